Source: an optimization exercise on an open RTL-to-GDS flow (aim: small area and a short achievable clock period). Production flows keep margins and buffers that such runs may drop. In this exercise RTL edits were held to simulation tests only and were not proved equivalent to the original. The runs stand in the order in which they began. Some may have run side by side, so a run need not build on the results above it, and the first need not be the original design. Not every run is shown, and edits may drop behaviour that the tests do not exercise. Power figures rest on the tool's default switching activity, not on a simulated workload.

==> flow/config.mk <==
export PLATFORM = sky130hd
export DESIGN_NAME = reversible_deque
export DESIGN_NICKNAME = reversible_deque
export VERILOG_FILES = /design/flow/design.v
export SDC_FILE = /design/flow/constraint.sdc
export NUM_CORES = 4
export LEC_CHECK = 0
export CAP_MARGIN = 20
export CORE_MARGIN = 2
export CORE_UTILIZATION = 40
export SETUP_SLACK_MARGIN = 2.0
export SLEW_MARGIN = 20
==> flow/constraint.sdc <==
create_clock -name core_clock -period 6.0 [get_ports {clk}]
set_input_delay 1.2000 -clock core_clock [delete_from_list [all_inputs] [get_ports {clk}]]
set_output_delay 1.2000 -clock core_clock [all_outputs]
set_load 0.01 [all_outputs]
==> flow/design.v <==
package rdq_pkg;
  localparam int unsigned DEPTH = 256;
  localparam int unsigned AW = (DEPTH > 1) ? $clog2(DEPTH) : 1;
  localparam int unsigned FW = $clog2(DEPTH + 1);
  localparam int unsigned KIND_W = 2;
  localparam int unsigned CHAR_W = 8;
  localparam int unsigned POS_W  = 10;
  localparam int unsigned STAT_W = 2;
  localparam int unsigned LEN_W  = 11;
  localparam int unsigned CMP_W = (FW > POS_W) ? FW : POS_W;
  typedef enum logic [KIND_W-1:0] {
    KIND_REVERSE    = 2'd0,
    KIND_PUSH_FRONT = 2'd1,
    KIND_PUSH_BACK  = 2'd2,
    KIND_READ       = 2'd3
  } kind_t;
  typedef enum logic [STAT_W-1:0] {
    STAT_OK        = 2'd0,
    STAT_FULL      = 2'd1,
    STAT_BAD_POS   = 2'd2,
    STAT_UNUSED    = 2'd3
  } status_t;
  typedef struct packed {
    logic              wr_en;
    logic              rd_en;
    logic [AW-1:0]     addr;
    logic [CHAR_W-1:0] wdata;
  } mem_req_t;
  function automatic logic [AW-1:0] wrap_add(input logic [AW-1:0] a,
                                             input logic [AW-1:0] b);
    logic [AW:0] sum;
    logic [AW:0] lim;
    lim = DEPTH;
    sum = {1'b0, a} + {1'b0, b};
    if (sum >= lim) begin
      sum = sum - lim;
    end
    wrap_add = sum[AW-1:0];
  endfunction
endpackage
module rdq_store (
  input  logic                          clk,
  input  rdq_pkg::mem_req_t             req,
  output logic [rdq_pkg::CHAR_W-1:0]    rdata
);
  logic [rdq_pkg::CHAR_W-1:0] mem [rdq_pkg::DEPTH];
  always_ff @(posedge clk) begin
    if (req.wr_en) begin
      mem[req.addr] <= req.wdata;
    end
  end
  always_ff @(posedge clk) begin
    if (req.rd_en) begin
      rdata <= mem[req.addr];
    end
  end
endmodule
module rdq_ctrl (
  input  logic                         clk,
  input  logic                         rst,
  input  logic                         accept,
  input  rdq_pkg::kind_t               kind,
  input  logic [rdq_pkg::CHAR_W-1:0]   char_in,
  input  logic [rdq_pkg::POS_W-1:0]    position,
  output rdq_pkg::mem_req_t            req,
  output rdq_pkg::status_t             status_now,
  output logic [rdq_pkg::FW-1:0]       fill_now
);
  logic [rdq_pkg::AW-1:0] head;
  logic [rdq_pkg::AW-1:0] head_next;
  logic [rdq_pkg::FW-1:0] fill;
  logic [rdq_pkg::FW-1:0] fill_next;
  logic                   rev;
  logic                   rev_next;
  logic                   full;
  logic                   phys_back;
  logic [rdq_pkg::AW-1:0] head_dec;
  logic [rdq_pkg::AW-1:0] off;
  logic [rdq_pkg::CMP_W-1:0] pos_ext;
  logic [rdq_pkg::CMP_W-1:0] fill_ext;
  logic [rdq_pkg::FW-1:0]    rev_off;
  assign full     = (fill == rdq_pkg::FW'(rdq_pkg::DEPTH));
  assign head_dec = (head == '0) ? rdq_pkg::AW'(rdq_pkg::DEPTH - 1) : head - 1'b1;
  assign pos_ext  = rdq_pkg::CMP_W'(position);
  assign fill_ext = rdq_pkg::CMP_W'(fill);
  assign rev_off  = fill - 1'b1 - rdq_pkg::FW'(position);
  assign off      = rev ? rev_off[rdq_pkg::AW-1:0] : rdq_pkg::AW'(position);
  always_comb begin
    head_next  = head;
    fill_next  = fill;
    rev_next   = rev;
    status_now = rdq_pkg::STAT_OK;
    phys_back  = 1'b0;
    req.wr_en  = 1'b0;
    req.rd_en  = 1'b0;
    req.addr   = head;
    req.wdata  = char_in;
    case (kind)
      rdq_pkg::KIND_REVERSE: begin
        rev_next = ~rev;
      end
      rdq_pkg::KIND_PUSH_FRONT, rdq_pkg::KIND_PUSH_BACK: begin
        phys_back = (kind == rdq_pkg::KIND_PUSH_BACK) ? ~rev : rev;
        if (full) begin
          status_now = rdq_pkg::STAT_FULL;
        end else begin
          req.wr_en = accept;
          fill_next = fill + 1'b1;
          if (phys_back) begin
            req.addr = rdq_pkg::wrap_add(head, fill[rdq_pkg::AW-1:0]);
          end else begin
            req.addr  = head_dec;
            head_next = head_dec;
          end
        end
      end
      rdq_pkg::KIND_READ: begin
        if (pos_ext >= fill_ext) begin
          status_now = rdq_pkg::STAT_BAD_POS;
        end else begin
          req.rd_en = accept;
          req.addr  = rdq_pkg::wrap_add(head, off);
        end
      end
      default: begin
        status_now = rdq_pkg::STAT_OK;
      end
    endcase
    fill_now = fill_next;
  end
  always_ff @(posedge clk) begin
    if (rst) begin
      head <= '0;
      fill <= '0;
      rev  <= 1'b0;
    end else if (accept) begin
      head <= head_next;
      fill <= fill_next;
      rev  <= rev_next;
    end
  end
endmodule
module reversible_deque (
  input  logic                         clk,
  input  logic                         rst,
  input  logic                         start,
  output logic                         busy,
  input  logic [rdq_pkg::KIND_W-1:0]   kind,
  input  logic [rdq_pkg::CHAR_W-1:0]   char_in,
  input  logic [rdq_pkg::POS_W-1:0]    position,
  output logic                         done,
  output logic [rdq_pkg::CHAR_W-1:0]   data_out,
  output logic [rdq_pkg::STAT_W-1:0]   status,
  output logic [rdq_pkg::LEN_W-1:0]    length
);
  logic                        accept;
  rdq_pkg::mem_req_t           req;
  rdq_pkg::status_t            status_now;
  logic [rdq_pkg::FW-1:0]      fill_now;
  logic [rdq_pkg::CHAR_W-1:0]  rdata;
  rdq_pkg::status_t            status_q;
  logic [rdq_pkg::LEN_W-1:0]   length_q;
  logic                        read_ok;
  assign busy   = 1'b0;
  assign accept = start & ~busy;
  rdq_ctrl u_ctrl (
    .clk        (clk),
    .rst        (rst),
    .accept     (accept),
    .kind       (rdq_pkg::kind_t'(kind)),
    .char_in    (char_in),
    .position   (position),
    .req        (req),
    .status_now (status_now),
    .fill_now   (fill_now)
  );
  rdq_store u_store (
    .clk   (clk),
    .req   (req),
    .rdata (rdata)
  );
  always_ff @(posedge clk) begin
    if (rst) begin
      done <= 1'b0;
    end else begin
      done <= accept;
    end
  end
  always_ff @(posedge clk) begin
    if (accept) begin
      status_q <= status_now;
      length_q <= rdq_pkg::LEN_W'(fill_now);
      read_ok  <= req.rd_en;
    end
  end
  assign data_out = read_ok ? rdata : '0;
  assign status   = status_q;
  assign length   = length_q;
endmodule
==> flow/run.sh <==
#!/bin/bash
# synth_recipe.tcl (not shown) runs the flow's synth.tcl, then flattens the netlist and writes it again
# the make line also repeats each setting of config.mk as NAME=value (left out here)
make -C /OpenROAD-flow-scripts/flow DESIGN_CONFIG=/design/flow/config.mk WORK_HOME=/design/flow/orfs CLKGATE_MAP_FILE= SYNTH_SCRIPT=/design/flow/synth_recipe.tcl finish
==> impl_metrics.env, run 1 <==
export IMPL_status="no timing/DRC/antenna violations"
export IMPL_synth_seq_area_share=0.768
export IMPL_wl_per_cell_um=29.2
export IMPL_finalSetupViolations=0
export IMPL_yosys_area_top_type="edfxtp_1"
export IMPL_final_setup_tns_ns=0
export IMPL_ys_top_cells_by_area="edfxtp_1 (76%), mux4_2 (14%), a22oi_1 (2.4%)"
export IMPL_die_h_um=455
export IMPL_cp_end_kind="flip-flop"
export IMPL_gp_congestion=0.869
export IMPL_clock_path_buffers=3
export IMPL_path_class="in -> reg"
export IMPL_p_sw_uw=9090
export IMPL_area_growth_pct=28.3
export IMPL_grt_total_usage=0.209
export IMPL_numCtsBuffers=208
export IMPL_clock_sinks=2087
export IMPL_power_density_nw_per_um2=336
export IMPL_relSlewSlack=0.279
export IMPL_yosysTopAreaCellShare=0.763
export IMPL_fmax_ghz=0.212
export IMPL_drt_first_pass_iters=11
export IMPL_period_needed_ns=4.72
export IMPL_switching_share=0.259
export IMPL_htree_num_levels=4
export IMPL_tightest_slew_ns=1.08
export IMPL_clockPowerShare=0.356
export IMPL_drive_gt1_frac=0.437
export IMPL_path_max_fanout=11
export IMPL_avgSynthCellArea_um2=20.9
export IMPL_port_buffer_count=42
export IMPL_yosysUniqueCellTypes=57
export IMPL_core_area_um2=202000
export IMPL_cts_clk_slew_worst_paths_ns=0.06
export IMPL_power_leakage_uw=0.0326
export IMPL_hpwlAfterDp_um=130000
export IMPL_grt_first_pass_wirelength_um=313000
export IMPL_intPower_uw=26000
export IMPL_async_reset_ff_frac=0
export IMPL_sequentialPowerShare=0.460
export IMPL_drtIter0Drc=4324
export IMPL_yosysWarnings=3
export IMPL_min_path_type="reg -> reg"
export IMPL_final_cell_mix="edfxtp_1 (2068), mux4_2 (512), buf_4 (290)"
export IMPL_antenna_found_initial=3
export IMPL_dieArea_um2=207000
export IMPL_fp_dieW_um=455
export IMPL_slew_violations=0
export IMPL_finalClockSkew_ns=0.0640
export IMPL_clk_latency_ns=0.87
export IMPL_fin_util=0.516
export IMPL_ys_seq_elements=2087
export IMPL_core_rowCount=165
export IMPL_peakVddDrop_mv=0.314
export IMPL_gr_total_overflow=0
export IMPL_drc_errors=0
export IMPL_layout_commonest_cell="edfxtp_1"
export IMPL_cap_violations=0
export IMPL_cts_tree="built"
export IMPL_cp_start_kind="primary input"
export IMPL_initial_core_util=0.402
export IMPL_grt_max_degree=161
export IMPL_hold_buffers=0
export IMPL_fin_nets=4675
export IMPL_final_antenna_net_count=0
export IMPL_grt_pass1_vias=43100
export IMPL_combPwrFrac=0.184
export IMPL_cp_arrival_ns=5.31
export IMPL_wl_um=218000
export IMPL_route_vias_total=42400
export IMPL_required_ns=6.59
export IMPL_rsz0062_at_grt="true"
export IMPL_synth_main_ff_cell="edfxtp_1"
export IMPL_cts_root_buf="clkbuf_16"
export IMPL_postSynthCellCount=3889
export IMPL_routed_via_density=5.69
export IMPL_period_share=0.787
export IMPL_hold_viol_final=0
export IMPL_syn_area_um2=81400
export IMPL_synth_edff_count=2068
export IMPL_ios=46
[registers in the layout, summed over array words and instances (netlist names)]
signal / count
done: 1
u_ctrl.fill: 9
status_q: 2
read_ok: 1
u_ctrl.head: 8
u_store.mem: 2048
u_store.rdata: 8
u_ctrl.rev: 1
length_q: 9
[worst paths after layout]
kind / startpoint / slack, ns / to / depth (start not counted)
worst min-delay path: u_ctrl.fill[1]$_SDFFE_PP0P_ / 0.54 / u_ctrl.fill[1]$_SDFFE_PP0P_ / 2
worst max register to register: u_ctrl.fill[3]$_SDFFE_PP0P_ / 1.33 / u_store.rdata[5]$_DFFE_PP_ / 20
worst min register to register: u_ctrl.fill[1]$_SDFFE_PP0P_ / 0.54 / u_ctrl.fill[1]$_SDFFE_PP0P_ / 2
worst max-delay path: position[5] / 1.28 / u_store.rdata[5]$_DFFE_PP_ / 20
[cell families after synthesis]
| kind of cell | after synthesis | share of synthesized area |
|---|---|---|
| buffers and inverters | 273 | 0.0146 |
| flip-flops | 2087 | 0.768 |
| other | 1 | 0.0000461 |
| AO/OA/AOI/OAI | 504 | 0.0427 |
| multiplexers | 516 | 0.142 |
| adder cells (fa/ha/maj) | 42 | 0.00673 |
| XOR/XNOR | 40 | 0.00430 |
| AND/OR/NAND/NOR | 426 | 0.0218 |
[power by group through the flow]
stage	sequential, uW	clock (uW)	combinational, uW
2_1_floorplan	16400	0	3100
3_3_place_gp	16400	0	5300
3_5_place_dp	16400	0	5320
4_1_cts	16100	12700	6120
5_1_grt	16100	13300	6750
6_report	16100	12500	6460
[per-stage QoR]
stage               hold slack [ns]  total power [uW]  cell area [um^2]  std cells  worst slack (ns)
detailed placement            0.582             21700             91600       6800            -0.597
global route                  0.568             36100            104000       7452              1.21
CTS                           0.539             34900            103000       7373              1.39
floorplan                     0.521             19500             84400       3891             0.831
finish                        0.536             35100            104000       7452              1.28
global placement              0.581             21700             91600       6800            -0.618
[repair_timing]
action,4_1_cts,5_1_grt
pin swaps,190,146
setup buffers,171,70
endpoints found under the setup margin,2056,2056
endpoints found under the hold margin,0,0
resized for setup,403,173
gates cloned,24,7
[Yosys cell counts, drive strengths merged (4+ instances only)]
cell type  count
dfxtp         19
a311oi         5
inv           34
o41ai         32
nand2b         5
ha            39
xor2           9
nand3          9
o21bai         5
nor2         288
a22oi        256
a211oi         4
and2          13
edfxtp      2068
o21ai         15
nor4           5
nand4         12
mux4         512
nor2b          6
a21oi        152
a21o           9
nor3          11
nand2         66
and3           4
xnor2         31
buf           95
a221oi         6
clkbuf       144
[routing by layer]
layer	wire, um	vias to the layer above	GRT usage
met2	108000	1594	0.343
met4	5600	0	0.0603
met3	14400	329	0.0333
met1	89900	22600	0.291
met5	0	-	0
li1	-	17900	-
[worst max-delay path, stage by stage]
cell and delay, ns:
clkdlybuf4s15_2 0.21, inv_1 0.13, ha_4 0.23, o21ai_2 0.06
nor2_2 0.06, a2111oi_4 0.37, a21bo_4 0.29, a21oi_2 0.14
o211a_4 0.19, buf_12 0.15, buf_4 0.14, buf_12 0.14
buf_16 0.16, buf_16 0.15, buf_12 0.14, mux4_2 0.55
a22oi_2 0.23, a21oi_2 0.13, o41ai_4 0.47, nand4_1 0.13
[cell type report]
class                   count  area (um^2)
repair buffers            744        10100
flip-flops and latches   2087        62500
fillers                 15700        97900
clock inverters           124         1110
well taps                2672         3340
multi-input cells        1535        21800
diodes                      2         5.00
inverters                  34          150
clock buffers             254         5400
==> run 2: changes to the inputs <==
==> flow/design.v (replaced) <==
package rdq_pkg;
  localparam int unsigned DEPTH  = 256;
  localparam int unsigned AW     = 8;
  localparam int unsigned FW     = 9;
  localparam int unsigned KIND_W = 2;
  localparam int unsigned CHAR_W = 8;
  localparam int unsigned POS_W  = 10;
  localparam int unsigned STAT_W = 2;
  localparam int unsigned LEN_W  = 11;
  localparam int unsigned LO_W   = 4;
  localparam int unsigned HI_W   = AW - LO_W;
  localparam int unsigned NGRP   = 1 << HI_W;
  localparam int unsigned GSZ    = 1 << LO_W;
endpackage
module rdq_store (
  input  logic                                clk,
  input  logic [15:0]                         wf_hi,
  input  logic [15:0]                         wf_lo,
  input  logic [15:0]                         wb_hi,
  input  logic [15:0]                         wb_lo,
  input  logic [7:0]                          wdata,
  input  logic [7:0]                          raddr,
  output logic [7:0]                          rdata
);
  logic [7:0] mem [rdq_pkg::DEPTH];
  for (genvar i = 0; i < rdq_pkg::DEPTH; i++) begin : g_row
    logic we;
    assign we = (wf_hi[i / 16] & wf_lo[i % 16]) | (wb_hi[i / 16] & wb_lo[i % 16]);
    always_ff @(posedge clk) begin
      if (we) mem[i] <= wdata;
    end
  end
  logic [rdq_pkg::NGRP-1:0][7:0] cand;
  logic [rdq_pkg::NGRP-1:0][7:0] cand_q;
  logic [rdq_pkg::HI_W-1:0] hi_q;
  always_comb begin
    for (int g = 0; g < rdq_pkg::NGRP; g++) begin
      cand[g] = mem[g * rdq_pkg::GSZ + int'(raddr[rdq_pkg::LO_W-1:0])];
    end
  end
  always_ff @(posedge clk) begin
    cand_q <= cand;
    hi_q   <= raddr[rdq_pkg::AW-1:rdq_pkg::LO_W];
  end
  assign rdata = cand_q[hi_q];
endmodule
module rdq_ctrl (
  input  logic                         clk,
  input  logic                         rst,
  input  logic                         start,
  input  logic [1:0]                   kind,
  input  logic [9:0]                   position,
  output logic [15:0]                  wf_hi,     
  output logic [15:0]                  wf_lo,     
  output logic [15:0]                  wb_hi,     
  output logic [15:0]                  wb_lo,     
  output logic [7:0]                   raddr,
  output logic                         rd_ok,
  output logic [1:0]                   status_now,
  output logic [8:0]                   fill_now
);
  logic [7:0] head;    
  logic [7:0] back;    
  logic [8:0] fill;
  logic       rev;
  logic       full;
  logic [7:0] head_dec;
  logic       is_push, is_read, phys_back, push_ok;
  logic       pf, pb;
  assign full     = fill[8];
  assign head_dec = head - 8'd1;
  assign is_push  = kind[0] ^ kind[1];
  assign is_read  = kind[0] & kind[1];
  assign phys_back = kind[1] ^ rev;
  assign push_ok  = is_push & ~full;
  assign pf       = start & push_ok & ~phys_back;
  assign pb       = start & push_ok & phys_back;
  always_comb begin
    for (int h = 0; h < 16; h++) begin
      wf_hi[h] = pf & (head_dec[7:4] == 4'(h));
      wb_hi[h] = pb & (back[7:4] == 4'(h));
      wf_lo[h] = (head_dec[3:0] == 4'(h));
      wb_lo[h] = (back[3:0] == 4'(h));
    end
  end
  assign raddr = (rev ? back : head) + (position[7:0] ^ {8{rev}});
  assign rd_ok = is_read & ({1'b0, fill} > position);
  always_comb begin
    status_now = 2'd0;
    if (is_push & full) status_now = 2'd1;
    if (is_read & ~rd_ok) status_now = 2'd2;
  end
  assign fill_now = push_ok ? fill + 9'd1 : fill;
  always_ff @(posedge clk) begin
    if (rst) begin
      head <= '0;
      back <= '0;
      fill <= '0;
      rev  <= 1'b0;
    end else if (start) begin
      fill <= fill_now;
      if (kind == 2'd0) rev <= ~rev;
      if (push_ok) begin
        if (phys_back) back <= back + 8'd1;
        else           head <= head_dec;
      end
    end
  end
endmodule
module reversible_deque (
  input  logic                         clk,
  input  logic                         rst,
  input  logic                         start,
  output logic                         busy,
  input  logic [rdq_pkg::KIND_W-1:0]   kind,
  input  logic [rdq_pkg::CHAR_W-1:0]   char_in,
  input  logic [rdq_pkg::POS_W-1:0]    position,
  output logic                         done,
  output logic [rdq_pkg::CHAR_W-1:0]   data_out,
  output logic [rdq_pkg::STAT_W-1:0]   status,
  output logic [rdq_pkg::LEN_W-1:0]    length
);
  logic [15:0] wf_hi, wf_lo, wb_hi, wb_lo;
  logic [7:0]  raddr;
  logic        rd_ok;
  logic [1:0]  status_now;
  logic [8:0]  fill_now;
  logic [7:0]  rdata;
  logic [1:0]  status_q;
  logic [8:0]  length_q;
  logic        read_ok;
  assign busy = 1'b0;
  rdq_ctrl u_ctrl (
    .clk        (clk),
    .rst        (rst),
    .start      (start),
    .kind       (kind),
    .position   (position),
    .wf_hi      (wf_hi),
    .wf_lo      (wf_lo),
    .wb_hi      (wb_hi),
    .wb_lo      (wb_lo),
    .raddr      (raddr),
    .rd_ok      (rd_ok),
    .status_now (status_now),
    .fill_now   (fill_now)
  );
  rdq_store u_store (
    .clk   (clk),
    .wf_hi (wf_hi),
    .wf_lo (wf_lo),
    .wb_hi (wb_hi),
    .wb_lo (wb_lo),
    .wdata (char_in),
    .raddr (raddr),
    .rdata (rdata)
  );
  always_ff @(posedge clk) begin
    if (rst) done <= 1'b0;
    else     done <= start;
  end
  always_ff @(posedge clk) begin
    status_q <= status_now;
    length_q <= fill_now;
    read_ok  <= start & rd_ok;
  end
  assign data_out = read_ok ? rdata : 8'd0;
  assign status   = status_q;
  assign length   = {2'b00, length_q};
endmodule
==> run 2 against run 1 <==
Against the previous run:
- still clean on timing, DRC and antenna
- maximum frequency increased by 11%
- routed wire length increased by 49%
- worst hold slack got worse by 0.069 ns
- sequential power increased by 13%
- clock skew decreased by 0.014 ns
- first-iteration DRC count increased by 140%
- final area decreased by 1.7%
- count of clock-buffer cells in the layout increased by 50
- synthesized cell count increased by 47%
- global-route usage increased by 7.3 points
- largest cell class unchanged
==> impl_metrics.env, run 2 <==
export IMPL_critPathTopFamily="multiplexers"
export IMPL_peakVddDrop_mv=0.341
export IMPL_gp_congestion=0.982
export IMPL_synth_mux_area_frac=0.0460
export IMPL_final_setup_tns_ns=0
export IMPL_avgSynthCellArea_um2=15.3
export IMPL_cts_tree="built"
export IMPL_synth_main_ff_cell="edfxtp_1"
export IMPL_yosys_area_share_xor_xnor=0.00550
export IMPL_hpwlAfterDp_um=193000
export IMPL_tightest_slew_ns=1.31
export IMPL_cp_start_kind="flip-flop"
export IMPL_cp_depth=6
export IMPL_die_h_um=471
export IMPL_ys_seq_elements=2219
export IMPL_synthSimpleGateAreaFrac=0.0661
export IMPL_grt_total_usage=0.283
export IMPL_status="no timing/DRC/antenna violations"
export IMPL_fin_nets=6152
export IMPL_gr_total_overflow=0
export IMPL_cp_arrival_ns=3.07
export IMPL_grt_pass1_vias=55500
export IMPL_finalSetupViolations=0
export IMPL_cts_clk_slew_worst_paths_ns=0.06
export IMPL_rsz0062_at_grt="true"
export IMPL_reg_top3="u_store.mem: 2048 flops, u_store.cand_q: 128 flops"
export IMPL_drc_errors=0
export IMPL_path_max_fanout=8
export IMPL_dieArea_um2=222000
export IMPL_period_share=0.712
export IMPL_wl_met1_um=116000
export IMPL_core_rowCount=171
export IMPL_clk_latency_ns=0.90
export IMPL_slew_violations=0
export IMPL_layout_commonest_cell="edfxtp_1"
export IMPL_synth_seq_area_share=0.745
export IMPL_yosysTopAreaCellShare=0.706
export IMPL_fp_dieW_um=471
export IMPL_p_sw_uw=12500
export IMPL_final_cell_mix="edfxtp_1 (2048), buf_4 (484), nand2_1 (471)"
export IMPL_synth_compound_area_frac=0.110
export IMPL_cts_root_buf="clkbuf_16"
export IMPL_power_leakage_uw=0.0341
export IMPL_switching_share=0.308
export IMPL_combPwrFrac=0.209
export IMPL_wl_um=324000
export IMPL_clock_path_buffers=3
export IMPL_routed_via_density=6.47
export IMPL_grt_first_pass_wirelength_um=442000
export IMPL_synth_fa_ha_area_frac=0.00411
export IMPL_drive_gt1_frac=0.189
export IMPL_period_needed_ns=4.27
export IMPL_yosysWarnings=4
export IMPL_grt_max_degree=190
export IMPL_power_density_nw_per_um2=397
export IMPL_relSlewSlack=0.121
export IMPL_finalClockSkew_ns=0.0501
export IMPL_clockPowerShare=0.345
export IMPL_synth_comb_area_leader="compound AO/OA/AOI/OAI gates"
export IMPL_cp_slowest_cell="mux4_2"
export IMPL_hold_viol_final=0
export IMPL_synthTopCellsByCount="edfxtp_1 (2048), nand2_1 (481), o22ai_1 (313)"
export IMPL_initial_core_util=0.402
export IMPL_intPower_uw=28200
export IMPL_min_path_type="reg -> reg"
export IMPL_final_antenna_net_count=0
export IMPL_core_area_um2=217000
export IMPL_hold_buffers=0
export IMPL_antenna_found_initial=22
export IMPL_syn_area_um2=87100
export IMPL_worstPathCellList="buf_12 > buf_12 > mux4_2 > mux4_2 > and2_4 > buf_6"
export IMPL_cap_violations=0
export IMPL_yosysUniqueCellTypes=78
export IMPL_holdPathStages=1
export IMPL_reg2reg_depth=11
export IMPL_area_growth_pct=17.8
export IMPL_cp_slowest_stage_delay_ns=0.56
export IMPL_max_flop_register="u_store.mem"
export IMPL_drtIter0Drc=10500
export IMPL_yosys_cell_count_top_type="edfxtp_1"
export IMPL_required_ns=4.80
export IMPL_cp_end_kind="primary output"
export IMPL_route_vias_total=59300
export IMPL_top_layer="met5"
export IMPL_ys_top_cells_by_area="edfxtp_1 (71%), dfxtp_1 (3.9%), o22ai_1 (2.2%)"
export IMPL_sequentialPowerShare=0.446
export IMPL_finalPower_uw=40800
export IMPL_ios=46
export IMPL_path_class="reg -> out"
export IMPL_synth_edff_count=2048
export IMPL_yosys_area_top_type="edfxtp_1"
export IMPL_largest_reg_flops=2048
export IMPL_fin_util=0.473
export IMPL_fmax_ghz=0.234
export IMPL_numCtsBuffers=217
export IMPL_critPathBufInv=3
export IMPL_postSynthCellCount=5710
export IMPL_drt_first_pass_iters=9
export IMPL_hold_slack_ns=0.467
export IMPL_wl_per_cell_um=35.3
export IMPL_met3_length_um=45500
export IMPL_port_buffer_count=42
export IMPL_wl_met2_um=140000
export IMPL_clock_sinks=2219
export IMPL_async_reset_ff_frac=0
export IMPL_htree_num_levels=4
[run 2: changes by cell type in the layout (fill, tap and decap cells not counted), moves of 185 or more]
| cell | previous run | this run |
|---|---|---|
| mux4_2 | 512 | 67 |
| nand3_1 | 9 | 245 |
| nand2_1 | 29 | 471 |
| o21ai_0 | 6 | 191 |
| buf_4 | 290 | 484 |
| nor2_4 | 259 | 16 |
| o22ai_1 | 1 | 299 |
[run 2: cells by family (layout without fill, tap and decap cells)]
kind of cell | count (synthesis) | after routing
flops | 2219 | 2219
compound gates | 1417 | 1417
simple gates | 1216 | 1216
buf+inv | 468 | 1051
mux | 308 | 308
xor+xnor | 53 | 53
fa+ha+maj | 28 | 28
other cells | 1 | 19
[run 2: worst paths after layout]
path,from,endpoint,slack [ns]
max,u_store.hi_q[0]$_DFF_P_,data_out[1],1.73
min reg2reg,u_store.mem[225][4]$_DFFE_PP_,u_store.cand_q[116]$_DFF_P_,0.47
min,u_store.mem[225][4]$_DFFE_PP_,u_store.cand_q[116]$_DFF_P_,0.47
max reg2reg,u_ctrl.rev$_SDFFE_PP0P_,u_store.cand_q[20]$_DFF_P_,2.01
[run 2: final cells by class]
cell class	count	area, um^2
Clock inverter	109	1260
Multi-Input combinational cell	3025	20700
Antenna cell	16	40.0
Clock buffer	304	6120
Tap cell	2854	3570
Timing Repair Buffer	616	5920
Inverter	22	95.1
Sequential cell	2219	64900
Fill cell	18500	114000
[run 2: power by group through the flow]
stage | registers, uW | logic, uW | clock network (uW)
after CTS | 18100 | 8090 | 14100
final | 18200 | 8520 | 14000
after detailed placement | 18400 | 7700 | 0
after global placement | 18400 | 7630 | 0
after floorplan | 17800 | 4090 | 0
after global routing | 18100 | 8650 | 14700
[run 2: timing repair]
| action | in CTS | in global routing |
|---|---|---|
| gates cloned | 6 | 5 |
| resized for setup | 106 | 33 |
| setup endpoints to repair | 452 | 325 |
| pin swaps | 6 | 4 |
| setup buffers | 39 | 3 |
[run 2: through the flow]
step | worst slack, ns | cells | cell area (um^2)
final | 1.73 | 9165 | 103000
after global routing | 1.73 | 9154 | 103000
after CTS | 1.75 | 9141 | 102000
after detailed placement | 0.646 | 8683 | 94100
after global placement | 0.714 | 8683 | 94000
after floorplan | 2.10 | 5712 | 87100
[run 2: per-layer routing]
layer	up-vias	track usage
met5	-	0.00562
met4	20	0.165
met3	1005	0.0916
met2	4823	0.413
met1	29800	0.368
li1	23600	-
==> run 3: changes to the inputs <==
==> flow/design.v (replaced) <==
package rdq_pkg;
  localparam int unsigned DEPTH  = 256;
  localparam int unsigned AW     = 8;
  localparam int unsigned FW     = 9;
  localparam int unsigned KIND_W = 2;
  localparam int unsigned CHAR_W = 8;
  localparam int unsigned POS_W  = 10;
  localparam int unsigned STAT_W = 2;
  localparam int unsigned LEN_W  = 11;
  localparam int unsigned LO_W   = 4;
  localparam int unsigned HI_W   = AW - LO_W;
  localparam int unsigned NGRP   = 1 << HI_W;
  localparam int unsigned GSZ    = 1 << LO_W;
endpackage
module rdq_store (
  input  logic        clk,
  input  logic        pw_valid,
  input  logic [7:0]  pw_addr,
  input  logic [7:0]  pw_data,
  input  logic [7:0]  raddr,
  output logic [7:0]  rdata
);
  logic [7:0] mem [rdq_pkg::DEPTH];
  logic [15:0] w_hi, w_lo;
  always_comb begin
    for (int h = 0; h < 16; h++) begin
      w_hi[h] = pw_valid & (pw_addr[7:4] == 4'(h));
      w_lo[h] = (pw_addr[3:0] == 4'(h));
    end
  end
  for (genvar i = 0; i < rdq_pkg::DEPTH; i++) begin : g_row
    always_ff @(posedge clk) begin
      if (w_hi[i / 16] & w_lo[i % 16]) mem[i] <= pw_data;
    end
  end
  logic [rdq_pkg::NGRP-1:0][7:0] cand;
  logic [rdq_pkg::NGRP-1:0][7:0] cand_q;
  logic [rdq_pkg::HI_W-1:0]      hi_q;
  logic                          hit_q;
  logic [7:0]                    byp_q;
  always_comb begin
    for (int g = 0; g < rdq_pkg::NGRP; g++) begin
      cand[g] = mem[g * rdq_pkg::GSZ + int'(raddr[rdq_pkg::LO_W-1:0])];
    end
  end
  always_ff @(posedge clk) begin
    cand_q <= cand;
    hi_q   <= raddr[rdq_pkg::AW-1:rdq_pkg::LO_W];
    hit_q  <= pw_valid & (raddr == pw_addr);
    byp_q  <= pw_data;
  end
  assign rdata = hit_q ? byp_q : cand_q[hi_q];
endmodule
module rdq_ctrl (
  input  logic        clk,
  input  logic        rst,
  input  logic        start,
  input  logic [1:0]  kind,
  input  logic [7:0]  char_in,
  input  logic [9:0]  position,
  output logic        pw_valid,
  output logic [7:0]  pw_addr,
  output logic [7:0]  pw_data,
  output logic [7:0]  raddr,
  output logic        rd_ok,
  output logic [1:0]  status_now,
  output logic [8:0]  fill_now
);
  logic [7:0] head;    
  logic [7:0] back;    
  logic [8:0] fill;
  logic       rev;
  logic       full;
  logic [7:0] head_dec;
  logic       is_push, is_read, phys_back, push_ok;
  assign full      = fill[8];
  assign head_dec  = head - 8'd1;
  assign is_push   = kind[0] ^ kind[1];
  assign is_read   = kind[0] & kind[1];
  assign phys_back = kind[1] ^ rev;
  assign push_ok   = is_push & ~full;
  assign raddr = (rev ? back : head) + (position[7:0] ^ {8{rev}});
  assign rd_ok = is_read & ({1'b0, fill} > position);
  always_comb begin
    status_now = 2'd0;
    if (is_push & full) status_now = 2'd1;
    if (is_read & ~rd_ok) status_now = 2'd2;
  end
  assign fill_now = push_ok ? fill + 9'd1 : fill;
  always_ff @(posedge clk) begin
    if (rst) begin
      head <= '0;
      back <= '0;
      fill <= '0;
      rev  <= 1'b0;
    end else if (start) begin
      fill <= fill_now;
      if (kind == 2'd0) rev <= ~rev;
      if (push_ok) begin
        if (phys_back) back <= back + 8'd1;
        else           head <= head_dec;
      end
    end
  end
  always_ff @(posedge clk) begin
    pw_valid <= start & push_ok & ~rst;
    pw_addr  <= phys_back ? back : head_dec;
    pw_data  <= char_in;
  end
endmodule
module reversible_deque (
  input  logic                         clk,
  input  logic                         rst,
  input  logic                         start,
  output logic                         busy,
  input  logic [rdq_pkg::KIND_W-1:0]   kind,
  input  logic [rdq_pkg::CHAR_W-1:0]   char_in,
  input  logic [rdq_pkg::POS_W-1:0]    position,
  output logic                         done,
  output logic [rdq_pkg::CHAR_W-1:0]   data_out,
  output logic [rdq_pkg::STAT_W-1:0]   status,
  output logic [rdq_pkg::LEN_W-1:0]    length
);
  logic        pw_valid;
  logic [7:0]  pw_addr, pw_data;
  logic [7:0]  raddr;
  logic        rd_ok;
  logic [1:0]  status_now;
  logic [8:0]  fill_now;
  logic [7:0]  rdata;
  logic [1:0]  status_q;
  logic [8:0]  length_q;
  logic        read_ok;
  assign busy = 1'b0;
  rdq_ctrl u_ctrl (
    .clk        (clk),
    .rst        (rst),
    .start      (start),
    .kind       (kind),
    .char_in    (char_in),
    .position   (position),
    .pw_valid   (pw_valid),
    .pw_addr    (pw_addr),
    .pw_data    (pw_data),
    .raddr      (raddr),
    .rd_ok      (rd_ok),
    .status_now (status_now),
    .fill_now   (fill_now)
  );
  rdq_store u_store (
    .clk   (clk),
    .pw_valid (pw_valid),
    .pw_addr  (pw_addr),
    .pw_data  (pw_data),
    .raddr (raddr),
    .rdata (rdata)
  );
  always_ff @(posedge clk) begin
    if (rst) done <= 1'b0;
    else     done <= start;
  end
  always_ff @(posedge clk) begin
    status_q <= status_now;
    length_q <= fill_now;
    read_ok  <= start & rd_ok;
  end
  assign data_out = read_ok ? rdata : 8'd0;
  assign status   = status_q;
  assign length   = {2'b00, length_q};
endmodule
==> run 3 against run 2 <==
Against the previous run:
- final cell count down 2.6%
- clock skew increased by 0.0069 ns
- via count down 4.3%
- die area barely moved
- power up 1.4%
- count of clock-buffer cells in the layout fell by 15
- combinational power rose by 3.4%
- sequential share of layout area up 1.7 points
- flip-flop and latch count grew 26
- largest cell class unchanged
==> impl_metrics.env, run 3 <==
export IMPL_grt_total_usage=0.267
export IMPL_tightest_slew_ns=1.25
export IMPL_clock_path_buffers=3
export IMPL_synth_comb_area_leader="compound AO/OA/AOI/OAI gates"
export IMPL_fmax_ghz=0.229
export IMPL_period_share=0.728
export IMPL_r2r_end="u_store.mem[221][1]$_DFFE_PP_"
export IMPL_path_max_fanout=6
export IMPL_drive_gt1_frac=0.151
export IMPL_slew_violations=0
export IMPL_ys_seq_elements=2245
export IMPL_cts_root_buf="clkbuf_16"
export IMPL_finalClockSkew_ns=0.0570
export IMPL_grt_first_pass_wirelength_um=421000
export IMPL_relSlewSlack=0.169
export IMPL_route_vias_total=56700
export IMPL_die_h_um=471
export IMPL_dieArea_um2=221000
export IMPL_routed_via_density=6.35
export IMPL_area_growth_pct=15.8
export IMPL_yosys_cell_count_top_type="edfxtp_1"
export IMPL_gr_total_overflow=0
export IMPL_synth_edff_count=2048
export IMPL_final_antenna_net_count=0
export IMPL_power_leakage_uw=0.0329
export IMPL_synthSimpleGateAreaFrac=0.0715
export IMPL_yosysUniqueCellTypes=79
export IMPL_ys_top_cells_by_area="edfxtp_1 (71%), dfxtp_1 (4.5%), mux2i_1 (2.3%)"
export IMPL_async_reset_ff_frac=0
export IMPL_cp_arrival_ns=3.17
export IMPL_yosys_area_top_type="edfxtp_1"
export IMPL_gp_congestion=0.921
export IMPL_finalPower_uw=41300
export IMPL_ios=46
export IMPL_hpwlAfterDp_um=183000
export IMPL_wl_met2_um=135000
export IMPL_final_setup_tns_ns=0
export IMPL_power_density_nw_per_um2=410
export IMPL_synth_fa_ha_area_frac=0.00325
export IMPL_drtIter0Drc=9154
export IMPL_drc_errors=0
export IMPL_core_area_um2=217000
export IMPL_clock_sinks=2245
export IMPL_r2r_start="u_ctrl.pw_addr[4]$_DFF_P_"
export IMPL_port_buffer_count=42
export IMPL_synth_main_ff_cell="edfxtp_1"
export IMPL_yosysTopAreaCellShare=0.706
export IMPL_min_path_type="reg -> reg"
export IMPL_synthTopCellsByCount="edfxtp_1 (2048), nand2_1 (457), nor2_1 (425)"
export IMPL_top_layer="met5"
export IMPL_cts_tree="built"
export IMPL_synth_seq_area_share=0.751
export IMPL_met3_length_um=38300
export IMPL_peakVddDrop_mv=0.368
export IMPL_wl_um=305000
export IMPL_numCtsBuffers=214
export IMPL_core_rowCount=171
export IMPL_final_cell_mix="edfxtp_1 (2048), nand2_1 (452), nor2_1 (394)"
export IMPL_avgSynthCellArea_um2=15.2
export IMPL_cp_start_kind="flip-flop"
export IMPL_rsz0062_at_grt="true"
export IMPL_fin_nets=5917
export IMPL_synth_mux_area_frac=0.0480
export IMPL_yosys_area_share_xor_xnor=0.00585
export IMPL_hold_path_end="u_store.cand_q[83]$_DFF_P_"
export IMPL_fp_dieW_um=471
export IMPL_holdPathStages=1
export IMPL_wl_met1_um=114000
export IMPL_layout_commonest_cell="edfxtp_1"
export IMPL_reg2reg_depth=4
export IMPL_largest_reg_flops=2048
export IMPL_drt_first_pass_iters=7
export IMPL_finalSetupViolations=0
export IMPL_synth_compound_area_frac=0.0971
export IMPL_grt_pass1_vias=53200
export IMPL_cts_clk_slew_worst_paths_ns=0.07
export IMPL_status="no timing/DRC/antenna violations"
export IMPL_max_flop_register="u_store.mem"
export IMPL_clk_latency_ns=0.89
export IMPL_postSynthCellCount=5719
export IMPL_antenna_found_initial=19
export IMPL_cp_end_kind="primary output"
export IMPL_cap_violations=0
export IMPL_startpoint="u_store.hi_q[0]$_DFF_P_"
export IMPL_reg_top3="u_store.mem: 2048 flops, u_store.cand_q: 128 flops"
export IMPL_syn_area_um2=87100
export IMPL_period_needed_ns=4.37
export IMPL_grt_max_degree=171
export IMPL_required_ns=4.80
export IMPL_path_class="reg -> out"
export IMPL_hold_viol_final=0
export IMPL_min_delay_start="u_store.mem[175][3]$_DFFE_PP_"
export IMPL_r2r_slack_ns=1.86
export IMPL_yosysWarnings=4
export IMPL_wl_per_cell_um=34.2
export IMPL_htree_num_levels=4
export IMPL_initial_core_util=0.402
-- run 3: changes by cell type after synthesis, sizes merged, moves of 31 or more --
cell    previous run  this run
clkbuf           236       197
a22oi            136       168
mux2i            173       204
o22ai            313        67
nor2             174       428
nand2            493       457
-- run 3: worst max-delay path, stage by stage, from the launching register on --
cell	delay, ns
dfxtp_4	0.39
buf_12	0.14
buf_12	0.12
mux4_2	0.65
mux4_2	0.53
a22o_4	0.28
buf_6	0.14
-- run 3: cell type report --
type,instances,area [um^2]
multi-input cells,3028,20200
repair buffers,364,4080
clock inverters,118,1350
well taps,2854,3570
fillers,18500,116000
clock buffers,289,6020
diodes,11,27.5
inverters,19,95.1
flip-flops and latches,2245,65500
-- run 3: logic make-up (layout without fill, tap and decap cells) --
family,count (synthesis),in the layout
and+or+nand+nor,1398,1398
DFF,2245,2245
muxes,326,326
other,1,14
buffers and inverters,448,790
adders and majority gates,22,22
AOI/OAI and AO/OA,1223,1223
xor gates and xnor gates,56,56
-- run 3: worst max path at each step --
stage	endpoint	slack [ns]	cells after the start
after floorplan	u_store.cand_q[104]$_DFF_P_	2.12	11
after CTS	data_out[7]	1.67	6
after detailed placement	u_store.cand_q[67]$_DFF_P_	0.59	13
final	data_out[2]	1.63	6
after global routing	data_out[2]	1.65	6
after global placement	u_store.cand_q[67]$_DFF_P_	0.58	13
-- run 3: per-stage QoR --
| stage | cell area, um^2 | utilization | hold WS, ns | worst slack (ns) | std cells |
|---|---|---|---|---|---|
| 4_1_cts | 100000 | 0.464 | 0.478 | 1.67 | 8904 |
| 3_5_place_dp | 92200 | 0.426 | 0.461 | 0.591 | 8452 |
| 2_1_floorplan | 87100 | - | 0.439 | 2.12 | 5721 |
| 6_report | 101000 | 0.465 | 0.479 | 1.63 | 8928 |
| 5_1_grt | 101000 | 0.465 | 0.489 | 1.65 | 8917 |
| 3_3_place_gp | 92100 | 0.425 | 0.464 | 0.577 | 8446 |
-- run 3: metal layers --
layer / up-vias / track usage
li1: 22800 / -
met1: 28800 / 0.362
met2: 4315 / 0.398
met3: 823 / 0.0650
met4: 10 / 0.144
met5: - / 0
-- run 3: what timing repair did --
action	4_1_cts	5_1_grt
cloned	4	3
setup buffers	41	7
pin swaps	11	7
endpoints found under the setup margin	127	75
gates resized for setup	107	23
hold buffers	0	0
-- run 3: power by group --
group / leakage [uW] / switching [uW] / internal [uW] / total, uW
logic: 0.00921 / 5880 / 2930 / 8810
registers: 0.0201 / 778 / 17600 / 18300
clock network: 0.00361 / 6090 / 8060 / 14200
total: 0.0329 / 12700 / 28600 / 41300
==> run 4: changes to the inputs <==
--- a/flow/design.v
+++ b/flow/design.v
@@ -19,4 +19,5 @@
   input  logic [7:0]  pw_data,
   input  logic [7:0]  raddr,
+  input  logic        rd_en,     
   output logic [7:0]  rdata
 );
@@ -34,21 +35,37 @@
     end
   end
+  logic [rdq_pkg::GSZ-1:0]       lo_oh;
   logic [rdq_pkg::NGRP-1:0][7:0] cand;
   logic [rdq_pkg::NGRP-1:0][7:0] cand_q;
-  logic [rdq_pkg::HI_W-1:0]      hi_q;
-  logic                          hit_q;
+  logic [rdq_pkg::NGRP-1:0]      sel_q;    
+  logic                          byp_sel_q;
   logic [7:0]                    byp_q;
+  logic                          hit;
   always_comb begin
+    for (int j = 0; j < rdq_pkg::GSZ; j++) begin
+      lo_oh[j] = (raddr[rdq_pkg::LO_W-1:0] == rdq_pkg::LO_W'(j));
+    end
     for (int g = 0; g < rdq_pkg::NGRP; g++) begin
-      cand[g] = mem[g * rdq_pkg::GSZ + int'(raddr[rdq_pkg::LO_W-1:0])];
+      cand[g] = '0;
+      for (int j = 0; j < rdq_pkg::GSZ; j++) begin
+        cand[g] = cand[g] | (mem[g * rdq_pkg::GSZ + j] & {8{lo_oh[j]}});
+      end
     end
   end
+  assign hit = pw_valid & (raddr == pw_addr);
   always_ff @(posedge clk) begin
-    cand_q <= cand;
-    hi_q   <= raddr[rdq_pkg::AW-1:rdq_pkg::LO_W];
-    hit_q  <= pw_valid & (raddr == pw_addr);
-    byp_q  <= pw_data;
+    cand_q    <= cand;
+    byp_q     <= pw_data;
+    byp_sel_q <= rd_en & hit;
+    for (int g = 0; g < rdq_pkg::NGRP; g++) begin
+      sel_q[g] <= rd_en & ~hit & (raddr[rdq_pkg::AW-1:rdq_pkg::LO_W] == rdq_pkg::HI_W'(g));
+    end
   end
-  assign rdata = hit_q ? byp_q : cand_q[hi_q];
+  always_comb begin
+    rdata = byp_q & {8{byp_sel_q}};
+    for (int g = 0; g < rdq_pkg::NGRP; g++) begin
+      rdata = rdata | (cand_q[g] & {8{sel_q[g]}});
+    end
+  end
 endmodule
 module rdq_ctrl (
@@ -131,5 +148,4 @@
   logic [1:0]  status_q;
   logic [8:0]  length_q;
-  logic        read_ok;
   assign busy = 1'b0;
   rdq_ctrl u_ctrl (
@@ -154,4 +170,5 @@
     .pw_data  (pw_data),
     .raddr (raddr),
+    .rd_en (start & rd_ok),
     .rdata (rdata)
   );
@@ -163,7 +180,6 @@
     status_q <= status_now;
     length_q <= fill_now;
-    read_ok  <= start & rd_ok;
   end
-  assign data_out = read_ok ? rdata : 8'd0;
+  assign data_out = rdata;
   assign status   = status_q;
   assign length   = {2'b00, length_q};
--- a/flow/config.mk
+++ b/flow/config.mk
@@ -8,5 +8,7 @@
 export CAP_MARGIN = 20
 export CORE_MARGIN = 2
-export CORE_UTILIZATION = 40
-export SETUP_SLACK_MARGIN = 2.0
+export CORE_UTILIZATION = 60
+export CTS_BUF_LIST = sky130_fd_sc_hd__clkbuf_4 sky130_fd_sc_hd__clkbuf_8
+export CTS_CLUSTER_SIZE = 30
+export SETUP_SLACK_MARGIN = 3.4
 export SLEW_MARGIN = 20
==> run 4 against run 3 <==
Against the previous run:
- flip-flop and latch count grew 11
- final cell count decreased by 5.4%
- core utilization up 29 points
- worst hold slack got worse by 0.012 ns
- maximum frequency fell by 2.8%
- synthesized cell count fell by 1.9%
- non-clock buffer count is 307 higher
- global-route usage rose by 17 points
- critical path depth down 2
- synthesized area decreased by 0.43%
- power is 4.1% higher
- register-to-register slack gained 0.41 ns
- critical endpoint is now data_out[5]
- largest power group unchanged
==> impl_metrics.env, run 4 <==
export IMPL_synth_fa_ha_area_frac=0.00326
export IMPL_antenna_found_initial=13
export IMPL_sequentialPowerShare=0.429
export IMPL_initial_core_util=0.604
export IMPL_switching_share=0.316
export IMPL_nFillCells=8603
export IMPL_dieArea_um2=148000
export IMPL_synth_seq_area_share=0.757
export IMPL_cp_arrival_ns=3.29
export IMPL_r2r_end="u_store.cand_q[33]$_DFF_P_"
export IMPL_cp_start_kind="flip-flop"
export IMPL_grt_first_pass_wirelength_um=441000
export IMPL_path_max_fanout=5
export IMPL_tightest_slew_ns=1.44
export IMPL_top_usage_layer="met2"
export IMPL_largest_reg_flops=2048
export IMPL_routed_via_density=7.15
export IMPL_wl_per_cell_um=38.7
export IMPL_postSynthCellCount=5611
export IMPL_grtUsageMet3=0.139
export IMPL_hold_path_end="u_store.cand_q[3]$_DFF_P_"
export IMPL_holdPathStages=2
export IMPL_setup_slack_ns=1.51
export IMPL_status="no timing/DRC/antenna violations"
export IMPL_cp_end_kind="primary output"
export IMPL_syn_area_um2=86700
export IMPL_rsz0062_at_grt="true"
export IMPL_yosys_cell_count_top_type="edfxtp_1"
export IMPL_p_sw_uw=13600
export IMPL_final_cell_mix="edfxtp_1 (2048), nand2_1 (449), clkbuf_8 (418)"
export IMPL_startpoint="u_store.sel_q[7]$_DFF_P_"
export IMPL_hold_buffers=0
export IMPL_area_growth_pct=25.6
export IMPL_register_area_um2=65700
export IMPL_r2r_start="u_ctrl.rev$_SDFFE_PP0P_"
export IMPL_synthTopCellsByCount="edfxtp_1 (2048), nand2_1 (486), nor2_1 (408)"
export IMPL_yosys_area_top_type="edfxtp_1"
export IMPL_yosysTopAreaCellShare=0.709
export IMPL_async_reset_ff_frac=0
export IMPL_clock_path_buffers=4
export IMPL_cpMostUsedCell="buf_6"
export IMPL_power_leakage_uw=0.0365
export IMPL_pre_cts_slack_ns=0.473
export IMPL_grt_use_met2=0.613
export IMPL_cts_root_buf="clkbuf_8"
export IMPL_max_flop_register="u_store.mem"
export IMPL_clock_sinks=2256
export IMPL_drc_errors=0
export IMPL_power_density_nw_per_um2=395
export IMPL_yosysWarnings=4
export IMPL_drtIter0Drc=10500
export IMPL_period_share=0.749
export IMPL_layout_commonest_cell="edfxtp_1"
export IMPL_core_area_um2=143000
export IMPL_combPwrFrac=0.257
export IMPL_ys_seq_elements=2256
export IMPL_hpwlAfterDp_um=171000
export IMPL_wl_um=327000
export IMPL_r2r_slack_ns=2.27
export IMPL_relSlewSlack=0.0387
export IMPL_path_class="reg -> out"
export IMPL_synth_mux_area_frac=0.0478
export IMPL_fmax_ghz=0.223
export IMPL_intPower_uw=29400
export IMPL_avgSynthCellArea_um2=15.5
export IMPL_cp_slowest_stage_delay_ns=1.07
export IMPL_yosys_area_share_xor_xnor=0.00602
export IMPL_grt_total_usage=0.435
export IMPL_cts_tree="built"
export IMPL_worstPathCellList="buf_6 > a222oi_1 > nand2_2 > buf_6"
export IMPL_yosysUniqueCellTypes=79
export IMPL_ios=46
export IMPL_ys_top_cells_by_area="edfxtp_1 (71%), dfxtp_1 (4.8%), nand2_1 (2.1%)"
export IMPL_drt_first_pass_iters=8
export IMPL_gp_congestion=0.927
export IMPL_final_setup_tns_ns=0
export IMPL_synth_main_ff_cell="edfxtp_1"
export IMPL_synth_comb_area_leader="compound AO/OA/AOI/OAI gates"
export IMPL_drive_gt1_frac=0.328
export IMPL_die_h_um=384
export IMPL_hold_viol_final=0
export IMPL_required_ns=4.80
export IMPL_cap_violations=0
export IMPL_peakVddDrop_mv=0.337
export IMPL_reg2reg_depth=15
export IMPL_grt_max_degree=202
export IMPL_clockPowerShare=0.314
export IMPL_fp_dieW_um=384
export IMPL_multi_input_area_um2=24100
export IMPL_finalSetupViolations=0
export IMPL_use_met1=0.602
export IMPL_cts_clk_slew_worst_paths_ns=0.06
export IMPL_synthSimpleGateAreaFrac=0.0667
export IMPL_synth_compound_area_frac=0.0975
export IMPL_finalClockSkew_ns=0.0541
export IMPL_period_needed_ns=4.49
export IMPL_grt_pass1_vias=55900
export IMPL_gr_total_overflow=0
export IMPL_fin_nets=6289
export IMPL_port_buffer_count=42
export IMPL_core_rowCount=139
export IMPL_slew_violations=0
export IMPL_reg_top3="u_store.mem: 2048 flops, u_store.cand_q: 128 flops, u_store.sel_q: 16 flops"
export IMPL_synth_edff_count=2048
export IMPL_clk_latency_ns=1.07
export IMPL_htree_num_levels=5
export IMPL_cp_slowest_cell="a222oi_1"
export IMPL_final_antenna_net_count=0
export IMPL_route_vias_total=60300
export IMPL_min_path_type="reg -> reg"
export IMPL_min_delay_start="u_store.mem[0][3]$_DFFE_PP_"
export IMPL_numCtsBuffers=370
[run 4: cell types whose count changed in the layout (fill, tap and decap cells not counted), sizes merged, moves of 23 or more]
cell	delta
a221o	+28
a221oi	+23
a31oi	-23
buf	+302
clkbuf	+285
mux2i	-26
nand2	+29
nand3	-85
o22ai	-38
[run 4: logic make-up (layout without fill, tap and decap cells)]
family,count (synthesis),after routing
other cells,1,17
buf+inv,437,1351
xor+xnor,58,58
flops,2256,2256
mux,310,310
compound gates,1208,1208
fa+ha+maj,22,22
simple gates,1319,1320
[run 4: stage by stage]
stage	hold slack, ns	area (um^2)	std cells	total power [uW]	util
floorplan	0.408	88000	5613	22400	-
finish	0.467	109000	8445	43000	0.759
CTS	0.454	106000	8349	41600	0.740
global route	0.452	109000	8433	43500	0.759
detailed placement	0.430	90600	7360	25700	0.632
global placement	0.435	90600	7358	25600	0.631
[run 4: power groups by stage]
stage | clock (uW) | combinational (uW) | sequential [uW]
2_1_floorplan | 0 | 4180 | 18200
3_3_place_gp | 0 | 6980 | 18600
3_5_place_dp | 0 | 7040 | 18600
4_1_cts | 13400 | 9860 | 18300
5_1_grt | 14100 | 11100 | 18400
6_report | 13500 | 11000 | 18400
[run 4: per-layer routing]
metal | part of all wire | up-vias
met1 | 0.35 | 30000
met2 | 0.43 | 5680
met3 | 0.15 | 1120
met4 | 0.067 | 8
li1 | - | 23500
met5 | 0.00018 | -
[run 4: final cells by class]
class / instances / share of cell area
flip-flops and latches: 2256 / 0.603
inverters: 23 / 0.00117
repair inverters: 1 / 0.0000804
clock buffers: 569 / 0.0632
diodes: 14 / 0.000322
multi-input cells: 2921 / 0.221
clock inverters: 87 / 0.00434
repair buffers: 671 / 0.0843
well taps: 1903 / 0.0219
[run 4: timing repair]
action / 4_1_cts / 5_1_grt
setup buffers: 275 / 74
resized for setup: 1130 / 357
endpoints found under the setup margin: 2208 / 1147
gates cloned: 58 / 8
pin swaps: 213 / 179
[run 4: worst max-delay path by stage]
stage,slack [ns],endpoint,cells after the start
global route,1.64,data_out[5],4
CTS,1.84,data_out[2],3
finish,1.51,data_out[5],4
global placement,0.48,u_store.cand_q[123]$_DFF_P_,12
floorplan,2.25,u_store.sel_q[3]$_DFF_P_,10
detailed placement,0.47,u_store.cand_q[123]$_DFF_P_,12
[run 4: worst max-delay path, delay by kind of cell, from the launching register on]
kind                   cells  cell delay, ns
AOI/OAI and AO/OA          1            1.07
buffers and inverters      2            0.39
DFF                        1            0.41
and+or+nand+nor            1            0.37
==> run 5: changes to the inputs <==
==> flow/design.v (replaced) <==
package rdq_pkg;
  localparam int unsigned DEPTH  = 256;
  localparam int unsigned AW     = 8;
  localparam int unsigned FW     = 9;
  localparam int unsigned KIND_W = 2;
  localparam int unsigned CHAR_W = 8;
  localparam int unsigned POS_W  = 10;
  localparam int unsigned STAT_W = 2;
  localparam int unsigned LEN_W  = 11;
endpackage
module rdq_store (
  input  logic            clk,
  input  logic [15:0]     wf_hi,
  input  logic [15:0]     wf_lo,
  input  logic [15:0]     wb_hi,
  input  logic [15:0]     wb_lo,
  input  logic [7:0]      wdata,
  input  logic [3:0][3:0] rsel,
  input  logic            rd_en,
  output logic [7:0]      rdata
);
  logic [7:0] mem [rdq_pkg::DEPTH];
  for (genvar i = 0; i < rdq_pkg::DEPTH; i++) begin : g_row
    logic we;
    assign we = (wf_hi[i / 16] & wf_lo[i % 16]) | (wb_hi[i / 16] & wb_lo[i % 16]);
    always_ff @(posedge clk) begin
      if (we) mem[i] <= wdata;
    end
  end
  logic [63:0][7:0] lv1;
  logic [15:0][7:0] lv2;
  logic [3:0][7:0]  lv3;
  logic [3:0]       top_sel;
  assign top_sel = rsel[3] & {4{rd_en}};
  always_comb begin
    for (int q = 0; q < 64; q++) begin
      lv1[q] = '0;
      for (int k = 0; k < 4; k++) lv1[q] = lv1[q] | (mem[4 * q + k] & {8{rsel[0][k]}});
    end
    for (int q = 0; q < 16; q++) begin
      lv2[q] = '0;
      for (int k = 0; k < 4; k++) lv2[q] = lv2[q] | (lv1[4 * q + k] & {8{rsel[1][k]}});
    end
    for (int q = 0; q < 4; q++) begin
      lv3[q] = '0;
      for (int k = 0; k < 4; k++) lv3[q] = lv3[q] | (lv2[4 * q + k] & {8{rsel[2][k]}});
    end
    rdata = '0;
    for (int k = 0; k < 4; k++) rdata = rdata | (lv3[k] & {8{top_sel[k]}});
  end
endmodule
module rdq_ctrl (
  input  logic                         clk,
  input  logic                         rst,
  input  logic                         start,
  input  logic [1:0]                   kind,
  input  logic [9:0]                   position,
  output logic [15:0]                  wf_hi,     
  output logic [15:0]                  wf_lo,     
  output logic [15:0]                  wb_hi,     
  output logic [15:0]                  wb_lo,     
  output logic [3:0][3:0]              rsel,      
  output logic                         rd_ok,
  output logic [1:0]                   status_now,
  output logic [8:0]                   fill_now
);
  logic [7:0] head;    
  logic [7:0] back;    
  logic [8:0] fill;
  logic       rev;
  logic       full;
  logic [7:0] head_dec;
  logic       is_push, is_read, phys_back, push_ok;
  assign full     = fill[8];
  assign head_dec = head - 8'd1;
  assign is_push  = kind[0] ^ kind[1];
  assign is_read  = kind[0] & kind[1];
  assign phys_back = kind[1] ^ rev;
  assign push_ok  = is_push & ~full;
  logic k1, k2;
  assign k1 = start & kind[0] & ~kind[1];
  assign k2 = start & kind[1] & ~kind[0];
  always_comb begin
    for (int h = 0; h < 16; h++) begin
      wf_hi[h] = (k1 & ~full & ~rev & (head_dec[7:4] == 4'(h))) |
                 (k2 & ~full &  rev & (head_dec[7:4] == 4'(h)));
      wb_hi[h] = (k1 & ~full &  rev & (back[7:4] == 4'(h))) |
                 (k2 & ~full & ~rev & (back[7:4] == 4'(h)));
      wf_lo[h] = (head_dec[3:0] == 4'(h));
      wb_lo[h] = (back[3:0] == 4'(h));
    end
  end
  logic [7:0]       rbase, roff;
  logic [3:0][3:0]  bd_oh, pd_oh, dsum;
  logic [3:0]       dgen, dprop;
  logic [4:0]       dcar;
  assign rbase = rev ? back : head;
  assign roff  = position[7:0] ^ {8{rev}};
  always_comb begin
    for (int i = 0; i < 4; i++) begin
      for (int k = 0; k < 4; k++) begin
        bd_oh[i][k] = (rbase[2*i +: 2] == 2'(k));
        pd_oh[i][k] = (roff[2*i +: 2] == 2'(k));
      end
      for (int k = 0; k < 4; k++) begin
        dsum[i][k] = 1'b0;
        for (int m = 0; m < 4; m++) begin
          dsum[i][k] = dsum[i][k] | (pd_oh[i][m] & bd_oh[i][(k - m) & 3]);
        end
      end
      dgen[i]  = (roff[2*i+1] & rbase[2*i+1]) |
                 ((roff[2*i+1] | rbase[2*i+1]) & roff[2*i] & rbase[2*i]);
      dprop[i] = dsum[i][3];
    end
    dcar[0] = 1'b0;
    dcar[1] = dgen[0];
    dcar[2] = dgen[1] | (dprop[1] & dgen[0]);
    dcar[3] = dgen[2] | (dprop[2] & dgen[1]) | (dprop[2] & dprop[1] & dgen[0]);
    dcar[4] = 1'b0;
    for (int i = 0; i < 4; i++) begin
      for (int k = 0; k < 4; k++) begin
        rsel[i][k] = dcar[i] ? dsum[i][(k - 1) & 3] : dsum[i][k];
      end
    end
  end
  logic [3:0] dlt, deq;
  logic       pos_lt;
  always_comb begin
    for (int i = 0; i < 4; i++) begin
      dlt[i] = (position[2*i +: 2] < fill[2*i +: 2]);
      deq[i] = (position[2*i +: 2] == fill[2*i +: 2]);
    end
    pos_lt = dlt[3] | (deq[3] & dlt[2]) | (deq[3] & deq[2] & dlt[1]) |
             (deq[3] & deq[2] & deq[1] & dlt[0]);
  end
  assign rd_ok = is_read & ~position[9] & ~position[8] & (full | pos_lt);
  always_comb begin
    status_now = 2'd0;
    if (is_push & full) status_now = 2'd1;
    if (is_read & ~rd_ok) status_now = 2'd2;
  end
  assign fill_now = push_ok ? fill + 9'd1 : fill;
  always_ff @(posedge clk) begin
    if (rst) begin
      head <= '0;
      back <= '0;
      fill <= '0;
      rev  <= 1'b0;
    end else if (start) begin
      fill <= fill_now;
      if (kind == 2'd0) rev <= ~rev;
      if (push_ok) begin
        if (phys_back) back <= back + 8'd1;
        else           head <= head_dec;
      end
    end
  end
endmodule
module reversible_deque (
  input  logic                         clk,
  input  logic                         rst,
  input  logic                         start,
  output logic                         busy,
  input  logic [rdq_pkg::KIND_W-1:0]   kind,
  input  logic [rdq_pkg::CHAR_W-1:0]   char_in,
  input  logic [rdq_pkg::POS_W-1:0]    position,
  output logic                         done,
  output logic [rdq_pkg::CHAR_W-1:0]   data_out,
  output logic [rdq_pkg::STAT_W-1:0]   status,
  output logic [rdq_pkg::LEN_W-1:0]    length
);
  logic [15:0] wf_hi, wf_lo, wb_hi, wb_lo;
  logic [3:0][3:0] rsel;
  logic        rd_ok;
  logic [1:0]  status_now;
  logic [8:0]  fill_now;
  logic [7:0]  rdata;
  logic [7:0]  data_q;
  logic [1:0]  status_q;
  logic [8:0]  length_q;
  assign busy = 1'b0;
  rdq_ctrl u_ctrl (
    .clk        (clk),
    .rst        (rst),
    .start      (start),
    .kind       (kind),
    .position   (position),
    .wf_hi      (wf_hi),
    .wf_lo      (wf_lo),
    .wb_hi      (wb_hi),
    .wb_lo      (wb_lo),
    .rsel       (rsel),
    .rd_ok      (rd_ok),
    .status_now (status_now),
    .fill_now   (fill_now)
  );
  rdq_store u_store (
    .clk   (clk),
    .wf_hi (wf_hi),
    .wf_lo (wf_lo),
    .wb_hi (wb_hi),
    .wb_lo (wb_lo),
    .wdata (char_in),
    .rsel  (rsel),
    .rd_en (rd_ok),
    .rdata (rdata)
  );
  always_ff @(posedge clk) begin
    if (rst) done <= 1'b0;
    else     done <= start;
  end
  always_ff @(posedge clk) begin
    data_q   <= rdata;
    status_q <= status_now;
    length_q <= fill_now;
  end
  assign data_out = data_q;
  assign status   = status_q;
  assign length   = {2'b00, length_q};
endmodule
==> run 5 against run 4 <==
Against the previous run:
- critical path depth rose by 10
- setup slack improved by 0.62 ns
- worst hold slack improved by 0.092 ns
- clock skew rose by 0.010 ns
- via count fell by 13%
==> impl_metrics.env, run 5 <==
export IMPL_clock_sinks=2094
export IMPL_wl_um=264000
export IMPL_top_layer="met5"
export IMPL_cp_arrival_ns=4.71
export IMPL_drive_gt1_frac=0.400
export IMPL_dieArea_um2=139000
export IMPL_switching_share=0.280
export IMPL_clockPowerShare=0.341
export IMPL_cp_end_kind="flip-flop"
export IMPL_hold_viol_final=0
export IMPL_period_needed_ns=3.88
export IMPL_die_h_um=373
export IMPL_wl_met1_um=96500
export IMPL_cts_clk_slew_worst_paths_ns=0.06
export IMPL_fp_dieW_um=373
export IMPL_finalClockSkew_ns=0.0645
export IMPL_period_share=0.646
export IMPL_hpwlAfterDp_um=136000
export IMPL_power_leakage_uw=0.0321
export IMPL_sequentialPowerShare=0.464
export IMPL_synth_seq_area_share=0.764
export IMPL_grt_pass1_vias=50600
export IMPL_finalSetupViolations=0
export IMPL_synthSimpleGateAreaFrac=0.0177
export IMPL_setup_slack_ns=2.12
export IMPL_nFillCells=7478
export IMPL_yosys_area_share_xor_xnor=0.00438
export IMPL_peakVddDrop_mv=0.309
export IMPL_area_growth_pct=27.5
export IMPL_pre_cts_slack_ns=0.376
export IMPL_yosysWarnings=4
export IMPL_cp_start_kind="flip-flop"
export IMPL_drt_first_pass_iters=11
export IMPL_grt_first_pass_wirelength_um=366000
export IMPL_yosysTopAreaCellShare=0.752
export IMPL_grt_max_degree=151
export IMPL_final_antenna_net_count=0
export IMPL_synthTopCellsByCount="edfxtp_1 (2048), o22ai_1 (528), mux2_2 (513)"
export IMPL_routed_via_density=7.24
export IMPL_cts_tree="built"
export IMPL_fmax_ghz=0.258
export IMPL_max_flop_register="u_store.mem"
export IMPL_gp_congestion=0.903
export IMPL_cap_violations=0
export IMPL_synth_fa_ha_area_frac=0.00291
export IMPL_fin_nets=5268
export IMPL_numCtsBuffers=345
export IMPL_ys_top_cells_by_area="edfxtp_1 (75%), mux2_2 (7.1%), a222oi_1 (6.3%)"
export IMPL_synth_mux_area_frac=0.0721
export IMPL_clock_path_buffers=4
export IMPL_drtIter0Drc=9855
export IMPL_async_reset_ff_frac=0
export IMPL_drc_errors=0
export IMPL_grt_total_usage=0.368
export IMPL_wl_met2_um=121000
export IMPL_met3_length_um=32500
export IMPL_reg_top3="u_store.mem: 2048 flops, length_q: 9 flops, u_ctrl.fill: 9 flops"
export IMPL_layout_commonest_cell="edfxtp_1"
export IMPL_cpMostUsedCell="buf_12"
export IMPL_cts_root_buf="clkbuf_8"
export IMPL_required_ns=6.84
export IMPL_path_max_fanout=34
export IMPL_largest_reg_flops=2048
export IMPL_yosysUniqueCellTypes=65
export IMPL_relSlewSlack=0.247
export IMPL_postSynthCellCount=4635
export IMPL_synth_main_ff_cell="edfxtp_1"
export IMPL_route_vias_total=52500
export IMPL_yosys_cell_count_top_type="edfxtp_1"
export IMPL_antenna_found_initial=6
export IMPL_path_class="reg -> reg"
export IMPL_ys_seq_elements=2094
export IMPL_initial_core_util=0.604
export IMPL_htree_num_levels=5
export IMPL_core_area_um2=135000
export IMPL_syn_area_um2=81700
export IMPL_ios=46
export IMPL_gr_total_overflow=0
export IMPL_clk_latency_ns=1.03
export IMPL_synth_comb_area_leader="compound AO/OA/AOI/OAI gates"
export IMPL_p_sw_uw=9720
export IMPL_power_density_nw_per_um2=333
export IMPL_wl_per_cell_um=36.4
export IMPL_combPwrFrac=0.195
export IMPL_tightest_slew_ns=1.13
export IMPL_synth_edff_count=2048
export IMPL_yosys_area_top_type="edfxtp_1"
export IMPL_min_path_type="in -> reg"
export IMPL_final_cell_mix="edfxtp_1 (2048), a222oi_1 (512), mux2_2 (510)"
export IMPL_final_setup_tns_ns=0
export IMPL_core_rowCount=135
export IMPL_slew_violations=0
export IMPL_status="no timing/DRC/antenna violations"
export IMPL_rsz0062_at_grt="true"
export IMPL_intPower_uw=25000
export IMPL_avgSynthCellArea_um2=17.6
export IMPL_worstPathCellList="buf_12 > inv_16 > mux2i_4 > xnor2_4 > buf_12 > mux2_8 > buf_16 > buf_12 > a222oi_1 > o22ai_1 > nor2_2 > o22a_4 > a32o_2 > o2111ai_2"
export IMPL_cp_slowest_stage_delay_ns=0.58
export IMPL_cp_slowest_cell="a222oi_1"
export IMPL_port_buffer_count=42
export IMPL_synth_compound_area_frac=0.119
==> run 5: final timing paths <==
| path | from | endpoint | slack [ns] | cells past startpoint |
|---|---|---|---|---|
| hold reg to reg | u_ctrl.head[1]$_SDFFE_PP0P_ | u_ctrl.head[1]$_SDFFE_PP0P_ | 0.56 | 2 |
| setup / recovery | u_ctrl.rev$_SDFFE_PP0P_ | data_q[7]$_DFF_P_ | 2.12 | 14 |
| hold / removal | char_in[4] | u_store.mem[3][4]$_DFFE_PP_ | 0.56 | 1 |
| setup reg to reg | u_ctrl.rev$_SDFFE_PP0P_ | data_q[7]$_DFF_P_ | 2.12 | 14 |
==> run 5: area by class of cell <==
class | count | area (um^2) | share of cell area
diodes | 5 | 12.5 | 0.000120
clock buffers | 470 | 5740 | 0.0550
clock inverters | 116 | 613 | 0.00588
inverters | 22 | 106 | 0.00102
multi-input cells | 2160 | 23600 | 0.226
flip-flops and latches | 2094 | 62500 | 0.599
well taps | 1781 | 2230 | 0.0214
repair buffers | 603 | 9540 | 0.0915
==> run 5: kinds of logic (layout without fill, tap and decap cells) <==
kind of cell	after synthesis	count (layout)
other	1	8
AOI/OAI and AO/OA	1220	1220
xor gates and xnor gates	40	40
DFF	2094	2094
adders and majority gates	19	19
buffers and inverters	408	1211
and+or+nand+nor	330	345
muxes	523	533
==> run 5: stage by stage <==
step	instance area (um^2)	hold WS, ns	utilization	std cells	power, uW
2_1_floorplan	86400	0.456	-	4637	19500
3_3_place_gp	88600	0.495	0.655	6223	21500
3_5_place_dp	88600	0.524	0.655	6223	21600
4_1_cts	101000	0.501	0.749	7113	34300
5_1_grt	104000	0.532	0.771	7249	35600
6_report	104000	0.559	0.771	7251	34700
==> run 5: critical path, delay by kind of cell, from the launching register on <==
kind / cells / cell delay, ns
AND/OR/NAND/NOR: 1 / 0.25
flip-flops: 1 / 0.35
buffers and inverters: 5 / 0.72
AO/OA/AOI/OAI: 5 / 1.49
XOR/XNOR: 1 / 0.17
multiplexers: 2 / 0.69
==> run 5: metal layers <==
layer / vias up / GRT usage
met1: 26700 / 0.501
met2: 3884 / 0.554
met3: 682 / 0.0956
li1: 21300 / -
met5: - / 0
met4: 2 / 0.188
==> run 5: what timing repair did <==
item,CTS,global route
pin swaps,285,257
gates resized for setup,420,167
setup buffers,266,119
hold buffers,0,0
setup endpoints to repair,2078,2077
gates cloned,38,14
==> run 5: power by group through the flow <==
stage | Clock [uW] | Combinational, uW | Sequential (uW)
floorplan | 0 | 3060 | 16400
global placement | 0 | 5120 | 16400
detailed placement | 0 | 5140 | 16400
CTS | 11900 | 6250 | 16100
global route | 12600 | 6890 | 16100
finish | 11800 | 6770 | 16100
==> run 6: changes to the inputs <==
--- a/flow/design.v
+++ b/flow/design.v
@@ -69,4 +69,5 @@
   logic [8:0] fill;
   logic       rev;
+  logic [7:0] rbase;   
   logic       full;
   logic [7:0] head_dec;
@@ -91,24 +92,22 @@
     end
   end
-  logic [7:0]       rbase, roff;
-  logic [3:0][3:0]  bd_oh, pd_oh, dsum;
+  logic [3:0][3:0]  pd_oh, dsum, dgt;
+  logic [3:0][3:0][3:0] dtab;
   logic [3:0]       dgen, dprop;
-  logic [4:0]       dcar;
-  assign rbase = rev ? back : head;
-  assign roff  = position[7:0] ^ {8{rev}};
+  logic [3:0]       dcar;
   always_comb begin
     for (int i = 0; i < 4; i++) begin
-      for (int k = 0; k < 4; k++) begin
-        bd_oh[i][k] = (rbase[2*i +: 2] == 2'(k));
-        pd_oh[i][k] = (roff[2*i +: 2] == 2'(k));
+      for (int m = 0; m < 4; m++) begin
+        pd_oh[i][m] = (position[2*i +: 2] == 2'(m));
+        for (int k = 0; k < 4; k++) begin
+          dtab[i][k][m] = rev ? (rbase[2*i +: 2] == 2'((k + m + 1) & 3))
+                              : (rbase[2*i +: 2] == 2'((k - m) & 3));
+        end
+        dgt[i][m] = rev ? (rbase[2*i +: 2] > 2'(m)) : (rbase[2*i +: 2] > 2'(3 - m));
       end
       for (int k = 0; k < 4; k++) begin
-        dsum[i][k] = 1'b0;
-        for (int m = 0; m < 4; m++) begin
-          dsum[i][k] = dsum[i][k] | (pd_oh[i][m] & bd_oh[i][(k - m) & 3]);
-        end
+        dsum[i][k] = |(pd_oh[i] & dtab[i][k]);
       end
-      dgen[i]  = (roff[2*i+1] & rbase[2*i+1]) |
-                 ((roff[2*i+1] | rbase[2*i+1]) & roff[2*i] & rbase[2*i]);
+      dgen[i]  = |(pd_oh[i] & dgt[i]);
       dprop[i] = dsum[i][3];
     end
@@ -117,5 +116,4 @@
     dcar[2] = dgen[1] | (dprop[1] & dgen[0]);
     dcar[3] = dgen[2] | (dprop[2] & dgen[1]) | (dprop[2] & dprop[1] & dgen[0]);
-    dcar[4] = 1'b0;
     for (int i = 0; i < 4; i++) begin
       for (int k = 0; k < 4; k++) begin
@@ -141,17 +139,29 @@
   end
   assign fill_now = push_ok ? fill + 9'd1 : fill;
+  logic [7:0] head_nx, back_nx;
+  logic       rev_nx;
+  always_comb begin
+    head_nx = head;
+    back_nx = back;
+    rev_nx  = rev;
+    if (kind == 2'd0) rev_nx = ~rev;
+    if (push_ok) begin
+      if (phys_back) back_nx = back + 8'd1;
+      else           head_nx = head_dec;
+    end
+  end
   always_ff @(posedge clk) begin
     if (rst) begin
-      head <= '0;
-      back <= '0;
-      fill <= '0;
-      rev  <= 1'b0;
+      head  <= '0;
+      back  <= '0;
+      fill  <= '0;
+      rev   <= 1'b0;
+      rbase <= '0;
     end else if (start) begin
-      fill <= fill_now;
-      if (kind == 2'd0) rev <= ~rev;
-      if (push_ok) begin
-        if (phys_back) back <= back + 8'd1;
-        else           head <= head_dec;
-      end
+      fill  <= fill_now;
+      head  <= head_nx;
+      back  <= back_nx;
+      rev   <= rev_nx;
+      rbase <= rev_nx ? back_nx : head_nx;
     end
   end
--- a/flow/config.mk
+++ b/flow/config.mk
@@ -11,4 +11,5 @@
 export CTS_BUF_LIST = sky130_fd_sc_hd__clkbuf_4 sky130_fd_sc_hd__clkbuf_8
 export CTS_CLUSTER_SIZE = 30
-export SETUP_SLACK_MARGIN = 3.4
+export SETUP_SLACK_MARGIN = 3.0
 export SLEW_MARGIN = 20
+export TNS_END_PERCENT = 5
==> run 6 against run 5 <==
Against the previous run:
- die area is 2.1% lower
- combinational power is 18% lower
- sequential share of layout area is 4.6 points higher
- flip-flop and latch count is 8 higher
==> impl_metrics.env, run 6 <==
export IMPL_cap_violations=0
export IMPL_power_density_nw_per_um2=343
export IMPL_fin_util=0.735
export IMPL_critPathBufInv=4
export IMPL_grt_first_pass_wirelength_um=354000
export IMPL_yosysTopAreaCellShare=0.769
export IMPL_dp_cells=6546
export IMPL_synth_seq_area_share=0.782
export IMPL_finalSetupViolations=0
export IMPL_yosysWarnings=4
export IMPL_grt_max_degree=151
export IMPL_finalPower_uw=33200
export IMPL_cp_end_kind="flip-flop"
export IMPL_period_share=0.592
export IMPL_power_leakage_uw=0.0312
export IMPL_fmax_ghz=0.282
export IMPL_fp_dieW_um=369
export IMPL_clk_latency_ns=1.04
export IMPL_final_setup_tns_ns=0
export IMPL_layout_commonest_cell="edfxtp_1"
export IMPL_drc_errors=0
export IMPL_period_needed_ns=3.55
export IMPL_route_vias_total=52300
export IMPL_worstPathCellList="buf_12 > xnor2_4 > nand3_1 > o21ai_4 > buf_12 > buf_12 > buf_12 > a221oi_1 > o22ai_1 > o21ai_1 > a41oi_2 > or4_1"
export IMPL_die_h_um=369
export IMPL_synth_edff_count=2048
export IMPL_wl_per_cell_um=35.4
export IMPL_drive_gt1_frac=0.279
export IMPL_grt_pass1_vias=49500
export IMPL_core_area_um2=132000
export IMPL_gr_total_overflow=0
export IMPL_ios=46
export IMPL_cp_arrival_ns=4.44
export IMPL_synth_main_ff_cell="edfxtp_1"
export IMPL_min_path_type="reg -> reg"
export IMPL_max_flop_register="u_store.mem"
export IMPL_grt_use_met2=0.540
export IMPL_area_growth_pct=21.2
export IMPL_cts_clk_slew_worst_paths_ns=0.06
export IMPL_status="no timing/DRC/antenna violations"
export IMPL_htree_num_levels=5
export IMPL_clock_path_buffers=4
export IMPL_grt_total_usage=0.366
export IMPL_yosys_cell_count_top_type="edfxtp_1"
export IMPL_core_rowCount=133
export IMPL_grtUsageMet3=0.0994
export IMPL_ys_seq_elements=2102
export IMPL_avgSynthCellArea_um2=17.2
export IMPL_reg_top3="u_store.mem: 2048 flops, length_q: 9 flops, u_ctrl.fill: 9 flops"
export IMPL_ys_top_cells_by_area="edfxtp_1 (77%), a221oi_1 (5.6%), a22o_1 (5.6%)"
export IMPL_cp_slowest_cell="or4_1"
export IMPL_cp_slowest_stage_delay_ns=0.51
export IMPL_final_antenna_net_count=0
export IMPL_syn_area_um2=80000
export IMPL_use_met1=0.512
export IMPL_clock_sinks=2102
export IMPL_finalClockSkew_ns=0.0707
export IMPL_cts_tree="built"
export IMPL_drt_first_pass_iters=6
export IMPL_async_reset_ff_frac=0
export IMPL_cpMostUsedCell="buf_12"
export IMPL_numCtsBuffers=342
export IMPL_slew_violations=0
export IMPL_critPathTopFamily="compound AO/OA/AOI/OAI gates"
export IMPL_yosys_area_top_type="edfxtp_1"
export IMPL_final_cell_mix="edfxtp_1 (2048), a22o_1 (512), buf_4 (475)"
export IMPL_postSynthCellCount=4644
export IMPL_top_usage_layer="met2"
export IMPL_relSlewSlack=0.196
export IMPL_wl_um=258000
export IMPL_initial_core_util=0.606
export IMPL_rsz0062_at_grt="true"
export IMPL_hpwlAfterDp_um=140000
export IMPL_path_max_fanout=58
export IMPL_cts_root_buf="clkbuf_8"
export IMPL_gp_congestion=0.893
export IMPL_tightest_slew_ns=1.21
export IMPL_required_ns=6.89
export IMPL_largest_reg_flops=2048
export IMPL_fin_nets=5341
export IMPL_cp_start_kind="flip-flop"
export IMPL_routed_via_density=7.17
export IMPL_peakVddDrop_mv=0.333
export IMPL_hold_viol_final=0
export IMPL_path_class="reg -> reg"
export IMPL_dieArea_um2=136000
export IMPL_drtIter0Drc=7321
export IMPL_final_cell_count_no_fill=7294
export IMPL_port_buffer_count=42
export IMPL_synthTopCellsByCount="edfxtp_1 (2048), o22ai_1 (515), a221oi_1 (512), a22o_1 (512), clkbuf_1 (315)"
export IMPL_yosysUniqueCellTypes=63
export IMPL_antenna_found_initial=10
## run 6: changes by cell type after synthesis, sizes merged, moves of 33 or more
| cell | before | now |
|---|---|---|
| clkbuf | 282 | 315 |
| o21ai | 28 | 153 |
| a221oi | 2 | 513 |
| a222oi | 512 | 7 |
| a22o | 1 | 512 |
| nor2 | 142 | 65 |
| mux2 | 514 | 0 |
## run 6: worst paths after layout
path	cells past startpoint	to	slack, ns	from
worst max register to register	12	data_q[1]$_DFF_P_	2.45	u_ctrl.rbase[0]$_SDFFE_PP0P_
worst max-delay path	12	data_q[1]$_DFF_P_	2.45	u_ctrl.rbase[0]$_SDFFE_PP0P_
worst min-delay path	1	length_q[7]$_DFF_P_	0.50	u_ctrl.fill[7]$_SDFFE_PP0P_
worst min register to register	1	length_q[7]$_DFF_P_	0.50	u_ctrl.fill[7]$_SDFFE_PP0P_
## run 6: final cells by class
type	count	area, um^2
antenna	11	27.5
clock buffer	464	5670
fill	7991	35000
timing repair buffer	697	7330
inverter	19	78.8
multi-input combinational	2137	18600
tap	1755	2200
clock inverter	109	483
sequential	2102	62600
## run 6: what timing repair did
| item | in CTS | in global routing |
|---|---|---|
| cloned | 14 | 15 |
| setup buffers | 88 | 45 |
| hold buffers | 0 | 0 |
| resized for setup | 402 | 269 |
| setup endpoints to repair | 2076 | 2083 |
| pin swaps | 76 | 80 |
## run 6: cells by family (layout without fill, tap and decap cells)
kind of cell	count (synthesis)	in the layout	share of synthesized area
simple gates	265	265	0.0155
buf+inv	409	1289	0.0198
other cells	1	14	0.0000469
flops	2102	2102	0.782
xor+xnor	63	63	0.00699
compound gates	1777	1777	0.171
fa+ha+maj	20	20	0.00311
mux	7	9	0.00150
## run 6: worst register-to-register path, stage by stage (launching register included)
cell and delay, ns:
dfxtp_4 0.40, buf_12 0.14, xnor2_4 0.15, nand3_1 0.15, o21ai_4 0.16, buf_12 0.20
buf_12 0.17, buf_12 0.37, a221oi_1 0.39, o22ai_1 0.19, o21ai_1 0.37, a41oi_2 0.28
or4_1 0.51
## run 6: through the flow
stage,worst slack (ns),cell area (um^2),hold slack (ns)
final,2.45,97000,0.504
after global routing,2.44,97000,0.523
after CTS,2.52,94800,0.506
after detailed placement,0.219,85700,0.495
after global placement,0.229,85700,0.495
after floorplan,2.19,80300,0.456
## run 6: report_power, final
group	internal (uW)	switching [uW]
registers	16100	40.2
clock network	6100	5420
logic	2030	3510
total	24300	8960
## run 6: layer usage
metal  wire (um)  vias up
met1       95800    26500
met5         141        -
met2      116000     3738
met3       32800      701
li1            -    21300
met4       13000       11
==> run 7: changes to the inputs <==
==> flow/flow/run.sh (new file) <==
#!/bin/bash
export BUFFER_PORTS_ARGS="-buffer_cell sky130_fd_sc_hd__buf_4"
bash standard.sh > standard.log 2>&1
==> flow/standard.sh (new file) <==
#!/bin/bash
# synth_recipe.tcl (not shown) runs the flow's synth.tcl, then flattens the netlist and writes it again
# the make line also repeats each setting of config.mk as NAME=value (left out here)
make -C /OpenROAD-flow-scripts/flow DESIGN_CONFIG=/design/flow/config.mk WORK_HOME=/design/flow/orfs CLKGATE_MAP_FILE= SYNTH_SCRIPT=/design/flow/synth_recipe.tcl "${@:-finish}"
removed: flow/run.sh
==> run 7 against run 6 <==
Against the previous run:
- still clean
- final cell count fell by 1.1%
- register-to-register slack worse by 0.03 ns
- die area is the same
- routed wire length is 2.9% lower
- clock power about the same
- final area decreased by 1.3%
- non-clock buffer count shrank 96
- count of clock-buffer cells in the layout up 6
- sequential share of layout area up 0.88 points
- highest routed layer unchanged
==> impl_metrics.env, run 7 <==
export IMPL_grt_pass1_vias=48900
export IMPL_hold_slack_ns=0.503
export IMPL_synth_edff_count=2048
export IMPL_hpwlAfterDp_um=138000
export IMPL_async_reset_ff_frac=0
export IMPL_drc_errors=0
export IMPL_pre_cts_slack_ns=0.513
export IMPL_clk_latency_ns=1.04
export IMPL_final_antenna_net_count=0
export IMPL_cp_slowest_stage_delay_ns=0.40
export IMPL_yosysWarnings=4
export IMPL_ios=46
export IMPL_cap_violations=0
export IMPL_path_max_fanout=92
export IMPL_gp_congestion=0.886
export IMPL_slew_violations=0
export IMPL_min_path_type="reg -> reg"
export IMPL_initial_core_util=0.606
export IMPL_syn_area_um2=80000
export IMPL_gr_total_overflow=0
export IMPL_final_cell_mix="edfxtp_1 (2048), a22o_1 (512), buf_4 (461)"
export IMPL_power_density_nw_per_um2=346
export IMPL_cp_start_kind="flip-flop"
export IMPL_grt_total_usage=0.362
export IMPL_wl_per_cell_um=34.7
export IMPL_setup_slack_ns=2.42
export IMPL_power_leakage_uw=0.0307
export IMPL_route_vias_total=51500
export IMPL_avgSynthCellArea_um2=17.2
export IMPL_core_area_um2=132000
export IMPL_hold_buffers=0
export IMPL_drtIter0Drc=7870
export IMPL_synth_main_ff_cell="edfxtp_1"
export IMPL_ys_top_cells_by_area="edfxtp_1 (77%), a221oi_1 (5.6%), a22o_1 (5.6%)"
export IMPL_yosysTopAreaCellShare=0.769
export IMPL_path_class="reg -> reg"
export IMPL_rsz0062_at_grt="true"
export IMPL_antenna_found_initial=11
export IMPL_fmax_ghz=0.279
export IMPL_finalClockSkew_ns=0.0655
export IMPL_hold_viol_final=0
export IMPL_drt_first_pass_iters=6
export IMPL_cts_tree="built"
export IMPL_final_setup_tns_ns=0
export IMPL_cpMostUsedCell="buf_4"
export IMPL_yosys_area_top_type="edfxtp_1"
export IMPL_finalSetupViolations=0
export IMPL_peakVddDrop_mv=0.297
export IMPL_reg_top3="u_store.mem: 2048 flops, length_q: 9 flops, u_ctrl.fill: 9 flops"
export IMPL_grt_max_degree=157
export IMPL_fin_nets=5247
export IMPL_routed_via_density=7.13
export IMPL_fp_dieW_um=369
export IMPL_worstPathCellList="buf_4 > xor2_2 > nand2b_1 > o21ai_4 > buf_4 > buf_12 > a22o_1 > a221oi_1 > o22ai_1 > o21ai_2 > a41oi_1 > buf_4 > or4_1"
export IMPL_htree_num_levels=5
export IMPL_area_growth_pct=19.6
export IMPL_grt_first_pass_wirelength_um=352000
export IMPL_postSynthCellCount=4644
export IMPL_layout_commonest_cell="edfxtp_1"
export IMPL_clock_path_buffers=4
export IMPL_relSlewSlack=0.162
export IMPL_critPathBufInv=4
export IMPL_cp_arrival_ns=4.44
export IMPL_tightest_slew_ns=1.25
export IMPL_die_h_um=369
export IMPL_cp_slowest_cell="or4_1"
export IMPL_period_needed_ns=3.58
export IMPL_port_buffer_count=42
export IMPL_clock_sinks=2102
export IMPL_status="no timing/DRC/antenna violations"
export IMPL_cts_root_buf="clkbuf_8"
export IMPL_yosysUniqueCellTypes=63
export IMPL_critPathTopFamily="compound AO/OA/AOI/OAI gates"
export IMPL_dieArea_um2=136000
export IMPL_cts_clk_slew_worst_paths_ns=0.06
export IMPL_largest_reg_flops=2048
export IMPL_fin_util=0.725
export IMPL_drive_gt1_frac=0.269
export IMPL_max_flop_register="u_store.mem"
export IMPL_required_ns=6.86
export IMPL_wl_um=251000
export IMPL_synthTopCellsByCount="edfxtp_1 (2048), o22ai_1 (515), a221oi_1 (512), a22o_1 (512), clkbuf_1 (315)"
export IMPL_synth_seq_area_share=0.782
export IMPL_ys_seq_elements=2102
export IMPL_period_share=0.597
export IMPL_cp_end_kind="flip-flop"
export IMPL_core_rowCount=133
export IMPL_yosys_cell_count_top_type="edfxtp_1"
export IMPL_numCtsBuffers=344
[run 7: cell types whose count changed in the layout (fill, tap and decap cells not counted), sizes merged, moves of 2 or more]
cell and delta:
diode -8, clkbuf -4, clkinvlp -2, clkinv +17, bufinv +2, clkdlybuf4s50 -27
buf -57, dlygate4sd2 -2
[run 7: logic make-up (layout without fill, tap and decap cells)]
kind of cell | after synthesis | count (layout) | share of synthesized area
buffers and inverters | 409 | 1217 | 0.0198
AO/OA/AOI/OAI | 1777 | 1777 | 0.171
multiplexers | 7 | 8 | 0.00150
XOR/XNOR | 63 | 63 | 0.00699
other | 1 | 6 | 0.0000469
adder cells (fa/ha/maj) | 20 | 20 | 0.00311
flip-flops | 2102 | 2102 | 0.782
AND/OR/NAND/NOR | 265 | 266 | 0.0155
[run 7: stage by stage]
step | cells | power (uW) | area, um^2
6_report | 7214 | 33100 | 95700
3_5_place_dp | 6502 | 20600 | 85300
5_1_grt | 7213 | 33900 | 95700
3_3_place_gp | 6502 | 20600 | 85300
2_1_floorplan | 4646 | 18700 | 80300
4_1_cts | 7181 | 32800 | 94600
[run 7: area by class of cell]
type | instances | area, um^2
sequential | 2102 | 62600
fill | 8341 | 36300
timing repair buffer | 601 | 5980
clock inverter | 127 | 614
tap | 1755 | 2200
inverter | 19 | 78.8
multi-input combinational | 2137 | 18400
clock buffer | 470 | 5750
antenna | 3 | 7.51
[run 7: final timing paths]
path                                      from                  end  slack (ns)  cells past startpoint
setup / recovery  u_ctrl.rbase[1]$_SDFFE_PP0P_    data_q[3]$_DFF_P_        2.42                     13
hold / removal     u_ctrl.fill[7]$_SDFFE_PP0P_  length_q[7]$_DFF_P_        0.50                      1
setup reg to reg  u_ctrl.rbase[1]$_SDFFE_PP0P_    data_q[3]$_DFF_P_        2.42                     13
hold reg to reg    u_ctrl.fill[7]$_SDFFE_PP0P_  length_q[7]$_DFF_P_        0.50                      1
[run 7: power by group]
| part | switching, uW | total [uW] | leakage [uW] | internal (uW) |
|---|---|---|---|---|
| registers | 32.6 | 16200 | 0.0188 | 16100 |
| logic | 3310 | 5120 | 0.00843 | 1810 |
| clock network | 5480 | 11800 | 0.00339 | 6300 |
[run 7: what timing repair did]
item / 4_1_cts / 5_1_grt
gates cloned: 11 / 6
pin swaps: 61 / 49
gates resized for setup: 426 / 159
endpoints found under the setup margin: 2056 / 1931
endpoints found under the hold margin: 0 / 0
setup buffers: 71 / 24
[run 7: metal layers]
| metal | routed length, um | track usage |
|---|---|---|
| met1 | 95500 | 0.505 |
| met2 | 113000 | 0.535 |
| met3 | 30200 | 0.102 |
| met4 | 11700 | 0.163 |
| met5 | 110 | 0 |
==> run 8: changes to the inputs <==
==> flow/run.sh (new file) <==
#!/bin/bash
# synth_recipe.tcl (not shown) runs the flow's synth.tcl, then flattens the netlist and writes it again
# the make line also repeats each setting of config.mk as NAME=value (left out here)
make -C /OpenROAD-flow-scripts/flow DESIGN_CONFIG=/design/flow/config.mk WORK_HOME=/design/flow/orfs CLKGATE_MAP_FILE= SYNTH_SCRIPT=/design/flow/synth_recipe.tcl finish
--- a/flow/config.mk
+++ b/flow/config.mk
@@ -9,5 +9,6 @@
 export CORE_MARGIN = 2
 export CORE_UTILIZATION = 60
-export CTS_BUF_LIST = sky130_fd_sc_hd__clkbuf_4 sky130_fd_sc_hd__clkbuf_8
+export CTS_BUF_LIST = sky130_fd_sc_hd__clkbuf_8 sky130_fd_sc_hd__clkbuf_16
+export CTS_CLUSTER_DIAMETER = 80
 export CTS_CLUSTER_SIZE = 30
 export SETUP_SLACK_MARGIN = 3.0
removed: flow/flow/run.sh
removed: flow/standard.sh
==> run 8 against run 7 <==
Against the previous run:
- still clean
- critical path depth is the same
- sequential power is essentially flat
- routed wire length shrank 1.8%
- first-iteration DRC count shrank 3.6%
- die area is the same
- final cell count shrank 5.1%
- global-route usage shrank 0.70 points
- sequential share of layout area grew 1.7 points
- count of clock-buffer cells in the layout shrank 370
- clock skew shrank 0.025 ns
- final area shrank 2.6%
- core utilization shrank 1.9 points
==> impl_metrics.env, run 8 <==
export IMPL_yosysTopAreaCellShare=0.769
export IMPL_port_buffer_count=42
export IMPL_peakVddDrop_mv=0.270
export IMPL_final_antenna_net_count=0
export IMPL_clockPowerShare=0.277
export IMPL_async_reset_ff_frac=0
export IMPL_worstPathCellList="buf_4 > and2_4 > o32a_1 > o21a_2 > mux2i_4 > o21ai_4 > buf_12 > buf_16 > o22ai_1 > o21ai_2 > a41oi_2 > buf_6 > or4_1"
export IMPL_min_path_type="reg -> reg"
export IMPL_cp_slowest_cell="or4_1"
export IMPL_yosys_cell_count_top_type="edfxtp_1"
export IMPL_initial_core_util=0.606
export IMPL_fin_nets=5067
export IMPL_drt_first_pass_iters=6
export IMPL_gp_congestion=0.893
export IMPL_hpwlAfterDp_um=140000
export IMPL_min_delay_start="u_ctrl.fill[7]$_SDFFE_PP0P_"
export IMPL_area_growth_pct=16.5
export IMPL_cts_tree="built"
export IMPL_sequentialPowerShare=0.547
export IMPL_relSlewSlack=0.223
export IMPL_r2r_slack_ns=2.34
export IMPL_hold_path_end="length_q[7]$_DFF_P_"
export IMPL_switching_share=0.276
export IMPL_core_rowCount=133
export IMPL_r2r_start="u_ctrl.rev$_SDFFE_PP0P_"
export IMPL_grt_total_usage=0.355
export IMPL_critPathTopFamily="compound AO/OA/AOI/OAI gates"
export IMPL_clk_latency_ns=0.77
export IMPL_htree_num_levels=3
export IMPL_wl_per_cell_um=36.0
export IMPL_cp_start_kind="primary input"
export IMPL_yosysWarnings=4
export IMPL_synth_main_ff_cell="edfxtp_1"
export IMPL_holdPathStages=1
export IMPL_max_flop_register="u_store.mem"
export IMPL_postSynthCellCount=4644
export IMPL_critPathBufInv=4
export IMPL_cp_end_kind="flip-flop"
export IMPL_tightest_slew_ns=1.17
export IMPL_combPwrFrac=0.177
export IMPL_cap_violations=0
export IMPL_wl_um=246000
export IMPL_reg_top3="u_store.mem: 2048 flops, length_q: 9 flops, u_ctrl.fill: 9 flops"
export IMPL_numCtsBuffers=95
export IMPL_r2r_end="data_q[1]$_DFF_P_"
export IMPL_grt_first_pass_wirelength_um=344000
export IMPL_period_share=0.619
export IMPL_drtIter0Drc=7590
export IMPL_route_vias_total=50000
export IMPL_ys_seq_elements=2102
export IMPL_final_cell_mix="edfxtp_1 (2048), a22o_1 (512), buf_4 (474)"
export IMPL_power_leakage_uw=0.0292
export IMPL_power_density_nw_per_um2=317
export IMPL_intPower_uw=21400
export IMPL_grt_max_degree=151
export IMPL_layout_commonest_cell="edfxtp_1"
export IMPL_yosys_area_top_type="edfxtp_1"
export IMPL_core_area_um2=132000
export IMPL_synth_seq_area_share=0.782
export IMPL_required_ns=6.63
export IMPL_ys_top_cells_by_area="edfxtp_1 (77%), a221oi_1 (5.6%), a22o_1 (5.6%)"
export IMPL_path_max_fanout=40
export IMPL_cts_clk_slew_worst_paths_ns=0.11
export IMPL_path_class="in -> reg"
export IMPL_synth_edff_count=2048
export IMPL_hold_viol_final=0
export IMPL_die_h_um=369
export IMPL_fmax_ghz=0.269
export IMPL_drive_gt1_frac=0.217
export IMPL_period_needed_ns=3.71
export IMPL_ios=46
export IMPL_syn_area_um2=80000
export IMPL_fp_dieW_um=369
export IMPL_synthTopCellsByCount="edfxtp_1 (2048), o22ai_1 (515), a221oi_1 (512), a22o_1 (512), clkbuf_1 (315)"
export IMPL_final_setup_tns_ns=0
export IMPL_clock_sinks=2102
export IMPL_reg2reg_depth=12
export IMPL_cp_slowest_stage_delay_ns=0.52
export IMPL_finalClockSkew_ns=0.0405
export IMPL_grt_pass1_vias=47000
export IMPL_largest_reg_flops=2048
export IMPL_cp_arrival_ns=4.34
export IMPL_cp_depth=13
export IMPL_drc_errors=0
export IMPL_hold_buffers=0
export IMPL_gr_total_overflow=0
export IMPL_avgSynthCellArea_um2=17.2
export IMPL_clock_path_buffers=3
export IMPL_status="no timing/DRC/antenna violations"
export IMPL_dieArea_um2=136000
export IMPL_fin_util=0.706
export IMPL_routed_via_density=7.30
export IMPL_finalSetupViolations=0
export IMPL_p_sw_uw=8150
export IMPL_cts_root_buf="clkbuf_16"
export IMPL_slew_violations=0
export IMPL_antenna_found_initial=10
export IMPL_yosysUniqueCellTypes=63
export IMPL_rsz0062_at_grt="true"
## run 8: cell count changes in the layout (fill, tap and decap cells not counted), sizes merged, moves of 3 or more
cell,delta
inv,+37
clkinv,-103
dlygate4sd2,+3
buf,+41
clkbuf,-371
clkdlybuf4s50,+26
## run 8: worst max-delay path by stage
stage / slack [ns] / end / startpoint
finish: 2.29 / data_q[0]$_DFF_P_ / position[1]
global route: 2.27 / data_q[5]$_DFF_P_ / position[1]
CTS: 2.37 / data_q[1]$_DFF_P_ / position[0]
detailed placement: 0.22 / data_q[3]$_DFF_P_ / position[0]
global placement: 0.23 / data_q[3]$_DFF_P_ / position[0]
floorplan: 2.19 / data_q[1]$_DFF_P_ / position[0]
## run 8: layout make-up
type                            count  area [um^2]
Antenna cell                        1         2.50
Clock buffer                      100         2500
Clock inverter                     63          754
Fill cell                        8320        38800
Inverter                           19         78.8
Multi-Input combinational cell   2137        18200
Sequential cell                  2102        62600
Tap cell                         1755         2200
Timing Repair Buffer              670         6820
## run 8: cells by family (layout without fill, tap and decap cells)
group	after synthesis	count (layout)	synth area share
buffers and inverters	409	852	0.0198
adder cells (fa/ha/maj)	20	20	0.00311
AO/OA/AOI/OAI	1777	1777	0.171
other	1	4	0.0000469
flip-flops	2102	2102	0.782
XOR/XNOR	63	63	0.00699
multiplexers	7	9	0.00150
AND/OR/NAND/NOR	265	265	0.0155
## run 8: stage by stage
stage | instances | hold slack, ns | setup WS [ns] | total power (uW) | area [um^2]
final | 6847 | 0.511 | 2.29 | 29600 | 93200
after global routing | 6846 | 0.529 | 2.27 | 30300 | 93200
after CTS | 6810 | 0.512 | 2.37 | 29200 | 91900
after detailed placement | 6546 | 0.495 | 0.219 | 20700 | 85700
after global placement | 6545 | 0.495 | 0.229 | 20600 | 85700
after floorplan | 4646 | 0.456 | 2.19 | 18700 | 80300
## run 8: timing repair
| item | in CTS | in global routing |
|---|---|---|
| gates cloned | 11 | 6 |
| setup buffers | 90 | 30 |
| hold endpoints to repair | 0 | 0 |
| gates resized for setup | 401 | 185 |
| pin swaps | 79 | 53 |
| setup endpoints to repair | 2076 | 2079 |
## run 8: power groups by stage
stage	Combinational (uW)	Sequential [uW]	Clock (uW)
4_1_cts	4860	16200	8240
2_1_floorplan	2270	16500	0
5_1_grt	5370	16200	8720
3_5_place_dp	4180	16500	0
6_report	5220	16200	8180
3_3_place_gp	4160	16500	0
## run 8: routing by layer
layer  vias to the layer above  global-route usage  routed length [um]
li1                      20600                   -                   -
met1                     25600               0.501               94200
met2                      3280               0.531              111000
met3                       513              0.0897               29600
met4                         8               0.149               11100
met5                         -                   0                  57
==> run 9: changes to the inputs <==
--- a/flow/design.v
+++ b/flow/design.v
@@ -31,6 +31,10 @@
   logic [15:0][7:0] lv2;
   logic [3:0][7:0]  lv3;
-  logic [3:0]       top_sel;
-  assign top_sel = rsel[3] & {4{rd_en}};
+  logic [3:0][7:0]  lv3_q;
+  logic [3:0]       top_q;
+  always_ff @(posedge clk) begin
+    lv3_q <= lv3;
+    top_q <= rsel[3] & {4{rd_en}};
+  end
   always_comb begin
     for (int q = 0; q < 64; q++) begin
@@ -47,5 +51,5 @@
     end
     rdata = '0;
-    for (int k = 0; k < 4; k++) rdata = rdata | (lv3[k] & {8{top_sel[k]}});
+    for (int k = 0; k < 4; k++) rdata = rdata | (lv3_q[k] & {8{top_q[k]}});
   end
 endmodule
@@ -186,5 +190,4 @@
   logic [8:0]  fill_now;
   logic [7:0]  rdata;
-  logic [7:0]  data_q;
   logic [1:0]  status_q;
   logic [8:0]  length_q;
@@ -221,9 +224,8 @@
   end
   always_ff @(posedge clk) begin
-    data_q   <= rdata;
     status_q <= status_now;
     length_q <= fill_now;
   end
-  assign data_out = data_q;
+  assign data_out = rdata;
   assign status   = status_q;
   assign length   = {2'b00, length_q};
==> flow/flow/run.sh (new file) <==
#!/bin/bash
export BUFFER_PORTS_ARGS="-buffer_cell sky130_fd_sc_hd__buf_4"
bash standard.sh > standard.log 2>&1
==> flow/standard.sh (new file) <==
#!/bin/bash
# synth_recipe.tcl (not shown) runs the flow's synth.tcl, then flattens the netlist and writes it again
# the make line also repeats each setting of config.mk as NAME=value (left out here)
make -C /OpenROAD-flow-scripts/flow DESIGN_CONFIG=/design/flow/config.mk WORK_HOME=/design/flow/orfs CLKGATE_MAP_FILE= SYNTH_SCRIPT=/design/flow/synth_recipe.tcl "${@:-finish}"
--- a/flow/config.mk
+++ b/flow/config.mk
@@ -9,6 +9,5 @@
 export CORE_MARGIN = 2
 export CORE_UTILIZATION = 60
-export CTS_BUF_LIST = sky130_fd_sc_hd__clkbuf_8 sky130_fd_sc_hd__clkbuf_16
-export CTS_CLUSTER_DIAMETER = 80
+export CTS_BUF_LIST = sky130_fd_sc_hd__clkbuf_4 sky130_fd_sc_hd__clkbuf_8
 export CTS_CLUSTER_SIZE = 30
 export SETUP_SLACK_MARGIN = 3.0
removed: flow/run.sh
==> run 9 against run 8 <==
Against the previous run:
- still clean
- final cell count up 8.9%
- core utilization up 2.9 points
- synthesized area up 1.6%
- synthesized cell count up 8.1%
- register-to-register slack better by 0.39 ns
- flip-flop and latch count up 28
- global-route usage up 0.77 points
- combinational power up 9.4%
- sequential power up 3%
==> impl_metrics.env, run 9 <==
export IMPL_drt_first_pass_iters=9
export IMPL_wl_um=268000
export IMPL_numCtsBuffers=349
export IMPL_reg2reg_depth=10
export IMPL_fmax_ghz=0.292
export IMPL_final_cell_count_no_fill=7457
export IMPL_core_rowCount=135
export IMPL_initial_core_util=0.602
export IMPL_cts_tree="built"
export IMPL_routed_via_density=7.14
export IMPL_cp_slowest_stage_delay_ns=0.42
export IMPL_clock_sinks=2130
export IMPL_register_area_um2=63200
export IMPL_postSynthCellCount=5021
export IMPL_setup_slack_ns=2.57
export IMPL_min_path_type="reg -> reg"
export IMPL_drc_errors=0
export IMPL_synth_seq_area_share=0.777
export IMPL_period_share=0.571
export IMPL_clk_latency_ns=1.03
export IMPL_hold_slack_ns=0.503
export IMPL_clock_path_buffers=4
export IMPL_drive_gt1_frac=0.268
export IMPL_avgSynthCellArea_um2=16.2
export IMPL_status="no timing/DRC/antenna violations"
export IMPL_nFillCells=8246
export IMPL_peakVddDrop_mv=0.257
export IMPL_drtIter0Drc=8811
export IMPL_antenna_found_initial=6
export IMPL_gp_congestion=0.882
export IMPL_ys_seq_elements=2130
export IMPL_wl_per_cell_um=35.9
export IMPL_die_h_um=372
export IMPL_route_vias_total=53200
export IMPL_gr_total_overflow=0
export IMPL_period_needed_ns=3.43
export IMPL_ios=46
export IMPL_dieArea_um2=138000
export IMPL_final_cell_mix="edfxtp_1 (2048), a22oi_1 (1028), a21oi_1 (476)"
export IMPL_path_class="reg -> out"
export IMPL_hold_buffers=0
export IMPL_area_growth_pct=22.0
export IMPL_r2r_slack_ns=2.73
export IMPL_worstPathCellList="a22oi_2 > nand2_2 > buf_4"
export IMPL_power_density_nw_per_um2=350
export IMPL_relSlewSlack=0.224
export IMPL_syn_area_um2=81300
export IMPL_hpwlAfterDp_um=142000
export IMPL_grt_total_usage=0.362
export IMPL_yosysTopAreaCellShare=0.756
export IMPL_cp_start_kind="flip-flop"
export IMPL_htree_num_levels=5
export IMPL_fin_nets=5460
export IMPL_rsz0062_at_grt="true"
export IMPL_finalClockSkew_ns=0.0381
export IMPL_fp_dieW_um=372
export IMPL_reg_top3="u_store.mem: 2048 flops, u_store.lv3_q: 32 flops"
export IMPL_cts_clk_slew_worst_paths_ns=0.06
export IMPL_grt_first_pass_wirelength_um=355000
export IMPL_yosys_cell_count_top_type="edfxtp_1"
export IMPL_async_reset_ff_frac=0
export IMPL_layout_commonest_cell="edfxtp_1"
export IMPL_synth_main_ff_cell="edfxtp_1"
export IMPL_holdPathStages=1
export IMPL_final_setup_tns_ns=0
export IMPL_cp_slowest_cell="dfxtp_4"
export IMPL_dp_cells=6654
export IMPL_grt_pass1_vias=49200
export IMPL_cp_end_kind="primary output"
export IMPL_largest_reg_flops=2048
export IMPL_hold_viol_final=0
export IMPL_path_max_fanout=8
export IMPL_cts_root_buf="clkbuf_8"
export IMPL_pre_cts_slack_ns=0.887
export IMPL_synth_edff_count=2048
export IMPL_ys_top_cells_by_area="edfxtp_1 (76%), a22oi_1 (9.6%), a21oi_1 (3.3%)"
export IMPL_r2r_end="u_store.mem[156][1]$_DFFE_PP_"
export IMPL_yosys_area_top_type="edfxtp_1"
export IMPL_yosysUniqueCellTypes=67
export IMPL_max_flop_register="u_store.mem"
export IMPL_synthTopCellsByCount="edfxtp_1 (2048), a22oi_1 (1042), a21oi_1 (534)"
export IMPL_port_buffer_count=42
export IMPL_cp_arrival_ns=2.23
export IMPL_cap_violations=0
export IMPL_power_leakage_uw=0.0306
export IMPL_multi_input_area_um2=21600
export IMPL_required_ns=4.80
export IMPL_core_area_um2=135000
export IMPL_crit_end="data_out[0]"
export IMPL_yosysWarnings=4
export IMPL_final_antenna_net_count=0
export IMPL_slew_violations=0
export IMPL_finalSetupViolations=0
export IMPL_startpoint="u_store.top_q[2]$_DFF_P_"
export IMPL_grt_max_degree=145
export IMPL_r2r_start="u_ctrl.rev$_SDFFE_PP0P_"
export IMPL_tightest_slew_ns=1.16
## run 9: cell types whose count changed in the layout (fill, tap and decap cells not counted), moves of 53 or more
cell       before   now
a221oi_1      467     0
a21oi_1        10   476
o41ai_2         0    53
a22oi_1         2  1028
a22o_1        512     0
o21ai_2        68     1
clkbuf_4        0   129
o22ai_4        36   169
clkbuf_16     105    17
o41ai_4         0    58
buf_4         474   253
clkbuf_8        0   375
o22ai_1       452    58
clkinv_1        0    61
## run 9: where the power goes
part	switching (uW)	internal, uW	total, uW
Sequential	234	16500	16700
Combinational	3770	1940	5710
Clock	5570	6730	12300
## run 9: worst max-delay path, delay by kind of cell (launching register included)
| family | cells | cell delay, ns |
|---|---|---|
| and+or+nand+nor | 1 | 0.18 |
| AOI/OAI and AO/OA | 1 | 0.41 |
| buffers and inverters | 1 | 0.18 |
| DFF | 1 | 0.42 |
## run 9: cell families after synthesis
group                    Yosys count  synth area share
adder cells (fa/ha/maj)           19           0.00292
AO/OA/AOI/OAI                   2032             0.170
flip-flops                      2130             0.777
buffers and inverters            424            0.0224
XOR/XNOR                          64           0.00689
multiplexers                      12           0.00148
other                              1         0.0000461
AND/OR/NAND/NOR                  339            0.0196
## run 9: routing by layer
metal  track usage  share of wire  vias to the layer above
li1              -              -                    21800
met1         0.516           0.37                    26900
met2         0.539           0.46                     3921
met3        0.0976           0.13                      596
met4         0.140          0.044                        2
met5             0        0.00035                        -
## run 9: per-stage QoR
stage           util  area (um^2)  power (uW)
6_report       0.735        99200       34700
5_1_grt        0.735        99200       35600
4_1_cts        0.706        95300       33500
3_5_place_dp   0.642        86700       21000
3_3_place_gp   0.642        86600       20900
2_1_floorplan      -        83800       19100
## run 9: layout make-up
type | count | area share
diodes | 9 | 0.000227
clock buffers | 504 | 0.0618
clock inverters | 96 | 0.00551
inverters | 21 | 0.000997
multi-input cells | 2476 | 0.218
flip-flops and latches | 2130 | 0.637
well taps | 1781 | 0.0225
repair buffers | 440 | 0.0543
## run 9: timing repair
item,4_1_cts,5_1_grt
hold endpoints to repair,0,0
setup buffers,46,117
pin swaps,35,109
endpoints found under the setup margin,2092,2056
resized for setup,197,350
cloned,4,27
## run 9: how the worst min path moves through the flow
stage	from	slack, ns	to
2_1_floorplan	u_ctrl.fill[7]$_SDFFE_PP0P_	0.46	length_q[7]$_DFF_P_
3_3_place_gp	u_ctrl.fill[7]$_SDFFE_PP0P_	0.48	length_q[7]$_DFF_P_
3_5_place_dp	u_ctrl.fill[7]$_SDFFE_PP0P_	0.48	length_q[7]$_DFF_P_
4_1_cts	position[8]	0.44	status_q[1]$_SDFF_PP1_
5_1_grt	position[8]	0.49	status_q[1]$_SDFF_PP1_
6_report	u_ctrl.fill[7]$_SDFFE_PP0P_	0.50	length_q[7]$_DFF_P_
==> run 10: changes to the inputs <==
--- a/flow/config.mk
+++ b/flow/config.mk
@@ -9,5 +9,6 @@
 export CORE_MARGIN = 2
 export CORE_UTILIZATION = 60
-export CTS_BUF_LIST = sky130_fd_sc_hd__clkbuf_4 sky130_fd_sc_hd__clkbuf_8
+export CTS_BUF_LIST = sky130_fd_sc_hd__clkbuf_8 sky130_fd_sc_hd__clkbuf_16
+export CTS_CLUSTER_DIAMETER = 70
 export CTS_CLUSTER_SIZE = 30
 export SETUP_SLACK_MARGIN = 3.0
==> run 10 against run 9 <==
Against the previous run:
- synthesized area is the same
- register-to-register slack gained 0.10 ns
- final area shrank 2.8%
- critical path depth grew 10
- first-iteration DRC count shrank 5.4%
- setup slack gained 0.21 ns
- power shrank 7.3%
- final cell count shrank 5.5%
- via count shrank 3.1%
- core utilization shrank 2.1 points
- still clean on timing, DRC and antenna
- maximum frequency grew 6.7%
==> impl_metrics.env, run 10 <==
export IMPL_grt_pass1_vias=47400
export IMPL_holdPathStages=1
export IMPL_yosysWarnings=4
export IMPL_r2r_end="u_store.mem[152][3]$_DFFE_PP_"
export IMPL_r2r_start="u_ctrl.back[3]$_SDFFE_PP0P_"
export IMPL_postSynthCellCount=5021
export IMPL_hold_buffers=0
export IMPL_finalSetupViolations=0
export IMPL_finalClockSkew_ns=0.0328
export IMPL_gp_congestion=0.882
export IMPL_cp_arrival_ns=3.84
export IMPL_status="no timing/DRC/antenna violations"
export IMPL_r2r_slack_ns=2.83
export IMPL_grt_max_degree=145
export IMPL_initial_core_util=0.602
export IMPL_syn_area_um2=81300
export IMPL_reg2reg_depth=4
export IMPL_max_flop_register="u_store.mem"
export IMPL_cp_slowest_cell="o41ai_2"
export IMPL_path_class="in -> reg"
export IMPL_final_cell_mix="edfxtp_1 (2048), a22oi_1 (1030), a21oi_1 (498)"
export IMPL_cap_violations=0
export IMPL_slew_violations=0
export IMPL_cts_root_buf="clkbuf_16"
export IMPL_final_antenna_net_count=0
export IMPL_wl_um=262000
export IMPL_area_growth_pct=18.6
export IMPL_fmax_ghz=0.311
export IMPL_clk_latency_ns=0.80
export IMPL_ios=46
export IMPL_layout_commonest_cell="edfxtp_1"
export IMPL_reg_top3="u_store.mem: 2048 flops, u_store.lv3_q: 32 flops"
export IMPL_fp_dieW_um=372
export IMPL_core_area_um2=135000
export IMPL_final_cell_count_no_fill=7047
export IMPL_antenna_found_initial=7
export IMPL_synth_edff_count=2048
export IMPL_pre_cts_slack_ns=0.887
export IMPL_cpMostUsedCell="buf_12"
export IMPL_tightest_slew_ns=1.07
export IMPL_async_reset_ff_frac=0
export IMPL_wl_per_cell_um=37.1
export IMPL_path_max_fanout=9
export IMPL_power_density_nw_per_um2=333
export IMPL_min_path_type="reg -> reg"
export IMPL_ys_seq_elements=2130
export IMPL_synth_seq_area_share=0.777
export IMPL_cp_slowest_stage_delay_ns=0.59
export IMPL_fin_util=0.714
export IMPL_hold_path_end="length_q[7]$_DFF_P_"
export IMPL_numCtsBuffers=121
export IMPL_drt_first_pass_iters=10
export IMPL_drc_errors=0
export IMPL_cp_end_kind="flip-flop"
export IMPL_worstPathCellList="buf_6 > nand2b_4 > o21ai_4 > xnor2_4 > buf_4 > a221oi_4 > or2_4 > buf_12 > buf_12 > buf_16 > a21oi_1 > o41ai_2 > nand4_1"
export IMPL_setup_slack_ns=2.79
export IMPL_synth_main_ff_cell="edfxtp_1"
export IMPL_period_needed_ns=3.21
export IMPL_peakVddDrop_mv=0.293
export IMPL_yosysUniqueCellTypes=67
export IMPL_largest_reg_flops=2048
export IMPL_port_buffer_count=42
export IMPL_required_ns=6.62
export IMPL_clock_sinks=2130
export IMPL_rsz0062_at_grt="true"
export IMPL_yosys_cell_count_top_type="edfxtp_1"
export IMPL_period_share=0.535
export IMPL_core_rowCount=135
export IMPL_grt_first_pass_wirelength_um=353000
export IMPL_routed_via_density=7.32
export IMPL_fin_nets=5201
export IMPL_grt_total_usage=0.360
export IMPL_ys_top_cells_by_area="edfxtp_1 (76%), a22oi_1 (9.6%), a21oi_1 (3.3%)"
export IMPL_relSlewSlack=0.289
export IMPL_synthTopCellsByCount="edfxtp_1 (2048), a22oi_1 (1042), a21oi_1 (534)"
export IMPL_min_delay_start="u_ctrl.fill[7]$_SDFFE_PP0P_"
export IMPL_hpwlAfterDp_um=142000
export IMPL_power_leakage_uw=0.0291
export IMPL_nFillCells=8462
export IMPL_dp_cells=6654
export IMPL_cp_start_kind="primary input"
export IMPL_yosysTopAreaCellShare=0.756
export IMPL_drtIter0Drc=8333
export IMPL_clock_path_buffers=3
export IMPL_cts_tree="built"
export IMPL_hold_viol_final=0
export IMPL_cts_clk_slew_worst_paths_ns=0.10
export IMPL_gr_total_overflow=0
export IMPL_route_vias_total=51600
export IMPL_dieArea_um2=138000
export IMPL_avgSynthCellArea_um2=16.2
export IMPL_die_h_um=372
export IMPL_drive_gt1_frac=0.217
export IMPL_yosys_area_top_type="edfxtp_1"
export IMPL_final_setup_tns_ns=0
export IMPL_htree_num_levels=3
## run 10: cell counts after synthesis
Identical to the previous run, type by type.
## run 10: layout make-up
cell class	count	area [um^2]	share of cell area
Timing Repair Buffer	408	4960	0.0514
Clock buffer	123	3080	0.0319
Tap cell	1781	2230	0.0231
Clock inverter	104	1490	0.0155
Multi-Input combinational cell	2477	21400	0.222
Antenna cell	3	7.51	0.0000779
Sequential cell	2130	63200	0.655
Inverter	21	101	0.00105
## run 10: what timing repair did
action,4_1_cts,5_1_grt
resized for setup,265,217
pin swaps,58,97
cloned,9,31
setup endpoints to repair,2092,2070
setup buffers,53,70
## run 10: kinds of logic (layout without fill, tap and decap cells)
kind of cell / Yosys count / count (layout) / synth area share
and+or+nand+nor: 339 / 347 / 0.0196
adders and majority gates: 19 / 19 / 0.00292
xor gates and xnor gates: 64 / 64 / 0.00689
other: 1 / 6 / 0.0000461
AOI/OAI and AO/OA: 2032 / 2032 / 0.170
muxes: 12 / 12 / 0.00148
buffers and inverters: 424 / 656 / 0.0224
DFF: 2130 / 2130 / 0.777
## run 10: worst max-delay path by stage
stage                             startpoint  depth (start not counted)  slack (ns)                       endpoint
finish                           position[0]                         13        2.79      u_store.lv3_q[17]$_DFF_P_
global placement                 position[1]                         11        0.97       u_store.lv3_q[0]$_DFF_P_
CTS                 u_store.top_q[2]$_DFF_P_                          3        2.81                    data_out[3]
detailed placement                     start                          7        0.89  u_store.mem[202][2]$_DFFE_PP_
floorplan                        position[2]                         13        2.80       u_store.top_q[2]$_DFF_P_
global route                     position[1]                         14        2.76       u_store.lv3_q[8]$_DFF_P_
## run 10: per-stage QoR
step	hold WS (ns)	total power [uW]	instance area [um^2]
global route	0.529	32900	96400
floorplan	0.456	19100	83800
detailed placement	0.478	21000	86700
global placement	0.484	20900	86600
CTS	0.501	31300	93700
finish	0.501	32100	96400
## run 10: worst max-delay path, delay by kind of cell
kind                      cells  cell delay [ns]
xor gates and xnor gates      1             0.14
buffers and inverters         5             0.73
and+or+nand+nor               3             0.52
AOI/OAI and AO/OA             4             1.23
## run 10: layer usage
layer | vias to the layer above | track usage | share of wire
li1 | 21200 | - | -
met1 | 26400 | 0.519 | 0.37
met2 | 3502 | 0.551 | 0.46
met3 | 479 | 0.0839 | 0.13
met4 | 8 | 0.115 | 0.042
met5 | - | 0 | 0.00020
## run 10: report_power, final
| part | switching (uW) | internal [uW] | total, uW |
|---|---|---|---|
| sequential | 239 | 16400 | 16700 |
| clock | 5670 | 4320 | 9980 |
| combinational | 3680 | 1820 | 5510 |
==> run 11: changes to the inputs <==
--- a/flow/design.v
+++ b/flow/design.v
@@ -11,9 +11,8 @@
 module rdq_store (
   input  logic            clk,
-  input  logic [15:0]     wf_hi,
-  input  logic [15:0]     wf_lo,
-  input  logic [15:0]     wb_hi,
-  input  logic [15:0]     wb_lo,
-  input  logic [7:0]      wdata,
+  input  logic            pw_valid,
+  input  logic [7:0]      pw_addr,
+  input  logic [7:0]      pw_data,
+  input  logic            rd_hit,
   input  logic [3:0][3:0] rsel,
   input  logic            rd_en,
@@ -21,9 +20,14 @@
 );
   logic [7:0] mem [rdq_pkg::DEPTH];
+  logic [15:0] w_hi, w_lo;
+  always_comb begin
+    for (int h = 0; h < 16; h++) begin
+      w_hi[h] = pw_valid & (pw_addr[7:4] == 4'(h));
+      w_lo[h] = (pw_addr[3:0] == 4'(h));
+    end
+  end
   for (genvar i = 0; i < rdq_pkg::DEPTH; i++) begin : g_row
-    logic we;
-    assign we = (wf_hi[i / 16] & wf_lo[i % 16]) | (wb_hi[i / 16] & wb_lo[i % 16]);
     always_ff @(posedge clk) begin
-      if (we) mem[i] <= wdata;
+      if (w_hi[i / 16] & w_lo[i % 16]) mem[i] <= pw_data;
     end
   end
@@ -33,7 +37,11 @@
   logic [3:0][7:0]  lv3_q;
   logic [3:0]       top_q;
+  logic             hit_q;
+  logic [7:0]       byp_q;
   always_ff @(posedge clk) begin
     lv3_q <= lv3;
-    top_q <= rsel[3] & {4{rd_en}};
+    byp_q <= pw_data;
+    top_q <= rsel[3] & {4{rd_en & ~rd_hit}};
+    hit_q <= rd_en & rd_hit;
   end
   always_comb begin
@@ -50,5 +58,5 @@
       for (int k = 0; k < 4; k++) lv3[q] = lv3[q] | (lv2[4 * q + k] & {8{rsel[2][k]}});
     end
-    rdata = '0;
+    rdata = byp_q & {8{hit_q}};
     for (int k = 0; k < 4; k++) rdata = rdata | (lv3_q[k] & {8{top_q[k]}});
   end
@@ -60,8 +68,9 @@
   input  logic [1:0]                   kind,
   input  logic [9:0]                   position,
-  output logic [15:0]                  wf_hi,     
-  output logic [15:0]                  wf_lo,     
-  output logic [15:0]                  wb_hi,     
-  output logic [15:0]                  wb_lo,     
+  input  logic [7:0]                   char_in,
+  output logic                         pw_valid,  
+  output logic [7:0]                   pw_addr,   
+  output logic [7:0]                   pw_data,   
+  output logic                         rd_hit,    
   output logic [3:0][3:0]              rsel,      
   output logic                         rd_ok,
@@ -83,17 +92,12 @@
   assign phys_back = kind[1] ^ rev;
   assign push_ok  = is_push & ~full;
-  logic k1, k2;
-  assign k1 = start & kind[0] & ~kind[1];
-  assign k2 = start & kind[1] & ~kind[0];
-  always_comb begin
-    for (int h = 0; h < 16; h++) begin
-      wf_hi[h] = (k1 & ~full & ~rev & (head_dec[7:4] == 4'(h))) |
-                 (k2 & ~full &  rev & (head_dec[7:4] == 4'(h)));
-      wb_hi[h] = (k1 & ~full &  rev & (back[7:4] == 4'(h))) |
-                 (k2 & ~full & ~rev & (back[7:4] == 4'(h)));
-      wf_lo[h] = (head_dec[3:0] == 4'(h));
-      wb_lo[h] = (back[3:0] == 4'(h));
-    end
-  end
+  logic [7:0] pw_pos;
+  always_ff @(posedge clk) begin
+    pw_valid <= start & push_ok & ~rst;
+    pw_addr  <= phys_back ? back : head_dec;
+    pw_pos   <= kind[0] ? 8'd0 : fill[7:0];
+    pw_data  <= char_in;
+  end
+  assign rd_hit = pw_valid & (position[7:0] == pw_pos);
   logic [3:0][3:0]  pd_oh, dsum, dgt;
   logic [3:0][3:0][3:0] dtab;
@@ -184,5 +188,6 @@
   output logic [rdq_pkg::LEN_W-1:0]    length
 );
-  logic [15:0] wf_hi, wf_lo, wb_hi, wb_lo;
+  logic        pw_valid, rd_hit;
+  logic [7:0]  pw_addr, pw_data;
   logic [3:0][3:0] rsel;
   logic        rd_ok;
@@ -199,8 +204,9 @@
     .kind       (kind),
     .position   (position),
-    .wf_hi      (wf_hi),
-    .wf_lo      (wf_lo),
-    .wb_hi      (wb_hi),
-    .wb_lo      (wb_lo),
+    .char_in    (char_in),
+    .pw_valid   (pw_valid),
+    .pw_addr    (pw_addr),
+    .pw_data    (pw_data),
+    .rd_hit     (rd_hit),
     .rsel       (rsel),
     .rd_ok      (rd_ok),
@@ -210,9 +216,8 @@
   rdq_store u_store (
     .clk   (clk),
-    .wf_hi (wf_hi),
-    .wf_lo (wf_lo),
-    .wb_hi (wb_hi),
-    .wb_lo (wb_lo),
-    .wdata (char_in),
+    .pw_valid (pw_valid),
+    .pw_addr  (pw_addr),
+    .pw_data  (pw_data),
+    .rd_hit   (rd_hit),
     .rsel  (rsel),
     .rd_en (rd_ok),
==> run 11 against run 10 <==
Against the previous run:
- non-clock buffer count shrank 124
- global-route usage down 3.0 points
- worst hold slack better by 0.014 ns
- register-to-register slack got worse by 0.21 ns
- count of clock-buffer cells in the layout is 2 lower
==> impl_metrics.env, run 11 <==
export IMPL_postSynthCellCount=5056
export IMPL_drc_errors=0
export IMPL_peakVddDrop_mv=0.304
export IMPL_core_area_um2=135000
export IMPL_finalPower_uw=31600
export IMPL_synth_edff_count=2048
export IMPL_ys_seq_elements=2164
export IMPL_worstPathCellList="a222oi_1 > nand2_1 > buf_6"
export IMPL_drt_first_pass_iters=6
export IMPL_synth_seq_area_share=0.783
export IMPL_clk_latency_ns=0.79
export IMPL_cp_depth=3
export IMPL_hold_viol_final=0
export IMPL_tightest_slew_ns=1.13
export IMPL_period_share=0.606
export IMPL_gp_congestion=0.857
export IMPL_power_density_nw_per_um2=343
export IMPL_fp_dieW_um=373
export IMPL_grt_pass1_vias=45600
export IMPL_grt_total_usage=0.330
export IMPL_hold_buffers=0
export IMPL_wl_per_cell_um=32.8
export IMPL_drtIter0Drc=6984
export IMPL_numCtsBuffers=120
export IMPL_avgSynthCellArea_um2=16.1
export IMPL_yosys_area_top_type="edfxtp_1"
export IMPL_fin_util=0.681
export IMPL_cp_end_kind="primary output"
export IMPL_cap_violations=0
export IMPL_max_flop_register="u_store.mem"
export IMPL_htree_num_levels=3
export IMPL_reg_top3="u_store.mem: 2048 flops, u_store.lv3_q: 32 flops"
export IMPL_critPathTopFamily="compound AO/OA/AOI/OAI gates"
export IMPL_ios=46
export IMPL_yosysWarnings=4
export IMPL_cp_slowest_cell="a222oi_1"
export IMPL_final_cell_count_no_fill=6992
export IMPL_dieArea_um2=139000
export IMPL_finalClockSkew_ns=0.0433
export IMPL_die_h_um=373
export IMPL_relSlewSlack=0.244
export IMPL_gr_total_overflow=0
export IMPL_status="no timing/DRC/antenna violations"
export IMPL_clock_sinks=2164
export IMPL_r2r_slack_ns=2.62
export IMPL_syn_area_um2=81500
export IMPL_synth_main_ff_cell="edfxtp_1"
export IMPL_clock_path_buffers=3
export IMPL_final_setup_tns_ns=0
export IMPL_final_cell_mix="edfxtp_1 (2048), a22oi_1 (733), nor2_1 (310)"
export IMPL_cp_slowest_stage_delay_ns=0.65
export IMPL_fmax_ghz=0.275
export IMPL_r2r_start="u_ctrl.pw_addr[7]$_DFF_P_"
export IMPL_fin_nets=5134
export IMPL_largest_reg_flops=2048
export IMPL_dp_cells=6612
export IMPL_route_vias_total=48300
export IMPL_hold_slack_ns=0.516
export IMPL_core_rowCount=135
export IMPL_final_antenna_net_count=0
export IMPL_wl_um=230000
export IMPL_slew_violations=0
export IMPL_grt_first_pass_wirelength_um=329000
export IMPL_finalSetupViolations=0
export IMPL_required_ns=4.80
export IMPL_yosys_cell_count_top_type="edfxtp_1"
export IMPL_power_leakage_uw=0.0288
export IMPL_path_max_fanout=6
export IMPL_cts_clk_slew_worst_paths_ns=0.10
export IMPL_cp_start_kind="flip-flop"
export IMPL_async_reset_ff_frac=0
export IMPL_yosysUniqueCellTypes=68
export IMPL_reg2reg_depth=3
export IMPL_min_path_type="reg -> reg"
export IMPL_grt_max_degree=175
export IMPL_cts_tree="built"
export IMPL_antenna_found_initial=12
export IMPL_port_buffer_count=42
export IMPL_initial_core_util=0.603
export IMPL_period_needed_ns=3.64
export IMPL_cp_arrival_ns=2.44
export IMPL_routed_via_density=6.91
export IMPL_r2r_end="u_store.mem[138][7]$_DFFE_PP_"
export IMPL_rsz0062_at_grt="true"
export IMPL_yosysTopAreaCellShare=0.755
export IMPL_ys_top_cells_by_area="edfxtp_1 (75%), a22oi_1 (7.4%), dfxtp_1 (2.8%)"
export IMPL_critPathBufInv=1
export IMPL_startpoint="u_store.hit_q$_DFF_P_"
export IMPL_crit_end="data_out[3]"
export IMPL_area_growth_pct=12.9
export IMPL_hpwlAfterDp_um=125000
export IMPL_cts_root_buf="clkbuf_16"
export IMPL_synthTopCellsByCount="edfxtp_1 (2048), a22oi_1 (807), nor2_1 (319)"
export IMPL_path_class="reg -> out"
export IMPL_layout_commonest_cell="edfxtp_1"
export IMPL_drive_gt1_frac=0.154
-- run 11: cell count changes after synthesis, sizes merged, moves of 34 or more --
cell	previous run	this run
nand2	123	308
a22o	0	160
o22ai	261	42
dfxtp	82	116
a221oi	5	161
o41ai	130	8
a22oi	1042	809
nor2	77	319
o21ai	17	215
a21oi	536	119
-- run 11: area by class of cell --
class | count | area (um^2)
timing repair buffer | 284 | 3600
fill | 9044 | 43100
inverter | 25 | 103
sequential | 2164 | 63900
clock inverter | 107 | 1390
multi-input combinational | 2504 | 17800
clock buffer | 121 | 3030
tap | 1781 | 2230
antenna | 6 | 15.0
-- run 11: cell families (layout without fill, tap and decap cells) --
family                   count (synthesis)  count (layout)  synth area share
flip-flops                            2164            2164             0.783
AO/OA/AOI/OAI                         1655            1657             0.148
AND/OR/NAND/NOR                        744             745            0.0372
buffers and inverters                  399             537            0.0201
XOR/XNOR                                70              70           0.00752
adder cells (fa/ha/maj)                 14              14           0.00209
multiplexers                             9              15           0.00175
other                                    1               9         0.0000460
-- run 11: power breakdown --
part           internal (uW)  leakage [uW]  switching [uW]
Combinational           1640       0.00726            3240
Clock                   4230       0.00215            5560
Sequential             16600        0.0194             281
-- run 11: stage by stage --
step | instance area (um^2) | worst slack, ns
3_3_place_gp | 83900 | 1.25
2_1_floorplan | 81500 | 2.36
3_5_place_dp | 83900 | 1.13
5_1_grt | 92000 | 2.47
6_report | 92000 | 2.36
4_1_cts | 91600 | 2.44
-- run 11: how the worst min path moves through the flow --
stage / cells past startpoint / from / to / slack [ns]
floorplan: 2 / u_ctrl.fill[8]$_SDFFE_PP0P_ / status_q[0]$_SDFF_PP0_ / 0.45
global placement: 2 / u_ctrl.back[1]$_SDFFE_PP0P_ / u_ctrl.back[1]$_SDFFE_PP0P_ / 0.49
detailed placement: 1 / u_ctrl.fill[7]$_SDFFE_PP0P_ / length_q[7]$_DFF_P_ / 0.48
CTS: 1 / char_in[1] / u_ctrl.pw_data[1]$_DFF_P_ / 0.47
global route: 1 / char_in[1] / u_ctrl.pw_data[1]$_DFF_P_ / 0.49
finish: 2 / u_ctrl.back[1]$_SDFFE_PP0P_ / u_ctrl.back[1]$_SDFFE_PP0P_ / 0.52
-- run 11: metal layers --
metal	track usage	wire, um	vias to the layer above	part of all wire
li1	-	-	20600	-
met1	0.490	93400	24800	0.41
met2	0.495	105000	2533	0.46
met3	0.0562	22000	395	0.096
met4	0.125	8700	8	0.038
met5	0	57	-	0.00025
-- run 11: timing repair --
| item | 4_1_cts | 5_1_grt |
|---|---|---|
| endpoints found under the setup margin | 946 | 1345 |
| pin swaps | 152 | 73 |
| cloned | 25 | 0 |
| resized for setup | 362 | 79 |
| setup buffers | 109 | 12 |
-- run 11: worst min-delay path, cell delays in order, from the launching register on --
cell and delay, ns:
dfxtp_1 0.35, nand2_1 0.07, a21oi_1 0.06
==> run 12: changes to the inputs <==
==> flow/design.v: back to that of run 9 <==
--- a/flow/config.mk
+++ b/flow/config.mk
@@ -8,5 +8,5 @@
 export CAP_MARGIN = 20
 export CORE_MARGIN = 2
-export CORE_UTILIZATION = 60
+export CORE_UTILIZATION = 70
 export CTS_BUF_LIST = sky130_fd_sc_hd__clkbuf_8 sky130_fd_sc_hd__clkbuf_16
 export CTS_CLUSTER_DIAMETER = 70
==> run 12 against run 11 <==
Against the previous run:
- die area shrank 14%
- setup slack better by 0.41 ns
- synthesized area shrank 0.23%
- critical path depth increased by 11
- synthesized cell count shrank 0.69%
- non-clock buffer count is 71 higher
==> impl_metrics.env, run 12 <==
export IMPL_cap_violations=0
export IMPL_placed_area_um2=86100
export IMPL_htree_num_levels=3
export IMPL_ios=46
export IMPL_fp_dieW_um=345
export IMPL_finalSetupViolations=0
export IMPL_cp_arrival_ns=3.86
export IMPL_finalPower_uw=30700
export IMPL_r2r_end="u_store.lv3_q[4]$_DFF_P_"
export IMPL_async_reset_ff_frac=0
export IMPL_hold_slack_ns=0.511
export IMPL_slew_violations=0
export IMPL_clock_sinks=2130
export IMPL_reg_top3="u_store.mem: 2048 flops, u_store.lv3_q: 32 flops"
export IMPL_synth_main_ff_cell="edfxtp_1"
export IMPL_die_h_um=345
export IMPL_yosysUniqueCellTypes=67
export IMPL_dp_cells=6381
export IMPL_postSynthCellCount=5021
export IMPL_tightest_slew_ns=1.13
export IMPL_reg2reg_depth=12
export IMPL_area_growth_pct=16.3
export IMPL_synth_edff_count=2048
export IMPL_drive_gt1_frac=0.199
export IMPL_final_setup_tns_ns=0
export IMPL_cp_end_kind="flip-flop"
export IMPL_initial_core_util=0.703
export IMPL_multi_input_area_um2=21500
export IMPL_required_ns=6.63
export IMPL_drtIter0Drc=10100
export IMPL_peakVddDrop_mv=0.453
export IMPL_grt_total_usage=0.414
export IMPL_largest_reg_flops=2048
export IMPL_yosys_area_top_type="edfxtp_1"
export IMPL_ys_top_cells_by_area="edfxtp_1 (76%), a22oi_1 (9.6%), a21oi_1 (3.3%)"
export IMPL_holdPathStages=1
export IMPL_avgSynthCellArea_um2=16.2
export IMPL_cts_clk_slew_worst_paths_ns=0.10
export IMPL_fin_nets=5133
export IMPL_clock_path_buffers=3
export IMPL_hold_viol_final=0
export IMPL_dieArea_um2=119000
export IMPL_register_area_um2=63200
export IMPL_r2r_slack_ns=2.81
export IMPL_fmax_ghz=0.309
export IMPL_clk_latency_ns=0.77
export IMPL_min_path_type="reg -> reg"
export IMPL_period_share=0.539
export IMPL_core_area_um2=116000
export IMPL_cts_tree="built"
export IMPL_grt_first_pass_wirelength_um=347000
export IMPL_final_cell_mix="edfxtp_1 (2048), a22oi_1 (1041), a21oi_1 (517)"
export IMPL_drt_first_pass_iters=9
export IMPL_max_flop_register="u_store.mem"
export IMPL_antenna_found_initial=2
export IMPL_grt_pass1_vias=48100
export IMPL_cts_root_buf="clkbuf_16"
export IMPL_yosysTopAreaCellShare=0.756
export IMPL_power_density_nw_per_um2=325
export IMPL_period_needed_ns=3.23
export IMPL_gr_total_overflow=0
export IMPL_relSlewSlack=0.250
export IMPL_numCtsBuffers=106
export IMPL_route_vias_total=52600
export IMPL_yosys_cell_count_top_type="edfxtp_1"
export IMPL_final_antenna_net_count=0
export IMPL_routed_via_density=7.84
export IMPL_hold_path_end="length_q[7]$_DFF_P_"
export IMPL_nFillCells=5724
export IMPL_path_max_fanout=12
export IMPL_ys_seq_elements=2130
export IMPL_core_rowCount=125
export IMPL_cp_start_kind="primary input"
export IMPL_hold_buffers=0
export IMPL_r2r_start="u_ctrl.rbase[1]$_SDFFE_PP0P_"
export IMPL_rsz0062_at_grt="true"
export IMPL_wl_per_cell_um=38.4
export IMPL_layout_commonest_cell="edfxtp_1"
export IMPL_gp_congestion=0.923
export IMPL_hpwlAfterDp_um=139000
export IMPL_path_class="in -> reg"
export IMPL_wl_um=257000
export IMPL_status="no timing/DRC/antenna violations"
export IMPL_synth_seq_area_share=0.777
export IMPL_yosysWarnings=4
export IMPL_drc_errors=0
export IMPL_power_leakage_uw=0.0281
export IMPL_syn_area_um2=81300
export IMPL_synthTopCellsByCount="edfxtp_1 (2048), a22oi_1 (1042), a21oi_1 (534)"
export IMPL_grt_max_degree=168
export IMPL_min_delay_start="u_ctrl.fill[7]$_SDFFE_PP0P_"
export IMPL_stdcell_area_um2=94600
export IMPL_port_buffer_count=42
export IMPL_final_cell_count_no_fill=6706
export IMPL_finalClockSkew_ns=0.0323
==> run 12: stage by stage <==
| stage | setup slack [ns] | util |
|---|---|---|
| global route | 2.71 | 0.817 |
| global placement | 0.910 | 0.744 |
| CTS | 2.83 | 0.801 |
| detailed placement | 0.830 | 0.744 |
| floorplan | 2.80 | - |
| finish | 2.77 | 0.817 |
==> run 12: what timing repair did <==
| action | 4_1_cts | 5_1_grt |
|---|---|---|
| cloned | 10 | 18 |
| gates resized for setup | 304 | 163 |
| setup endpoints to repair | 2092 | 2085 |
| setup buffers | 58 | 40 |
| pin swaps | 51 | 95 |
==> run 12: logic make-up (layout without fill, tap and decap cells) <==
| logic type | after synthesis | after routing | synth area share |
|---|---|---|---|
| xor+xnor | 64 | 64 | 0.00689 |
| other cells | 1 | 8 | 0.0000461 |
| mux | 12 | 12 | 0.00148 |
| compound gates | 2032 | 2034 | 0.170 |
| simple gates | 339 | 345 | 0.0196 |
| fa+ha+maj | 19 | 19 | 0.00292 |
| buf+inv | 424 | 570 | 0.0224 |
| flops | 2130 | 2130 | 0.777 |
==> run 12: per-layer routing <==
metal,vias to the layer above,track usage,share of wire
met5,-,0,0.00024
met4,6,0.231,0.070
met3,841,0.110,0.15
met2,4593,0.608,0.44
met1,26100,0.574,0.34
li1,21000,-,-
==> run 12: worst max path at each step <==
stage | startpoint | to | slack (ns) | depth (start not counted)
final | position[1] | u_store.lv3_q[15]$_DFF_P_ | 2.77 | 14
after global routing | position[1] | u_store.lv3_q[10]$_DFF_P_ | 2.71 | 14
after CTS | position[1] | u_store.lv3_q[8]$_DFF_P_ | 2.83 | 15
after detailed placement | position[1] | u_store.lv3_q[1]$_DFF_P_ | 0.83 | 11
after global placement | position[1] | u_store.lv3_q[1]$_DFF_P_ | 0.91 | 11
after floorplan | position[2] | u_store.top_q[2]$_DFF_P_ | 2.80 | 13
==> run 12: worst max-delay path, stage by stage <==
cell	delay (ns)
buf_6	0.12
o211ai_1	0.18
buf_4	0.18
nand2_4	0.10
xnor2_4	0.18
mux2i_2	0.20
o21ai_1	0.16
a21oi_4	0.19
buf_12	0.22
buf_12	0.17
buf_12	0.15
a21oi_1	0.06
o41ai_2	0.58
nand4_1	0.13
==> run 12: area by class of cell <==
cell class                      instances  area share
Multi-Input combinational cell       2477       0.227
Clock buffer                          107      0.0283
Sequential cell                      2130       0.668
Tap cell                             1524      0.0202
Inverter                               21     0.00101
Timing Repair Buffer                  355      0.0433
Antenna cell                            5    0.000132
Clock inverter                         87      0.0119
==> run 12: where the power goes <==
part | switching [uW] | leakage [uW] | total (uW) | internal [uW]
Clock | 5150 | 0.00185 | 8820 | 3670
Combinational | 3580 | 0.00715 | 5170 | 1590
Sequential | 304 | 0.0191 | 16700 | 16400
==> run 13: changes to the inputs <==
--- a/flow/design.v
+++ b/flow/design.v
@@ -11,9 +11,8 @@
 module rdq_store (
   input  logic            clk,
-  input  logic [15:0]     wf_hi,
-  input  logic [15:0]     wf_lo,
-  input  logic [15:0]     wb_hi,
-  input  logic [15:0]     wb_lo,
-  input  logic [7:0]      wdata,
+  input  logic            pw_valid,
+  input  logic [7:0]      pw_addr,
+  input  logic [7:0]      pw_data,
+  input  logic            rd_hit,
   input  logic [3:0][3:0] rsel,
   input  logic            rd_en,
@@ -21,9 +20,14 @@
 );
   logic [7:0] mem [rdq_pkg::DEPTH];
+  logic [15:0] w_hi, w_lo;
+  always_comb begin
+    for (int h = 0; h < 16; h++) begin
+      w_hi[h] = pw_valid & (pw_addr[7:4] == 4'(h));
+      w_lo[h] = (pw_addr[3:0] == 4'(h));
+    end
+  end
   for (genvar i = 0; i < rdq_pkg::DEPTH; i++) begin : g_row
-    logic we;
-    assign we = (wf_hi[i / 16] & wf_lo[i % 16]) | (wb_hi[i / 16] & wb_lo[i % 16]);
     always_ff @(posedge clk) begin
-      if (we) mem[i] <= wdata;
+      if (w_hi[i / 16] & w_lo[i % 16]) mem[i] <= pw_data;
     end
   end
@@ -33,7 +37,9 @@
   logic [3:0][7:0]  lv3_q;
   logic [3:0]       top_q;
+  logic [7:0]       byp_q;
   always_ff @(posedge clk) begin
     lv3_q <= lv3;
-    top_q <= rsel[3] & {4{rd_en}};
+    top_q <= rsel[3] & {4{rd_en & ~rd_hit}};
+    byp_q <= pw_data & {8{rd_en & rd_hit}};
   end
   always_comb begin
@@ -50,5 +56,5 @@
       for (int k = 0; k < 4; k++) lv3[q] = lv3[q] | (lv2[4 * q + k] & {8{rsel[2][k]}});
     end
-    rdata = '0;
+    rdata = byp_q;
     for (int k = 0; k < 4; k++) rdata = rdata | (lv3_q[k] & {8{top_q[k]}});
   end
@@ -60,8 +66,9 @@
   input  logic [1:0]                   kind,
   input  logic [9:0]                   position,
-  output logic [15:0]                  wf_hi,     
-  output logic [15:0]                  wf_lo,     
-  output logic [15:0]                  wb_hi,     
-  output logic [15:0]                  wb_lo,     
+  input  logic [7:0]                   char_in,
+  output logic                         pw_valid,  
+  output logic [7:0]                   pw_addr,   
+  output logic [7:0]                   pw_data,   
+  output logic                         rd_hit,    
   output logic [3:0][3:0]              rsel,      
   output logic                         rd_ok,
@@ -83,17 +90,12 @@
   assign phys_back = kind[1] ^ rev;
   assign push_ok  = is_push & ~full;
-  logic k1, k2;
-  assign k1 = start & kind[0] & ~kind[1];
-  assign k2 = start & kind[1] & ~kind[0];
-  always_comb begin
-    for (int h = 0; h < 16; h++) begin
-      wf_hi[h] = (k1 & ~full & ~rev & (head_dec[7:4] == 4'(h))) |
-                 (k2 & ~full &  rev & (head_dec[7:4] == 4'(h)));
-      wb_hi[h] = (k1 & ~full &  rev & (back[7:4] == 4'(h))) |
-                 (k2 & ~full & ~rev & (back[7:4] == 4'(h)));
-      wf_lo[h] = (head_dec[3:0] == 4'(h));
-      wb_lo[h] = (back[3:0] == 4'(h));
-    end
-  end
+  logic [7:0] pw_pos;
+  always_ff @(posedge clk) begin
+    pw_valid <= start & push_ok & ~rst;
+    pw_addr  <= phys_back ? back : head_dec;
+    pw_pos   <= kind[0] ? 8'd0 : fill[7:0];
+    pw_data  <= char_in;
+  end
+  assign rd_hit = pw_valid & (position[7:0] == pw_pos);
   logic [3:0][3:0]  pd_oh, dsum, dgt;
   logic [3:0][3:0][3:0] dtab;
@@ -184,5 +186,6 @@
   output logic [rdq_pkg::LEN_W-1:0]    length
 );
-  logic [15:0] wf_hi, wf_lo, wb_hi, wb_lo;
+  logic        pw_valid, rd_hit;
+  logic [7:0]  pw_addr, pw_data;
   logic [3:0][3:0] rsel;
   logic        rd_ok;
@@ -199,8 +202,9 @@
     .kind       (kind),
     .position   (position),
-    .wf_hi      (wf_hi),
-    .wf_lo      (wf_lo),
-    .wb_hi      (wb_hi),
-    .wb_lo      (wb_lo),
+    .char_in    (char_in),
+    .pw_valid   (pw_valid),
+    .pw_addr    (pw_addr),
+    .pw_data    (pw_data),
+    .rd_hit     (rd_hit),
     .rsel       (rsel),
     .rd_ok      (rd_ok),
@@ -210,9 +214,8 @@
   rdq_store u_store (
     .clk   (clk),
-    .wf_hi (wf_hi),
-    .wf_lo (wf_lo),
-    .wb_hi (wb_hi),
-    .wb_lo (wb_lo),
-    .wdata (char_in),
+    .pw_valid (pw_valid),
+    .pw_addr  (pw_addr),
+    .pw_data  (pw_data),
+    .rd_hit   (rd_hit),
     .rsel  (rsel),
     .rd_en (rd_ok),
--- a/flow/config.mk
+++ b/flow/config.mk
@@ -8,5 +8,5 @@
 export CAP_MARGIN = 20
 export CORE_MARGIN = 2
-export CORE_UTILIZATION = 70
+export CORE_UTILIZATION = 60
 export CTS_BUF_LIST = sky130_fd_sc_hd__clkbuf_8 sky130_fd_sc_hd__clkbuf_16
 export CTS_CLUSTER_DIAMETER = 70
==> run 13 against run 12 <==
Against the previous run:
- still clean
- maximum frequency decreased by 18%
- core utilization decreased by 14 points
- non-clock buffer count decreased by 99
- final area decreased by 3.4%
==> impl_metrics.env, run 13 <==
export IMPL_status="no timing/DRC/antenna violations"
export IMPL_postSynthCellCount=5062
export IMPL_final_cell_mix="edfxtp_1 (2048), a22oi_1 (742), nor2_1 (308)"
export IMPL_gr_total_overflow=0
export IMPL_cts_root_buf="clkbuf_16"
export IMPL_die_h_um=373
export IMPL_combPwrFrac=0.152
export IMPL_relSlewSlack=0.245
export IMPL_antenna_found_initial=4
export IMPL_numCtsBuffers=121
export IMPL_cts_clk_slew_worst_paths_ns=0.10
export IMPL_synth_comb_area_leader="compound AO/OA/AOI/OAI gates"
export IMPL_ys_top_cells_by_area="edfxtp_1 (75%), a22oi_1 (7.3%), dfxtp_1 (2.8%)"
export IMPL_routed_via_density=6.96
export IMPL_fp_dieW_um=373
export IMPL_p_sw_uw=9040
export IMPL_startpoint="u_store.top_q[1]$_DFF_P_"
export IMPL_path_class="reg -> out"
export IMPL_drtIter0Drc=7330
export IMPL_grt_total_usage=0.331
export IMPL_drt_first_pass_iters=6
export IMPL_power_density_nw_per_um2=344
export IMPL_yosysWarnings=4
export IMPL_synth_compound_area_frac=0.148
export IMPL_power_leakage_uw=0.0286
export IMPL_period_share=0.656
export IMPL_grt_pass1_vias=45600
export IMPL_period_needed_ns=3.93
export IMPL_synth_seq_area_share=0.782
export IMPL_synth_fa_ha_area_frac=0.00209
export IMPL_clock_path_buffers=3
export IMPL_tightest_slew_ns=1.13
export IMPL_cp_start_kind="flip-flop"
export IMPL_synth_main_ff_cell="edfxtp_1"
export IMPL_ios=46
export IMPL_intPower_uw=22400
export IMPL_rsz0062_at_grt="true"
export IMPL_grt_first_pass_wirelength_um=332000
export IMPL_syn_area_um2=81600
export IMPL_clockPowerShare=0.308
export IMPL_gp_congestion=0.858
export IMPL_yosysTopAreaCellShare=0.754
export IMPL_route_vias_total=48500
export IMPL_path_max_fanout=8
export IMPL_nFillCells=9069
export IMPL_hpwlAfterDp_um=127000
export IMPL_dieArea_um2=139000
export IMPL_peakVddDrop_mv=0.327
export IMPL_synth_mux_area_frac=0.00175
export IMPL_hold_viol_final=0
export IMPL_register_area_um2=63900
export IMPL_final_antenna_net_count=0
export IMPL_finalSetupViolations=0
export IMPL_max_flop_register="u_store.mem"
export IMPL_clock_sinks=2163
export IMPL_synthSimpleGateAreaFrac=0.0377
export IMPL_area_growth_pct=12.0
export IMPL_fin_nets=5117
export IMPL_async_reset_ff_frac=0
export IMPL_yosys_cell_count_top_type="edfxtp_1"
export IMPL_slew_violations=0
export IMPL_stdcell_area_um2=91400
export IMPL_layout_commonest_cell="edfxtp_1"
export IMPL_cp_arrival_ns=2.73
export IMPL_multi_input_area_um2=17500
export IMPL_final_cell_count_no_fill=6972
export IMPL_fmax_ghz=0.254
export IMPL_drc_errors=0
export IMPL_required_ns=4.80
export IMPL_cp_end_kind="primary output"
export IMPL_port_buffer_count=42
export IMPL_clk_latency_ns=0.78
export IMPL_finalClockSkew_ns=0.0299
export IMPL_yosysUniqueCellTypes=68
export IMPL_avgSynthCellArea_um2=16.1
export IMPL_synth_edff_count=2048
export IMPL_final_setup_tns_ns=0
export IMPL_ys_seq_elements=2163
export IMPL_placed_area_um2=83800
export IMPL_min_delay_start="u_ctrl.back[1]$_SDFFE_PP0P_"
export IMPL_sequentialPowerShare=0.540
export IMPL_core_area_um2=135000
export IMPL_reg_top3="u_store.mem: 2048 flops, u_store.lv3_q: 32 flops"
export IMPL_wl_um=232000
export IMPL_synthTopCellsByCount="edfxtp_1 (2048), a22oi_1 (791), nor2_1 (319)"
export IMPL_r2r_start="u_ctrl.rev$_SDFFE_PP0P_"
export IMPL_yosys_area_share_xor_xnor=0.00752
export IMPL_initial_core_util=0.604
export IMPL_wl_per_cell_um=33.3
export IMPL_switching_share=0.288
export IMPL_yosys_area_top_type="edfxtp_1"
export IMPL_largest_reg_flops=2048
export IMPL_core_rowCount=135
export IMPL_cts_tree="built"
export IMPL_drive_gt1_frac=0.136
export IMPL_cap_violations=0
export IMPL_grt_max_degree=156
export IMPL_dp_cells=6611
export IMPL_htree_num_levels=3
export IMPL_min_path_type="reg -> reg"
[run 13: power groups by stage]
stage	sequential (uW)	clock, uW	combinational (uW)
floorplan	17100	0	2230
global placement	17300	0	3890
detailed placement	17300	0	3900
CTS	16900	9740	4670
global route	16900	10300	4960
finish	16900	9680	4780
[run 13: final cells by class]
class,count,area share
diodes,3,0.0000822
clock buffers,123,0.0337
clock inverters,106,0.0139
inverters,25,0.00116
multi-input cells,2515,0.192
flip-flops and latches,2163,0.699
well taps,1781,0.0244
repair buffers,256,0.0357
[run 13: cells by family after synthesis]
family,Yosys count
AOI/OAI and AO/OA,1655
xor gates and xnor gates,70
adders and majority gates,14
buffers and inverters,398
DFF,2163
muxes,9
other,1
and+or+nand+nor,752
[run 13: worst paths after layout]
| kind | to | slack, ns | depth (start not counted) |
|---|---|---|---|
| max | data_out[4] | 2.07 | 3 |
| max reg2reg | u_store.lv3_q[27]$_DFF_P_ | 2.65 | 12 |
| min reg2reg | u_ctrl.back[1]$_SDFFE_PP0P_ | 0.51 | 2 |
| min | u_ctrl.back[1]$_SDFFE_PP0P_ | 0.51 | 2 |
[run 13: worst max-delay path, stage by stage (launching register included)]
cell      delay, ns
dfxtp_4        0.40
a222oi_1       0.93
nand2_1        0.38
buf_6          0.24
[run 13: what timing repair did]
action                                  4_1_cts  5_1_grt
gates resized for setup                     317       33
endpoints found under the setup margin      662     1059
setup buffers                                96        1
gates cloned                                 31        1
hold buffers                                  0        0
pin swaps                                   161       11
[run 13: per-layer routing]
metal	GRT usage	wire, um
met5	0	15
met4	0.118	9380
met3	0.0637	25600
met2	0.492	105000
met1	0.494	92100
[run 13: through the flow]
stage                     hold WS, ns   util  worst slack, ns  total power, uW
after floorplan                 0.448      -             2.36            19400
after global placement          0.500  0.620             1.11            21200
after detailed placement        0.483  0.620             1.01            21200
after CTS                       0.484  0.675             2.19            31300
after global routing            0.508  0.676             2.12            32200
final                           0.515  0.676             2.07            31400
==> run 14: changes to the inputs <==
--- a/flow/design.v
+++ b/flow/design.v
@@ -37,9 +37,12 @@
   logic [3:0][7:0]  lv3_q;
   logic [3:0]       top_q;
-  logic [7:0]       byp_q;
+  logic [3:0]       sel2, byp_slot;
+  always_comb begin
+    sel2 = rsel[2] & {4{~rd_hit}};
+    for (int k = 0; k < 4; k++) byp_slot[k] = rd_hit & (pw_addr[7:6] == 2'(k));
+  end
   always_ff @(posedge clk) begin
     lv3_q <= lv3;
-    top_q <= rsel[3] & {4{rd_en & ~rd_hit}};
-    byp_q <= pw_data & {8{rd_en & rd_hit}};
+    top_q <= rsel[3] & {4{rd_en}};
   end
   always_comb begin
@@ -53,8 +56,8 @@
     end
     for (int q = 0; q < 4; q++) begin
-      lv3[q] = '0;
-      for (int k = 0; k < 4; k++) lv3[q] = lv3[q] | (lv2[4 * q + k] & {8{rsel[2][k]}});
-    end
-    rdata = byp_q;
+      lv3[q] = pw_data & {8{byp_slot[q]}};
+      for (int k = 0; k < 4; k++) lv3[q] = lv3[q] | (lv2[4 * q + k] & {8{sel2[k]}});
+    end
+    rdata = '0;
     for (int k = 0; k < 4; k++) rdata = rdata | (lv3_q[k] & {8{top_q[k]}});
   end
--- a/flow/config.mk
+++ b/flow/config.mk
@@ -8,5 +8,5 @@
 export CAP_MARGIN = 20
 export CORE_MARGIN = 2
-export CORE_UTILIZATION = 60
+export CORE_UTILIZATION = 70
 export CTS_BUF_LIST = sky130_fd_sc_hd__clkbuf_8 sky130_fd_sc_hd__clkbuf_16
 export CTS_CLUSTER_DIAMETER = 70
==> run 14 against run 13 <==
Against the previous run:
- final area rose by 0.22%
- clock power shrank 7.3%
- largest power group unchanged
- via count increased by 3.1%
- global-route usage is 6.0 points higher
- core utilization up 12 points
- highest routed layer unchanged
- count of clock-buffer cells in the layout fell by 13
- synthesized area is 0.57% lower
- still clean on timing, DRC and antenna
- critical endpoint is now u_store.lv3_q[19]$_DFF_P_
- synthesized cell count shrank 3.6%
- worst hold slack got worse by 0.0023 ns
- critical path depth increased by 11
==> impl_metrics.env, run 14 <==
export IMPL_port_buffer_count=42
export IMPL_drtIter0Drc=8927
export IMPL_cp_start_kind="primary input"
export IMPL_switching_share=0.288
export IMPL_hold_buffers=0
export IMPL_clk_latency_ns=0.76
export IMPL_power_density_nw_per_um2=342
export IMPL_layout_commonest_cell="edfxtp_1"
export IMPL_setup_slack_ns=2.52
export IMPL_peakVddDrop_mv=0.429
export IMPL_p_sw_uw=9030
export IMPL_tightest_slew_ns=1.24
export IMPL_intPower_uw=22300
export IMPL_r2r_start="u_ctrl.rev$_SDFFE_PP0P_"
export IMPL_synth_seq_area_share=0.785
export IMPL_combPwrFrac=0.172
export IMPL_grt_total_usage=0.391
export IMPL_ys_top_cells_by_area="edfxtp_1 (76%), a221oi_1 (4.2%), a22o_1 (4.1%)"
export IMPL_max_flop_register="u_store.mem"
export IMPL_critPathBufInv=5
export IMPL_power_leakage_uw=0.0282
export IMPL_wl_um=236000
export IMPL_core_area_um2=115000
export IMPL_yosys_cell_count_top_type="edfxtp_1"
export IMPL_rsz0062_at_grt="true"
export IMPL_min_path_type="reg -> reg"
export IMPL_synth_edff_count=2048
export IMPL_critPathTopFamily="compound AO/OA/AOI/OAI gates"
export IMPL_fp_dieW_um=344
export IMPL_cts_tree="built"
export IMPL_hold_path_end="length_q[7]$_DFF_P_"
export IMPL_yosys_area_top_type="edfxtp_1"
export IMPL_required_ns=6.62
export IMPL_cp_arrival_ns=4.10
export IMPL_pre_cts_slack_ns=1.03
export IMPL_ys_seq_elements=2155
export IMPL_postSynthCellCount=4879
export IMPL_area_growth_pct=12.9
export IMPL_clock_path_buffers=3
export IMPL_route_vias_total=50000
export IMPL_synth_main_ff_cell="edfxtp_1"
export IMPL_antenna_found_initial=16
export IMPL_finalClockSkew_ns=0.0291
export IMPL_hpwlAfterDp_um=123000
export IMPL_numCtsBuffers=108
export IMPL_htree_num_levels=3
export IMPL_r2r_slack_ns=2.61
export IMPL_wl_per_cell_um=36.2
export IMPL_sequentialPowerShare=0.541
export IMPL_cp_slowest_stage_delay_ns=0.35
export IMPL_relSlewSlack=0.173
export IMPL_grt_pass1_vias=45900
export IMPL_gp_congestion=0.913
export IMPL_avgSynthCellArea_um2=16.6
export IMPL_drive_gt1_frac=0.174
export IMPL_hold_viol_final=0
export IMPL_final_antenna_net_count=0
export IMPL_period_share=0.580
export IMPL_core_rowCount=124
export IMPL_grt_first_pass_wirelength_um=329000
export IMPL_async_reset_ff_frac=0
export IMPL_path_max_fanout=11
export IMPL_drc_errors=0
export IMPL_final_cell_mix="edfxtp_1 (2048), a22o_1 (384), a221oi_1 (365)"
export IMPL_cp_end_kind="flip-flop"
export IMPL_die_h_um=344
export IMPL_reg_top3="u_store.mem: 2048 flops, u_store.lv3_q: 32 flops"
export IMPL_final_setup_tns_ns=0
export IMPL_holdPathStages=1
export IMPL_grt_max_degree=208
export IMPL_cts_clk_slew_worst_paths_ns=0.10
export IMPL_reg2reg_depth=14
export IMPL_drt_first_pass_iters=7
export IMPL_syn_area_um2=81100
export IMPL_r2r_end="u_store.lv3_q[19]$_DFF_P_"
export IMPL_gr_total_overflow=0
export IMPL_min_delay_start="u_ctrl.fill[7]$_SDFFE_PP0P_"
export IMPL_fin_nets=4941
export IMPL_period_needed_ns=3.48
export IMPL_dieArea_um2=119000
export IMPL_status="no timing/DRC/antenna violations"
export IMPL_worstPathCellList="buf_12 > o21ai_4 > o22ai_4 > a21oi_4 > xnor2_4 > buf_6 > a211oi_1 > o211ai_1 > buf_6 > buf_4 > bufbuf_16 > o22ai_1 > o21ai_0 > o2111ai_2"
export IMPL_cpMostUsedCell="buf_6"
export IMPL_cap_violations=0
export IMPL_synthTopCellsByCount="edfxtp_1 (2048), a221oi_1 (385), a22o_1 (384)"
export IMPL_yosysTopAreaCellShare=0.758
export IMPL_ios=46
export IMPL_yosysUniqueCellTypes=68
export IMPL_initial_core_util=0.707
export IMPL_routed_via_density=7.68
export IMPL_yosysWarnings=4
export IMPL_slew_violations=0
export IMPL_cts_root_buf="clkbuf_16"
export IMPL_fmax_ghz=0.287
export IMPL_clockPowerShare=0.287
export IMPL_finalSetupViolations=0
export IMPL_largest_reg_flops=2048
export IMPL_clock_sinks=2155
export IMPL_path_class="in -> reg"
export IMPL_cp_slowest_cell="a21oi_4"
[run 14: cell types whose count changed in the layout (fill, tap and decap cells not counted), moves of 19 or more]
cell,change
a22oi_1,-470
a22o_1,+224
a221oi_1,+210
nand2_1,-192
o21ai_1,-128
o22ai_1,+111
nor2_1,-72
nor2_2,+70
a22oi_2,-59
nor3_2,+37
o22ai_2,+36
a21oi_2,+27
a21boi_0,-26
nor3_1,+19
[run 14: worst max path at each step]
stage	start	end	slack (ns)	cells after the start
floorplan	position[3]	u_store.lv3_q[0]$_DFF_P_	2.22	12
global placement	position[0]	u_store.lv3_q[17]$_DFF_P_	1.16	13
detailed placement	position[0]	u_store.lv3_q[18]$_DFF_P_	1.03	13
CTS	u_store.top_q[2]$_DFF_P_	data_out[6]	2.76	3
global route	position[1]	u_store.lv3_q[19]$_DFF_P_	2.47	14
finish	position[1]	u_store.lv3_q[19]$_DFF_P_	2.52	14
[run 14: final cells by class]
cell class                      count  area (um^2)
Sequential cell                  2155        63700
Fill cell                        5909        23100
Multi-Input combinational cell   2329        18000
Timing Repair Buffer              289         4000
Clock buffer                      110         2740
Tap cell                         1512         1890
Clock inverter                     90         1120
Inverter                           23         86.3
Antenna cell                        6         15.0
[run 14: through the flow]
stage	area, um^2	std cells	power (uW)	hold WS [ns]	util
6_report	91600	6514	31300	0.512	0.799
2_1_floorplan	81100	4881	19400	0.456	-
3_3_place_gp	83100	6157	21100	0.511	0.725
5_1_grt	91500	6508	31800	0.518	0.798
3_5_place_dp	83100	6161	21200	0.482	0.725
4_1_cts	90600	6482	30700	0.502	0.790
[run 14: logic make-up (layout without fill, tap and decap cells)]
kind of cell / after synthesis / count (layout) / share of synthesized area
other cells: 1 / 9 / 0.0000462
flops: 2155 / 2155 / 0.785
simple gates: 628 / 629 / 0.0334
mux: 8 / 8 / 0.00108
compound gates: 1597 / 1602 / 0.150
buf+inv: 403 / 512 / 0.0202
fa+ha+maj: 14 / 14 / 0.00213
xor+xnor: 73 / 73 / 0.00788
[run 14: layer usage]
layer | vias up | track usage | wire [um]
met2 | 4009 | 0.579 | 106000
met5 | - | 0 | 143
met3 | 697 | 0.106 | 31900
met1 | 25100 | 0.554 | 83900
met4 | 22 | 0.176 | 13300
li1 | 20200 | - | -
[run 14: repair_timing]
action,4_1_cts,5_1_grt
pin swaps,92,72
gates cloned,35,6
setup buffers,86,19
setup endpoints to repair,1499,947
gates resized for setup,424,125
[run 14: power by group through the flow]
| stage | clock network [uW] | logic [uW] | registers (uW) |
|---|---|---|---|
| finish | 8970 | 5400 | 16900 |
| global route | 9430 | 5500 | 16900 |
| detailed placement | 0 | 3940 | 17200 |
| CTS | 8960 | 4890 | 16900 |
| global placement | 0 | 3890 | 17200 |
| floorplan | 0 | 2310 | 17100 |
==> run 15: changes to the inputs <==
==> flow/design.v: back to that of run 9 <==
--- a/flow/config.mk
+++ b/flow/config.mk
@@ -12,5 +12,5 @@
 export CTS_CLUSTER_DIAMETER = 70
 export CTS_CLUSTER_SIZE = 30
-export SETUP_SLACK_MARGIN = 3.0
+export SETUP_SLACK_MARGIN = 3.4
 export SLEW_MARGIN = 20
-export TNS_END_PERCENT = 5
+export TNS_END_PERCENT = 10
==> run 15 against run 14 <==
Against the previous run:
- register-to-register slack better by 0.03 ns
- die area is 0.25% higher
- first-iteration DRC count grew 19%
- setup slack gained 0.12 ns
- combinational power increased by 11%
- global-route usage is 3.7 points higher
- sequential power is essentially flat
- clock skew is 0.022 ns higher
- count of clock-buffer cells in the layout decreased by 7
- final cell count is 5.0% higher
- core utilization grew 5.0 points
- critical path type is now reg -> reg
- largest cell class unchanged
==> impl_metrics.env, run 15 <==
export IMPL_ios=46
export IMPL_cap_violations=0
export IMPL_antenna_found_initial=3
export IMPL_rsz0062_at_grt="true"
export IMPL_avgSynthCellArea_um2=16.2
export IMPL_route_vias_total=54800
export IMPL_area_growth_pct=20.7
export IMPL_yosysTopAreaCellShare=0.756
export IMPL_synthTopCellsByCount="edfxtp_1 (2048), a22oi_1 (1042), a21oi_1 (534)"
export IMPL_cts_root_buf="clkbuf_16"
export IMPL_synth_main_ff_cell="edfxtp_1"
export IMPL_fmax_ghz=0.298
export IMPL_cp_start_kind="flip-flop"
export IMPL_yosys_area_top_type="edfxtp_1"
export IMPL_path_max_fanout=12
export IMPL_port_buffer_count=42
export IMPL_routed_via_density=8.01
export IMPL_drive_gt1_frac=0.238
export IMPL_synth_seq_area_share=0.777
export IMPL_cp_end_kind="flip-flop"
export IMPL_drt_first_pass_iters=9
export IMPL_hold_buffers=0
export IMPL_final_antenna_net_count=0
export IMPL_r2r_slack_ns=2.64
export IMPL_yosys_cell_count_top_type="edfxtp_1"
export IMPL_required_ns=6.63
export IMPL_grt_max_degree=163
export IMPL_power_density_nw_per_um2=321
export IMPL_yosysWarnings=4
export IMPL_layout_commonest_cell="edfxtp_1"
export IMPL_core_area_um2=116000
export IMPL_wl_per_cell_um=39.7
export IMPL_gp_congestion=0.911
export IMPL_final_cell_count_no_fill=6841
export IMPL_synth_edff_count=2048
export IMPL_grt_pass1_vias=49400
export IMPL_largest_reg_flops=2048
export IMPL_hpwlAfterDp_um=135000
export IMPL_finalClockSkew_ns=0.0507
export IMPL_hold_viol_final=0
export IMPL_ys_seq_elements=2130
export IMPL_reg_top3="u_store.mem: 2048 flops, u_store.lv3_q: 32 flops"
export IMPL_dieArea_um2=119000
export IMPL_ys_top_cells_by_area="edfxtp_1 (76%), a22oi_1 (9.6%), a21oi_1 (3.3%)"
export IMPL_async_reset_ff_frac=0
export IMPL_max_flop_register="u_store.mem"
export IMPL_htree_num_levels=3
export IMPL_clock_path_buffers=3
export IMPL_core_rowCount=125
export IMPL_drc_errors=0
export IMPL_slew_violations=0
export IMPL_numCtsBuffers=103
export IMPL_die_h_um=345
export IMPL_peakVddDrop_mv=0.338
export IMPL_power_leakage_uw=0.0295
export IMPL_tightest_slew_ns=1.08
export IMPL_finalSetupViolations=0
export IMPL_cts_clk_slew_worst_paths_ns=0.10
export IMPL_status="no timing/DRC/antenna violations"
export IMPL_fp_dieW_um=345
export IMPL_period_needed_ns=3.36
export IMPL_final_cell_mix="edfxtp_1 (2048), a22oi_1 (1028), a21oi_1 (503)"
export IMPL_path_class="reg -> reg"
export IMPL_cp_arrival_ns=3.99
export IMPL_gr_total_overflow=0
export IMPL_postSynthCellCount=5021
export IMPL_dp_cells=6354
export IMPL_grt_first_pass_wirelength_um=357000
export IMPL_drtIter0Drc=10700
export IMPL_syn_area_um2=81300
export IMPL_wl_um=272000
export IMPL_clock_sinks=2130
export IMPL_final_setup_tns_ns=0
export IMPL_relSlewSlack=0.278
export IMPL_initial_core_util=0.703
export IMPL_yosysUniqueCellTypes=67
export IMPL_clk_latency_ns=0.80
export IMPL_grt_total_usage=0.427
export IMPL_cts_tree="built"
export IMPL_fin_nets=5278
export IMPL_min_path_type="reg -> reg"
export IMPL_period_share=0.560
## run 15: cell count changes after synthesis, moves of 31 or more
cell,previous run,this run
a22oi_1,272,1042
a22o_1,384,0
a21oi_1,152,534
a221oi_1,385,4
nor2_1,321,77
o41ai_1,0,130
nor3_1,84,16
o21ai_0,74,12
o22ai_1,201,260
o22a_1,32,0
clkbuf_1,289,320
## run 15: per-stage QoR
step	power [uW]	instance area (um^2)	util	worst slack, ns	hold WS (ns)
floorplan	19100	84000	-	2.80	0.456
global placement	20900	86000	0.743	0.722	0.481
detailed placement	20900	86100	0.744	1.08	0.498
CTS	30400	95000	0.821	2.86	0.523
global route	32000	98200	0.848	2.66	0.536
finish	31500	98200	0.848	2.64	0.519
## run 15: worst max-delay path, stage by stage (launching register included)
cell       delay, ns
dfxtp_2         0.50
or2b_2          0.38
o21ai_4         0.15
xnor2_4         0.16
a21oi_2         0.21
o21ai_1         0.12
o22ai_4         0.21
buf_12          0.21
buf_6           0.17
bufbuf_16       0.32
a21oi_1         0.08
o41ai_2         0.50
nand4_1         0.16
## run 15: cell type report
| class | count | area (um^2) |
|---|---|---|
| flip-flops and latches | 2130 | 63200 |
| multi-input cells | 2480 | 22400 |
| fillers | 5113 | 17600 |
| repair buffers | 500 | 6900 |
| clock buffers | 103 | 2580 |
| well taps | 1524 | 1910 |
| clock inverters | 82 | 1090 |
| inverters | 21 | 129 |
| diodes | 1 | 2.50 |
## run 15: logic make-up after synthesis
family / synth area share
muxes: 0.00148
xor gates and xnor gates: 0.00689
other: 0.0000461
and+or+nand+nor: 0.0196
DFF: 0.777
adders and majority gates: 0.00292
buffers and inverters: 0.0224
AOI/OAI and AO/OA: 0.170
## run 15: worst paths after layout
kind | start | end | cells after the start
max | u_ctrl.rbase[1]$_SDFFE_PP0P_ | u_store.lv3_q[5]$_DFF_P_ | 12
min | u_ctrl.fill[7]$_SDFFE_PP0P_ | length_q[7]$_DFF_P_ | 1
max reg2reg | u_ctrl.rbase[1]$_SDFFE_PP0P_ | u_store.lv3_q[5]$_DFF_P_ | 12
min reg2reg | u_ctrl.fill[7]$_SDFFE_PP0P_ | length_q[7]$_DFF_P_ | 1
## run 15: what timing repair did
item,4_1_cts,5_1_grt
gates cloned,30,29
pin swaps,138,111
hold endpoints to repair,0,0
resized for setup,454,277
setup endpoints to repair,2094,2107
setup buffers,140,101
## run 15: per-layer routing
| layer | up-vias | track usage | part of all wire |
|---|---|---|---|
| li1 | 21300 | - | - |
| met1 | 26900 | 0.586 | 0.32 |
| met2 | 5445 | 0.626 | 0.44 |
| met3 | 1113 | 0.122 | 0.17 |
| met4 | 2 | 0.240 | 0.077 |
| met5 | - | 0.000801 | 0.000048 |
## run 15: report_power, final
part	internal, uW	switching, uW
logic	2020	3960
registers	16400	324
clock network	3600	5180
total	22000	9470
==> run 16: changes to the inputs <==
--- a/flow/design.v
+++ b/flow/design.v
@@ -83,13 +83,8 @@
   assign phys_back = kind[1] ^ rev;
   assign push_ok  = is_push & ~full;
-  logic k1, k2;
-  assign k1 = start & kind[0] & ~kind[1];
-  assign k2 = start & kind[1] & ~kind[0];
   always_comb begin
     for (int h = 0; h < 16; h++) begin
-      wf_hi[h] = (k1 & ~full & ~rev & (head_dec[7:4] == 4'(h))) |
-                 (k2 & ~full &  rev & (head_dec[7:4] == 4'(h)));
-      wb_hi[h] = (k1 & ~full &  rev & (back[7:4] == 4'(h))) |
-                 (k2 & ~full & ~rev & (back[7:4] == 4'(h)));
+      wf_hi[h] = ~full & (head_dec[7:4] == 4'(h));
+      wb_hi[h] = ~full & (back[7:4] == 4'(h));
       wf_lo[h] = (head_dec[3:0] == 4'(h));
       wb_lo[h] = (back[3:0] == 4'(h));
--- a/flow/config.mk
+++ b/flow/config.mk
@@ -10,7 +10,7 @@
 export CORE_UTILIZATION = 70
 export CTS_BUF_LIST = sky130_fd_sc_hd__clkbuf_8 sky130_fd_sc_hd__clkbuf_16
-export CTS_CLUSTER_DIAMETER = 70
+export CTS_CLUSTER_DIAMETER = 60
 export CTS_CLUSTER_SIZE = 30
-export SETUP_SLACK_MARGIN = 3.4
+export SETUP_SLACK_MARGIN = 3.0
 export SLEW_MARGIN = 20
-export TNS_END_PERCENT = 10
+export TNS_END_PERCENT = 5
==> run 16 against run 15 <==
Against the previous run:
- non-clock buffer count is 104 lower
- largest power group unchanged
- still clean
- global-route usage increased by 0.45 points
- highest routed layer unchanged
- final area decreased by 2.4%
- clock power is 15% higher
- count of clock-buffer cells in the layout is 36 higher
- combinational power is 5.2% higher
- synthesized area rose by 0.97%
- sequential power hardly changed
- worst hold slack about the same
==> impl_metrics.env, run 16 <==
export IMPL_clock_sinks=2130
export IMPL_holdPathStages=1
export IMPL_final_antenna_net_count=0
export IMPL_cts_tree="built"
export IMPL_cp_start_kind="flip-flop"
export IMPL_min_delay_start="u_ctrl.fill[7]$_SDFFE_PP0P_"
export IMPL_dieArea_um2=120000
export IMPL_r2r_start="u_ctrl.back[4]$_SDFFE_PP0P_"
export IMPL_hpwlAfterDp_um=137000
export IMPL_die_h_um=346
export IMPL_stdcell_area_um2=95800
export IMPL_htree_num_levels=4
export IMPL_reg_top3="u_store.mem: 2048 flops, u_store.lv3_q: 32 flops"
export IMPL_drt_first_pass_iters=9
export IMPL_hold_buffers=0
export IMPL_initial_core_util=0.706
export IMPL_cp_slowest_stage_delay_ns=1.03
export IMPL_fp_dieW_um=346
export IMPL_port_buffer_count=42
export IMPL_gp_congestion=0.926
export IMPL_core_area_um2=116000
export IMPL_largest_reg_flops=2048
export IMPL_required_ns=6.42
export IMPL_hold_viol_final=0
export IMPL_peakVddDrop_mv=0.392
export IMPL_clock_path_buffers=3
export IMPL_relSlewSlack=0.157
export IMPL_drive_gt1_frac=0.212
export IMPL_fmax_ghz=0.289
export IMPL_finalClockSkew_ns=0.0420
export IMPL_hold_path_end="length_q[7]$_DFF_P_"
export IMPL_layout_commonest_cell="edfxtp_1"
export IMPL_placed_area_um2=84700
export IMPL_clk_latency_ns=0.80
export IMPL_core_rowCount=125
export IMPL_grt_total_usage=0.432
export IMPL_grt_max_degree=153
export IMPL_wl_um=262000
export IMPL_nFillCells=5590
export IMPL_min_path_type="reg -> reg"
export IMPL_ys_seq_elements=2130
export IMPL_postSynthCellCount=4986
export IMPL_routed_via_density=8.04
export IMPL_drtIter0Drc=11100
export IMPL_yosysTopAreaCellShare=0.749
export IMPL_yosys_cell_count_top_type="edfxtp_1"
export IMPL_reg2reg_depth=3
export IMPL_rsz0062_at_grt="true"
export IMPL_gr_total_overflow=0
export IMPL_finalSetupViolations=0
export IMPL_cap_violations=0
export IMPL_cp_end_kind="flip-flop"
export IMPL_worstPathCellList="nor2b_1 > nand2_2 > o22ai_2"
export IMPL_drc_errors=0
export IMPL_cp_arrival_ns=3.88
export IMPL_fin_nets=5147
export IMPL_final_cell_mix="edfxtp_1 (2048), a22oi_1 (398), a22o_1 (385)"
export IMPL_path_class="reg -> reg"
export IMPL_cts_root_buf="clkbuf_16"
export IMPL_final_setup_tns_ns=0
export IMPL_area_growth_pct=16.7
export IMPL_synth_seq_area_share=0.769
export IMPL_period_needed_ns=3.46
export IMPL_power_leakage_uw=0.0295
export IMPL_yosysWarnings=4
export IMPL_tightest_slew_ns=1.26
export IMPL_antenna_found_initial=6
export IMPL_path_max_fanout=16
export IMPL_cp_slowest_cell="nor2b_1"
export IMPL_yosys_area_top_type="edfxtp_1"
export IMPL_ys_top_cells_by_area="edfxtp_1 (75%), a22o_1 (4.1%), a22oi_1 (3.7%)"
export IMPL_route_vias_total=54200
export IMPL_r2r_end="u_store.mem[208][4]$_DFFE_PP_"
export IMPL_synth_edff_count=2048
export IMPL_async_reset_ff_frac=0
export IMPL_max_flop_register="u_store.mem"
export IMPL_avgSynthCellArea_um2=16.5
export IMPL_ios=46
export IMPL_grt_first_pass_wirelength_um=368000
export IMPL_slew_violations=0
export IMPL_yosysUniqueCellTypes=72
export IMPL_syn_area_um2=82100
export IMPL_period_share=0.576
export IMPL_synthTopCellsByCount="edfxtp_1 (2048), a22oi_1 (405), a22o_1 (385)"
export IMPL_status="no timing/DRC/antenna violations"
export IMPL_r2r_slack_ns=2.54
export IMPL_grt_pass1_vias=50500
export IMPL_synth_main_ff_cell="edfxtp_1"
export IMPL_cts_clk_slew_worst_paths_ns=0.08
export IMPL_power_density_nw_per_um2=347
export IMPL_wl_per_cell_um=38.9
export IMPL_numCtsBuffers=136
==> run 16: cell count changes in the layout (fill, tap and decap cells not counted), moves of 39 or more <==
cell      previous run  this run
o221ai_1             0        39
buf_6               60        19
o21ai_0              9        69
buf_12             120        69
a221oi_1             0       221
o22ai_2              3        92
nand2_1             64       114
a21oi_1            503       138
o22ai_4            230       110
o41ai_2             79        18
o211ai_1             7        69
a22oi_1           1028       398
a22o_1               0       385
nor3_1              11       143
==> run 16: timing repair <==
item	CTS	global route
gates cloned	30	1
pin swaps	87	38
setup buffers	93	28
setup endpoints to repair	2092	2093
gates resized for setup	623	120
==> run 16: area by class of cell <==
| cell class | instances | area [um^2] | share of cell area |
|---|---|---|---|
| inverter | 20 | 80.1 | 0.000836 |
| timing repair buffer | 396 | 4720 | 0.0493 |
| antenna | 4 | 10.0 | 0.000104 |
| sequential | 2130 | 63200 | 0.659 |
| tap | 1524 | 1910 | 0.0199 |
| clock inverter | 102 | 1150 | 0.0121 |
| multi-input combinational | 2421 | 21300 | 0.222 |
| clock buffer | 139 | 3480 | 0.0363 |
==> run 16: worst max-delay path by stage <==
stage / endpoint / startpoint / cells past startpoint / slack [ns]
floorplan: u_store.lv3_q[10]$_DFF_P_ / position[0] / 11 / 2.76
global placement: u_store.lv3_q[27]$_DFF_P_ / position[3] / 9 / 0.94
CTS: u_store.mem[102][7]$_DFFE_PP_ / u_ctrl.head[0]$_SDFFE_PP0P_ / 9 / 2.71
finish: u_store.mem[208][4]$_DFFE_PP_ / u_ctrl.back[4]$_SDFFE_PP0P_ / 3 / 2.54
global route: u_store.lv3_q[19]$_DFF_P_ / position[1] / 11 / 2.56
detailed placement: u_store.lv3_q[31]$_DFF_P_ / position[3] / 9 / 0.90
==> run 16: critical path, delay by kind of cell, from the launching register on <==
family             cells  cell delay (ns)
and+or+nand+nor        2             1.83
AOI/OAI and AO/OA      1             0.73
DFF                    1             0.52
==> run 16: power by group <==
group          switching [uW]  leakage (uW)  internal, uW
registers                 285        0.0191         16600
logic                    4120       0.00814          2170
clock network            5390       0.00228          4710
==> run 16: routing by layer <==
layer,global-route usage,share of wire,vias up
met1,0.581,0.33,26600
met2,0.626,0.44,5185
met4,0.261,0.075,12
li1,-,-,21300
met5,0.0156,0.0010,-
met3,0.133,0.15,1093
==> run 16: kinds of logic (layout without fill, tap and decap cells) <==
family	after synthesis	count (layout)	share of synthesized area
AO/OA/AOI/OAI	1854	1856	0.172
XOR/XNOR	62	62	0.00661
adder cells (fa/ha/maj)	19	19	0.00290
buffers and inverters	446	657	0.0224
flip-flops	2130	2130	0.769
multiplexers	5	5	0.000610
other	1	7	0.0000457
AND/OR/NAND/NOR	469	476	0.0267
==> run 16: stage by stage <==
stage               worst slack [ns]  cells   util  hold WS, ns  power, uW
floorplan                       2.76   4988      -        0.456      19600
global placement               0.936   6335  0.729        0.491      21600
detailed placement             0.900   6339  0.729        0.507      21700
CTS                             2.71   6703  0.816        0.518      32700
global route                    2.56   6732  0.824        0.537      33800
finish                          2.54   6736  0.825        0.519      33300
==> run 17: changes to the inputs <==
--- a/flow/config.mk
+++ b/flow/config.mk
@@ -14,3 +14,3 @@
 export SETUP_SLACK_MARGIN = 3.0
 export SLEW_MARGIN = 20
-export TNS_END_PERCENT = 5
+export TNS_END_PERCENT = 0
==> run 17 against run 16 <==
Against the previous run:
- clock power hardly changed
- sequential power hardly changed
- setup slack worse by 0.25 ns
- critical endpoint is now u_store.mem[122][1]$_DFFE_PP_
- first-iteration DRC count is 5.4% lower
- die area stayed put
- sequential share of layout area is 0.33 points lower
- non-clock buffer count is 52 lower
- clock skew is 0.00078 ns lower
- synthesized area stayed put
==> impl_metrics.env, run 17 <==
export IMPL_status="no timing/DRC/antenna violations"
export IMPL_clockPowerShare=0.305
export IMPL_largest_reg_flops=2048
export IMPL_power_leakage_uw=0.0292
export IMPL_initial_core_util=0.706
export IMPL_layout_commonest_cell="edfxtp_1"
export IMPL_core_area_um2=116000
export IMPL_die_h_um=346
export IMPL_final_setup_tns_ns=0
export IMPL_rsz0062_at_grt="true"
export IMPL_switching_share=0.293
export IMPL_fin_util=0.829
export IMPL_placed_area_um2=84300
export IMPL_routed_via_density=8.12
export IMPL_synth_edff_count=2048
export IMPL_clock_sinks=2130
export IMPL_antenna_found_initial=9
export IMPL_cp_start_kind="flip-flop"
export IMPL_stdcell_area_um2=96300
export IMPL_async_reset_ff_frac=0
export IMPL_area_growth_pct=17.3
export IMPL_cp_end_kind="flip-flop"
export IMPL_fin_nets=5099
export IMPL_synthTopCellsByCount="edfxtp_1 (2048), a22oi_1 (405), a22o_1 (385)"
export IMPL_peakVddDrop_mv=0.369
export IMPL_tightest_slew_ns=1.38
export IMPL_path_max_fanout=16
export IMPL_ys_top_cells_by_area="edfxtp_1 (75%), a22o_1 (4.1%), a22oi_1 (3.7%)"
export IMPL_port_buffer_count=42
export IMPL_fmax_ghz=0.270
export IMPL_intPower_uw=23700
export IMPL_drive_gt1_frac=0.209
export IMPL_core_rowCount=125
export IMPL_route_vias_total=54400
export IMPL_synth_main_ff_cell="edfxtp_1"
export IMPL_period_share=0.618
export IMPL_wl_per_cell_um=39.7
export IMPL_drt_first_pass_iters=7
export IMPL_power_density_nw_per_um2=348
export IMPL_yosysWarnings=4
export IMPL_p_sw_uw=9810
export IMPL_ios=46
export IMPL_wl_um=266000
export IMPL_max_flop_register="u_store.mem"
export IMPL_slew_violations=0
export IMPL_combPwrFrac=0.191
export IMPL_cp_arrival_ns=4.11
export IMPL_yosys_cell_count_top_type="edfxtp_1"
export IMPL_grt_first_pass_wirelength_um=360000
export IMPL_clk_latency_ns=0.79
export IMPL_cts_clk_slew_worst_paths_ns=0.09
export IMPL_yosys_area_top_type="edfxtp_1"
export IMPL_period_needed_ns=3.71
export IMPL_cts_tree="built"
export IMPL_gr_total_overflow=0
export IMPL_postSynthCellCount=4986
export IMPL_hpwlAfterDp_um=138000
export IMPL_startpoint="u_ctrl.back[4]$_SDFFE_PP0P_"
export IMPL_drtIter0Drc=10500
export IMPL_gp_congestion=0.950
export IMPL_hold_buffers=0
export IMPL_required_ns=6.40
export IMPL_sequentialPowerShare=0.504
export IMPL_pre_cts_slack_ns=0.733
export IMPL_clock_path_buffers=3
export IMPL_numCtsBuffers=139
export IMPL_relSlewSlack=0.0814
export IMPL_hold_viol_final=0
export IMPL_finalSetupViolations=0
export IMPL_finalClockSkew_ns=0.0412
export IMPL_htree_num_levels=4
export IMPL_r2r_start="u_ctrl.back[4]$_SDFFE_PP0P_"
export IMPL_yosysTopAreaCellShare=0.749
export IMPL_min_path_type="reg -> reg"
export IMPL_cts_root_buf="clkbuf_16"
export IMPL_reg_top3="u_store.mem: 2048 flops, u_store.lv3_q: 32 flops"
export IMPL_grt_pass1_vias=49600
export IMPL_fp_dieW_um=346
export IMPL_grt_max_degree=212
export IMPL_drc_errors=0
export IMPL_syn_area_um2=82100
export IMPL_grt_total_usage=0.421
export IMPL_synth_seq_area_share=0.769
export IMPL_yosysUniqueCellTypes=72
export IMPL_final_antenna_net_count=0
export IMPL_min_delay_start="u_ctrl.fill[7]$_SDFFE_PP0P_"
export IMPL_avgSynthCellArea_um2=16.5
export IMPL_r2r_slack_ns=2.29
export IMPL_cap_violations=0
export IMPL_setup_slack_ns=2.29
export IMPL_ys_seq_elements=2130
export IMPL_dieArea_um2=120000
export IMPL_final_cell_mix="edfxtp_1 (2048), a22oi_1 (400), a22o_1 (385)"
export IMPL_path_class="reg -> reg"
-- run 17: cell types whose count changed in the layout (fill, tap and decap cells not counted), moves of 13 or more --
cell       previous run  this run
clkbuf_16           139       152
o221ai_1             39        54
a221oi_2             33        53
buf_4               259       203
o22ai_1              56        20
a221oi_1            221       201
o22ai_2              92        28
o22ai_4             110       210
-- run 17: area by class of cell --
class / instances / area (um^2)
clock buffers: 142 / 3540
diodes: 10 / 25.0
well taps: 1524 / 1910
flip-flops and latches: 2130 / 63200
clock inverters: 106 / 1190
inverters: 20 / 78.8
fillers: 5381 / 19900
repair buffers: 344 / 4230
multi-input cells: 2422 / 22200
-- run 17: kinds of logic after synthesis --
logic type               synth area share
flip-flops                          0.769
AO/OA/AOI/OAI                       0.172
AND/OR/NAND/NOR                    0.0267
buffers and inverters              0.0224
XOR/XNOR                          0.00661
adder cells (fa/ha/maj)           0.00290
multiplexers                     0.000610
other                           0.0000457
-- run 17: path summary, 6_finish.rpt --
check        depth (start not counted)                            end
max                                  3  u_store.mem[122][1]$_DFFE_PP_
min                                  1            length_q[7]$_DFF_P_
max reg2reg                          3  u_store.mem[122][1]$_DFFE_PP_
min reg2reg                          1            length_q[7]$_DFF_P_
-- run 17: metrics by stage --
stage | instances | power (uW) | hold slack, ns
detailed placement | 6278 | 21700 | 0.480
global route | 6688 | 34000 | 0.535
global placement | 6278 | 21600 | 0.475
floorplan | 4988 | 19600 | 0.456
finish | 6698 | 33500 | 0.495
CTS | 6627 | 32500 | 0.494
-- run 17: routing by layer --
| layer | wire length (um) | up-vias | global-route usage |
|---|---|---|---|
| met5 | 68 | - | 0.00240 |
| met4 | 20700 | 6 | 0.243 |
| met3 | 40400 | 1098 | 0.125 |
| met2 | 117000 | 5113 | 0.612 |
| met1 | 87400 | 26900 | 0.574 |
| li1 | - | 21200 | - |
-- run 17: worst max-delay path: stages (launching register included) --
cell	delay [ns]
dfxtp_1	0.54
and2_1	1.12
nand2_2	0.93
o22ai_4	0.71
-- run 17: power by group through the flow --
| stage | Combinational, uW | Sequential, uW | Clock, uW |
|---|---|---|---|
| 5_1_grt | 6470 | 16800 | 10700 |
| 4_1_cts | 5570 | 16800 | 10200 |
| 6_report | 6390 | 16900 | 10200 |
| 3_5_place_dp | 4520 | 17100 | 0 |
| 2_1_floorplan | 2650 | 17000 | 0 |
| 3_3_place_gp | 4490 | 17100 | 0 |
-- run 17: repair_timing --
action,in CTS,in global routing
endpoints found under the setup margin,2095,2096
setup buffers,85,42
cloned,16,14
pin swaps,77,66
resized for setup,699,132
==> run 18: changes to the inputs <==
--- a/flow/design.v
+++ b/flow/design.v
@@ -83,8 +83,13 @@
   assign phys_back = kind[1] ^ rev;
   assign push_ok  = is_push & ~full;
+  logic k1, k2;
+  assign k1 = start & kind[0] & ~kind[1];
+  assign k2 = start & kind[1] & ~kind[0];
   always_comb begin
     for (int h = 0; h < 16; h++) begin
-      wf_hi[h] = ~full & (head_dec[7:4] == 4'(h));
-      wb_hi[h] = ~full & (back[7:4] == 4'(h));
+      wf_hi[h] = (k1 & ~full & ~rev & (head_dec[7:4] == 4'(h))) |
+                 (k2 & ~full &  rev & (head_dec[7:4] == 4'(h)));
+      wb_hi[h] = (k1 & ~full &  rev & (back[7:4] == 4'(h))) |
+                 (k2 & ~full & ~rev & (back[7:4] == 4'(h)));
       wf_lo[h] = (head_dec[3:0] == 4'(h));
       wb_lo[h] = (back[3:0] == 4'(h));
==> run 18 against run 17 <==
Against the previous run:
- combinational power is 22% lower
- non-clock buffer count fell by 60
- final area is 1.9% lower
- count of clock-buffer cells in the layout grew 7
- maximum frequency grew 7.1%
- sequential share of layout area is 1.3 points higher
- sequential power hardly changed
- setup slack better by 0.25 ns
- first-iteration DRC count is 9.5% lower
- final cell count shrank 0.13%
- routed wire length down 6.4%
- critical path depth rose by 10
- largest cell class unchanged
- largest power group unchanged
- highest routed layer unchanged
==> impl_metrics.env, run 18 <==
export IMPL_core_rowCount=125
export IMPL_syn_area_um2=81300
export IMPL_yosys_area_top_type="edfxtp_1"
export IMPL_async_reset_ff_frac=0
export IMPL_grt_pass1_vias=47500
export IMPL_clock_path_buffers=3
export IMPL_status="no timing/DRC/antenna violations"
export IMPL_port_buffer_count=42
export IMPL_clock_sinks=2130
export IMPL_grt_total_usage=0.393
export IMPL_htree_num_levels=4
export IMPL_power_leakage_uw=0.0281
export IMPL_cap_violations=0
export IMPL_cp_slowest_stage_delay_ns=0.54
export IMPL_postSynthCellCount=5021
export IMPL_max_flop_register="u_store.mem"
export IMPL_drive_gt1_frac=0.193
export IMPL_cp_arrival_ns=4.09
export IMPL_p_sw_uw=8930
export IMPL_fp_dieW_um=345
export IMPL_finalPower_uw=31800
export IMPL_synth_edff_count=2048
export IMPL_yosys_area_share_xor_xnor=0.00689
export IMPL_cp_end_kind="flip-flop"
export IMPL_intPower_uw=22800
export IMPL_drc_errors=0
export IMPL_grt_first_pass_wirelength_um=332000
export IMPL_required_ns=6.63
export IMPL_period_needed_ns=3.46
export IMPL_synthSimpleGateAreaFrac=0.0196
export IMPL_fin_nets=5097
export IMPL_critPathBufInv=4
export IMPL_routed_via_density=7.77
export IMPL_finalSetupViolations=0
export IMPL_antenna_found_initial=8
export IMPL_reg_top3="u_store.mem: 2048 flops, u_store.lv3_q: 32 flops"
export IMPL_ios=46
export IMPL_ys_top_cells_by_area="edfxtp_1 (76%), a22oi_1 (9.6%), a21oi_1 (3.3%)"
export IMPL_tightest_slew_ns=1.06
export IMPL_switching_share=0.281
export IMPL_synth_main_ff_cell="edfxtp_1"
export IMPL_layout_commonest_cell="edfxtp_1"
export IMPL_cpMostUsedCell="buf_12"
export IMPL_yosysTopAreaCellShare=0.756
export IMPL_wl_um=249000
export IMPL_ys_seq_elements=2130
export IMPL_largest_reg_flops=2048
export IMPL_path_class="in -> reg"
export IMPL_final_cell_mix="edfxtp_1 (2048), a22oi_1 (1041), a21oi_1 (524)"
export IMPL_period_share=0.577
export IMPL_yosysUniqueCellTypes=67
export IMPL_synthTopCellsByCount="edfxtp_1 (2048), a22oi_1 (1042), a21oi_1 (534)"
export IMPL_die_h_um=345
export IMPL_avgSynthCellArea_um2=16.2
export IMPL_rsz0062_at_grt="true"
export IMPL_gp_congestion=0.936
export IMPL_synth_seq_area_share=0.777
export IMPL_worstPathCellList="buf_12 > o211ai_1 > nand2_2 > xnor2_4 > mux2i_2 > nor2_1 > o22ai_4 > buf_12 > buf_12 > clkbuf_16 > a21oi_1 > o41ai_2 > nand4_1"
export IMPL_slew_violations=0
export IMPL_cts_tree="built"
export IMPL_synth_fa_ha_area_frac=0.00292
export IMPL_hold_slack_ns=0.518
export IMPL_yosysWarnings=4
export IMPL_critPathTopFamily="compound AO/OA/AOI/OAI gates"
export IMPL_synth_comb_area_leader="compound AO/OA/AOI/OAI gates"
export IMPL_route_vias_total=52000
export IMPL_cts_clk_slew_worst_paths_ns=0.08
export IMPL_wl_per_cell_um=37.2
export IMPL_core_area_um2=116000
export IMPL_relSlewSlack=0.292
export IMPL_final_setup_tns_ns=0
export IMPL_numCtsBuffers=138
export IMPL_sequentialPowerShare=0.526
export IMPL_fmax_ghz=0.289
export IMPL_fin_util=0.816
export IMPL_hold_viol_final=0
export IMPL_peakVddDrop_mv=0.326
export IMPL_area_growth_pct=16.2
export IMPL_gr_total_overflow=0
export IMPL_yosys_cell_count_top_type="edfxtp_1"
export IMPL_synth_mux_area_frac=0.00148
export IMPL_min_path_type="reg -> reg"
export IMPL_initial_core_util=0.703
export IMPL_drt_first_pass_iters=6
export IMPL_drtIter0Drc=9510
export IMPL_hold_buffers=0
export IMPL_dieArea_um2=119000
export IMPL_combPwrFrac=0.157
export IMPL_clockPowerShare=0.318
export IMPL_cp_start_kind="primary input"
export IMPL_synth_compound_area_frac=0.170
export IMPL_hpwlAfterDp_um=135000
export IMPL_final_antenna_net_count=0
export IMPL_grt_max_degree=159
export IMPL_path_max_fanout=13
export IMPL_cts_root_buf="clkbuf_16"
export IMPL_finalClockSkew_ns=0.0305
export IMPL_power_density_nw_per_um2=336
export IMPL_clk_latency_ns=0.79
export IMPL_cp_slowest_cell="o41ai_2"
[run 18: final cells by class]
type	instances	area, um^2
Inverter	21	85.1
Tap cell	1524	1910
Antenna cell	3	7.51
Clock inverter	98	1000
Clock buffer	149	3680
Timing Repair Buffer	284	3270
Sequential cell	2130	63100
Fill cell	5813	21300
Multi-Input combinational cell	2480	21400
[run 18: cell families (layout without fill, tap and decap cells)]
kind of cell / Yosys count / count (layout)
compound gates: 2032 / 2034
flops: 2130 / 2130
mux: 12 / 12
xor+xnor: 64 / 64
simple gates: 339 / 348
fa+ha+maj: 19 / 19
other cells: 1 / 6
buf+inv: 424 / 552
[run 18: power groups by stage]
| stage | sequential [uW] | clock, uW | combinational, uW |
|---|---|---|---|
| CTS | 16700 | 10100 | 4150 |
| floorplan | 16800 | 0 | 2310 |
| finish | 16700 | 10100 | 4980 |
| global route | 16700 | 10600 | 5100 |
| detailed placement | 17000 | 0 | 3910 |
| global placement | 17000 | 0 | 3870 |
[run 18: through the flow]
step | cell area, um^2 | std cells | setup WS (ns)
after floorplan | 83800 | 5023 | 2.80
after global placement | 86000 | 6349 | 1.11
after detailed placement | 86000 | 6349 | 1.18
after CTS | 92100 | 6613 | 2.49
after global routing | 94500 | 6686 | 2.58
final | 94500 | 6689 | 2.54
[run 18: routing by layer]
| layer | up-vias | track usage | share of wire |
|---|---|---|---|
| met5 | - | 0 | 0.00025 |
| li1 | 20900 | - | - |
| met4 | 10 | 0.180 | 0.059 |
| met2 | 4430 | 0.585 | 0.45 |
| met1 | 25800 | 0.552 | 0.35 |
| met3 | 803 | 0.107 | 0.15 |
[run 18: timing repair]
item / in CTS / in global routing
setup buffers: 13 / 48
hold endpoints to repair: 0 / 0
pin swaps: 8 / 68
endpoints found under the setup margin: 2094 / 2094
resized for setup: 179 / 223
gates cloned: 4 / 25
[run 18: worst paths after layout]
kind	from	endpoint	slack, ns	depth (start not counted)
min	u_ctrl.fill[7]$_SDFFE_PP0P_	length_q[7]$_DFF_P_	0.52	1
max reg2reg	u_ctrl.rbase[0]$_SDFFE_PP0P_	u_store.lv3_q[25]$_DFF_P_	2.63	12
min reg2reg	u_ctrl.fill[7]$_SDFFE_PP0P_	length_q[7]$_DFF_P_	0.52	1
max	position[1]	u_store.lv3_q[25]$_DFF_P_	2.54	13
==> run 19: changes to the inputs <==
--- a/flow/design.v
+++ b/flow/design.v
@@ -83,13 +83,8 @@
   assign phys_back = kind[1] ^ rev;
   assign push_ok  = is_push & ~full;
-  logic k1, k2;
-  assign k1 = start & kind[0] & ~kind[1];
-  assign k2 = start & kind[1] & ~kind[0];
   always_comb begin
     for (int h = 0; h < 16; h++) begin
-      wf_hi[h] = (k1 & ~full & ~rev & (head_dec[7:4] == 4'(h))) |
-                 (k2 & ~full &  rev & (head_dec[7:4] == 4'(h)));
-      wb_hi[h] = (k1 & ~full &  rev & (back[7:4] == 4'(h))) |
-                 (k2 & ~full & ~rev & (back[7:4] == 4'(h)));
+      wf_hi[h] = ~full & (head_dec[7:4] == 4'(h));
+      wb_hi[h] = ~full & (back[7:4] == 4'(h));
       wf_lo[h] = (head_dec[3:0] == 4'(h));
       wb_lo[h] = (back[3:0] == 4'(h));
@@ -100,4 +95,7 @@
   logic [3:0]       dgen, dprop;
   logic [3:0]       dcar;
+  logic [15:0]      nib_oh, ncar;
+  logic [3:0][15:0] ntab;
+  logic [3:0]       nsum1;
   always_comb begin
     for (int i = 0; i < 4; i++) begin
@@ -116,9 +114,27 @@
       dprop[i] = dsum[i][3];
     end
+    for (int m = 0; m < 16; m++) begin
+      nib_oh[m] = (position[3:0] == 4'(m));
+      ncar[m]   = 1'b0;
+      for (int k = 0; k < 4; k++) ntab[k][m] = 1'b0;
+      for (int v = 0; v < 16; v++) begin
+        for (int k = 0; k < 4; k++) begin
+          if ((((v + m) >> 2) & 3) == k)
+            ntab[k][m] = ntab[k][m] | (~rev & (rbase[3:0] == 4'(v)));
+          if ((((v + 15 - m) >> 2) & 3) == k)
+            ntab[k][m] = ntab[k][m] | (rev & (rbase[3:0] == 4'(v)));
+        end
+        if (v + m > 15)      ncar[m] = ncar[m] | (~rev & (rbase[3:0] == 4'(v)));
+        if (v + 15 - m > 15) ncar[m] = ncar[m] | (rev & (rbase[3:0] == 4'(v)));
+      end
+    end
+    for (int k = 0; k < 4; k++) nsum1[k] = |(nib_oh & ntab[k]);
     dcar[0] = 1'b0;
-    dcar[1] = dgen[0];
-    dcar[2] = dgen[1] | (dprop[1] & dgen[0]);
-    dcar[3] = dgen[2] | (dprop[2] & dgen[1]) | (dprop[2] & dprop[1] & dgen[0]);
-    for (int i = 0; i < 4; i++) begin
+    dcar[1] = 1'b0;
+    dcar[2] = |(nib_oh & ncar);
+    dcar[3] = dgen[2] | (dprop[2] & dcar[2]);
+    rsel[0] = dsum[0];
+    rsel[1] = nsum1;
+    for (int i = 2; i < 4; i++) begin
       for (int k = 0; k < 4; k++) begin
         rsel[i][k] = dcar[i] ? dsum[i][(k - 1) & 3] : dsum[i][k];
--- a/flow/config.mk
+++ b/flow/config.mk
@@ -10,7 +10,7 @@
 export CORE_UTILIZATION = 70
 export CTS_BUF_LIST = sky130_fd_sc_hd__clkbuf_8 sky130_fd_sc_hd__clkbuf_16
-export CTS_CLUSTER_DIAMETER = 60
+export CTS_CLUSTER_DIAMETER = 70
 export CTS_CLUSTER_SIZE = 30
 export SETUP_SLACK_MARGIN = 3.0
 export SLEW_MARGIN = 20
-export TNS_END_PERCENT = 0
+export TNS_END_PERCENT = 5
==> run 19 against run 18 <==
Against the previous run:
- worst hold slack gained 0.018 ns
- final cell count shrank 0.76%
- largest power group unchanged
- final area grew 1.1%
- critical path depth shrank 10
- core utilization shrank 0.39 points
- largest cell class unchanged
- combinational power up 28%
- count of clock-buffer cells in the layout fell by 42
- synthesized area up 1.6%
==> impl_metrics.env, run 19 <==
export IMPL_required_ns=4.80
export IMPL_finalSetupViolations=0
export IMPL_postSynthCellCount=4991
export IMPL_synth_edff_count=2048
export IMPL_worstPathCellList="a22oi_1 > nand2_1 > buf_4"
export IMPL_status="no timing/DRC/antenna violations"
export IMPL_fmax_ghz=0.298
export IMPL_syn_area_um2=82600
export IMPL_yosys_area_top_type="edfxtp_1"
export IMPL_layout_commonest_cell="edfxtp_1"
export IMPL_period_share=0.560
export IMPL_core_rowCount=126
export IMPL_cts_clk_slew_worst_paths_ns=0.12
export IMPL_avgSynthCellArea_um2=16.6
export IMPL_critPathTopFamily="compound AO/OA/AOI/OAI gates"
export IMPL_slew_violations=0
export IMPL_yosysWarnings=4
export IMPL_power_density_nw_per_um2=336
export IMPL_final_antenna_net_count=0
export IMPL_hold_slack_ns=0.536
export IMPL_largest_reg_flops=2048
export IMPL_drtIter0Drc=10600
export IMPL_cp_end_kind="primary output"
export IMPL_area_growth_pct=15.6
export IMPL_ys_top_cells_by_area="edfxtp_1 (74%), a221oi_1 (5.4%), a22o_1 (5.4%)"
export IMPL_relSlewSlack=0.134
export IMPL_routed_via_density=8.14
export IMPL_synth_seq_area_share=0.764
export IMPL_peakVddDrop_mv=0.378
export IMPL_grt_max_degree=165
export IMPL_final_setup_tns_ns=0
export IMPL_drt_first_pass_iters=7
export IMPL_ys_seq_elements=2130
export IMPL_numCtsBuffers=104
export IMPL_power_leakage_uw=0.0288
export IMPL_path_class="reg -> out"
export IMPL_antenna_found_initial=9
export IMPL_ios=46
export IMPL_clock_path_buffers=3
export IMPL_critPathBufInv=1
export IMPL_tightest_slew_ns=1.30
export IMPL_cts_root_buf="clkbuf_16"
export IMPL_dieArea_um2=121000
export IMPL_period_needed_ns=3.36
export IMPL_initial_core_util=0.703
export IMPL_max_flop_register="u_store.mem"
export IMPL_hold_buffers=0
export IMPL_finalClockSkew_ns=0.0416
export IMPL_grt_pass1_vias=48600
export IMPL_cp_slowest_stage_delay_ns=0.55
export IMPL_cts_tree="built"
export IMPL_wl_per_cell_um=39.0
export IMPL_path_max_fanout=8
export IMPL_grt_total_usage=0.405
export IMPL_wl_um=259000
export IMPL_yosysTopAreaCellShare=0.744
export IMPL_synth_main_ff_cell="edfxtp_1"
export IMPL_drc_errors=0
export IMPL_reg_top3="u_store.mem: 2048 flops, u_store.lv3_q: 32 flops"
export IMPL_grt_first_pass_wirelength_um=351000
export IMPL_drive_gt1_frac=0.204
export IMPL_htree_num_levels=3
export IMPL_fin_nets=5056
export IMPL_hpwlAfterDp_um=134000
export IMPL_yosys_cell_count_top_type="edfxtp_1"
export IMPL_gr_total_overflow=0
export IMPL_hold_viol_final=0
export IMPL_async_reset_ff_frac=0
export IMPL_gp_congestion=0.950
export IMPL_min_path_type="reg -> reg"
export IMPL_port_buffer_count=42
export IMPL_cp_arrival_ns=2.16
export IMPL_rsz0062_at_grt="true"
export IMPL_die_h_um=348
export IMPL_route_vias_total=54100
export IMPL_yosysUniqueCellTypes=88
export IMPL_core_area_um2=118000
export IMPL_clk_latency_ns=0.77
export IMPL_cp_slowest_cell="a22oi_1"
export IMPL_final_cell_mix="edfxtp_1 (2048), a22o_1 (514), a221oi_1 (493)"
export IMPL_synthTopCellsByCount="edfxtp_1 (2048), o22ai_1 (516), a221oi_1 (514), a22o_1 (514), clkbuf_1 (260)"
export IMPL_fp_dieW_um=348
export IMPL_cp_start_kind="flip-flop"
export IMPL_clock_sinks=2130
export IMPL_nFillCells=5861
export IMPL_cap_violations=0
[run 19: changes by cell type after synthesis, moves of 20 or more]
cell	before	now
a22o_1	0	514
o22ai_1	260	516
buf_2	27	115
a21oi_1	534	40
clkbuf_1	320	260
a221oi_1	4	514
a22oi_1	1042	25
o41ai_1	130	8
nor2_1	77	97
o21ai_1	4	118
o21ai_0	12	42
[run 19: through the flow]
stage,power [uW],instances,instance area (um^2),util,worst slack (ns)
after detailed placement,21600,6297,84800,0.721,1.48
after global routing,32600,6637,95500,0.812,2.66
after floorplan,19800,4993,82900,-,2.80
final,32100,6638,95500,0.812,2.64
after CTS,31000,6555,93000,0.791,2.83
after global placement,21600,6296,84700,0.720,1.08
[run 19: final cells by class]
cell class	count	area, um^2	area share
Inverter	22	97.6	0.00102
Multi-Input combinational cell	2408	22100	0.231
Timing Repair Buffer	348	4490	0.0470
Clock inverter	83	1130	0.0119
Tap cell	1536	1920	0.0201
Clock buffer	107	2670	0.0279
Sequential cell	2130	63200	0.661
Antenna cell	4	10.0	0.000105
[run 19: metal layers]
layer | global-route usage | part of all wire
met1 | 0.587 | 0.35
met2 | 0.588 | 0.44
met3 | 0.116 | 0.15
met4 | 0.164 | 0.063
met5 | 0.00120 | 0.00087
[run 19: timing repair]
item	CTS	global route
cloned	15	24
setup buffers	53	55
setup endpoints to repair	2093	2097
hold endpoints to repair	0	0
pin swaps	42	111
resized for setup	594	229
[run 19: final timing paths]
path                            slack, ns                   startpoint                            end  cells past startpoint
worst max register to register       2.66  u_ctrl.back[1]$_SDFFE_PP0P_  u_store.mem[157][1]$_DFFE_PP_                      5
worst min register to register       0.54  u_ctrl.back[1]$_SDFFE_PP0P_    u_ctrl.back[1]$_SDFFE_PP0P_                      2
worst min-delay path                 0.54  u_ctrl.back[1]$_SDFFE_PP0P_    u_ctrl.back[1]$_SDFFE_PP0P_                      2
worst max-delay path                 2.64     u_store.top_q[2]$_DFF_P_                    data_out[1]                      3
[run 19: cell families (layout without fill, tap and decap cells)]
| kind of cell | after synthesis | in the layout | synth area share |
|---|---|---|---|
| and+or+nand+nor | 443 | 449 | 0.0270 |
| buffers and inverters | 461 | 560 | 0.0253 |
| other | 1 | 7 | 0.0000454 |
| AOI/OAI and AO/OA | 1864 | 1864 | 0.173 |
| xor gates and xnor gates | 67 | 67 | 0.00746 |
| adders and majority gates | 19 | 19 | 0.00288 |
| DFF | 2130 | 2130 | 0.764 |
| muxes | 6 | 6 | 0.000742 |
[run 19: worst register-to-register path: stages, from the launching register on]
cell	delay [ns]
dfxtp_1	0.37
inv_1	0.11
ha_1	0.28
nand3_1	0.95
buf_4	0.71
o22ai_2	0.55
[run 19: power by group]
group | internal [uW] | total [uW] | switching (uW) | leakage [uW]
Combinational | 2170 | 6370 | 4200 | 0.00786
Sequential | 16600 | 16800 | 236 | 0.0191
Clock | 3760 | 8880 | 5110 | 0.00186
==> run 20: changes to the inputs <==
==> flow/design.v: back to that of run 14 <==
--- a/flow/config.mk
+++ b/flow/config.mk
@@ -8,5 +8,5 @@
 export CAP_MARGIN = 20
 export CORE_MARGIN = 2
-export CORE_UTILIZATION = 70
+export CORE_UTILIZATION = 78
 export CTS_BUF_LIST = sky130_fd_sc_hd__clkbuf_8 sky130_fd_sc_hd__clkbuf_16
 export CTS_CLUSTER_DIAMETER = 70
==> run 20 against run 19 <==
Against the previous run:
- the flow now stops in clock tree synthesis
- synthesized cell count is 2.2% lower
- synthesized area is 1.9% lower
==> impl_metrics.env, run 20 <==
export IMPL_fp_dieW_um=326
export IMPL_htree_num_levels=3
export IMPL_cts_setup_buffers=130
export IMPL_synth_seq_area_share=0.785
export IMPL_yosysWarnings=4
export IMPL_ios=46
export IMPL_clock_sinks=2155
export IMPL_port_buffer_count=42
export IMPL_numCtsBuffers=94
export IMPL_synth_main_ff_cell="edfxtp_1"
export IMPL_ys_seq_elements=2155
export IMPL_die_h_um=326
export IMPL_avgSynthCellArea_um2=16.6
export IMPL_cts_resized=625
export IMPL_yosysUniqueCellTypes=68
export IMPL_ys_top_cells_by_area="edfxtp_1 (76%), a221oi_1 (4.2%), a22o_1 (4.1%)"
export IMPL_yosys_area_top_type="edfxtp_1"
export IMPL_hpwlAfterDp_um=121000
export IMPL_yosysTopAreaCellShare=0.758
export IMPL_syn_area_um2=81100
export IMPL_postSynthCellCount=4879
export IMPL_gp_congestion=0.943
export IMPL_initial_core_util=0.785
export IMPL_cts_root_buf="clkbuf_16"
export IMPL_placed_area_um2=83100
export IMPL_async_reset_ff_frac=0
export IMPL_synthTopCellsByCount="edfxtp_1 (2048), a221oi_1 (385), a22o_1 (384)"
export IMPL_status="did not finish"
export IMPL_synth_edff_count=2048
export IMPL_yosys_cell_count_top_type="edfxtp_1"
export IMPL_haltStage="clock tree synthesis"
export IMPL_clock_path_buffers=3
export IMPL_core_rowCount=118
export IMPL_hold_buffers=0
export IMPL_firstError="[ERROR DPL-0033] detailed placement checks failed during check placement."
-- run 20: cell count changes after synthesis, moves of 44 or more --
| cell | previous run | this run |
|---|---|---|
| o22ai_1 | 516 | 201 |
| a22oi_1 | 25 | 272 |
| nor2_1 | 97 | 321 |
| a22o_1 | 514 | 384 |
| a221oi_1 | 514 | 385 |
| a21oi_1 | 40 | 152 |
| o21ai_1 | 118 | 27 |
| nor3_1 | 15 | 84 |
| buf_2 | 115 | 47 |
| nand4_1 | 53 | 9 |
-- run 20: stage by stage --
stage / hold slack, ns / worst slack (ns) / power (uW) / std cells
floorplan: 0.456 / 2.22 / 19400 / 4881
global placement: 0.479 / 1.15 / 21000 / 6044
detailed placement: 0.479 / 1.17 / 21100 / 6044
-- run 20: how the worst max path moves through the flow --
stage,from,endpoint
2_1_floorplan,position[3],u_store.lv3_q[0]$_DFF_P_
3_3_place_gp,position[1],u_store.lv3_q[21]$_DFF_P_
3_5_place_dp,position[1],u_store.lv3_q[21]$_DFF_P_
-- run 20: cells by family after synthesis --
| kind of cell | Yosys count | synth area share |
|---|---|---|
| buffers and inverters | 403 | 0.0202 |
| DFF | 2155 | 0.785 |
| adders and majority gates | 14 | 0.00213 |
| xor gates and xnor gates | 73 | 0.00788 |
| muxes | 8 | 0.00108 |
| and+or+nand+nor | 628 | 0.0334 |
| other | 1 | 0.0000462 |
| AOI/OAI and AO/OA | 1597 | 0.150 |
-- run 20: power by group through the flow --
stage          logic, uW  clock network, uW  registers, uW
3_3_place_gp        3830                  0          17200
3_5_place_dp        3900                  0          17200
2_1_floorplan       2310                  0          17100
==> run 21: changes to the inputs <==
==> flow/design.v: back to that of run 19 <==
==> flow/flow/run.sh (replaced) <==
#!/bin/bash
export BUFFER_PORTS_ARGS="-buffer_cell sky130_fd_sc_hd__buf_4"
export REMOVE_ABC_BUFFERS=1
bash standard.sh > standard.log 2>&1
--- a/flow/config.mk
+++ b/flow/config.mk
@@ -8,5 +8,5 @@
 export CAP_MARGIN = 20
 export CORE_MARGIN = 2
-export CORE_UTILIZATION = 78
+export CORE_UTILIZATION = 70
 export CTS_BUF_LIST = sky130_fd_sc_hd__clkbuf_8 sky130_fd_sc_hd__clkbuf_16
 export CTS_CLUSTER_DIAMETER = 70
==> run 21 against run 20 <==
Against the previous run:
- now clean on timing, DRC and antenna
- synthesized cell count up 2.3%
- synthesized area up 1.9%
==> impl_metrics.env, run 21 <==
export IMPL_ys_seq_elements=2130
export IMPL_hold_viol_final=0
export IMPL_port_buffer_count=42
export IMPL_yosysWarnings=4
export IMPL_drtIter0Drc=9777
export IMPL_min_delay_start="u_ctrl.fill[5]$_SDFFE_PP0P_"
export IMPL_clock_path_buffers=3
export IMPL_layout_commonest_cell="edfxtp_1"
export IMPL_placed_area_um2=84500
export IMPL_min_path_type="reg -> reg"
export IMPL_synth_seq_area_share=0.764
export IMPL_yosys_area_top_type="edfxtp_1"
export IMPL_cp_end_kind="flip-flop"
export IMPL_drive_gt1_frac=0.203
export IMPL_synth_main_ff_cell="edfxtp_1"
export IMPL_fp_dieW_um=348
export IMPL_nFillCells=5631
export IMPL_hpwlAfterDp_um=131000
export IMPL_clk_latency_ns=0.78
export IMPL_final_cell_count_no_fill=6697
export IMPL_period_share=0.569
export IMPL_rsz0062_at_grt="true"
export IMPL_worstPathCellList="buf_12 > xnor2_1 > nand3_4 > nand2_8 > buf_12 > a22o_1 > a221oi_1 > o22ai_4 > o21ai_1 > nand4_1"
export IMPL_period_needed_ns=3.41
export IMPL_synthTopCellsByCount="edfxtp_1 (2048), o22ai_1 (516), a221oi_1 (514), a22o_1 (514), clkbuf_1 (260)"
export IMPL_syn_area_um2=82600
export IMPL_cts_clk_slew_worst_paths_ns=0.10
export IMPL_routed_via_density=8.12
export IMPL_finalPower_uw=32300
export IMPL_cp_start_kind="primary input"
export IMPL_r2r_start="u_ctrl.rbase[0]$_SDFFE_PP0P_"
export IMPL_grt_max_degree=171
export IMPL_avgSynthCellArea_um2=16.6
export IMPL_cts_tree="built"
export IMPL_largest_reg_flops=2048
export IMPL_yosysTopAreaCellShare=0.744
export IMPL_grt_pass1_vias=50100
export IMPL_area_growth_pct=16.6
export IMPL_power_density_nw_per_um2=336
export IMPL_gp_congestion=0.946
export IMPL_cp_slowest_stage_delay_ns=0.81
export IMPL_clock_sinks=2130
export IMPL_power_leakage_uw=0.0293
export IMPL_dieArea_um2=121000
export IMPL_startpoint="position[0]"
export IMPL_die_h_um=348
export IMPL_stdcell_area_um2=96400
export IMPL_max_flop_register="u_store.mem"
export IMPL_ys_top_cells_by_area="edfxtp_1 (74%), a221oi_1 (5.4%), a22o_1 (5.4%)"
export IMPL_yosys_cell_count_top_type="edfxtp_1"
export IMPL_numCtsBuffers=110
export IMPL_status="no timing/DRC/antenna violations"
export IMPL_core_rowCount=126
export IMPL_finalSetupViolations=0
export IMPL_reg_top3="u_store.mem: 2048 flops, u_store.lv3_q: 32 flops"
export IMPL_cap_violations=0
export IMPL_grt_total_usage=0.417
export IMPL_finalClockSkew_ns=0.0361
export IMPL_grt_first_pass_wirelength_um=361000
export IMPL_final_antenna_net_count=0
export IMPL_required_ns=6.61
export IMPL_synth_edff_count=2048
export IMPL_cp_arrival_ns=4.02
export IMPL_cts_root_buf="clkbuf_16"
export IMPL_path_class="in -> reg"
export IMPL_path_max_fanout=57
export IMPL_wl_per_cell_um=38.7
export IMPL_postSynthCellCount=4991
export IMPL_cp_slowest_cell="a221oi_1"
export IMPL_drc_errors=0
export IMPL_route_vias_total=54400
export IMPL_gr_total_overflow=0
export IMPL_yosysUniqueCellTypes=88
export IMPL_hold_slack_ns=0.529
export IMPL_ios=46
export IMPL_antenna_found_initial=6
export IMPL_cpMostUsedCell="buf_12"
export IMPL_initial_core_util=0.703
export IMPL_tightest_slew_ns=1.21
export IMPL_fin_nets=5106
export IMPL_fmax_ghz=0.293
export IMPL_final_cell_mix="edfxtp_1 (2048), a22o_1 (514), a221oi_1 (501)"
export IMPL_peakVddDrop_mv=0.347
export IMPL_slew_violations=0
export IMPL_async_reset_ff_frac=0
export IMPL_dp_cells=6277
export IMPL_core_area_um2=118000
export IMPL_drt_first_pass_iters=10
export IMPL_relSlewSlack=0.192
export IMPL_htree_num_levels=3
export IMPL_wl_um=259000
[run 21: where the power goes]
part	leakage (uW)	switching (uW)	internal (uW)	total, uW
Sequential	0.0191	286	16600	16900
Clock	0.00201	5330	3920	9250
Combinational	0.00816	4070	2150	6220
[run 21: critical path: cells and delay by family]
family	cells	cell delay (ns)
buffers and inverters	2	0.45
XOR/XNOR	1	0.21
AND/OR/NAND/NOR	3	0.77
AO/OA/AOI/OAI	4	1.36
[run 21: logic make-up after synthesis]
kind of cell,Yosys count,synth area share
buffers and inverters,461,0.0253
adders and majority gates,19,0.00288
AOI/OAI and AO/OA,1864,0.173
xor gates and xnor gates,67,0.00746
other,1,0.0000454
muxes,6,0.000742
and+or+nand+nor,443,0.0270
DFF,2130,0.764
[run 21: final cells by class]
type | count | area [um^2] | area share
tap | 1536 | 1920 | 0.0199
antenna | 1 | 2.50 | 0.0000260
sequential | 2130 | 63200 | 0.655
timing repair buffer | 391 | 5270 | 0.0547
inverter | 22 | 98.8 | 0.00103
multi-input combinational | 2409 | 21800 | 0.227
clock buffer | 112 | 2800 | 0.0291
clock inverter | 96 | 1260 | 0.0131
[run 21: final timing paths]
kind	to	slack (ns)	depth (start not counted)
worst max-delay path	u_store.lv3_q[21]$_DFF_P_	2.59	10
worst min-delay path	length_q[5]$_DFF_P_	0.53	1
worst max register to register	u_store.lv3_q[21]$_DFF_P_	2.62	10
worst min register to register	length_q[5]$_DFF_P_	0.53	1
[run 21: timing repair]
item                                    4_1_cts  5_1_grt
setup buffers                               111       63
endpoints found under the hold margin         0        0
endpoints found under the setup margin     2092     2093
gates resized for setup                     755       60
pin swaps                                   118       83
hold buffers                                  0        0
gates cloned                                 35        2
[run 21: routing by layer]
layer | vias up | part of all wire | global-route usage
li1 | 21400 | - | -
met1 | 26900 | 0.34 | 0.571
met2 | 4883 | 0.45 | 0.615
met3 | 1118 | 0.14 | 0.107
met4 | 8 | 0.075 | 0.243
met5 | - | 0.00024 | 0.000400
[run 21: stage by stage]
step | util | setup slack (ns) | setup TNS, ns
after floorplan | - | -7.20 | -230.10
final | 0.819 | 2.59 | 0
after detailed placement | 0.719 | 1.20 | 0
after global routing | 0.819 | 2.58 | 0
after global placement | 0.719 | 1.24 | 0
after CTS | 0.807 | 2.80 | 0
==> run 22: changes to the inputs <==
==> flow/design.v: back to that of run 14 <==
==> run 22 against run 21 <==
Against the previous run:
- still clean
- final area shrank 6.4%
- clock skew shrank 0.0037 ns
- sequential power is essentially flat
- routed wire length shrank 15%
- final cell count shrank 3.7%
- worst hold slack lost 0.017 ns
- setup slack gained 0.086 ns
- critical endpoint is now u_store.mem[105][3]$_DFFE_PP_
- largest cell class unchanged
==> impl_metrics.env, run 22 <==
export IMPL_tightest_slew_ns=1.25
export IMPL_drc_errors=0
export IMPL_grt_pass1_vias=45300
export IMPL_htree_num_levels=3
export IMPL_cts_tree="built"
export IMPL_grt_total_usage=0.375
export IMPL_fin_util=0.786
export IMPL_hpwlAfterDp_um=118000
export IMPL_fmax_ghz=0.301
export IMPL_path_max_fanout=16
export IMPL_slew_violations=0
export IMPL_routed_via_density=7.52
export IMPL_fin_nets=4888
export IMPL_grt_max_degree=196
export IMPL_r2r_slack_ns=2.67
export IMPL_async_reset_ff_frac=0
export IMPL_final_antenna_net_count=0
export IMPL_p_sw_uw=8480
export IMPL_core_rowCount=124
export IMPL_area_growth_pct=11.2
export IMPL_cts_root_buf="clkbuf_16"
export IMPL_die_h_um=344
export IMPL_drt_first_pass_iters=7
export IMPL_status="no timing/DRC/antenna violations"
export IMPL_required_ns=6.38
export IMPL_finalSetupViolations=0
export IMPL_cp_start_kind="flip-flop"
export IMPL_finalPower_uw=30400
export IMPL_hold_path_end="u_ctrl.back[1]$_SDFFE_PP0P_"
export IMPL_hold_viol_final=0
export IMPL_yosys_area_top_type="edfxtp_1"
export IMPL_final_setup_tns_ns=0
export IMPL_postSynthCellCount=4879
export IMPL_antenna_found_initial=4
export IMPL_gr_total_overflow=0
export IMPL_clockPowerShare=0.282
export IMPL_r2r_end="u_store.mem[105][3]$_DFFE_PP_"
export IMPL_rsz0062_at_grt="true"
export IMPL_r2r_start="u_ctrl.pw_addr[7]$_DFF_P_"
export IMPL_largest_reg_flops=2048
export IMPL_route_vias_total=48400
export IMPL_clk_latency_ns=0.76
export IMPL_reg_top3="u_store.mem: 2048 flops, u_store.lv3_q: 32 flops"
export IMPL_period_needed_ns=3.33
export IMPL_path_class="reg -> reg"
export IMPL_synth_edff_count=2048
export IMPL_ios=46
export IMPL_drtIter0Drc=8242
export IMPL_grt_first_pass_wirelength_um=318000
export IMPL_final_cell_mix="edfxtp_1 (2048), a22o_1 (384), a221oi_1 (326)"
export IMPL_avgSynthCellArea_um2=16.6
export IMPL_power_density_nw_per_um2=337
export IMPL_core_area_um2=115000
export IMPL_dp_cells=6152
export IMPL_numCtsBuffers=102
export IMPL_final_cell_count_no_fill=6446
export IMPL_cts_clk_slew_worst_paths_ns=0.10
export IMPL_switching_share=0.279
export IMPL_combPwrFrac=0.162
export IMPL_clock_path_buffers=3
export IMPL_reg2reg_depth=3
export IMPL_port_buffer_count=42
export IMPL_synth_seq_area_share=0.785
export IMPL_wl_um=222000
export IMPL_synth_main_ff_cell="edfxtp_1"
export IMPL_cp_arrival_ns=3.71
export IMPL_ys_top_cells_by_area="edfxtp_1 (76%), a221oi_1 (4.2%), a22o_1 (4.1%)"
export IMPL_holdPathStages=2
export IMPL_yosysTopAreaCellShare=0.758
export IMPL_cap_violations=0
export IMPL_fp_dieW_um=344
export IMPL_power_leakage_uw=0.0276
export IMPL_sequentialPowerShare=0.556
export IMPL_min_delay_start="u_ctrl.back[1]$_SDFFE_PP0P_"
export IMPL_ys_seq_elements=2155
export IMPL_cp_end_kind="flip-flop"
export IMPL_clock_sinks=2155
export IMPL_dieArea_um2=119000
export IMPL_relSlewSlack=0.164
export IMPL_finalClockSkew_ns=0.0324
export IMPL_max_flop_register="u_store.mem"
export IMPL_hold_slack_ns=0.512
export IMPL_min_path_type="reg -> reg"
export IMPL_syn_area_um2=81100
export IMPL_wl_per_cell_um=34.4
export IMPL_drive_gt1_frac=0.157
export IMPL_hold_buffers=0
export IMPL_synthTopCellsByCount="edfxtp_1 (2048), a221oi_1 (385), a22o_1 (384)"
export IMPL_yosysUniqueCellTypes=68
export IMPL_initial_core_util=0.707
export IMPL_intPower_uw=21900
export IMPL_layout_commonest_cell="edfxtp_1"
export IMPL_gp_congestion=0.887
export IMPL_period_share=0.554
export IMPL_yosysWarnings=4
export IMPL_peakVddDrop_mv=0.309
export IMPL_yosys_cell_count_top_type="edfxtp_1"
## run 22: layout make-up
cell class	count	area, um^2
antenna	3	7.51
clock buffer	107	2670
clock inverter	75	897
fill	6042	24500
inverter	23	86.3
multi-input combinational	2325	17400
sequential	2155	63700
tap	1512	1890
timing repair buffer	246	3510
## run 22: cell families (layout without fill, tap and decap cells)
logic type / count (synthesis) / count (layout) / share of synthesized area
DFF: 2155 / 2155 / 0.785
buffers and inverters: 403 / 451 / 0.0202
xor gates and xnor gates: 73 / 73 / 0.00788
other: 1 / 6 / 0.0000462
and+or+nand+nor: 628 / 628 / 0.0334
muxes: 8 / 8 / 0.00108
AOI/OAI and AO/OA: 1597 / 1599 / 0.150
adders and majority gates: 14 / 14 / 0.00213
## run 22: worst max-delay path by stage
stage / from / endpoint / slack [ns] / depth (start not counted)
global route: position[1] / u_store.top_q[0]$_DFF_P_ / 2.64 / 14
CTS: u_ctrl.pw_addr[6]$_DFF_P_ / u_store.mem[70][3]$_DFFE_PP_ / 2.85 / 4
floorplan: position[1] / u_store.lv3_q[6]$_DFF_P_ / -14.92 / 9
global placement: position[1] / u_store.lv3_q[14]$_DFF_P_ / 1.48 / 12
finish: u_ctrl.pw_addr[7]$_DFF_P_ / u_store.mem[105][3]$_DFFE_PP_ / 2.67 / 3
detailed placement: position[1] / u_store.lv3_q[21]$_DFF_P_ / 1.45 / 13
## run 22: timing repair
action | CTS | global route
hold endpoints to repair | 0 | 0
cloned | 28 | 0
setup buffers | 75 | 5
setup endpoints to repair | 1135 | 1602
pin swaps | 72 | 12
resized for setup | 346 | 86
## run 22: power groups by stage
stage	logic, uW	registers [uW]	clock network (uW)
5_1_grt	5050	16900	9030
6_report	4920	16900	8590
3_3_place_gp	3850	17200	0
3_5_place_dp	3880	17200	0
2_1_floorplan	2960	17100	0
4_1_cts	4730	16900	8550
## run 22: worst max-delay path: stages, from the launching register on
cell,delay [ns]
dfxtp_1,0.67
nor2_1,0.59
nand2_1,0.72
nor2_1,0.96
## run 22: metal layers
metal | share of wire | vias up | GRT usage
met3 | 0.13 | 509 | 0.0826
met4 | 0.049 | 0 | 0.166
met1 | 0.37 | 24300 | 0.547
met5 | 0 | - | 0
li1 | - | 20100 | -
met2 | 0.46 | 3537 | 0.553
## run 22: per-stage QoR
stage / cell area (um^2) / setup WS (ns)
finish: 90200 / 2.67
global route: 90200 / 2.64
CTS: 89800 / 2.85
detailed placement: 83100 / 1.45
global placement: 83100 / 1.48
floorplan: 79600 / -14.92
==> run 23: changes to the inputs <==
==> flow/design.v: back to that of run 16 <==
==> run 23 against run 22 <==
Against the previous run:
- still clean
- sequential power hardly changed
- flip-flop and latch count shrank 25
- final cell count increased by 3.8%
- critical path depth increased by 8
- first-iteration DRC count increased by 36%
- register-to-register slack worse by 0.08 ns
- via count rose by 11%
- core utilization grew 4.1 points
- final area grew 6.6%
- critical path type is now in -> reg
- largest power group unchanged
==> impl_metrics.env, run 23 <==
export IMPL_status="no timing/DRC/antenna violations"
export IMPL_hold_viol_final=0
export IMPL_pre_cts_slack_ns=0.791
export IMPL_htree_num_levels=3
export IMPL_fin_nets=5121
export IMPL_yosys_cell_count_top_type="edfxtp_1"
export IMPL_cp_arrival_ns=4.09
export IMPL_cts_root_buf="clkbuf_16"
export IMPL_drt_first_pass_iters=9
export IMPL_antenna_found_initial=8
export IMPL_relSlewSlack=0.260
export IMPL_power_leakage_uw=0.0291
export IMPL_cp_start_kind="primary input"
export IMPL_period_share=0.579
export IMPL_ys_top_cells_by_area="edfxtp_1 (75%), a22o_1 (4.1%), a22oi_1 (3.7%)"
export IMPL_clk_latency_ns=0.77
export IMPL_rsz0062_at_grt="true"
export IMPL_cp_end_kind="flip-flop"
export IMPL_path_max_fanout=7
export IMPL_synth_main_ff_cell="edfxtp_1"
export IMPL_die_h_um=346
export IMPL_largest_reg_flops=2048
export IMPL_tightest_slew_ns=1.11
export IMPL_finalPower_uw=32200
export IMPL_final_cell_mix="edfxtp_1 (2048), a22oi_1 (402), a22o_1 (385)"
export IMPL_synth_seq_area_share=0.769
export IMPL_clock_path_buffers=3
export IMPL_nFillCells=5458
export IMPL_synth_edff_count=2048
export IMPL_final_cell_count_no_fill=6689
export IMPL_core_rowCount=125
export IMPL_layout_commonest_cell="edfxtp_1"
export IMPL_port_buffer_count=42
export IMPL_routed_via_density=8.07
export IMPL_required_ns=6.62
export IMPL_period_needed_ns=3.47
export IMPL_fp_dieW_um=346
export IMPL_yosysTopAreaCellShare=0.749
export IMPL_synthTopCellsByCount="edfxtp_1 (2048), a22oi_1 (405), a22o_1 (385)"
export IMPL_route_vias_total=54000
export IMPL_register_area_um2=63200
export IMPL_finalClockSkew_ns=0.0339
export IMPL_syn_area_um2=82100
export IMPL_avgSynthCellArea_um2=16.5
export IMPL_initial_core_util=0.706
export IMPL_dp_cells=6288
export IMPL_gr_total_overflow=0
export IMPL_path_class="in -> reg"
export IMPL_grt_total_usage=0.437
export IMPL_cts_tree="built"
export IMPL_min_path_type="reg -> reg"
export IMPL_yosysUniqueCellTypes=72
export IMPL_final_antenna_net_count=0
export IMPL_yosysWarnings=4
export IMPL_ios=46
export IMPL_wl_per_cell_um=40.4
export IMPL_grt_max_degree=150
export IMPL_drc_errors=0
export IMPL_wl_um=270000
export IMPL_cap_violations=0
export IMPL_dieArea_um2=120000
export IMPL_yosys_area_top_type="edfxtp_1"
export IMPL_drtIter0Drc=11200
export IMPL_finalSetupViolations=0
export IMPL_multi_input_area_um2=22200
export IMPL_grt_pass1_vias=49800
export IMPL_power_density_nw_per_um2=335
export IMPL_clock_sinks=2130
export IMPL_cts_clk_slew_worst_paths_ns=0.10
export IMPL_gp_congestion=0.913
export IMPL_setup_slack_ns=2.53
export IMPL_core_area_um2=116000
export IMPL_reg_top3="u_store.mem: 2048 flops, u_store.lv3_q: 32 flops"
export IMPL_peakVddDrop_mv=0.468
export IMPL_numCtsBuffers=105
export IMPL_grt_first_pass_wirelength_um=369000
export IMPL_max_flop_register="u_store.mem"
export IMPL_fin_util=0.827
export IMPL_fmax_ghz=0.288
export IMPL_slew_violations=0
export IMPL_async_reset_ff_frac=0
export IMPL_area_growth_pct=17.1
export IMPL_hpwlAfterDp_um=137000
export IMPL_drive_gt1_frac=0.208
export IMPL_ys_seq_elements=2130
export IMPL_postSynthCellCount=4986
[run 23: cell type report]
| class | count | share of cell area |
|---|---|---|
| Timing Repair Buffer | 400 | 0.0532 |
| Tap cell | 1524 | 0.0198 |
| Sequential cell | 2130 | 0.657 |
| Clock buffer | 107 | 0.0276 |
| Clock inverter | 82 | 0.0106 |
| Multi-Input combinational cell | 2422 | 0.231 |
| Antenna cell | 4 | 0.000104 |
| Inverter | 20 | 0.000820 |
[run 23: report_power, final]
| part | switching [uW] | internal [uW] | leakage, uW |
|---|---|---|---|
| Clock | 5060 | 3720 | 0.00181 |
| Sequential | 257 | 16600 | 0.0191 |
| Combinational | 4360 | 2210 | 0.00816 |
[run 23: stage by stage]
step | hold slack, ns | setup TNS [ns] | area (um^2)
after detailed placement | 0.499 | 0 | 84500
after CTS | 0.512 | 0 | 94500
after global placement | 0.501 | 0 | 84400
after global routing | 0.544 | 0 | 96100
after floorplan | 0.456 | -460.35 | 80300
final | 0.518 | 0 | 96100
[run 23: path summary, 6_finish.rpt]
path	start	endpoint	slack, ns	cells after the start
worst max register to register	u_ctrl.rbase[1]$_SDFFE_PP0P_	u_store.lv3_q[7]$_DFF_P_	2.59	13
worst min register to register	u_ctrl.rbase[7]$_SDFFE_PP0P_	u_ctrl.rbase[7]$_SDFFE_PP0P_	0.52	2
worst min-delay path	u_ctrl.rbase[7]$_SDFFE_PP0P_	u_ctrl.rbase[7]$_SDFFE_PP0P_	0.52	2
worst max-delay path	position[1]	u_store.lv3_q[3]$_DFF_P_	2.53	11
[run 23: critical path: stages]
cell and delay [ns]:
buf_12 0.13, xnor2_4 0.24, or2_4 0.22, buf_12 0.11
o21ai_2 0.19, buf_4 0.24, a22o_1 0.25, a221oi_2 0.55
o221ai_1 0.22, o211ai_1 0.54, o2111ai_1 0.18
[run 23: cells by family (layout without fill, tap and decap cells)]
logic type | Yosys count | count (layout) | synth area share
AOI/OAI and AO/OA | 1854 | 1859 | 0.172
other | 1 | 7 | 0.0000457
adders and majority gates | 19 | 19 | 0.00290
buffers and inverters | 446 | 609 | 0.0224
and+or+nand+nor | 469 | 474 | 0.0267
DFF | 2130 | 2130 | 0.769
xor gates and xnor gates | 62 | 62 | 0.00661
muxes | 5 | 5 | 0.000610
[run 23: per-layer routing]
metal | wire length [um] | up-vias | part of all wire | track usage
li1 | - | 21200 | - | -
met1 | 88500 | 26700 | 0.33 | 0.586
met2 | 118000 | 4981 | 0.44 | 0.627
met3 | 42100 | 987 | 0.16 | 0.142
met4 | 21000 | 10 | 0.078 | 0.274
met5 | 74 | - | 0.00027 | 0
[run 23: what timing repair did]
item                       4_1_cts  5_1_grt
hold buffers                     0        0
gates resized for setup        728      107
setup buffers                  100       72
gates cloned                    29        5
setup endpoints to repair     2094     2097
pin swaps                       95       63
==> run 24: changes to the inputs <==
--- a/flow/design.v
+++ b/flow/design.v
@@ -11,9 +11,8 @@
 module rdq_store (
   input  logic            clk,
-  input  logic [15:0]     wf_hi,
-  input  logic [15:0]     wf_lo,
-  input  logic [15:0]     wb_hi,
-  input  logic [15:0]     wb_lo,
-  input  logic [7:0]      wdata,
+  input  logic [15:0]     pw_hi,
+  input  logic [15:0]     pw_lo,
+  input  logic [7:0]      pw_data,
+  input  logic            rd_hit,
   input  logic [3:0][3:0] rsel,
   input  logic            rd_en,
@@ -22,8 +21,6 @@
   logic [7:0] mem [rdq_pkg::DEPTH];
   for (genvar i = 0; i < rdq_pkg::DEPTH; i++) begin : g_row
-    logic we;
-    assign we = (wf_hi[i / 16] & wf_lo[i % 16]) | (wb_hi[i / 16] & wb_lo[i % 16]);
     always_ff @(posedge clk) begin
-      if (we) mem[i] <= wdata;
+      if (pw_hi[i / 16] & pw_lo[i % 16]) mem[i] <= pw_data;
     end
   end
@@ -33,4 +30,9 @@
   logic [3:0][7:0]  lv3_q;
   logic [3:0]       top_q;
+  logic [3:0]       sel2, byp_slot;
+  always_comb begin
+    sel2 = rsel[2] & {4{~rd_hit}};
+    for (int k = 0; k < 4; k++) byp_slot[k] = rd_hit & |pw_hi[4 * k +: 4];
+  end
   always_ff @(posedge clk) begin
     lv3_q <= lv3;
@@ -47,6 +49,6 @@
     end
     for (int q = 0; q < 4; q++) begin
-      lv3[q] = '0;
-      for (int k = 0; k < 4; k++) lv3[q] = lv3[q] | (lv2[4 * q + k] & {8{rsel[2][k]}});
+      lv3[q] = pw_data & {8{byp_slot[q]}};
+      for (int k = 0; k < 4; k++) lv3[q] = lv3[q] | (lv2[4 * q + k] & {8{sel2[k]}});
     end
     rdata = '0;
@@ -60,8 +62,9 @@
   input  logic [1:0]                   kind,
   input  logic [9:0]                   position,
-  output logic [15:0]                  wf_hi,     
-  output logic [15:0]                  wf_lo,     
-  output logic [15:0]                  wb_hi,     
-  output logic [15:0]                  wb_lo,     
+  input  logic [7:0]                   char_in,
+  output logic [15:0]                  pw_hi,     
+  output logic [15:0]                  pw_lo,     
+  output logic [7:0]                   pw_data,   
+  output logic                         rd_hit,    
   output logic [3:0][3:0]              rsel,      
   output logic                         rd_ok,
@@ -83,12 +86,17 @@
   assign phys_back = kind[1] ^ rev;
   assign push_ok  = is_push & ~full;
-  always_comb begin
+  logic [7:0] pw_pos, pw_slot;
+  logic       pw_valid;
+  assign pw_slot = phys_back ? back : head_dec;
+  always_ff @(posedge clk) begin
+    pw_valid <= start & push_ok & ~rst;
+    pw_pos   <= kind[0] ? 8'd0 : fill[7:0];
+    pw_data  <= char_in;
     for (int h = 0; h < 16; h++) begin
-      wf_hi[h] = ~full & (head_dec[7:4] == 4'(h));
-      wb_hi[h] = ~full & (back[7:4] == 4'(h));
-      wf_lo[h] = (head_dec[3:0] == 4'(h));
-      wb_lo[h] = (back[3:0] == 4'(h));
-    end
-  end
+      pw_hi[h] <= start & push_ok & ~rst & (pw_slot[7:4] == 4'(h));
+      pw_lo[h] <= (pw_slot[3:0] == 4'(h));
+    end
+  end
+  assign rd_hit = pw_valid & (position[7:0] == pw_pos);
   logic [3:0][3:0]  pd_oh, dsum, dgt;
   logic [3:0][3:0][3:0] dtab;
@@ -179,5 +187,7 @@
   output logic [rdq_pkg::LEN_W-1:0]    length
 );
-  logic [15:0] wf_hi, wf_lo, wb_hi, wb_lo;
+  logic        rd_hit;
+  logic [15:0] pw_hi, pw_lo;
+  logic [7:0]  pw_data;
   logic [3:0][3:0] rsel;
   logic        rd_ok;
@@ -194,8 +204,9 @@
     .kind       (kind),
     .position   (position),
-    .wf_hi      (wf_hi),
-    .wf_lo      (wf_lo),
-    .wb_hi      (wb_hi),
-    .wb_lo      (wb_lo),
+    .char_in    (char_in),
+    .pw_hi      (pw_hi),
+    .pw_lo      (pw_lo),
+    .pw_data    (pw_data),
+    .rd_hit     (rd_hit),
     .rsel       (rsel),
     .rd_ok      (rd_ok),
@@ -205,9 +216,8 @@
   rdq_store u_store (
     .clk   (clk),
-    .wf_hi (wf_hi),
-    .wf_lo (wf_lo),
-    .wb_hi (wb_hi),
-    .wb_lo (wb_lo),
-    .wdata (char_in),
+    .pw_hi    (pw_hi),
+    .pw_lo    (pw_lo),
+    .pw_data  (pw_data),
+    .rd_hit   (rd_hit),
     .rsel  (rsel),
     .rd_en (rd_ok),
==> run 24 against run 23 <==
Against the previous run:
- still clean on timing, DRC and antenna
- register-to-register slack better by 0.12 ns
- combinational power down 4.0%
- clock power up 18%
- flip-flop and latch count up 49
- worst hold slack worse by 0.058 ns
- critical path depth down 8
- synthesized cell count up 60%
- synthesized area up 28%
- first-iteration DRC count up 6.8%
- final area up 19%
- global-route usage down 2.7 points
- routed wire length up 18%
- critical endpoint is now data_out[6]
- largest cell class unchanged
- highest routed layer unchanged
==> impl_metrics.env, run 24 <==
export IMPL_pre_cts_slack_ns=1.07
export IMPL_crit_end="data_out[6]"
export IMPL_synth_edff_count=2048
export IMPL_worstPathCellList="a22oi_2 > nand2_1 > buf_4"
export IMPL_syn_area_um2=105000
export IMPL_cp_slowest_stage_delay_ns=0.43
export IMPL_min_path_type="in -> reg"
export IMPL_grt_first_pass_wirelength_um=459000
export IMPL_cts_tree="built"
export IMPL_cp_end_kind="primary output"
export IMPL_htree_num_levels=4
export IMPL_r2r_start="u_ctrl.rbase[1]$_SDFFE_PP0P_"
export IMPL_ios=46
export IMPL_finalSetupViolations=0
export IMPL_grt_total_usage=0.410
export IMPL_die_h_um=391
export IMPL_rsz0062_at_grt="true"
export IMPL_synthTopCellsByCount="edfxtp_1 (2048), a21oi_1 (754), nand2_1 (657)"
export IMPL_yosys_area_top_type="edfxtp_1"
export IMPL_wl_um=320000
export IMPL_synth_seq_area_share=0.612
export IMPL_r2r_slack_ns=2.71
export IMPL_largest_reg_flops=2048
export IMPL_drive_gt1_frac=0.123
export IMPL_initial_core_util=0.707
export IMPL_power_leakage_uw=0.0368
export IMPL_cts_clk_slew_worst_paths_ns=0.11
export IMPL_fmax_ghz=0.296
export IMPL_gr_total_overflow=0
export IMPL_hold_buffers=0
export IMPL_routed_via_density=7.68
export IMPL_path_max_fanout=1
export IMPL_r2r_end="u_store.lv3_q[22]$_DFF_P_"
export IMPL_cap_violations=0
export IMPL_hpwlAfterDp_um=174000
export IMPL_relSlewSlack=0.161
export IMPL_area_growth_pct=8.92
export IMPL_drtIter0Drc=12000
export IMPL_status="no timing/DRC/antenna violations"
export IMPL_path_class="reg -> out"
export IMPL_yosysWarnings=4
export IMPL_ys_top_cells_by_area="edfxtp_1 (59%), mux2i_1 (4.9%), mux4_2 (4.8%)"
export IMPL_dieArea_um2=153000
export IMPL_cp_arrival_ns=2.18
export IMPL_finalClockSkew_ns=0.0496
export IMPL_drc_errors=0
export IMPL_port_buffer_count=42
export IMPL_fin_util=0.770
export IMPL_layout_commonest_cell="edfxtp_1"
export IMPL_final_antenna_net_count=0
export IMPL_final_cell_count_no_fill=9819
export IMPL_startpoint="u_store.lv3_q[6]$_DFF_P_"
export IMPL_antenna_found_initial=25
export IMPL_clk_latency_ns=0.84
export IMPL_tightest_slew_ns=1.26
export IMPL_grt_max_degree=229
export IMPL_clock_path_buffers=3
export IMPL_async_reset_ff_frac=0
export IMPL_cp_start_kind="flip-flop"
export IMPL_route_vias_total=75400
export IMPL_clock_sinks=2179
export IMPL_cts_root_buf="clkbuf_16"
export IMPL_power_density_nw_per_um2=297
export IMPL_yosysTopAreaCellShare=0.587
export IMPL_yosysUniqueCellTypes=69
export IMPL_cp_slowest_cell="dfxtp_1"
export IMPL_grt_pass1_vias=70200
export IMPL_fp_dieW_um=391
export IMPL_period_share=0.563
export IMPL_wl_per_cell_um=32.6
export IMPL_finalPower_uw=33800
export IMPL_dp_cells=9392
export IMPL_hold_viol_final=0
export IMPL_postSynthCellCount=8000
export IMPL_max_flop_register="u_store.mem"
export IMPL_setup_slack_ns=2.62
export IMPL_synth_main_ff_cell="edfxtp_1"
export IMPL_fin_nets=7738
export IMPL_reg_top3="u_store.mem: 2048 flops, u_store.lv3_q: 32 flops"
export IMPL_core_area_um2=148000
export IMPL_numCtsBuffers=134
export IMPL_avgSynthCellArea_um2=13.1
export IMPL_gp_congestion=0.895
export IMPL_ys_seq_elements=2179
export IMPL_drt_first_pass_iters=9
export IMPL_core_rowCount=141
export IMPL_required_ns=4.80
export IMPL_reg2reg_depth=12
export IMPL_period_needed_ns=3.38
export IMPL_slew_violations=0
export IMPL_yosys_cell_count_top_type="edfxtp_1"
export IMPL_final_cell_mix="edfxtp_1 (2048), a21oi_1 (745), a22oi_1 (648)"
export IMPL_peakVddDrop_mv=0.358
[run 24: layer usage]
metal | vias to the layer above | share of wire | GRT usage
li1 | 31400 | - | -
met1 | 37300 | 0.35 | 0.560
met2 | 5778 | 0.45 | 0.609
met3 | 889 | 0.14 | 0.112
met4 | 12 | 0.056 | 0.215
met5 | - | 0.00025 | 0
[run 24: worst min path at each step]
stage | from | to | cells past startpoint
global placement | u_ctrl.fill[7]$_SDFFE_PP0P_ | length_q[7]$_DFF_P_ | 1
global route | char_in[2] | u_ctrl.pw_data[2]$_DFF_P_ | 1
detailed placement | u_ctrl.fill[7]$_SDFFE_PP0P_ | length_q[7]$_DFF_P_ | 1
CTS | char_in[4] | u_ctrl.pw_data[4]$_DFF_P_ | 1
finish | char_in[4] | u_ctrl.pw_data[4]$_DFF_P_ | 1
floorplan | u_ctrl.fill[7]$_SDFFE_PP0P_ | length_q[7]$_DFF_P_ | 1
[run 24: cell families after synthesis]
kind of cell / count (synthesis) / synth area share
and+or+nand+nor: 1734 / 0.0835
muxes: 737 / 0.0972
xor gates and xnor gates: 69 / 0.00595
AOI/OAI and AO/OA: 2506 / 0.167
other: 1 / 0.0000358
DFF: 2179 / 0.612
adders and majority gates: 12 / 0.00143
buffers and inverters: 762 / 0.0327
[run 24: per-stage QoR]
step           setup TNS [ns]  area [um^2]  hold slack [ns]
4_1_cts                     0       113000            0.434
5_1_grt                     0       114000            0.433
2_1_floorplan        -1658.15       101000            0.456
3_5_place_dp                0       106000            0.501
3_3_place_gp                0       106000            0.499
6_report                    0       114000            0.460
[run 24: final cells by class]
type | count | area (um^2)
tap | 1930 | 2410
antenna | 75 | 188
inverter | 24 | 106
clock buffer | 144 | 3590
multi-input combinational | 5065 | 38300
fill | 8943 | 34100
clock inverter | 103 | 1180
sequential | 2179 | 64200
timing repair buffer | 299 | 4130
[run 24: repair_timing]
item                                   4_1_cts  5_1_grt
cloned                                      28        6
setup buffers                               61        9
setup endpoints to repair                   44       51
endpoints found under the hold margin        0        0
pin swaps                                   28        8
gates resized for setup                    237       49
[run 24: power by group]
part,switching (uW),internal [uW]
Combinational,4100,2210
Clock,5550,4890
Sequential,347,16700
Total,10000,23800
[run 24: worst max-delay path, delay by kind of cell (launching register included)]
kind	cells	cell delay [ns]
compound gates	1	0.39
buf+inv	1	0.23
flops	1	0.43
simple gates	1	0.29
==> run 25: changes to the inputs <==
==> flow/design.v: back to that of run 14 <==
--- a/flow/config.mk
+++ b/flow/config.mk
@@ -8,5 +8,5 @@
 export CAP_MARGIN = 20
 export CORE_MARGIN = 2
-export CORE_UTILIZATION = 70
+export CORE_UTILIZATION = 65
 export CTS_BUF_LIST = sky130_fd_sc_hd__clkbuf_8 sky130_fd_sc_hd__clkbuf_16
 export CTS_CLUSTER_DIAMETER = 70
==> run 25 against run 24 <==
Against the previous run:
- still clean
- maximum frequency is 2.5% lower
- synthesized cell count is 39% lower
- final cell count is 32% lower
- sequential share of layout area is 13 points higher
- largest power group unchanged
==> impl_metrics.env, run 25 <==
export IMPL_status="no timing/DRC/antenna violations"
export IMPL_synth_edff_count=2048
export IMPL_grt_total_usage=0.358
export IMPL_fin_nets=4931
export IMPL_ios=46
export IMPL_min_path_type="reg -> reg"
export IMPL_clock_path_buffers=3
export IMPL_hold_viol_final=0
export IMPL_stdcell_area_um2=92500
export IMPL_tightest_slew_ns=1.26
export IMPL_hpwlAfterDp_um=119000
export IMPL_async_reset_ff_frac=0
export IMPL_area_growth_pct=14.0
export IMPL_dieArea_um2=128000
export IMPL_cp_end_kind="flip-flop"
export IMPL_synth_main_ff_cell="edfxtp_1"
export IMPL_initial_core_util=0.655
export IMPL_wl_um=230000
export IMPL_drt_first_pass_iters=20
export IMPL_fin_util=0.747
export IMPL_p_sw_uw=9090
export IMPL_yosysWarnings=4
export IMPL_drive_gt1_frac=0.182
export IMPL_yosys_area_top_type="edfxtp_1"
export IMPL_power_leakage_uw=0.0284
export IMPL_antenna_found_initial=10
export IMPL_path_max_fanout=7
export IMPL_yosys_area_share_xor_xnor=0.00788
export IMPL_required_ns=6.62
export IMPL_path_class="in -> reg"
export IMPL_avgSynthCellArea_um2=16.6
export IMPL_finalClockSkew_ns=0.0306
export IMPL_core_rowCount=129
export IMPL_layout_commonest_cell="edfxtp_1"
export IMPL_routed_via_density=7.31
export IMPL_cap_violations=0
export IMPL_fmax_ghz=0.289
export IMPL_wl_per_cell_um=34.6
export IMPL_reg_top3="u_store.mem: 2048 flops, u_store.lv3_q: 32 flops"
export IMPL_ys_seq_elements=2155
export IMPL_grt_first_pass_wirelength_um=327000
export IMPL_cts_root_buf="clkbuf_16"
export IMPL_synthTopCellsByCount="edfxtp_1 (2048), a221oi_1 (385), a22o_1 (384)"
export IMPL_hold_buffers=0
export IMPL_synth_seq_area_share=0.785
export IMPL_final_cell_mix="edfxtp_1 (2048), a22o_1 (384), a221oi_1 (337)"
export IMPL_port_buffer_count=42
export IMPL_gp_congestion=0.903
export IMPL_clk_latency_ns=0.76
export IMPL_cts_tree="built"
export IMPL_grt_pass1_vias=46100
export IMPL_route_vias_total=48500
export IMPL_max_flop_register="u_store.mem"
export IMPL_slew_violations=0
export IMPL_period_needed_ns=3.47
export IMPL_peakVddDrop_mv=0.443
export IMPL_drc_errors=0
export IMPL_switching_share=0.285
export IMPL_grt_max_degree=179
export IMPL_intPower_uw=22800
export IMPL_final_antenna_net_count=0
export IMPL_drtIter0Drc=7587
export IMPL_relSlewSlack=0.156
export IMPL_clockPowerShare=0.302
export IMPL_fp_dieW_um=357
export IMPL_htree_num_levels=3
export IMPL_placed_area_um2=83200
export IMPL_syn_area_um2=81100
export IMPL_clock_sinks=2155
export IMPL_synth_mux_area_frac=0.00108
export IMPL_nFillCells=7120
export IMPL_yosysUniqueCellTypes=68
export IMPL_cp_start_kind="primary input"
export IMPL_die_h_um=357
export IMPL_sequentialPowerShare=0.528
export IMPL_core_area_um2=124000
export IMPL_yosys_cell_count_top_type="edfxtp_1"
export IMPL_gr_total_overflow=0
export IMPL_cts_clk_slew_worst_paths_ns=0.09
export IMPL_yosysTopAreaCellShare=0.758
export IMPL_synth_fa_ha_area_frac=0.00213
export IMPL_numCtsBuffers=116
export IMPL_rsz0062_at_grt="true"
export IMPL_period_share=0.578
export IMPL_cp_arrival_ns=4.09
export IMPL_postSynthCellCount=4879
export IMPL_ys_top_cells_by_area="edfxtp_1 (76%), a221oi_1 (4.2%), a22o_1 (4.1%)"
export IMPL_combPwrFrac=0.169
export IMPL_synthSimpleGateAreaFrac=0.0334
export IMPL_synth_comb_area_leader="compound AO/OA/AOI/OAI gates"
export IMPL_power_density_nw_per_um2=345
export IMPL_largest_reg_flops=2048
export IMPL_synth_compound_area_frac=0.150
export IMPL_finalSetupViolations=0
-- run 25: metal layers --
metal,vias to the layer above,track usage,share of wire
met2,3241,0.550,0.47
met1,24500,0.509,0.37
met3,526,0.0753,0.12
met5,-,0,0.00044
met4,14,0.146,0.047
li1,20200,-,-
-- run 25: final cells by class --
cell class                 instances  area [um^2]  area share
timing repair buffer             272         4020      0.0434
sequential                      2155        63700       0.689
clock inverter                   101         1380      0.0149
clock buffer                     118         2950      0.0319
antenna                            3         7.51   0.0000812
inverter                          23         86.3    0.000934
multi-input combinational       2328        18300       0.198
tap                             1637         2050      0.0222
-- run 25: cells by family (layout without fill, tap and decap cells) --
logic type,after synthesis,count (layout)
simple gates,628,628
buf+inv,403,514
xor+xnor,73,73
other cells,1,6
fa+ha+maj,14,14
compound gates,1597,1602
flops,2155,2155
mux,8,8
-- run 25: worst max-delay path, stage by stage --
cell and delay (ns):
buf_12 0.12, o21ai_4 0.14, o22ai_4 0.14, buf_6 0.15, a221oi_4 0.36, buf_6 0.20, o31ai_4 0.08, a41oi_2 0.24
a211oi_2 0.06, buf_4 0.16, buf_12 0.14, xnor2_4 0.28, buf_4 0.17, nand3_1 0.19, a311oi_2 0.44
-- run 25: worst paths after layout --
| path | slack (ns) | to | from | cells past startpoint |
|---|---|---|---|---|
| worst min-delay path | 0.50 | length_q[7]$_DFF_P_ | u_ctrl.fill[7]$_SDFFE_PP0P_ | 1 |
| worst max register to register | 2.61 | u_store.mem[56][2]$_DFFE_PP_ | u_ctrl.pw_addr[4]$_DFF_P_ | 3 |
| worst min register to register | 0.50 | length_q[7]$_DFF_P_ | u_ctrl.fill[7]$_SDFFE_PP0P_ | 1 |
| worst max-delay path | 2.53 | u_store.top_q[1]$_DFF_P_ | position[1] | 15 |
-- run 25: power groups by stage --
stage | registers (uW) | logic, uW | clock network (uW)
floorplan | 17100 | 2960 | 0
global placement | 17200 | 3920 | 0
detailed placement | 17200 | 3940 | 0
CTS | 16800 | 5170 | 9680
global route | 16900 | 5550 | 10200
finish | 16900 | 5400 | 9660
-- run 25: repair_timing --
action	in CTS	in global routing
gates resized for setup	505	67
pin swaps	90	37
cloned	41	2
setup endpoints to repair	1845	1384
setup buffers	99	8
-- run 25: stage by stage --
step	hold slack (ns)	worst slack, ns	power (uW)	instances	TNS, ns
6_report	0.496	2.53	31900	6637	0
5_1_grt	0.528	2.49	32600	6634	0
4_1_cts	0.501	2.77	31700	6623	0
3_5_place_dp	0.476	1.31	21100	6264	0
3_3_place_gp	0.493	1.36	21100	6263	0
2_1_floorplan	0.456	-14.92	20100	4501	-477.41

-- port drivers added, routing unchanged --
The results above use ideal ports. As a check the final layouts listed here were re-extracted and re-timed, cells and wires unchanged.
Step 1 (the two cells are an assumption about what drives the block):
set clk [get_ports {clk}]
set_driving_cell -lib_cell sky130_fd_sc_hd__clkbuf_16 $clk
set_driving_cell -lib_cell sky130_fd_sc_hd__buf_2 [delete_from_list [all_inputs] $clk]
Step 2 times the ports against the registers' clock, not the clock port: input delays grow and output delays shrink by t, the midpoint of the rising clock arrivals with the driver on.
a / b / c = ideal ports / drivers / drivers and shift; a / b = the first two.
run	t, ns	setup slack, ns	latest minus earliest clock arrival (ns)
run 1	0.919	1.277 / 1.328 / 0.415	0.066 / 0.066
run 2	0.970	1.731 / 1.634 / 1.087	0.054 / 0.053
run 3	0.957	1.633 / 1.539 / 1.125	0.065 / 0.065
run 4	1.124	1.508 / 1.429 / 1.276	0.060 / 0.060
run 5	1.077	2.123 / 2.123 / 1.156	0.065 / 0.065
run 6	1.074	2.451 / 2.451 / 1.441	0.073 / 0.073
run 7	1.081	2.419 / 2.419 / 1.414	0.069 / 0.069
run 8	0.832	2.288 / 2.328 / 1.497	0.045 / 0.045
run 9	1.083	2.574 / 2.502 / 1.774	0.051 / 0.051
run 10	0.859	2.788 / 2.708 / 1.980	0.039 / 0.039
run 11	0.853	2.363 / 2.278 / 1.746	0.046 / 0.045
run 12	0.839	2.769 / 2.711 / 1.977	0.042 / 0.042
run 13	0.857	2.066 / 1.981 / 1.753	0.038 / 0.037
run 14	0.828	2.518 / 2.511 / 1.724	0.039 / 0.039
run 15	0.857	2.640 / 2.640 / 1.829	0.057 / 0.058
run 16	0.858	2.541 / 2.541 / 1.846	0.042 / 0.042
run 17	0.839	2.291 / 2.291 / 1.751	0.044 / 0.045
run 18	0.859	2.538 / 2.570 / 1.711	0.032 / 0.032
run 19	0.820	2.642 / 2.574 / 1.934	0.052 / 0.053
run 21	0.843	2.587 / 2.573 / 1.770	0.040 / 0.040
run 22	0.817	2.673 / 2.673 / 1.891	0.035 / 0.035
run 23	0.832	2.528 / 2.513 / 1.681	0.040 / 0.040
run 24	0.896	2.623 / 2.302 / 1.406	0.053 / 0.054
run 25	0.829	2.535 / 2.562 / 1.733	0.032 / 0.032
After both steps every run listed still meets setup and hold. For run 24, which loses most, drivers alone change the setup slack by -0.321 ns; drivers and shift together by -1.217 ns.
